Background: an optimization exercise with open tools, aiming at small area. Do not read the settings as production practice. RTL that was checked went through simulation tests only; none was proved equivalent to the original. The runs stand in the order in which they began. Some may have run side by side, so a run need not build on the results above it, and the first need not be the original design. The series may have gaps, and a smaller design here may also do less where the tests do not look. The RTL of runs 9 and 10 was laid out without a check of its function. Power figures rest on the tool's default switching activity, not on a simulated workload. The flow treats the clock pin as an ideal source, which a real chip does not have.

## design/flow/design.v

```verilog
`timescale 1ns/1ps
`default_nettype none
module test_mode_select
(
    input  wire                     w_bus_clk,
    input  wire                     w_adc_rst,
    input  wire [3:0]               sw,
    output logic [1:0]    test_mode_0,
    output logic [1:0]    test_mode_1,
    output logic [1:0]    test_mode_2
);
    localparam logic [1:0] mode_live      = 2'd0;
    logic [3:0] sw_q;    
    always_ff @(posedge w_bus_clk)
    begin
        if (w_adc_rst)
        begin
            sw_q        <= 4'b1100;      
            test_mode_0 <= mode_live;
            test_mode_1 <= mode_live;
            test_mode_2 <= mode_live;
        end
        else
        begin
            sw_q <= sw;
            case (sw_q[3:2])
                2'd0:    test_mode_0 <= sw_q[1:0];
                2'd1:    test_mode_1 <= sw_q[1:0];
                2'd2:    test_mode_2 <= sw_q[1:0];
                default: ;                                   
            endcase
        end
    end
endmodule
`default_nettype wire
`timescale 1ns/1ps
`default_nettype none
module pixel_packer
(
    input  wire                         w_bus_clk,
    input  wire                         w_adc_rst,
    input  wire [11:0]      adc_data,
    input  wire                         sample_strobe,
    input  wire [1:0]   test_mode,
    output logic [127:0]             beat,
    output logic                        beat_valid
);
    localparam int SAMPLES_PER_BEAT = 8;
    localparam int LANE_WIDTH       = 16;
    localparam logic [1:0] mode_ramp      = 2'd1;
    localparam logic [1:0] mode_pattern_a = 2'd2;
    localparam logic [1:0] mode_pattern_b = 2'd3;
    localparam logic [11:0] PATTERN_A = 12'hAAA;
    localparam logic [11:0] PATTERN_B = 12'h555;
    localparam int LANE_IDX_W = $clog2(SAMPLES_PER_BEAT);
    logic [11:0]                ramp_cnt;        
    logic [11:0]                src_sample;
    logic [LANE_IDX_W-1:0]  lane_idx;
    logic                   last_lane;
    assign last_lane = (lane_idx == LANE_IDX_W'(SAMPLES_PER_BEAT - 1));
    always_comb
    begin
        case (test_mode)
            mode_ramp:      src_sample = ramp_cnt;
            mode_pattern_a: src_sample = PATTERN_A;
            mode_pattern_b: src_sample = PATTERN_B;
            default:        src_sample = adc_data;
        endcase
    end
    always_ff @(posedge w_bus_clk)
    begin
        if (w_adc_rst)
        begin
            ramp_cnt   <= '0;
            lane_idx   <= '0;
            beat_valid <= 1'b0;
        end
        else
        begin
            beat_valid <= sample_strobe && last_lane;    
            if (sample_strobe)
            begin
                ramp_cnt <= ramp_cnt + 1'b1;
                lane_idx <= last_lane ? '0 : lane_idx + 1'b1;
            end
        end
    end
    always_ff @(posedge w_bus_clk)
    begin
        if (sample_strobe)
            beat[lane_idx*LANE_WIDTH +: LANE_WIDTH] <= LANE_WIDTH'(src_sample);
    end
endmodule
`default_nettype wire
`timescale 1ns/1ps
`default_nettype none
module channel_dma_writer
#(
    parameter int FIFO_DEPTH = 4
)
(
    input  wire                         w_bus_clk,
    input  wire                         w_adc_rst,
    input  wire [127:0]        beat,
    input  wire                         beat_valid,
    input  wire                         dma_on,
    input  wire [27:0]  region_start,
    input  wire [27:0]  buf_size,
    input  wire                         dma_waitreq,
    output logic                        dma_write,
    output logic [27:0]       dma_address,
    output logic [127:0]             dma_writedata,
    output logic                        overflow,
    output logic [15:0]         done_cnt
);
    localparam int PTR_W = (FIFO_DEPTH > 1) ? $clog2(FIFO_DEPTH) : 1;
    localparam int CNT_W = $clog2(FIFO_DEPTH + 1);
    logic [127:0]              fifo_mem [FIFO_DEPTH];
    logic [PTR_W-1:0]   wr_ptr;
    logic [PTR_W-1:0]   rd_ptr;
    logic [CNT_W-1:0]   fill_cnt;
    logic [27:0]        ring_idx;        
    logic               fifo_full;
    logic               push;
    logic               pop;
    function automatic logic [PTR_W-1:0] ptr_next(input logic [PTR_W-1:0] ptr);
        if (ptr == PTR_W'(FIFO_DEPTH - 1))
            ptr_next = {PTR_W{1'b0}};
        else
            ptr_next = ptr + 1'b1;
    endfunction
    assign fifo_full = (fill_cnt == CNT_W'(FIFO_DEPTH));
    assign push      = beat_valid && dma_on && !fifo_full;
    assign pop       = dma_write && !dma_waitreq;
    assign dma_write     = (fill_cnt != '0);
    assign dma_address   = region_start + ring_idx;
    assign dma_writedata = fifo_mem[rd_ptr];
    always_ff @(posedge w_bus_clk)
    begin
        if (w_adc_rst)
        begin
            wr_ptr   <= '0;
            rd_ptr   <= '0;
            fill_cnt <= '0;
            ring_idx <= '0;
            done_cnt <= '0;
            overflow <= 1'b0;
        end
        else if (!dma_on)
        begin
            wr_ptr   <= '0;      
            rd_ptr   <= '0;
            fill_cnt <= '0;
            ring_idx <= '0;
            overflow <= 1'b0;
        end
        else
        begin
            overflow <= beat_valid && fifo_full;     
            if (push)
                wr_ptr <= ptr_next(wr_ptr);
            if (pop)
            begin
                rd_ptr <= ptr_next(rd_ptr);
                if (ring_idx >= buf_size - 1'b1)
                begin
                    ring_idx <= '0;
                    done_cnt <= done_cnt + 1'b1;
                end
                else
                    ring_idx <= ring_idx + 1'b1;
            end
            fill_cnt <= fill_cnt + CNT_W'(push) - CNT_W'(pop);
        end
    end
    always_ff @(posedge w_bus_clk)
    begin
        if (push)
            fifo_mem[wr_ptr] <= beat;
    end
endmodule
`default_nettype wire
`timescale 1ns/1ps
`default_nettype none
module dma_control
(
    input  wire                         w_bus_clk,
    input  wire                         w_adc_rst,
    input  wire [27:0]  dma_start_address,
    input  wire [27:0]  dma_buf_size,
    input  wire                         overflow_0,
    input  wire                         overflow_1,
    input  wire                         overflow_2,
    output logic [27:0]       region_start_0,
    output logic [27:0]       region_start_1,
    output logic [27:0]       region_start_2,
    output logic [27:0]       buf_size_q,
    output logic                        fifo_overflow
);
    logic [27:0] buf_size_x2;
    assign buf_size_x2 = dma_buf_size << 1;
    always_ff @(posedge w_bus_clk)
    begin
        region_start_0 <= dma_start_address;
        region_start_1 <= dma_start_address + dma_buf_size;
        region_start_2 <= dma_start_address + buf_size_x2;
        buf_size_q     <= dma_buf_size;
    end
    always_ff @(posedge w_bus_clk)
    begin
        if (w_adc_rst)
            fifo_overflow <= 1'b0;
        else if (overflow_0 || overflow_1 || overflow_2)
            fifo_overflow <= 1'b1;       
    end
endmodule
`default_nettype wire
`timescale 1ns/1ps
`default_nettype none
module sdram_write_arbiter
(
    input  wire                         w_bus_clk,
    input  wire                         w_adc_rst,
    input  wire                         dma_write_0,
    input  wire                         dma_write_1,
    input  wire                         dma_write_2,
    input  wire [27:0]  dma_address_0,
    input  wire [27:0]  dma_address_1,
    input  wire [27:0]  dma_address_2,
    input  wire [127:0]        dma_writedata_0,
    input  wire [127:0]        dma_writedata_1,
    input  wire [127:0]        dma_writedata_2,
    input  wire                         sdram_waitrequest,
    output logic                        dma_waitreq_0,
    output logic                        dma_waitreq_1,
    output logic                        dma_waitreq_2,
    output logic                        sdram_write,
    output logic [27:0]       sdram_address,
    output logic [127:0]             sdram_writedata
);
    localparam int CHANNELS         = 3;
    localparam int GRANT_W = $clog2(CHANNELS);
    logic [GRANT_W-1:0]     grant;
    logic [GRANT_W-1:0]     grant_next;
    logic [CHANNELS-1:0]    req;
    logic                   accepted;
    assign req      = {dma_write_2, dma_write_1, dma_write_0};
    assign accepted = sdram_write && !sdram_waitrequest;
    always_comb
    begin
        case (grant)
            2'd1:
            begin
                sdram_write     = dma_write_1;
                sdram_address   = dma_address_1;
                sdram_writedata = dma_writedata_1;
            end
            2'd2:
            begin
                sdram_write     = dma_write_2;
                sdram_address   = dma_address_2;
                sdram_writedata = dma_writedata_2;
            end
            default:
            begin
                sdram_write     = dma_write_0;
                sdram_address   = dma_address_0;
                sdram_writedata = dma_writedata_0;
            end
        endcase
    end
    assign dma_waitreq_0 = (grant == 2'd0) ? sdram_waitrequest : 1'b1;
    assign dma_waitreq_1 = (grant == 2'd1) ? sdram_waitrequest : 1'b1;
    assign dma_waitreq_2 = (grant == 2'd2) ? sdram_waitrequest : 1'b1;
    always_comb
    begin
        int idx;
        grant_next = grant;
        for (int i = CHANNELS; i >= 1; i--)
        begin
            idx = int'(grant) + i;
            if (idx >= CHANNELS)
                idx = idx - CHANNELS;
            if (req[idx])
                grant_next = GRANT_W'(idx);
        end
    end
    always_ff @(posedge w_bus_clk)
    begin
        if (w_adc_rst)
            grant <= '0;
        else if (accepted || !req[grant])
            grant <= grant_next;         
    end
endmodule
`default_nettype wire
`timescale 1ns/1ps
`default_nettype none
module scan_top
#(
    parameter int FIFO_DEPTH = 4
)
(
    input  wire                         w_bus_clk,
    input  wire                         w_adc_rst,
    input  wire [3:0]                   sw,
    input  wire [11:0]      adc_data_0,
    input  wire [11:0]      adc_data_1,
    input  wire [11:0]      adc_data_2,
    input  wire                         sample_strobe,
    input  wire                         dma_on,
    input  wire [27:0]  dma_start_address,
    input  wire [27:0]  dma_buf_size,
    input  wire                         sdram_waitrequest,
    output logic [127:0]             sdram_writedata,
    output logic [27:0]       sdram_address,
    output logic                        sdram_write,
    output logic                        fifo_overflow,
    output logic [15:0]         dma_done_cnt
);
    localparam int CHANNELS         = 3;
    logic [11:0]        adc_data      [CHANNELS];
    logic [1:0]     test_mode     [CHANNELS];
    logic [27:0]    region_start  [CHANNELS];
    logic [27:0]    buf_size_q;
    logic [127:0]          beat          [CHANNELS];
    logic           beat_valid    [CHANNELS];
    logic           dma_write     [CHANNELS];
    logic [27:0]    dma_address   [CHANNELS];
    logic [127:0]          dma_writedata [CHANNELS];
    logic           dma_waitreq   [CHANNELS];
    logic           overflow      [CHANNELS];
    logic [15:0]      done_cnt      [CHANNELS];
    assign adc_data[0]  = adc_data_0;
    assign adc_data[1]  = adc_data_1;
    assign adc_data[2]  = adc_data_2;
    assign dma_done_cnt = done_cnt[0];       
    test_mode_select test_mode_select_i
    (
        .w_bus_clk   ( w_bus_clk    ),
        .w_adc_rst   ( w_adc_rst    ),
        .sw          ( sw           ),
        .test_mode_0 ( test_mode[0] ),
        .test_mode_1 ( test_mode[1] ),
        .test_mode_2 ( test_mode[2] )
    );
    dma_control dma_control_i
    (
        .w_bus_clk         ( w_bus_clk         ),
        .w_adc_rst         ( w_adc_rst         ),
        .dma_start_address ( dma_start_address ),
        .dma_buf_size      ( dma_buf_size      ),
        .overflow_0        ( overflow[0]       ),
        .overflow_1        ( overflow[1]       ),
        .overflow_2        ( overflow[2]       ),
        .region_start_0    ( region_start[0]   ),
        .region_start_1    ( region_start[1]   ),
        .region_start_2    ( region_start[2]   ),
        .buf_size_q        ( buf_size_q        ),
        .fifo_overflow     ( fifo_overflow     )
    );
    for (genvar g = 0; g < CHANNELS; g++)
    begin : g_channel
        pixel_packer pixel_packer_i
        (
            .w_bus_clk     ( w_bus_clk     ),
            .w_adc_rst     ( w_adc_rst     ),
            .adc_data      ( adc_data[g]   ),
            .sample_strobe ( sample_strobe ),
            .test_mode     ( test_mode[g]  ),
            .beat          ( beat[g]       ),
            .beat_valid    ( beat_valid[g] )
        );
        channel_dma_writer #(.FIFO_DEPTH(FIFO_DEPTH)) channel_dma_writer_i
        (
            .w_bus_clk     ( w_bus_clk        ),
            .w_adc_rst     ( w_adc_rst        ),
            .beat          ( beat[g]          ),
            .beat_valid    ( beat_valid[g]    ),
            .dma_on        ( dma_on           ),
            .region_start  ( region_start[g]  ),
            .buf_size      ( buf_size_q       ),
            .dma_waitreq   ( dma_waitreq[g]   ),
            .dma_write     ( dma_write[g]     ),
            .dma_address   ( dma_address[g]   ),
            .dma_writedata ( dma_writedata[g] ),
            .overflow      ( overflow[g]      ),
            .done_cnt      ( done_cnt[g]      )
        );
    end
    sdram_write_arbiter sdram_write_arbiter_i
    (
        .w_bus_clk         ( w_bus_clk         ),
        .w_adc_rst         ( w_adc_rst         ),
        .dma_write_0       ( dma_write[0]      ),
        .dma_write_1       ( dma_write[1]      ),
        .dma_write_2       ( dma_write[2]      ),
        .dma_address_0     ( dma_address[0]    ),
        .dma_address_1     ( dma_address[1]    ),
        .dma_address_2     ( dma_address[2]    ),
        .dma_writedata_0   ( dma_writedata[0]  ),
        .dma_writedata_1   ( dma_writedata[1]  ),
        .dma_writedata_2   ( dma_writedata[2]  ),
        .sdram_waitrequest ( sdram_waitrequest ),
        .dma_waitreq_0     ( dma_waitreq[0]    ),
        .dma_waitreq_1     ( dma_waitreq[1]    ),
        .dma_waitreq_2     ( dma_waitreq[2]    ),
        .sdram_write       ( sdram_write       ),
        .sdram_address     ( sdram_address     ),
        .sdram_writedata   ( sdram_writedata   )
    );
endmodule
`default_nettype wire
```

## design/flow/run.sh

```bash
#!/bin/bash
# synth_recipe.tcl (not shown) runs the flow's synth.tcl, then flattens the netlist and writes it again
# the make line also repeats each setting of config.mk as NAME=value (left out here)
make -C /OpenROAD-flow-scripts/flow DESIGN_CONFIG=/design/flow/config.mk WORK_HOME=/design/flow/orfs CLKGATE_MAP_FILE= SYNTH_SCRIPT=/design/flow/synth_recipe.tcl finish
```

## design/flow/config.mk

```make
export PLATFORM = sky130hd
export DESIGN_NAME = scan_top
export DESIGN_NICKNAME = scan_top
export VERILOG_FILES = /design/flow/design.v
export SDC_FILE = /design/flow/constraint.sdc
export NUM_CORES = 4
export LEC_CHECK = 0
export CAP_MARGIN = 20
export CORE_MARGIN = 2
export CORE_UTILIZATION = 40
export SLEW_MARGIN = 20
```

## design/flow/constraint.sdc

```tcl
create_clock -name core_clock -period 7.0 [get_ports {w_bus_clk}]
set_input_delay 1.4000 -clock core_clock [delete_from_list [all_inputs] [get_ports {w_bus_clk}]]
set_output_delay 1.4000 -clock core_clock [all_outputs]
set_load 0.01 [all_outputs]
```

==> results of run 1 <==
## cell families after synthesis
family / after synthesis
xor+xnor: 268
fa+ha+maj: 267
compound gates: 965
simple gates: 1313
mux: 412
flops: 2222
buf+inv: 333
## sequential cells by signal (all words and copies together) (netlist names), 3 cells and up, named ones only
register                                 flops
g_channel.channel_dma_writer_i.fifo_mem   1536
g_channel.pixel_packer_i.beat              384
g_channel.channel_dma_writer_i.ring_idx     84
g_channel.pixel_packer_i.ramp_cnt           36
dma_control_i.buf_size_q                    28
dma_control_i.region_start_1                28
dma_control_i.region_start_2                28
dma_control_i.region_start_0                27
g_channel.channel_dma_writer_i.done_cnt     16
g_channel.channel_dma_writer_i.fill_cnt      9
g_channel.pixel_packer_i.lane_idx            9
g_channel.channel_dma_writer_i.rd_ptr        6
g_channel.channel_dma_writer_i.wr_ptr        6
test_mode_select_i.sw_q                      4
g_channel.channel_dma_writer_i.overflow      3
g_channel.pixel_packer_i.beat_valid          3
## worst register-to-register path, cell delays in order, from the launching register on
cell and delay [ns]:
dfxtp_1 0.34, inv_1 0.16, ha_1 0.44, nor3b_1 0.47, nand2_1 0.15, or3_1 0.35, or3_1 0.33, xor2_1 0.34
ha_1 0.24, a21o_1 0.11, a211oi_1 0.09, a211oi_1 0.23, o21ai_0 0.24, a211o_1 0.36, a31oi_4 0.41, nand4_2 0.25
or4_1 0.51, a21oi_1 0.15
## cells in the final DEF, fill, tap and decap left out, drive strengths merged, types with 10 or more instances in the layout
master / Yosys / routed
o21a: 21 / 21
and4: 10 / 10
xor2: 131 / 131
a21oi: 198 / 198
a221oi: 151 / 151
dfxtp: 302 / 302
nor3: 78 / 78
nand2: 193 / 193
xnor2: 137 / 137
inv: 84 / 90
nand3: 69 / 69
nor4: 22 / 22
or3: 21 / 21
mux4: 384 / 384
a211oi: 20 / 20
ha: 259 / 259
nor2: 587 / 587
nand2b: 29 / 29
a31oi: 12 / 12
clkinv: 0 / 96
clkbuf: 209 / 291
nand4: 52 / 52
o21bai: 20 / 20
bufinv: 0 / 28
nor2b: 38 / 38
clkdlybuf4s50: 0 / 272
a22o: 291 / 291
a21o: 59 / 59
mux2i: 25 / 25
o31ai: 12 / 12
buf: 40 / 160
o21ai: 97 / 97
and3: 59 / 59
and2: 123 / 123
edfxtp: 1920 / 1920
## power by group
| part | switching (W) | total [W] | internal (W) |
|---|---|---|---|
| sequential | 0.000263 | 0.0150 | 0.0147 |
| combinational | 0.00215 | 0.00327 | 0.00111 |
| clock | 0.00530 | 0.0125 | 0.00715 |
| total | 0.00772 | 0.0307 | 0.0230 |
## per-stage QoR
| step | total power [W] | util | std cells | area (µm²) | hold WS (ns) |
|---|---|---|---|---|---|
| floorplan | 0.01655 | - | 5780 | 93100 | 0.4054 |
| global placement | 0.01848 | 0.4332 | 9005 | 100600 | 0.4200 |
| detailed placement | 0.01851 | 0.4334 | 9006 | 100600 | 0.4265 |
| CTS | 0.03086 | 0.4665 | 9435 | 108300 | 0.4352 |
| global route | 0.03155 | 0.4665 | 9436 | 108300 | 0.4715 |
| finish | 0.03070 | 0.4665 | 9438 | 108300 | 0.4362 |
## how the worst min path moves through the flow
stage	start	end	slack, ns	cells past startpoint
2_1_floorplan	g_channel[1].pixel_packer_i.beat_valid$_SDFF_PP0_	g_channel[1].channel_dma_writer_i.overflow$_SDFF_PP0_	0.41	2
3_3_place_gp	g_channel[2].channel_dma_writer_i.overflow$_SDFF_PP0_	dma_control_i.fifo_overflow$_SDFFE_PP0P_	0.42	2
3_5_place_dp	g_channel[1].pixel_packer_i.beat_valid$_SDFF_PP0_	g_channel[1].channel_dma_writer_i.overflow$_SDFF_PP0_	0.43	2
4_1_cts	g_channel[1].pixel_packer_i.beat_valid$_SDFF_PP0_	g_channel[1].channel_dma_writer_i.overflow$_SDFF_PP0_	0.44	2
5_1_grt	g_channel[1].pixel_packer_i.beat_valid$_SDFF_PP0_	g_channel[1].channel_dma_writer_i.overflow$_SDFF_PP0_	0.47	2
6_report	g_channel[1].pixel_packer_i.beat_valid$_SDFF_PP0_	g_channel[1].channel_dma_writer_i.overflow$_SDFF_PP0_	0.44	2
## layout make-up
cell class / instances / share of cell area
diodes: 3 / 0.00006933
clock buffers: 291 / 0.05572
clock inverters: 138 / 0.01516
inverters: 84 / 0.002958
multi-input cells: 3225 / 0.2629
flip-flops and latches: 2222 / 0.5885
well taps: 3043 / 0.03516
repair buffers: 432 / 0.03950
## routing by layer
layer	wire, µm	vias to the layer above	share of wire	track usage
met2	135600	2517	0.48	0.3847
met3	24160	438	0.085	0.04407
met1	114300	29340	0.40	0.3205
met5	27	-	0.000095	0
li1	-	23750	-	-
met4	11010	4	0.039	0.08561
==> notes.md, run 1 <==
status complete, no violations; GPL Wtd Cong 0.8923; worst hold path type reg -> reg; CTS Buffer Depth 3; setup violators final 0; end of the critical path sdram_address[26]; Startpoint Class flip-flop; xor and xnor area share after synthesis 0.02529; Synth top cells by count edfxtp_1 (1920), nor2_1 (566), mux4_2 (384); cell count along the critical path 13; CP startpoint g_channel[1].channel_dma_writer_i.ring_idx[0]$_SDFFE_PP0P_; CTS resizes 0; R2R Path Start dma_control_i.buf_size_q[0]$_DFF_P_; critical-path maximum fanout 4; nets@finish 6560; DIE HEIGHT 486.4 µm; vias per inst roughly 6; largest family of logic cells by synthesized area multiplexers; Area Growth Syn to Fin 16.30%; CTS clk-pin slew, worst paths 0.06 ns; post-synthesis async set-or-reset flop share 0; WS Path Type reg -> out; Synth area leaders edfxtp_1 (62%), mux4_2 (9.3%), dfxtp_1 (6.5%); largest net degree at the start of global routing slightly above 100; crit-path most repeated cell a211oi_1; average size of a mapped cell 16.11 µm²; Post-synth top flop edfxtp_1; CP Cell Sequence ha_1, fa_1, a211o_1, a211oi_1, nor3_1, o21a_1, or4_1, a211oi_1, a21oi_1, xor2_1, a221oi_1, a22oi_1, clkdlybuf4s50_1; I/O Buffers approximately 270; CP Data Arrival Time 5.35 ns; FF+latch count, synth 2222; IO Count 275; Setup crit end kind output port; CP peak stage delay roughly 0.62 ns; final clock skew approximately 0.09 ns; post-synthesis compound-gate area fraction 0.07713; Initial Util 0.4011; hold_buf cts 0; PwrDens 283.6 nW/µm²; post-synthesis cell type count 83; core footprint 232100 µm²; mux contribution to synthesized area 0.09594; die area 236600 µm²; fillers 19770; gr ovfl total 0; worst r2r dst g_channel[0].channel_dma_writer_i.done_cnt[10]$_SDFFE_PP0P_; maxcap violations 0; final hold vios 0; relative slew slack 0.1934; drc violations 0; initial DRC count 5972; Synth Instances 5780; yosys warns 18; post-synthesis simple-gate area fraction 0.06729; WL/cell between 30 and 40 µm; part of the cycle the worst path needs 0.9641; share of cells above drive strength 1 0.1563; final setup TNS 0 ns; Worst Reg-to-Reg Cells 17; Die X approximately 500 µm; Crit path buffers/inverters 1; clock latency (worst-skew pair) roughly 0.9 ns; register area share after synthesis 0.6842; Post-Syn Area 93100 µm²; area taken by multi-input logic gates 28460 µm²; first-pass GRT wire length approximately 400 mm; minimum clock period 6.748 ns; FF+latch area 63720 µm²; most frequent cell after synthesis edfxtp_1; Yosys top cell by area edfxtp_1; area share of the leading cell type in the synthesized netlist 0.6193; Via Count 56050; RSZ-0062 raised after global routing false; Pleak 36.28 nW; dpl ws about 1.2 ns; peak supply drop 0.2536 mV; post-DP HPWL 176.5 mm; CTS root buf clkbuf_16; 1st-pass router iterations 5; Total Wirelength 285.2 mm; Final Max Tran Viols 0; Post-synth EDFFs between 1500 and 2000; CTS tree done; R2R Setup Slk 1.69 ns; GRT Resource Usage Total 0.2375; Req. time, crit path 5.60 ns; delay-heaviest family, CP compound AO/OA/AOI/OAI gates; antenna violations before repair 15; cts bufs inserted 227; clk sinks roughly 2200; post-synthesis adder-cell area fraction 0.03653; Rows between 150 and 200; Final ANT Viol Nets 0; Slowest cell on crit path or4_1; H-tree depth 4; Fmax achieved 148.2 MHz; setup ws final ~0.25 ns; worst slew pin tran around 1.2 ns; vias in the first global route 55240; setup bufs post-CTS 0
==> run 2: changes to the inputs <==
==> design/flow/design.v (replaced) <==
`timescale 1ns/1ps
`default_nettype none
module scan_top
#(
    parameter int FIFO_DEPTH = 4
)
(
    input  wire                         w_bus_clk,
    input  wire                         w_adc_rst,
    input  wire [3:0]                   sw,
    input  wire [11:0]      adc_data_0,
    input  wire [11:0]      adc_data_1,
    input  wire [11:0]      adc_data_2,
    input  wire                         sample_strobe,
    input  wire                         dma_on,
    input  wire [27:0]  dma_start_address,
    input  wire [27:0]  dma_buf_size,
    input  wire                         sdram_waitrequest,
    output logic [127:0]             sdram_writedata,
    output logic [27:0]       sdram_address,
    output logic                        sdram_write,
    output logic                        fifo_overflow,
    output logic [15:0]         dma_done_cnt
);
    localparam int CH = 3;
    logic [3:0] sw_q;
    logic [1:0] tm [CH];
    always_ff @(posedge w_bus_clk)
    begin
        if (w_adc_rst)
        begin
            sw_q  <= 4'b1100;
            tm[0] <= 2'd0;
            tm[1] <= 2'd0;
            tm[2] <= 2'd0;
        end
        else
        begin
            sw_q <= sw;
            case (sw_q[3:2])
                2'd0:    tm[0] <= sw_q[1:0];
                2'd1:    tm[1] <= sw_q[1:0];
                2'd2:    tm[2] <= sw_q[1:0];
                default: ;
            endcase
        end
    end
    logic [11:0] ramp_cnt;
    logic [2:0]  lane_idx;
    logic        beat_valid;
    logic        last_lane;
    assign last_lane = (lane_idx == 3'd7);
    always_ff @(posedge w_bus_clk)
    begin
        if (w_adc_rst)
        begin
            ramp_cnt   <= '0;
            lane_idx   <= '0;
            beat_valid <= 1'b0;
        end
        else
        begin
            beat_valid <= sample_strobe && last_lane;
            if (sample_strobe)
            begin
                ramp_cnt <= ramp_cnt + 1'b1;
                lane_idx <= lane_idx + 1'b1;
            end
        end
    end
    logic [27:0] start_q;
    logic [27:0] size_q;
    always_ff @(posedge w_bus_clk)
    begin
        start_q <= dma_start_address;
        size_q  <= dma_buf_size;
    end
    logic [1:0]  grant;
    logic [2:0]  req;
    logic        req_g;
    logic [27:0] idx_g;
    logic [28:0] idx_inc;
    logic        wrap;
    logic [27:0] idx_nxt;
    logic [11:0] src      [CH];
    logic [11:0] beat     [CH][7];
    logic [11:0] mem      [CH][4][8];
    logic [1:0]  wr_ptr   [CH];
    logic [1:0]  rd_ptr   [CH];
    logic [2:0]  fill     [CH];
    logic [27:0] ring_idx [CH];
    logic        full     [CH];
    logic        push     [CH];
    logic        pop      [CH];
    logic [1:0]  wr_nxt   [CH];
    logic [2:0]  fill_nxt [CH];
    logic [15:0] done_cnt;
    logic        ovf_any;
    assign src[0] = (tm[0] == 2'd1) ? ramp_cnt : (tm[0] == 2'd2) ? 12'hAAA :
                    (tm[0] == 2'd3) ? 12'h555 : adc_data_0;
    assign src[1] = (tm[1] == 2'd1) ? ramp_cnt : (tm[1] == 2'd2) ? 12'hAAA :
                    (tm[1] == 2'd3) ? 12'h555 : adc_data_1;
    assign src[2] = (tm[2] == 2'd1) ? ramp_cnt : (tm[2] == 2'd2) ? 12'hAAA :
                    (tm[2] == 2'd3) ? 12'h555 : adc_data_2;
    for (genvar c = 0; c < CH; c++)
    begin : g_ch
        assign full[c] = fill[c][2];
        assign req[c]  = (fill[c] != 3'd0);
        assign push[c] = beat_valid && dma_on && !full[c];
        assign pop[c]  = (grant == 2'(c)) && req[c] && !sdram_waitrequest;
        always_comb
        begin
            if (w_adc_rst || !dma_on)
            begin
                wr_nxt[c]   = 2'd0;
                fill_nxt[c] = 3'd0;
            end
            else
            begin
                wr_nxt[c]   = wr_ptr[c] + 2'(push[c]);
                fill_nxt[c] = fill[c] + 3'(push[c]) - 3'(pop[c]);
            end
        end
        always_ff @(posedge w_bus_clk)
        begin
            wr_ptr[c] <= wr_nxt[c];
            fill[c]   <= fill_nxt[c];
            if (w_adc_rst || !dma_on)
            begin
                rd_ptr[c]   <= 2'd0;
                ring_idx[c] <= '0;
            end
            else if (pop[c])
            begin
                rd_ptr[c]   <= rd_ptr[c] + 1'b1;
                ring_idx[c] <= idx_nxt;
            end
        end
        for (genvar k = 0; k < 7; k++)
        begin : g_lane
            always_ff @(posedge w_bus_clk)
            begin
                if (sample_strobe && lane_idx == 3'(k))
                    beat[c][k] <= src[c];
            end
        end
        for (genvar i = 0; i < 4; i++)
        begin : g_slot
            for (genvar k = 0; k < 7; k++)
            begin : g_lane
                always_ff @(posedge w_bus_clk)
                begin
                    if (push[c] && wr_ptr[c] == 2'(i))
                        mem[c][i][k] <= beat[c][k];
                end
            end
            always_ff @(posedge w_bus_clk)
            begin
                if (sample_strobe && last_lane && !fill_nxt[c][2] && wr_nxt[c] == 2'(i))
                    mem[c][i][7] <= src[c];
            end
        end
    end
    always_comb
    begin
        case (grant)
            2'd1:    begin req_g = req[1]; idx_g = ring_idx[1]; end
            2'd2:    begin req_g = req[2]; idx_g = ring_idx[2]; end
            default: begin req_g = req[0]; idx_g = ring_idx[0]; end
        endcase
    end
    assign idx_inc = {1'b0, idx_g} + 29'd1;
    assign wrap    = idx_inc[28] || ((size_q != 28'd0) && (idx_inc[27:0] >= size_q));
    assign idx_nxt = wrap ? 28'd0 : idx_inc[27:0];
    always_ff @(posedge w_bus_clk)
    begin
        if (w_adc_rst)
            done_cnt <= '0;
        else if (dma_on && pop[0] && wrap)
            done_cnt <= done_cnt + 1'b1;
    end
    assign dma_done_cnt = done_cnt;
    always_ff @(posedge w_bus_clk)
    begin
        if (w_adc_rst)
        begin
            ovf_any       <= 1'b0;
            fifo_overflow <= 1'b0;
        end
        else
        begin
            ovf_any <= dma_on && beat_valid && (full[0] || full[1] || full[2]);
            if (ovf_any)
                fifo_overflow <= 1'b1;
        end
    end
    logic [1:0] grant_next;
    always_comb
    begin
        case (grant)
            2'd1:    grant_next = req[2] ? 2'd2 : req[0] ? 2'd0 : 2'd1;
            2'd2:    grant_next = req[0] ? 2'd0 : req[1] ? 2'd1 : 2'd2;
            default: grant_next = req[1] ? 2'd1 : req[2] ? 2'd2 : 2'd0;
        endcase
    end
    always_ff @(posedge w_bus_clk)
    begin
        if (w_adc_rst)
            grant <= 2'd0;
        else if (!req_g || !sdram_waitrequest)
            grant <= grant_next;
    end
    logic [27:0] offset;
    logic [95:0] head;
    always_comb
    begin
        case (grant)
            2'd1:    offset = size_q;
            2'd2:    offset = {size_q[26:0], 1'b0};
            default: offset = 28'd0;
        endcase
    end
    assign sdram_write   = req_g;
    assign sdram_address = start_q + offset + idx_g;
    always_comb
    begin
        head = '0;
        for (int c = 0; c < CH; c++)
            for (int i = 0; i < 4; i++)
                if (grant == 2'(c) && rd_ptr[c] == 2'(i))
                    for (int k = 0; k < 8; k++)
                        head[k*12 +: 12] = head[k*12 +: 12] | mem[c][i][k];
    end
    for (genvar k = 0; k < 8; k++)
    begin : g_out
        assign sdram_writedata[k*16 +: 16] = {4'h0, head[k*12 +: 12]};
    end
endmodule
`default_nettype wire
==> notes.md, run 2 <==
share of cells above drive strength 1 0.09795 (was 0.1563); post-synthesis cell type count 71 (was 83); final instance area 71290 µm² (was 108300 µm²); part of the cycle the worst path needs 0.9621 (was 0.9641); gr ovfl total 0 (unchanged); clock latency (worst-skew pair) 0.82 ns (was 0.90 ns); WL/cell 29.26 µm (was 30.21 µm); Final Max Tran Viols 0 (unchanged); commonest non-fill, non-tap cell in the layout edfxtp_1 (unchanged); GPL Wtd Cong 0.8051 (was 0.8923); Crit path buffers/inverters 5 (was 1); Biggest register mem (was g_channel.channel_dma_writer_i.fifo_mem); Setup crit end kind output port (unchanged); DIE HEIGHT 393.9 µm (was 486.4 µm); Req. time, crit path 5.60 ns (about the same); biggest registers after layout mem (1152), beat (252), ring_idx (84) (was g_channel.channel_dma_writer_i.fifo_mem (1536), g_channel.pixel_packer_i.beat (384), g_channel.channel_dma_writer_i.ring_idx (84)); final hold vios 0 (unchanged); Post-synth top flop edfxtp_1 (unchanged); CTS tree done (unchanged); drc violations 0 (unchanged); most frequent cells in the layout edfxtp_1 (1404), a22o_1 (325), a221oi_1 (290) (was edfxtp_1 (1920), nor2_1 (548), mux4_2 (384)); yosys warns 14 (was 18); Yosys top cell by area edfxtp_1 (unchanged); delay-heaviest family, CP compound AO/OA/AOI/OAI gates (unchanged); Die X 393.9 µm (was 486.4 µm); final setup TNS 0 ns (unchanged); max FFs per register 1152 (was 1536); relative slew slack 0.2324 (was 0.1934); PwrDens 271.2 nW/µm² (was 283.6 nW/µm²); die area 155100 µm² (was 236600 µm²); Total Wirelength 182.0 mm (was 285.2 mm); post-synthesis async set-or-reset flop share 0 (unchanged); initial DRC count 4069 (was 5972); core footprint 151400 µm² (was 232100 µm²); H-tree depth 4 (unchanged); worst slew pin tran 1.149 ns (was 1.210 ns); vias per inst 5.813 (was 5.939); CP Cell Sequence inv_1, ha_2, buf_12, a22oi_1, a21oi_2, inv_2, fa_1, inv_1, ha_1, a211oi_1, o21bai_1, a21oi_2, o21ai_1, and2_1, o41a_1, a21oi_1, xnor2_1, clkdlybuf4s50_1 (was ha_1, fa_1, a211o_1, a211oi_1, nor3_1, o21a_1, or4_1, a211oi_1, a21oi_1, xor2_1, a221oi_1, a22oi_1, clkdlybuf4s50_1); vias in the first global route 36190 (was 55240); Synth area leaders edfxtp_1 (69%), dfxtp_1 (6.8%), a22o_1 (4.7%) (was edfxtp_1 (62%), mux4_2 (9.3%), dfxtp_1 (6.5%)); I/O Buffers 242 (was 274); CTS root buf clkbuf_16 (unchanged); nets@finish 4276 (was 6560); CP Data Arrival Time 5.33 ns (was 5.35 ns); worst hold path type reg -> reg (unchanged); IO Count 275 (unchanged); RSZ-0062 raised after global routing false (unchanged); setup violators final 0 (unchanged); register area share after synthesis 0.7617 (was 0.6842); Rows 143 (was 177); first-pass GRT wire length 259.7 mm (was 403.0 mm); average size of a mapped cell 16.25 µm² (was 16.11 µm²); Synth Instances 3741 (was 5780); 1st-pass router iterations 5 (unchanged); clk sinks 1611 (was 2222); status complete, no violations (unchanged); Synth top cells by count edfxtp_1 (1404), a22o_1 (325), a221oi_1 (290) (was edfxtp_1 (1920), nor2_1 (566), mux4_2 (384)); Cell Area, Placed 65880 µm² (was 100600 µm²); CTS Buffer Depth 3 (unchanged); WS Path Type reg -> out (unchanged); CP peak stage delay 0.56 ns (was 0.62 ns); Post-Syn Area 60790 µm² (was 93100 µm²); most frequent cell after synthesis edfxtp_1 (unchanged); antenna violations before repair 16 (was 15); maxcap violations 0 (unchanged); Startpoint Class flip-flop (unchanged); Post-synth EDFFs 1404 (was 1920); FF+latch count, synth 1611 (was 2222); final clock skew 0.06621 ns (was 0.09000 ns); hold_buf cts 0 (unchanged); peak supply drop 0.2111 mV (was 0.2536 mV); Via Count 36150 (was 56050); critical-path maximum fanout 34 (was 4); post-DP HPWL 100.6 mm (was 176.5 mm); Final ANT Viol Nets 0 (unchanged); Fmax achieved 148.5 MHz (was 148.2 MHz); largest net degree at the start of global routing 97 (was 103); minimum clock period 6.735 ns (was 6.748 ns); Pleak 23.89 nW (was 36.28 nW); area share of the leading cell type in the synthesized netlist 0.6935 (was 0.6193); GRT Resource Usage Total 0.2315 (was 0.2375); CTS clk-pin slew, worst paths 0.06 ns (about the same); Initial Util 0.4016 (was 0.4011); Area Growth Syn to Fin 17.27% (was 16.30%); cts bufs inserted 165 (was 227); Slowest cell on crit path clkdlybuf4s50_1 (was or4_1)
## run 2: per-layer routing
layer | track usage | wire length (µm) | vias up
met3 | 0.05068 | 17300 | 293
met5 | 0 | 80 | -
met2 | 0.3659 | 84960 | 1886
li1 | - | - | 15430
met1 | 0.3213 | 74300 | 18530
met4 | 0.06903 | 5335 | 14
## run 2: through the flow
| step | instances | util | setup slack, ns | total power [W] | hold slack, ns |
|---|---|---|---|---|---|
| 2_1_floorplan | 3772 | - | -3.229 | 0.01087 | 0.4114 |
| 3_3_place_gp | 5914 | 0.4352 | 0.08248 | 0.01113 | 0.4425 |
| 3_5_place_dp | 5914 | 0.4352 | -0.002177 | 0.01114 | 0.4492 |
| 4_1_cts | 6210 | 0.4700 | 0.007507 | 0.01944 | 0.4565 |
| 5_1_grt | 6216 | 0.4710 | 0.007126 | 0.01985 | 0.4677 |
| 6_report | 6219 | 0.4710 | 0.2654 | 0.01934 | 0.4424 |
## run 2: path summary, 6_finish.rpt
check / startpoint / endpoint / slack, ns / depth (start not counted)
max: grant[0]$_SDFFE_PP0P_ / sdram_address[24] / 0.27 / 18
min: ovf_any$_SDFF_PP0_ / fifo_overflow$_SDFFE_PP0P_ / 0.44 / 2
max reg2reg: grant[0]$_SDFFE_PP0P_ / ring_idx[2][4]$_SDFFE_PN0P_ / 1.14 / 20
min reg2reg: ovf_any$_SDFF_PP0_ / fifo_overflow$_SDFFE_PP0P_ / 0.44 / 2
## run 2: tightest hold or removal path, cell delays in order, from the launching register on
cell and delay (ns):
dfxtp_1 0.34, nor2_1 0.05, nor2_1 0.07
## run 2: kinds of logic after synthesis
logic type / Yosys count / synth area share
AOI/OAI and AO/OA: 904 / 0.1173
adders and majority gates: 118 / 0.02811
xor gates and xnor gates: 74 / 0.01066
buffers and inverters: 381 / 0.02674
other: 1 / 0.00006168
DFF: 1611 / 0.7617
muxes: 27 / 0.004672
and+or+nand+nor: 625 / 0.05077
## run 2: final cells by class
type                       instances  area [µm²]
fill                           12900       80070
sequential                      1611       46300
multi-input combinational       1780       13220
clock buffer                     208        4342
timing repair buffer             348        3486
tap                             2030        2540
clock inverter                    88       829.5
inverter                         151       566.8
antenna                            3       7.507
## run 2: where the power goes
| group | switching, W | internal (W) | total, W |
|---|---|---|---|
| clock | 0.00370 | 0.00469 | 0.00839 |
| sequential | 0.0000657 | 0.0105 | 0.0105 |
| combinational | 0.000284 | 0.000121 | 0.000405 |
| total | 0.00405 | 0.0153 | 0.0193 |
## run 2: timing repair
| item | CTS | global route |
|---|---|---|
| endpoints found under the setup margin | 11 | 10 |
| gates resized for setup | 18 | 22 |
| pin swaps | 0 | 4 |
| setup buffers | 0 | 5 |
==> run 3: changes to the inputs <==
--- a/design/flow/config.mk
+++ b/design/flow/config.mk
@@ -5,6 +5,7 @@
 export SDC_FILE = /design/flow/constraint.sdc
 export NUM_CORES = 4
 export LEC_CHECK = 0
+export ABC_AREA = 1
 export CAP_MARGIN = 20
 export CORE_MARGIN = 2
 export CORE_UTILIZATION = 40
==> notes.md, run 3 <==
post-DP HPWL 102.9 mm (was 100.6 mm); WL/cell 26.31 µm (was 29.26 µm); Setup crit end kind output port (unchanged); GRT Resource Usage Total 0.2239 (was 0.2315); dpl ws 0.6638 ns (was -0.002177 ns); Final Max Tran Viols 0 (unchanged); Area Growth Syn to Fin 16.98% (was 17.27%); setup violators final 0 (unchanged); Post-synth top flop edfxtp_1 (unchanged); biggest registers after layout mem (1152), beat (252), ring_idx (84) (unchanged); peak supply drop 0.2180 mV (was 0.2111 mV); initial DRC count 4410 (was 4069); Initial Util 0.4023 (was 0.4016); most frequent cell after synthesis edfxtp_1 (unchanged); Fmax achieved 149.2 MHz (was 148.5 MHz); RSZ-0062 raised after global routing false (unchanged); gr ovfl total 0 (unchanged); DIE HEIGHT 397.6 µm (was 393.9 µm); 1st-pass router iterations 6 (was 5); Startpoint Class flip-flop (unchanged); GPL Wtd Cong 0.8807 (was 0.8051); commonest non-fill, non-tap cell in the layout edfxtp_1 (unchanged); Post-Syn Area 61970 µm² (was 60790 µm²); Synth top cells by count edfxtp_1 (1404), nand2_1 (491), inv_1 (313) (was edfxtp_1 (1404), a22o_1 (325), a221oi_1 (290)); register area share after synthesis 0.7472 (was 0.7617); IO Count 275 (unchanged); Via Count 38100 (was 36150); critical-path maximum fanout 10 (was 34); cts bufs inserted 164 (was 165); relative slew slack 0.2330 (was 0.2324); average size of a mapped cell 14.36 µm² (was 16.25 µm²); worst hold path type reg -> reg (unchanged); Total Wirelength 179.2 mm (was 182.0 mm); CTS root buf clkbuf_16 (unchanged); I/O Buffers 242 (unchanged); final setup TNS 0 ns (unchanged); antenna violations before repair 23 (was 16); nets@finish 4850 (was 4276); die area 158100 µm² (was 155100 µm²); WS Path Type reg -> out (unchanged); hold_buf cts 0 (unchanged); area share of the leading cell type in the synthesized netlist 0.6803 (was 0.6935); CTS clk-pin slew, worst paths 0.06 ns (about the same); first-pass GRT wire length 255.5 mm (was 259.7 mm); Req. time, crit path 5.60 ns (about the same); largest net degree at the start of global routing 89 (was 97); status complete, no violations (unchanged); final instance area 72490 µm² (was 71290 µm²); max FFs per register 1152 (unchanged); vias per inst 5.593 (was 5.813); final hold vios 0 (unchanged); total power 0.01976 W (was 0.01934 W); part of the cycle the worst path needs 0.9575 (was 0.9621); PwrDens 272.5 nW/µm² (was 271.2 nW/µm²); post-synthesis async set-or-reset flop share 0 (unchanged); maxcap violations 0 (unchanged); core footprint 154000 µm² (was 151400 µm²); CTS Buffer Depth 3 (unchanged); Biggest register mem (unchanged); worst slew pin tran 1.143 ns (was 1.149 ns); FF+latch count, synth 1611 (unchanged); vias in the first global route 36820 (was 36190); yosys warns 14 (unchanged); CTS tree done (unchanged); post-synthesis cell type count 48 (was 71); clk sinks 1611 (unchanged); drc violations 0 (unchanged); Cell Area, Placed 67070 µm² (was 65880 µm²); share of cells above drive strength 1 0.09240 (was 0.09795); CP Data Arrival Time 5.30 ns (was 5.33 ns); setup ws final 0.2975 ns (was 0.2654 ns); hold slack final 0.4505 ns (was 0.4424 ns); clock latency (worst-skew pair) 0.82 ns (about the same); Final ANT Viol Nets 0 (unchanged); Synth area leaders edfxtp_1 (68%), dfxtp_1 (6.7%), nand2_1 (3.0%) (was edfxtp_1 (69%), dfxtp_1 (6.8%), a22o_1 (4.7%)); Pleak 24.84 nW (was 23.89 nW); final clock skew 0.05256 ns (was 0.06621 ns); Post-synth EDFFs 1404 (unchanged); Yosys top cell by area edfxtp_1 (unchanged); H-tree depth 4 (unchanged); most frequent cells in the layout edfxtp_1 (1404), nand2_1 (491), inv_1 (310) (was edfxtp_1 (1404), a22o_1 (325), a221oi_1 (290)); Synth Instances 4316 (was 3741); Die X 397.6 µm (was 393.9 µm); minimum clock period 6.703 ns (was 6.735 ns); Rows 144 (was 143)
==> run 3: cell count changes after synthesis, moves of 92 or more <==
cell and change:
a22o_1 -177, a32o_1 +92, inv_1 +165, nand2_1 +341, o21ai_0 +103, a21oi_1 +154
==> run 3: area by class of cell <==
| cell class | instances | area [µm²] |
|---|---|---|
| multi-input cells | 2177 | 13660 |
| flip-flops and latches | 1611 | 46300 |
| clock buffers | 201 | 4294 |
| fillers | 13350 | 81550 |
| inverters | 330 | 1269 |
| repair buffers | 347 | 3337 |
| well taps | 2044 | 2557 |
| clock inverters | 96 | 1057 |
| diodes | 6 | 15.01 |
==> run 3: logic make-up after synthesis <==
group	synth area share
other cells	0.00006051
simple gates	0.07359
buf+inv	0.03753
compound gates	0.1057
flops	0.7472
xor+xnor	0.008318
fa+ha+maj	0.02758
==> run 3: per-stage QoR <==
step                        util  cells
after floorplan                -   4347
after global placement    0.4354   6508
after detailed placement  0.4354   6508
after CTS                 0.4701   6805
after global routing      0.4705   6808
final                     0.4706   6812
==> run 3: worst paths after layout <==
kind	from	slack [ns]	to	depth (start not counted)
worst max-delay path	grant[1]$_SDFFE_PP0P_	0.30	sdram_address[19]	17
worst min-delay path	ovf_any$_SDFF_PP0_	0.45	fifo_overflow$_SDFFE_PP0P_	2
worst max register to register	grant[1]$_SDFFE_PP0P_	2.02	ring_idx[2][7]$_SDFFE_PN0P_	26
worst min register to register	ovf_any$_SDFF_PP0_	0.45	fifo_overflow$_SDFFE_PP0P_	2
==> run 3: power by group <==
| group | internal [W] | switching (W) | total (W) |
|---|---|---|---|
| logic | 0.000135 | 0.000394 | 0.000529 |
| registers | 0.0105 | 0.0000571 | 0.0106 |
| clock network | 0.00490 | 0.00378 | 0.00867 |
| total | 0.0155 | 0.00423 | 0.0198 |
==> run 3: critical path: stages, from the launching register on <==
cell             delay [ns]
dfxtp_1                0.39
inv_1                  0.08
ha_2                   0.47
nand2_2                0.23
inv_2                  0.12
a22oi_1                0.08
fa_1                   0.44
inv_1                  0.07
ha_1                   0.22
inv_1                  0.08
fa_1                   0.45
o21ai_0                0.34
inv_1                  0.14
o21ai_2                0.28
a21oi_1                0.15
o21ai_0                0.21
xor2_1                 0.18
clkdlybuf4s50_1        0.56
==> run 3: what timing repair did <==
item,in CTS,in global routing
endpoints found under the setup margin,10,17
setup buffers,0,1
pin swaps,0,0
resized for setup,2,11
==> run 3: per-layer routing <==
metal / global-route usage / vias up / part of all wire
met4: 0.06142 / 2 / 0.023
met3: 0.04841 / 252 / 0.099
met2: 0.3522 / 1843 / 0.46
met1: 0.3141 / 19170 / 0.41
met5: 0 / - / 0.000073
li1: - / 16830 / -
==> run 4: changes to the inputs <==
--- a/design/flow/config.mk
+++ b/design/flow/config.mk
@@ -5,8 +5,10 @@
 export SDC_FILE = /design/flow/constraint.sdc
 export NUM_CORES = 4
 export LEC_CHECK = 0
-export ABC_AREA = 1
 export CAP_MARGIN = 20
 export CORE_MARGIN = 2
 export CORE_UTILIZATION = 40
+export CTS_BUF_LIST = sky130_fd_sc_hd__clkbuf_16
+export CTS_CLUSTER_DIAMETER = 80
+export CTS_CLUSTER_SIZE = 30
 export SLEW_MARGIN = 20
==> notes.md, run 4 <==
share of cells above drive strength 1 0.07874 (was 0.09240); part of the cycle the worst path needs 0.9615 (was 0.9575); Startpoint Class flip-flop (unchanged); setup violators final 0 (unchanged); CTS tree done (unchanged); CTS Buffer Depth 3 (unchanged); area share of the leading cell type in the synthesized netlist 0.6935 (was 0.6803); Rows 143 (was 144); post-synthesis simple-gate area fraction 0.05077 (was 0.07359); commonest non-fill, non-tap cell in the layout edfxtp_1 (unchanged); Slowest cell on crit path clkdlybuf4s50_1 (unchanged); initial DRC count 3874 (was 4410); R2R Path Start grant[0]$_SDFFE_PP0P_ (was grant[1]$_SDFFE_PP0P_); RSZ-0062 raised after global routing false (unchanged); CTS clk-pin slew, worst paths 0.11 ns (was 0.06 ns); CTS root buf clkbuf_16 (unchanged); H-tree depth 3 (was 4); maxcap violations 0 (unchanged); CP Cell Sequence inv_1, ha_4, buf_6, buf_8, mux2i_2, fa_1, inv_1, ha_1, a21o_1, a211o_1, o211ai_1, a21oi_1, o41a_1, a21oi_1, xnor2_1, clkdlybuf4s50_1 (was inv_1, ha_2, nand2_2, inv_2, a22oi_1, fa_1, inv_1, ha_1, inv_1, fa_1, o21ai_0, inv_1, o21ai_2, a21oi_1, o21ai_0, xor2_1, clkdlybuf4s50_1); WL/cell 29.72 µm (was 26.31 µm); Area Growth Syn to Fin 13.45% (was 16.98%); WS Path Type reg -> out (unchanged); antenna violations before repair 14 (was 23); Setup crit end kind output port (unchanged); mux contribution to synthesized area 0.004672 (was 0); post-synthesis async set-or-reset flop share 0 (unchanged); Post-synth EDFFs 1404 (unchanged); FF+latch count, synth 1611 (unchanged); most frequent cells in the layout edfxtp_1 (1404), a22o_1 (325), a221oi_1 (290) (was edfxtp_1 (1404), nand2_1 (491), inv_1 (310)); setup ws final 0.2692 ns (was 0.2975 ns); core footprint 151400 µm² (was 154000 µm²); relative slew slack 0.2144 (was 0.2330); Hold EP mem[35][9]$_DFFE_PP_ (was fifo_overflow$_SDFFE_PP0P_); largest family of logic cells by synthesized area compound AO/OA/AOI/OAI gates (unchanged); nets@finish 4190 (was 4850); Final Max Tran Viols 0 (unchanged); GPL Wtd Cong 0.8051 (was 0.8807); Pleak 22.77 nW (was 24.84 nW); gr ovfl total 0 (unchanged); final setup TNS 0 ns (unchanged); first-pass GRT wire length 256.4 mm (was 255.5 mm); Final ANT Viol Nets 0 (unchanged); Final Util 0.4556 (was 0.4706); post-synthesis cell type count 71 (was 48); Req. time, crit path 5.60 ns (about the same); Synth top cells by count edfxtp_1 (1404), a22o_1 (325), a221oi_1 (290) (was edfxtp_1 (1404), nand2_1 (491), inv_1 (313)); Worst Reg-to-Reg Cells 20 (was 26); PwrDens 243.1 nW/µm² (was 272.5 nW/µm²); hold_buf cts 0 (unchanged); Total Wirelength 180.2 mm (was 179.2 mm); status complete, no violations (unchanged); DIE HEIGHT 393.9 µm (was 397.6 µm); Die X 393.9 µm (was 397.6 µm); Via Count 35530 (was 38100); worst slew pin tran 1.178 ns (was 1.143 ns); Yosys top cell by area edfxtp_1 (unchanged); Post-synth top flop edfxtp_1 (unchanged); IO Count 275 (unchanged); Synth Instances 3741 (was 4316); Post-Syn Area 60790 µm² (was 61970 µm²); worst r2r dst ring_idx[2][4]$_SDFFE_PN0P_ (was ring_idx[2][7]$_SDFFE_PN0P_); average size of a mapped cell 16.25 µm² (was 14.36 µm²); post-DP HPWL 100.6 mm (was 102.9 mm); die area 155100 µm² (was 158100 µm²); xor and xnor area share after synthesis 0.01066 (was 0.008318); Initial Util 0.4016 (was 0.4023); clock latency (worst-skew pair) 0.76 ns (was 0.82 ns); delay-heaviest family, CP compound AO/OA/AOI/OAI gates (was adder cells); minimum clock period 6.731 ns (was 6.703 ns); clk sinks 1611 (unchanged); Biggest register mem (unchanged); cts bufs inserted 83 (was 164); vias per inst 5.862 (was 5.593); hold slack final 0.4440 ns (was 0.4505 ns); largest net degree at the start of global routing 97 (was 89); hold path cells 0 (was 2); final clock skew 0.07203 ns (was 0.05256 ns); vias in the first global route 35420 (was 36820); peak supply drop 0.2007 mV (was 0.2180 mV); R2R Setup Slk 1.12 ns (was 2.02 ns); GRT Resource Usage Total 0.2281 (was 0.2239); I/O Buffers 242 (unchanged); final hold vios 0 (unchanged); CP Data Arrival Time 5.33 ns (was 5.30 ns); drc violations 0 (unchanged); Synth area leaders edfxtp_1 (69%), dfxtp_1 (6.8%), a22o_1 (4.7%) (was edfxtp_1 (68%), dfxtp_1 (6.7%), nand2_1 (3.0%)); critical-path maximum fanout 23 (was 10); biggest registers after layout mem (1152), beat (252), ring_idx (84) (unchanged); yosys warns 14 (unchanged); post-synthesis adder-cell area fraction 0.02811 (was 0.02758); Fmax achieved 148.6 MHz (was 149.2 MHz); post-synthesis compound-gate area fraction 0.1173 (was 0.1057); dpl ws -0.002177 ns (was 0.6638 ns); 1st-pass router iterations 5 (was 6); max FFs per register 1152 (unchanged); Crit path buffers/inverters 5 (was 6); worst hold path type reg -> reg (unchanged); worst hold start beat[10][9]$_DFFE_PP_ (was ovf_any$_SDFF_PP0_); most frequent cell after synthesis edfxtp_1 (unchanged); CP peak stage delay 0.56 ns (about the same); register area share after synthesis 0.7617 (was 0.7472)
==> run 4: cell count changes after synthesis, sizes merged, moves of 62 or more <==
cell,delta
nand2,-348
a22o,+177
inv,-168
a21oi,-150
o21ai,-102
a32o,-92
a221oi,+89
nor2,-62
==> run 4: cell families (layout without fill, tap and decap cells) <==
family                   count (synthesis)  after routing
AO/OA/AOI/OAI                          904            904
multiplexers                            27             27
adder cells (fa/ha/maj)                118            118
flip-flops                            1611           1611
other                                    1             37
AND/OR/NAND/NOR                        625            625
XOR/XNOR                                74             74
buffers and inverters                  381            635
==> run 4: worst max-delay path by stage <==
| stage | from | endpoint | slack [ns] | cells past startpoint |
|---|---|---|---|---|
| global route | grant[0]$_SDFFE_PP0P_ | sdram_address[20] | 0.002 | 18 |
| floorplan | dma_on | mem[0][0]$_DFFE_PP_ | -3.23 | 2 |
| CTS | grant[0]$_SDFFE_PP0P_ | sdram_address[27] | -0.02 | 17 |
| global placement | grant[0]$_SDFFE_PP0P_ | sdram_address[27] | 0.08 | 18 |
| detailed placement | grant[1]$_SDFFE_PP0P_ | sdram_address[27] | -0.002 | 16 |
| finish | grant[0]$_SDFFE_PP0P_ | sdram_address[24] | 0.27 | 16 |
==> run 4: metal layers <==
layer | track usage | wire [µm]
met1 | 0.3217 | 73820
met2 | 0.3649 | 84550
met3 | 0.03898 | 17070
met4 | 0.06342 | 4631
met5 | 0 | 76
==> run 4: final cells by class <==
cell class,instances,area [µm²]
timing repair buffer,344,3435
antenna,5,12.51
sequential,1611,46300
tap,2030,2540
fill,13090,82400
inverter,151,566.8
multi-input combinational,1780,13210
clock inverter,56,800.8
clock buffer,84,2102
==> run 4: metrics by stage <==
step | std cells | total power (W) | area, µm²
floorplan | 3772 | 0.01087 | 60920
global placement | 5914 | 0.01113 | 65880
detailed placement | 5914 | 0.01114 | 65880
CTS | 6054 | 0.01684 | 68840
global route | 6056 | 0.01719 | 68960
finish | 6061 | 0.01676 | 68970
==> run 4: worst register-to-register path, delay by kind of cell (launching register included) <==
family	cells	cell delay, ns
AO/OA/AOI/OAI	7	1.87
AND/OR/NAND/NOR	6	1.84
buffers and inverters	4	0.84
adder cells (fa/ha/maj)	2	0.56
flip-flops	1	0.34
XOR/XNOR	1	0.34
==> run 4: what timing repair did <==
item	in CTS	in global routing
gates resized for setup	12	22
pin swaps	0	2
hold endpoints to repair	0	0
setup buffers	0	1
endpoints found under the setup margin	11	10
==> run 4: power by group <==
group | internal [W] | total, W | leakage, nW | switching [W]
registers | 0.0105 | 0.0105 | 14.3 | 0.0000658
logic | 0.000121 | 0.000405 | 7.03 | 0.000284
clock network | 0.00242 | 0.00583 | 1.40 | 0.00341
==> run 5: changes to the inputs <==
--- a/design/flow/design.v
+++ b/design/flow/design.v
@@ -126,15 +126,11 @@
             wr_ptr[c] <= wr_nxt[c];
             fill[c]   <= fill_nxt[c];
             if (w_adc_rst || !dma_on)
-            begin
                 rd_ptr[c]   <= 2'd0;
-                ring_idx[c] <= '0;
-            end
             else if (pop[c])
-            begin
                 rd_ptr[c]   <= rd_ptr[c] + 1'b1;
-                ring_idx[c] <= idx_nxt;
-            end
+            if (w_adc_rst || !dma_on || pop[c])
+                ring_idx[c] <= idx_d;
         end
         for (genvar k = 0; k < 7; k++)
         begin : g_lane
@@ -170,8 +166,17 @@
         endcase
     end
     assign idx_inc = {1'b0, idx_g} + 29'd1;
-    assign wrap    = idx_inc[28] || ((size_q != 28'd0) && (idx_inc[27:0] >= size_q));
+    logic [28:0] ge;
+    always_comb
+    begin
+        ge[0] = 1'b1;
+        for (int i = 0; i < 28; i++)
+            ge[i+1] = (idx_inc[i] & ~size_q[i]) | (idx_inc[i] & ge[i]) | (~size_q[i] & ge[i]);
+    end
+    assign wrap    = idx_inc[28] || ((size_q != 28'd0) && ge[28]);
     assign idx_nxt = wrap ? 28'd0 : idx_inc[27:0];
+    logic [27:0] idx_d;
+    assign idx_d = (w_adc_rst || !dma_on) ? 28'd0 : idx_nxt;
     always_ff @(posedge w_bus_clk)
     begin
         if (w_adc_rst)
@@ -221,7 +226,10 @@
         endcase
     end
     assign sdram_write   = req_g;
-    assign sdram_address = start_q + offset + idx_g;
+    logic [27:0] csa_s, csa_c;
+    assign csa_s = start_q ^ offset ^ idx_g;
+    assign csa_c = (start_q & offset) | (start_q & idx_g) | (offset & idx_g);
+    assign sdram_address = csa_s + {csa_c[26:0], 1'b0};
     always_comb
     begin
         head = '0;
==> notes.md, run 5 <==
IO Count 275 (unchanged); total power 0.01692 W (was 0.01676 W); Power Internal 0.01314 W (was 0.01300 W); Rows 142 (was 143); Area Growth Syn to Fin 13.60% (was 13.45%); share of cells above drive strength 1 0.09458 (was 0.07874); FF+latch count, synth 1611 (unchanged); Synth area leaders edfxtp_1 (74%), a22o_1 (4.4%), a221oi_1 (4.2%) (was edfxtp_1 (69%), dfxtp_1 (6.8%), a22o_1 (4.7%)); final clock skew 0.05672 ns (was 0.07203 ns); Initial Util 0.4029 (was 0.4016); part of the power in combinational logic 0.046 (was 0.024); most frequent cell after synthesis edfxtp_1 (unchanged); post-synthesis cell type count 87 (was 71); PwrDens 246.8 nW/µm² (was 243.1 nW/µm²); Startpoint Class flip-flop (unchanged); CTS tree done (unchanged); R2R Setup Slk 1.66 ns (was 1.12 ns); WL/cell 29.31 µm (was 29.72 µm); CTS root buf clkbuf_16 (unchanged); CTS Buffer Depth 3 (unchanged); post-synthesis async set-or-reset flop share 0 (unchanged); first-pass GRT wire length 242.8 mm (was 256.4 mm); DIE HEIGHT 392.4 µm (was 393.9 µm); antenna violations before repair 12 (was 14); post-DP HPWL 94.91 mm (was 100.6 mm); yosys warns 14 (unchanged); peak supply drop 0.1770 mV (was 0.2007 mV); Post-synth top flop edfxtp_1 (unchanged); largest net degree at the start of global routing 85 (was 97); Pleak 22.26 nW (was 22.77 nW); maxcap violations 0 (unchanged); gr ovfl total 0 (unchanged); nets@finish 3983 (was 4190); clock latency (worst-skew pair) 0.74 ns (was 0.76 ns); Setup crit end kind output port (unchanged); clk sinks 1611 (unchanged); GPL Wtd Cong 0.8168 (was 0.8051); Yosys top cell by area edfxtp_1 (unchanged); cts bufs inserted 77 (was 83); drc violations 0 (unchanged); WS Path Type reg -> out (unchanged); vias per inst 5.862 (about the same); max FFs per register 1152 (unchanged); Die X 392.4 µm (was 393.9 µm); critical-path maximum fanout 6 (was 23); GRT Resource Usage Total 0.2203 (was 0.2281); commonest non-fill, non-tap cell in the layout edfxtp_1 (unchanged); most frequent cells in the layout edfxtp_1 (1488), a22o_1 (304), a221oi_1 (289) (was edfxtp_1 (1404), a22o_1 (325), a221oi_1 (290)); minimum clock period 6.790 ns (was 6.731 ns); Post-synth EDFFs 1488 (was 1404); biggest registers after layout mem (1152), beat (252), ring_idx (84) (unchanged); hold slack final 0.4490 ns (was 0.4440 ns); Switching Share 0.2232 (was 0.2246); H-tree depth 3 (unchanged); Final Max Tran Viols 0 (unchanged); Synth Instances 3515 (was 3741); status complete, no violations (unchanged); RSZ-0062 raised after global routing true (was false); initial DRC count 3913 (was 3874); die area 154000 µm² (was 155100 µm²); register area share after synthesis 0.7812 (was 0.7617); Fmax achieved 147.3 MHz (was 148.6 MHz); worst hold path type reg -> reg (unchanged); vias in the first global route 33880 (was 35420); Req. time, crit path 5.60 ns (about the same); final hold vios 0 (unchanged); area share of the leading cell type in the synthesized netlist 0.7404 (was 0.6935); Biggest register mem (unchanged); Post-Syn Area 60350 µm² (was 60790 µm²); final setup TNS 0 ns (unchanged); clock power share 0.324 (was 0.348); CP Data Arrival Time 5.39 ns (was 5.33 ns); Via Count 34330 (was 35530); relative slew slack 0.1941 (was 0.2144); part of the cycle the worst path needs 0.9700 (was 0.9615); fillers 12760 (was 13090); Total Wirelength 171.6 mm (was 180.2 mm); 1st-pass router iterations 5 (unchanged); Net Sw Power 0.003777 W (was 0.003765 W); Synth top cells by count edfxtp_1 (1488), a22o_1 (304), a221oi_1 (289) (was edfxtp_1 (1404), a22o_1 (325), a221oi_1 (290)); I/O Buffers 242 (unchanged); setup violators final 0 (unchanged); Flop pwr share 0.630 (was 0.628); worst slew pin tran 1.209 ns (was 1.178 ns); Final ANT Viol Nets 0 (unchanged); average size of a mapped cell 17.17 µm² (was 16.25 µm²); CTS clk-pin slew, worst paths 0.10 ns (was 0.11 ns); core footprint 149800 µm² (was 151400 µm²)
## run 5: cell count changes after synthesis, moves of 11 or more
cell	before	now
dfxtp_1	207	123
edfxtp_1	1404	1488
nand3_1	178	121
nand2_1	150	116
o21ai_0	98	67
inv_1	148	118
a21oi_1	80	52
ha_1	87	59
a22o_1	325	304
clkbuf_1	157	140
nor2_1	140	151
## run 5: critical path: stages, from the launching register on
cell and delay [ns]:
dfxtp_4 0.37, inv_4 0.05, ha_4 0.27, buf_4 0.17
a21oi_2 0.12, buf_4 0.15, inv_2 0.04, fa_1 0.59
inv_1 0.06, ha_1 0.28, a21o_1 0.18, a21oi_4 0.14
o21ai_2 0.08, a21oi_2 0.17, o21bai_1 0.10, a21oi_2 0.16
o21bai_1 0.12, a2111oi_2 0.36, buf_4 0.19, nor2_4 0.05
a31oi_4 0.23, o311a_1 0.24, buf_6 0.12, buf_4 0.09
nand3_1 0.06, o311ai_1 0.11, buf_2 0.18
## run 5: cell families after synthesis
logic type               count (synthesis)  synth area share
AO/OA/AOI/OAI                          839            0.1125
buffers and inverters                  329           0.02374
AND/OR/NAND/NOR                        550           0.04478
multiplexers                            22          0.004375
flip-flops                            1611            0.7812
adder cells (fa/ha/maj)                 94           0.02320
XOR/XNOR                                69           0.01014
other                                    1        0.00006214
## run 5: cell type report
cell class                      instances  area [µm²]  area share
Sequential cell                      1611       47150      0.6878
Multi-Input combinational cell       1606       12200      0.1779
Timing Repair Buffer                  377        3632     0.05298
Tap cell                             2016        2522     0.03679
Clock buffer                           78        1952     0.02847
Clock inverter                         47       643.1    0.009381
Inverter                              119       449.2    0.006552
Antenna cell                            3       7.507   0.0001095
## run 5: path summary, 6_finish.rpt
path	from	to	depth (start not counted)
hold reg to reg	ovf_any$_SDFF_PP0_	fifo_overflow$_SDFFE_PP0P_	2
hold / removal	ovf_any$_SDFF_PP0_	fifo_overflow$_SDFFE_PP0P_	2
setup reg to reg	grant[0]$_SDFFE_PP0P_	ring_idx[1][3]$_DFFE_PP_	21
setup / recovery	grant[0]$_SDFFE_PP0P_	sdram_address[26]	26
## run 5: power by group through the flow
| stage | sequential, W | clock (W) | combinational (W) |
|---|---|---|---|
| 2_1_floorplan | 0.0108 | 0 | 0.000373 |
| 3_3_place_gp | 0.0109 | 0 | 0.000754 |
| 3_5_place_dp | 0.0109 | 0 | 0.000757 |
| 4_1_cts | 0.0107 | 0.00557 | 0.000764 |
| 5_1_grt | 0.0107 | 0.00587 | 0.000834 |
| 6_report | 0.0107 | 0.00549 | 0.000776 |
## run 5: what timing repair did
| item | 4_1_cts | 5_1_grt |
|---|---|---|
| setup buffers | 12 | 4 |
| hold buffers | 0 | 0 |
| hold endpoints to repair | 0 | 0 |
| setup endpoints to repair | 14 | 14 |
| resized for setup | 40 | 43 |
| pin swaps | 11 | 19 |
## run 5: stage by stage
stage | util | cells | area, µm² | setup WS [ns]
global route | 0.4577 | 5854 | 68550 | -0.09001
finish | 0.4577 | 5857 | 68560 | 0.2098
floorplan | - | 3546 | 60470 | -3.229
detailed placement | 0.4384 | 5713 | 65670 | 0.006631
global placement | 0.4384 | 5713 | 65670 | 0.08397
CTS | 0.4568 | 5850 | 68420 | 0.003581
## run 5: layer usage
layer,track usage,vias to the layer above,wire (µm)
met4,0.05965,0,4778
li1,-,14550,-
met2,0.3610,1759,81890
met1,0.3092,17790,69620
met5,0,-,0
met3,0.02954,235,15350
==> run 6: changes to the inputs <==
--- a/design/flow/config.mk
+++ b/design/flow/config.mk
@@ -5,10 +5,10 @@
 export SDC_FILE = /design/flow/constraint.sdc
 export NUM_CORES = 4
 export LEC_CHECK = 0
-export CAP_MARGIN = 20
+export CAP_MARGIN = 0
 export CORE_MARGIN = 2
 export CORE_UTILIZATION = 40
 export CTS_BUF_LIST = sky130_fd_sc_hd__clkbuf_16
 export CTS_CLUSTER_DIAMETER = 80
 export CTS_CLUSTER_SIZE = 30
-export SLEW_MARGIN = 20
+export SLEW_MARGIN = 0
==> notes.md, run 6 <==
status complete, no violations (unchanged); Final Max Tran Viols 0 (unchanged); area share of the leading cell type in the synthesized netlist 0.7404 (unchanged); Die X 392.4 µm (unchanged); WL/cell 29.31 µm (unchanged); final clock skew 0.05672 ns (unchanged); first-pass GRT wire length 242.8 mm (unchanged); cts bufs inserted 77 (unchanged); most frequent cells in the layout edfxtp_1 (1488), a22o_1 (304), a221oi_1 (289) (unchanged); Setup crit end kind output port (unchanged); worst hold start ovf_any$_SDFF_PP0_ (unchanged); Synth top cells by count edfxtp_1 (1488), a22o_1 (304), a221oi_1 (289) (unchanged); share of cells above drive strength 1 0.09458 (unchanged); hold_buf cts 0 (unchanged); part of the cycle the worst path needs 0.9700 (unchanged); top sig layer met4 (unchanged); PwrDens 246.8 nW/µm² (unchanged); WS Path Type reg -> out (unchanged); wl on met1 69.62 mm (unchanged); worst hold path type reg -> reg (unchanged); R2R Path Start grant[0]$_SDFFE_PP0P_ (unchanged); maxcap violations 0 (unchanged); total power 0.01692 W (unchanged); CP Data Arrival Time 5.39 ns (about the same); initial DRC count 3913 (unchanged); IO Count 275 (unchanged); CP startpoint grant[0]$_SDFFE_PP0P_ (unchanged); hold slack final 0.4490 ns (unchanged); Startpoint Class flip-flop (unchanged); CTS Buffer Depth 3 (unchanged); Post-synth top flop edfxtp_1 (unchanged); Req. time, crit path 5.60 ns (about the same); biggest registers after layout mem (1152), beat (252), ring_idx (84) (unchanged); clock power share 0.324 (about the same); GPL Wtd Cong 0.8168 (unchanged); Area Growth Syn to Fin 13.60% (unchanged); Total Wirelength 171.6 mm (unchanged); commonest non-fill, non-tap cell in the layout edfxtp_1 (unchanged); largest net degree at the start of global routing 85 (unchanged); register area share after synthesis 0.7812 (unchanged); FF+latch count, synth 1611 (unchanged); Switching Share 0.2232 (unchanged); Flop pwr share 0.630 (about the same); CTS root buf clkbuf_16 (unchanged); H-tree depth 3 (unchanged); most frequent cell after synthesis edfxtp_1 (unchanged); antenna violations before repair 12 (unchanged); gr ovfl total 0 (unchanged); Synth area leaders edfxtp_1 (74%), a22o_1 (4.4%), a221oi_1 (4.2%) (unchanged); Worst Reg-to-Reg Cells 21 (unchanged); max FFs per register 1152 (unchanged); clk sinks 1611 (unchanged); die area 154000 µm² (unchanged); post-DP HPWL 94.91 mm (unchanged); Post-synth EDFFs 1488 (unchanged); Final ANT Viol Nets 0 (unchanged); Net Sw Power 0.003777 W (unchanged); DIE HEIGHT 392.4 µm (unchanged); part of the power in combinational logic 0.046 (about the same); Final Util 0.4577 (unchanged); Synth Instances 3515 (unchanged); Pleak 22.26 nW (unchanged); final hold vios 0 (unchanged); Via Count 34330 (unchanged); DR WL met3 15.35 mm (unchanged); Biggest register mem (unchanged); post-synthesis async set-or-reset flop share 0 (unchanged); hold path cells 2 (unchanged); worst slew pin tran 1.209 ns (unchanged); Yosys top cell by area edfxtp_1 (unchanged); nets@finish 3983 (unchanged); peak supply drop 0.1770 mV (unchanged); Rows 142 (unchanged); drc violations 0 (unchanged); yosys warns 14 (unchanged); fillers 12760 (unchanged); CTS tree done (unchanged); Fmax achieved 147.3 MHz (unchanged); minimum clock period 6.790 ns (unchanged); vias per inst 5.862 (unchanged); 1st-pass router iterations 5 (unchanged); CTS clk-pin slew, worst paths 0.10 ns (about the same); post-synthesis cell type count 87 (unchanged); GRT Resource Usage Total 0.2203 (unchanged); core footprint 149800 µm² (unchanged); vias in the first global route 33880 (unchanged); routed wl met2 81.89 mm (unchanged); I/O Buffers 242 (unchanged); critical-path maximum fanout 6 (unchanged); RSZ-0062 raised after global routing true (unchanged); setup violators final 0 (unchanged); relative slew slack 0.1941 (unchanged); average size of a mapped cell 17.17 µm² (unchanged); clock latency (worst-skew pair) 0.74 ns (about the same); Post-Syn Area 60350 µm² (unchanged); Power Internal 0.01314 W (unchanged); Initial Util 0.4029 (unchanged)
run 6: metal layers:
layer	global-route usage	vias to the layer above
met3	0.02954	235
li1	-	14550
met1	0.3092	17790
met4	0.05965	0
met5	0	-
met2	0.3610	1759
run 6: layout make-up:
class,instances,area (µm²),area share
Sequential cell,1611,47150,0.6878
Clock buffer,78,1952,0.02847
Clock inverter,47,643.1,0.009381
Antenna cell,3,7.507,0.0001095
Multi-Input combinational cell,1606,12200,0.1779
Tap cell,2016,2522,0.03679
Timing Repair Buffer,377,3632,0.05298
Inverter,119,449.2,0.006552
run 6: power groups by stage:
| stage | sequential (W) | clock (W) | combinational [W] |
|---|---|---|---|
| final | 0.0107 | 0.00549 | 0.000776 |
| after global routing | 0.0107 | 0.00587 | 0.000834 |
| after CTS | 0.0107 | 0.00557 | 0.000764 |
| after detailed placement | 0.0109 | 0 | 0.000757 |
| after global placement | 0.0109 | 0 | 0.000754 |
| after floorplan | 0.0108 | 0 | 0.000373 |
run 6: through the flow:
stage / area [µm²] / std cells / TNS [ns] / worst slack (ns)
detailed placement: 65670 / 5713 / 0 / 0.006631
global placement: 65670 / 5713 / 0 / 0.08397
global route: 68550 / 5854 / -0.3603 / -0.09001
floorplan: 60470 / 3546 / -813.60 / -3.229
finish: 68560 / 5857 / 0 / 0.2098
CTS: 68420 / 5850 / 0 / 0.003581
run 6: worst paths after layout:
kind              slack, ns                          to
setup / recovery       0.21           sdram_address[26]
hold / removal         0.45  fifo_overflow$_SDFFE_PP0P_
setup reg to reg       1.66    ring_idx[1][3]$_DFFE_PP_
hold reg to reg        0.45  fifo_overflow$_SDFFE_PP0P_
run 6: logic make-up (layout without fill, tap and decap cells):
| family | count (synthesis) | in the layout | synth area share |
|---|---|---|---|
| flops | 1611 | 1611 | 0.7812 |
| xor+xnor | 69 | 69 | 0.01014 |
| buf+inv | 329 | 621 | 0.02374 |
| fa+ha+maj | 94 | 94 | 0.02320 |
| simple gates | 550 | 550 | 0.04478 |
| mux | 22 | 22 | 0.004375 |
| other cells | 1 | 35 | 0.00006214 |
| compound gates | 839 | 839 | 0.1125 |
run 6: timing repair:
item / in CTS / in global routing
setup buffers: 12 / 4
pin swaps: 11 / 19
setup endpoints to repair: 14 / 14
gates resized for setup: 40 / 43
run 6: critical path, stage by stage, from the launching register on:
cell and delay (ns):
dfxtp_4 0.37, inv_4 0.05, ha_4 0.27, buf_4 0.17, a21oi_2 0.12, buf_4 0.15
inv_2 0.04, fa_1 0.59, inv_1 0.06, ha_1 0.28, a21o_1 0.18, a21oi_4 0.14
o21ai_2 0.08, a21oi_2 0.17, o21bai_1 0.10, a21oi_2 0.16, o21bai_1 0.12, a2111oi_2 0.36
buf_4 0.19, nor2_4 0.05, a31oi_4 0.23, o311a_1 0.24, buf_6 0.12, buf_4 0.09
nand3_1 0.06, o311ai_1 0.11, buf_2 0.18
==> run 7: changes to the inputs <==
==> design/flow/flow/run.sh (new file) <==
#!/bin/bash
# Own layout flow: the standard ORFS flow (standard.sh) with these changes.
# Synthesis: the standard flow's synthesis script, but ABC maps with flow/area.abc
#   (flow/my_synth.tcl) and Yosys does not pre-extract half/full adder cells
#   (ADDER_MAP_FILE empty), so ABC maps the arithmetic too. Registers are mapped
#   before ABC, exactly as in the standard synthesis.
# Layout: port buffers are sky130_fd_sc_hd__buf_1 (buffer_ports -buffer_cell),
#   and the clock tree is built without dummy loads (-dont_use_dummy_load).
# Each step's full output goes to a log of its own in this folder; ORFS also
# keeps its per-step logs under orfs/logs.
set -euo pipefail
here=$(pwd)
CTS="-sink_clustering_enable -repair_clock_nets -sink_clustering_size 30"
CTS="$CTS -sink_clustering_max_diameter 80 -buf_list sky130_fd_sc_hd__clkbuf_16"
CTS="$CTS -dont_use_dummy_load"
bash standard.sh "SYNTH_SCRIPT=$here/flow/my_synth.tcl" "ADDER_MAP_FILE=" synth > synth.log 2>&1
bash standard.sh "BUFFER_PORTS_ARGS=-buffer_cell sky130_fd_sc_hd__buf_1" \
    "CTS_ARGS=$CTS" finish > layout.log 2>&1
==> design/flow/flow/area.abc (new file) <==
&get -n
&st
&syn2
&dch
&nf -R 1000
&put
==> design/flow/flow/my_synth.tcl (new file) <==
# The standard synthesis (synth_recipe.tcl in the work folder), with ABC's
# final mapping run with flow/area.abc (an area-recovering mapping) in place of
# ORFS's speed script. Registers are mapped before ABC runs, so they are the
# standard synthesis's.
set my_dir [file dirname [file normalize [info script]]]
proc abc {args} {
  set i [lsearch -exact $args -script]
  if {$i >= 0} {
    lset args [expr {$i + 1}] [file join $::my_dir area.abc]
  }
  yosys abc {*}$args
}
source [file join $my_dir .. synth_recipe.tcl]
==> design/flow/standard.sh (new file) <==
#!/bin/bash
# synth_recipe.tcl (not shown) runs the flow's synth.tcl, then flattens the netlist and writes it again
# the make line also repeats each setting of config.mk as NAME=value (left out here)
make -C /OpenROAD-flow-scripts/flow DESIGN_CONFIG=/design/flow/config.mk WORK_HOME=/design/flow/orfs CLKGATE_MAP_FILE= SYNTH_SCRIPT=/design/flow/synth_recipe.tcl "${@:-finish}"
==> design/flow/config.mk (replaced) <==
export PLATFORM = sky130hd
export DESIGN_NAME = scan_top
export DESIGN_NICKNAME = scan_top
export VERILOG_FILES = /design/flow/design.v
export SDC_FILE = /design/flow/constraint.sdc
export NUM_CORES = 4
export LEC_CHECK = 0
export CAP_MARGIN = 20
export CORE_AREA = 2.3 2.72 390.08 388.96
export CTS_BUF_LIST = sky130_fd_sc_hd__clkbuf_16
export CTS_CLUSTER_DIAMETER = 80
export CTS_CLUSTER_SIZE = 30
export DIE_AREA = 0 0 392.42 392.42
export SLEW_MARGIN = 20
removed: design/flow/run.sh
==> notes.md, run 7 <==
status complete, but fails checks (was complete, no violations); SO Faults negative setup slack; Setup crit end kind output port (unchanged); maxcap violations 0 (unchanged); R2R Setup Slk 0.15 ns (was 1.66 ns); Area Growth Syn to Fin 12.80% (was 13.60%); vias in the first global route 32430 (was 33880); final hold vios 0 (unchanged); Post-synth EDFFs 1488 (unchanged); total power 0.01573 W (was 0.01692 W); end of the critical path sdram_address[27] (was sdram_address[26]); CTS Buffer Depth 3 (unchanged); Final ANT Viol Nets 0 (unchanged); first-pass GRT wire length 229.3 mm (was 242.8 mm); worst hold path type reg -> reg (unchanged); CTS root buf clkbuf_16 (unchanged); area share of the leading cell type in the synthesized netlist 0.7716 (was 0.7404); drc violations 0 (unchanged); Biggest register mem (unchanged); post-synthesis cell type count 46 (was 87); final clock skew 0.1293 ns (was 0.05672 ns); commonest non-fill, non-tap cell in the layout edfxtp_1 (unchanged); vias per inst 5.778 (was 5.862); Switching Share 0.2038 (was 0.2232); Startpoint Class flip-flop (unchanged); gr ovfl total 0 (unchanged); most frequent cells in the layout edfxtp_1 (1488), nand2_1 (320), a222oi_1 (240) (was edfxtp_1 (1488), a22o_1 (304), a221oi_1 (289)); CP Data Arrival Time 5.62 ns (was 5.39 ns); PwrDens 240.8 nW/µm² (was 246.8 nW/µm²); die area 154000 µm² (unchanged); I/O Buffers 242 (unchanged); Req. time, crit path 5.60 ns (about the same); critical-path maximum fanout 6 (unchanged); clock latency (worst-skew pair) 0.73 ns (was 0.74 ns); Die X 392.4 µm (unchanged); nets@finish 3877 (was 3983); setup violators final 1 (was 0); Worst Reg-to-Reg Cells 42 (was 21); share of cells above drive strength 1 0.09963 (was 0.09458); Rows 142 (unchanged); Total Wirelength 162.7 mm (was 171.6 mm); core footprint 149800 µm² (unchanged); FF+latch area 47150 µm² (about the same); CP peak stage delay 0.39 ns (was 0.59 ns); CP startpoint grant[1]$_SDFFE_PP0P_ (was grant[0]$_SDFFE_PP0P_); GRT Resource Usage Total 0.2068 (was 0.2203); register area share after synthesis 0.8141 (was 0.7812); FF+latch count, synth 1611 (unchanged); Cells after DPL 5675 (was 5713); Antenna diodes 0 (was 3); post-DP HPWL 89.90 mm (was 94.91 mm); biggest registers after layout mem (1152), beat (252), ring_idx (84) (unchanged); hold_buf cts 0 (unchanged); Fmax achieved 142.5 MHz (was 147.3 MHz); Post-Syn Area 57910 µm² (was 60350 µm²); relative slew slack 0.2319 (was 0.1941); area taken by multi-input logic gates 11240 µm² (was 12200 µm²); cts bufs inserted 69 (was 77); crit-path most repeated cell buf_6 (was buf_4); Power Internal 0.01252 W (was 0.01314 W); WL/cell 28.10 µm (was 29.31 µm); Non-Filler Instances 5790 (was 5857); WS Path Type reg -> out (unchanged); Flop pwr share 0.676 (was 0.630); yosys warns 14 (unchanged); hold slack final 0.4391 ns (was 0.4490 ns); Pleak 20.32 nW (was 22.26 nW); GPL Wtd Cong 0.8171 (was 0.8168); fillers 13060 (was 12760); minimum clock period 7.020 ns (was 6.790 ns); average size of a mapped cell 17.71 µm² (was 17.17 µm²); worst slew pin tran 1.144 ns (was 1.209 ns); 1st-pass router iterations 8 (was 5); Net Sw Power 0.003206 W (was 0.003777 W); part of the cycle the worst path needs 1.003 (was 0.9700); Synth top cells by count edfxtp_1 (1488), nand2_1 (323), a222oi_1 (240) (was edfxtp_1 (1488), a22o_1 (304), a221oi_1 (289)); CTS clk-pin slew, worst paths 0.11 ns (was 0.10 ns); R2R Path Start grant[0]$_SDFFE_PP0P_ (unchanged); Slowest cell on crit path dfxtp_4 (was fa_1); clk sinks 1611 (unchanged); RSZ-0062 raised after global routing true (unchanged); post-synthesis async set-or-reset flop share 0 (unchanged); Synth Instances 3270 (was 3515); max FFs per register 1152 (unchanged); largest net degree at the start of global routing 97 (was 85); peak supply drop 0.2404 mV (was 0.1770 mV); Initial Util 0.3866 (was 0.4029); Via Count 33450 (was 34330); Final Max Tran Viols 0 (unchanged); setup ws final -0.01984 ns (was 0.2098 ns); Synth area leaders edfxtp_1 (77%), dfxtp_1 (4.3%), a222oi_1 (4.1%) (was edfxtp_1 (74%), a22o_1 (4.4%), a221oi_1 (4.2%)); DIE HEIGHT 392.4 µm (unchanged); Final Util 0.4361 (was 0.4577); Yosys top cell by area edfxtp_1 (unchanged); antenna violations before repair 9 (was 12); H-tree depth 3 (unchanged); Post-synth top flop edfxtp_1 (unchanged); IO Count 275 (unchanged); initial DRC count 4959 (was 3913); most frequent cell after synthesis edfxtp_1 (unchanged); clock power share 0.288 (was 0.324); worst r2r dst done_cnt[15]$_SDFFE_PP0P_ (was ring_idx[1][3]$_DFFE_PP_); part of the power in combinational logic 0.036 (was 0.046); CTS tree done (unchanged)
## run 7: power by group through the flow
stage | clock (W) | sequential [W] | combinational (W)
2_1_floorplan | 0 | 0.0108 | 0.000282
3_3_place_gp | 0 | 0.0108 | 0.000516
3_5_place_dp | 0 | 0.0108 | 0.000516
4_1_cts | 0.00461 | 0.0106 | 0.000551
5_1_grt | 0.00491 | 0.0106 | 0.000616
6_report | 0.00452 | 0.0106 | 0.000572
## run 7: per-stage QoR
step                TNS (ns)  setup WS, ns  area (µm²)
finish              -0.01984      -0.01984       65320
CTS                        0      0.004128       65030
global route          -2.650       -0.3559       65320
detailed placement   -0.1410       -0.1011       62920
global placement     -0.2154       -0.1329       62920
floorplan           -1828.08        -3.984       58210
## run 7: how the worst min path moves through the flow
stage	depth (start not counted)	to	from
4_1_cts	0	mem[89][11]$_DFFE_PP_	beat[15][11]$_DFFE_PP_
6_report	0	mem[14][7]$_DFFE_PP_	beat[6][7]$_DFFE_PP_
2_1_floorplan	2	fifo_overflow$_SDFFE_PP0P_	ovf_any$_SDFF_PP0_
3_5_place_dp	2	fifo_overflow$_SDFFE_PP0P_	ovf_any$_SDFF_PP0_
3_3_place_gp	2	fifo_overflow$_SDFFE_PP0P_	ovf_any$_SDFF_PP0_
5_1_grt	0	mem[17][7]$_DFFE_PP_	beat[1][7]$_DFFE_PP_
## run 7: layer usage
| layer | global-route usage | wire length, µm |
|---|---|---|
| met1 | 0.2932 | 66110 |
| met2 | 0.3249 | 74940 |
| met3 | 0.04716 | 17880 |
| met4 | 0.04685 | 3645 |
| met5 | 0 | 116 |
## run 7: worst max-delay path: cells and delay by family (launching register included)
family | cells | cell delay (ns)
buffers and inverters | 6 | 0.79
AND/OR/NAND/NOR | 9 | 0.83
AO/OA/AOI/OAI | 14 | 2.10
adder cells (fa/ha/maj) | 1 | 0.32
flip-flops | 1 | 0.39
XOR/XNOR | 3 | 0.47
## run 7: kinds of logic after synthesis
logic type                 after synthesis  share of synthesized area
AOI/OAI and AO/OA                      656                    0.09112
muxes                                    4                  0.0006914
xor gates and xnor gates               129                    0.01951
and+or+nand+nor                        803                    0.06618
DFF                                   1611                     0.8141
buffers and inverters                   48                   0.005186
other                                    1                 0.00006476
adders and majority gates               18                   0.003111
## run 7: cell type report
type                            instances  share of cell area
Clock buffer                           69             0.02643
Inverter                               16           0.0009194
Multi-Input combinational cell       1642              0.1721
Sequential cell                      1611              0.7219
Tap cell                             2016             0.03862
Timing Repair Buffer                  436             0.04009
## run 7: repair_timing
| item | in CTS | in global routing |
|---|---|---|
| gates resized for setup | 43 | 45 |
| setup buffers | 26 | 20 |
| endpoints found under the hold margin | 0 | 0 |
| gates cloned | 0 | 0 |
| pin swaps | 56 | 36 |
| setup endpoints to repair | 10 | 13 |
==> run 8: changes to the inputs <==
--- a/design/flow/flow/run.sh
+++ b/design/flow/flow/run.sh
@@ -11,7 +11,7 @@
 set -euo pipefail
 here=$(pwd)
 CTS="-sink_clustering_enable -repair_clock_nets -sink_clustering_size 30"
-CTS="$CTS -sink_clustering_max_diameter 80 -buf_list sky130_fd_sc_hd__clkbuf_16"
+CTS="$CTS -sink_clustering_max_diameter 110 -buf_list sky130_fd_sc_hd__clkbuf_16"
 CTS="$CTS -dont_use_dummy_load"
 bash standard.sh "SYNTH_SCRIPT=$here/flow/my_synth.tcl" "ADDER_MAP_FILE=" synth > synth.log 2>&1
 bash standard.sh "BUFFER_PORTS_ARGS=-buffer_cell sky130_fd_sc_hd__buf_1" \
==> notes.md, run 8 <==
worst slew pin tran 1.114 ns (was 1.144 ns); WS Path Type reg -> out (unchanged); yosys warns 14 (unchanged); peak supply drop 0.2279 mV (was 0.2404 mV); WL/cell 28.12 µm (was 28.10 µm); CTS Buffer Depth 3 (unchanged); Via Count 33530 (was 33450); final instance area 65050 µm² (was 65320 µm²); Yosys top cell by area edfxtp_1 (unchanged); CTS clk-pin slew, worst paths 0.11 ns (about the same); largest net degree at the start of global routing 97 (unchanged); GRT Resource Usage Total 0.2059 (was 0.2068); minimum clock period 7.068 ns (was 7.020 ns); setup violators final 1 (unchanged); average size of a mapped cell 17.71 µm² (unchanged); setup ws final -0.06811 ns (was -0.01984 ns); 1st-pass router iterations 8 (unchanged); initial DRC count 4686 (was 4959); SO Faults negative setup slack (unchanged); Rows 142 (unchanged); fillers 13090 (was 13060); worst hold path type reg -> reg (unchanged); Final Max Tran Viols 0 (unchanged); Antenna diodes 0 (unchanged); Die X 392.4 µm (unchanged); status complete, but fails checks (unchanged); gr ovfl total 0 (unchanged); clk sinks 1611 (unchanged); first-pass GRT wire length 229.2 mm (was 229.3 mm); core footprint 149800 µm² (unchanged); CTS root buf clkbuf_16 (unchanged); Area Growth Syn to Fin 12.34% (was 12.80%); total power 0.01544 W (was 0.01573 W); PwrDens 237.3 nW/µm² (was 240.8 nW/µm²); cts bufs inserted 60 (was 69); Post-Syn Area 57910 µm² (unchanged); max FFs per register 1152 (unchanged); commonest non-fill, non-tap cell in the layout edfxtp_1 (unchanged); critical-path maximum fanout 6 (unchanged); post-DP HPWL 89.90 mm (unchanged); Initial Util 0.3866 (unchanged); Cell Area, Placed 62920 µm² (unchanged); Setup crit end kind output port (unchanged); CP peak stage delay 0.39 ns (about the same); DIE HEIGHT 392.4 µm (unchanged); post-synthesis cell type count 46 (unchanged); Req. time, crit path 5.60 ns (about the same); dpl ws -0.1011 ns (unchanged); FF+latch count, synth 1611 (unchanged); IO Count 275 (unchanged); nets@finish 3865 (was 3877); delay-heaviest family, CP compound AO/OA/AOI/OAI gates (unchanged); vias per inst 5.803 (was 5.778); maxcap violations 0 (unchanged); I/O Buffers 242 (unchanged); Biggest register mem (unchanged); die area 154000 µm² (unchanged); area taken by multi-input logic gates 11220 µm² (was 11240 µm²); CP Data Arrival Time 5.67 ns (was 5.62 ns); Total Wirelength 162.5 mm (was 162.7 mm); hold_buf cts 0 (unchanged); FF+latch area 47150 µm² (unchanged); final hold vios 0 (unchanged); final clock skew 0.09065 ns (was 0.1293 ns); register area share after synthesis 0.8141 (unchanged); antenna violations before repair 11 (was 9); Pleak 20.18 nW (was 20.32 nW); part of the cycle the worst path needs 1.010 (was 1.003); Fmax achieved 141.5 MHz (was 142.5 MHz); area share of the leading cell type in the synthesized netlist 0.7716 (unchanged); Slowest cell on crit path dfxtp_4 (unchanged); most frequent cell after synthesis edfxtp_1 (unchanged); H-tree depth 2 (was 3); post-synthesis async set-or-reset flop share 0 (unchanged); most frequent cells in the layout edfxtp_1 (1488), nand2_1 (320), a222oi_1 (240) (unchanged); biggest registers after layout mem (1152), beat (252), ring_idx (84) (unchanged); Post-synth EDFFs 1488 (unchanged); GPL Wtd Cong 0.8171 (unchanged); relative slew slack 0.2522 (was 0.2319); vias in the first global route 32400 (was 32430); CTS tree done (unchanged); share of cells above drive strength 1 0.09569 (was 0.09963); clock latency (worst-skew pair) 0.76 ns (was 0.73 ns); Final Util 0.4343 (was 0.4361); Synth top cells by count edfxtp_1 (1488), nand2_1 (323), a222oi_1 (240) (unchanged); Final ANT Viol Nets 0 (unchanged); Post-synth top flop edfxtp_1 (unchanged); Crit path buffers/inverters 5 (was 6); RSZ-0062 raised after global routing true (unchanged); Synth Instances 3270 (unchanged); drc violations 0 (unchanged); Startpoint Class flip-flop (unchanged); Synth area leaders edfxtp_1 (77%), dfxtp_1 (4.3%), a222oi_1 (4.1%) (unchanged)
-- run 8: power breakdown --
group / total [W] / switching [W] / internal (W)
clock network: 0.00424 / 0.00270 / 0.00154
logic: 0.000569 / 0.000380 / 0.000189
registers: 0.0106 / 0.0000787 / 0.0106
-- run 8: routing by layer --
metal / global-route usage / share of wire / vias to the layer above
li1: - / - / 14340
met1: 0.2935 / 0.40 / 17130
met2: 0.3252 / 0.46 / 1826
met3: 0.04134 / 0.11 / 217
met4: 0.04839 / 0.024 / 18
met5: 0 / 0.00078 / -
-- run 8: kinds of logic after synthesis --
kind of cell,count (synthesis),synth area share
flip-flops,1611,0.8141
AND/OR/NAND/NOR,803,0.06618
AO/OA/AOI/OAI,656,0.09112
XOR/XNOR,129,0.01951
buffers and inverters,48,0.005186
adder cells (fa/ha/maj),18,0.003111
multiplexers,4,0.0006914
other,1,0.00006476
-- run 8: cell type report --
class,instances,share of cell area
clock buffers,60,0.02308
repair buffers,433,0.03987
multi-input cells,1642,0.1725
flip-flops and latches,1611,0.7248
inverters,16,0.0009232
well taps,2016,0.03877
-- run 8: final timing paths --
check                                      startpoint                        end  slack (ns)  depth (start not counted)
worst max-delay path            grant[0]$_SDFFE_PP0P_          sdram_address[27]       -0.07                         33
worst min-delay path             beat[6][7]$_DFFE_PP_       mem[22][7]$_DFFE_PP_        0.45                          0
worst max register to register  grant[0]$_SDFFE_PP0P_  done_cnt[15]$_SDFFE_PP0P_        0.14                         42
worst min register to register   beat[6][7]$_DFFE_PP_       mem[22][7]$_DFFE_PP_        0.45                          0
-- run 8: through the flow --
step                      std cells  hold slack (ns)  setup TNS (ns)
after detailed placement       5675           0.4346         -0.1410
after global routing           5778           0.4645          -2.585
after floorplan                3301           0.4114        -1828.08
final                          5778           0.4493        -0.06811
after global placement         5675           0.4277         -0.2154
after CTS                      5761           0.4550       -0.008322
-- run 8: worst register-to-register path, delay by kind of cell, from the launching register on --
kind	cells	cell delay [ns]
DFF	1	0.42
adders and majority gates	3	0.91
AOI/OAI and AO/OA	21	2.38
xor gates and xnor gates	1	0.14
buffers and inverters	1	0.12
and+or+nand+nor	16	2.77
-- run 8: timing repair --
| action | CTS | global route |
|---|---|---|
| resized for setup | 43 | 36 |
| endpoints found under the setup margin | 10 | 13 |
| pin swaps | 56 | 37 |
| setup buffers | 26 | 17 |
==> run 9: changes to the inputs <==
--- a/design/flow/design.v
+++ b/design/flow/design.v
@@ -68,13 +68,9 @@
             end
         end
     end
-    logic [27:0] start_q;
     logic [27:0] size_q;
     always_ff @(posedge w_bus_clk)
-    begin
-        start_q <= dma_start_address;
-        size_q  <= dma_buf_size;
-    end
+        size_q <= dma_buf_size;
     logic [1:0]  grant;
     logic [2:0]  req;
     logic        req_g;
@@ -208,28 +204,33 @@
             default: grant_next = req[1] ? 2'd1 : req[2] ? 2'd2 : 2'd0;
         endcase
     end
-    always_ff @(posedge w_bus_clk)
-    begin
-        if (w_adc_rst)
-            grant <= 2'd0;
+    logic [1:0] grant_d;
+    always_comb
+    begin
+        if (w_adc_rst)
+            grant_d = 2'd0;
         else if (!req_g || !sdram_waitrequest)
-            grant <= grant_next;
-    end
-    logic [27:0] offset;
+            grant_d = grant_next;
+        else
+            grant_d = grant;
+    end
+    always_ff @(posedge w_bus_clk)
+        grant <= grant_d;
+    logic [27:0] offset_d;
+    logic [27:0] base_q;
     logic [95:0] head;
     always_comb
     begin
-        case (grant)
-            2'd1:    offset = size_q;
-            2'd2:    offset = {size_q[26:0], 1'b0};
-            default: offset = 28'd0;
+        case (grant_d)
+            2'd1:    offset_d = dma_buf_size;
+            2'd2:    offset_d = {dma_buf_size[26:0], 1'b0};
+            default: offset_d = 28'd0;
         endcase
     end
+    always_ff @(posedge w_bus_clk)
+        base_q <= dma_start_address + offset_d;
     assign sdram_write   = req_g;
-    logic [27:0] csa_s, csa_c;
-    assign csa_s = start_q ^ offset ^ idx_g;
-    assign csa_c = (start_q & offset) | (start_q & idx_g) | (offset & idx_g);
-    assign sdram_address = csa_s + {csa_c[26:0], 1'b0};
+    assign sdram_address = base_q + idx_g;
     always_comb
     begin
         head = '0;
--- a/design/flow/config.mk
+++ b/design/flow/config.mk
@@ -7,8 +7,5 @@
 export LEC_CHECK = 0
 export CAP_MARGIN = 20
 export CORE_AREA = 2.3 2.72 390.08 388.96
-export CTS_BUF_LIST = sky130_fd_sc_hd__clkbuf_16
-export CTS_CLUSTER_DIAMETER = 80
-export CTS_CLUSTER_SIZE = 30
 export DIE_AREA = 0 0 392.42 392.42
 export SLEW_MARGIN = 20
==> notes.md, run 9 <==
status complete, but fails checks (unchanged); SO Faults negative setup slack (unchanged); commonest non-fill, non-tap cell in the layout edfxtp_1 (unchanged); core footprint 149800 µm² (unchanged); DIE HEIGHT 392.4 µm (unchanged); maxcap violations 0 (unchanged); average size of a mapped cell 17.49 µm² (was 17.71 µm²); gr ovfl total 0 (unchanged); end of the critical path sdram_address[26] (was sdram_address[27]); Synth area leaders edfxtp_1 (77%), dfxtp_1 (4.2%), a222oi_1 (4.2%) (was edfxtp_1 (77%), dfxtp_1 (4.3%), a222oi_1 (4.1%)); area taken by multi-input logic gates 11380 µm² (was 11220 µm²); clock latency (worst-skew pair) 0.75 ns (was 0.76 ns); post-synthesis adder-cell area fraction 0.002413 (was 0.003111); WL/cell 27.54 µm (was 28.12 µm); Worst Reg-to-Reg Cells 46 (was 42); Cell Area, Placed 63200 µm² (was 62920 µm²); mux contribution to synthesized area 0.0006893 (was 0.0006914); RSZ-0062 raised after global routing true (unchanged); Synth top cells by count edfxtp_1 (1488), nand2_1 (348), a222oi_1 (244) (was edfxtp_1 (1488), nand2_1 (323), a222oi_1 (240)); critical-path maximum fanout 5 (was 6); post-synthesis compound-gate area fraction 0.08811 (was 0.09112); minimum clock period 7.568 ns (was 7.068 ns); worst slew pin tran 1.110 ns (was 1.114 ns); FF+latch area 47150 µm² (unchanged); nets@finish 3911 (was 3865); Pleak 20.11 nW (was 20.18 nW); final hold vios 0 (unchanged); CTS root buf clkbuf_16 (unchanged); biggest registers after layout mem (1152), beat (252), ring_idx (84) (unchanged); vias in the first global route 32760 (was 32400); peak supply drop 0.2468 mV (was 0.2279 mV); 1st-pass router iterations 9 (was 8); xor and xnor area share after synthesis 0.01960 (was 0.01951); Total Wirelength 160.4 mm (was 162.5 mm); share of cells above drive strength 1 0.09401 (was 0.09569); final setup TNS -2.748 ns (was -0.06811 ns); vias per inst 5.736 (was 5.803); R2R Setup Slk -0.41 ns (was 0.14 ns); CP Data Arrival Time 6.17 ns (was 5.67 ns); Req. time, crit path 5.60 ns (about the same); Slowest cell on crit path dfxtp_4 (unchanged); Setup crit end kind output port (unchanged); Startpoint Class flip-flop (unchanged); largest net degree at the start of global routing 97 (unchanged); clk sinks 1611 (unchanged); IO Count 275 (unchanged); final clock skew 0.1216 ns (was 0.09065 ns); most frequent cell after synthesis edfxtp_1 (unchanged); Non-Filler Instances 5824 (was 5778); die area 154000 µm² (unchanged); Via Count 33410 (was 33530); setup ws final -0.5684 ns (was -0.06811 ns); Yosys top cell by area edfxtp_1 (unchanged); initial DRC count 4803 (was 4686); antenna violations before repair 7 (was 11); worst hold path type reg -> reg (unchanged); WS Path Type reg -> out (unchanged); H-tree depth 2 (unchanged); final instance area 65120 µm² (was 65050 µm²); GRT Resource Usage Total 0.2039 (was 0.2059); hold slack final 0.3984 ns (was 0.4493 ns); post-DP HPWL 87.47 mm (was 89.90 mm); largest family of logic cells by synthesized area compound AO/OA/AOI/OAI gates (unchanged); Final Max Tran Viols 0 (unchanged); relative slew slack 0.2548 (was 0.2522); worst r2r dst done_cnt[15]$_SDFFE_PP0P_ (unchanged); Antenna diodes 0 (unchanged); post-synthesis cell type count 49 (was 46); drc violations 0 (unchanged); Fmax achieved 132.1 MHz (was 141.5 MHz); post-synthesis simple-gate area fraction 0.07232 (was 0.06618); cts bufs inserted 61 (was 60); Biggest register mem (unchanged); Synth Instances 3321 (was 3270); Final ANT Viol Nets 0 (unchanged); CTS tree done (unchanged); area share of the leading cell type in the synthesized netlist 0.7693 (was 0.7716); CP peak stage delay 0.41 ns (was 0.39 ns); hold_buf cts 0 (unchanged); Die X 392.4 µm (unchanged); CP startpoint grant[1]$_DFF_P_ (was grant[0]$_SDFFE_PP0P_); CTS Buffer Depth 3 (unchanged); Area Growth Syn to Fin 12.12% (was 12.34%); max FFs per register 1152 (unchanged); CTS clk-pin slew, worst paths 0.11 ns (about the same); fillers 13170 (was 13090); Post-Syn Area 58080 µm² (was 57910 µm²); dpl ws -0.5397 ns (was -0.1011 ns); PwrDens 236.3 nW/µm² (was 237.3 nW/µm²); register area share after synthesis 0.8117 (was 0.8141); Initial Util 0.3878 (was 0.3866); Cells after DPL 5742 (was 5675); first-pass GRT wire length 228.0 mm (was 229.2 mm); most frequent cells in the layout edfxtp_1 (1488), nand2_1 (345), a222oi_1 (244) (was edfxtp_1 (1488), nand2_1 (320), a222oi_1 (240)); GPL Wtd Cong 0.7998 (was 0.8171); Post-synth top flop edfxtp_1 (unchanged); Post-synth EDFFs 1488 (unchanged); R2R Path Start grant[1]$_DFF_P_ (was grant[0]$_SDFFE_PP0P_); Rows 142 (unchanged); crit-path most repeated cell nand2b_1; FF+latch count, synth 1611 (unchanged); yosys warns 14 (unchanged); I/O Buffers 242 (unchanged); setup violators final 11 (was 1); part of the cycle the worst path needs 1.081 (was 1.010); post-synthesis async set-or-reset flop share 0 (unchanged)
==> run 9: how the worst min path moves through the flow <==
| stage | from | endpoint | slack (ns) | depth (start not counted) |
|---|---|---|---|---|
| floorplan | ovf_any$_SDFF_PP0_ | fifo_overflow$_SDFFE_PP0P_ | 0.41 | 2 |
| global placement | ovf_any$_SDFF_PP0_ | fifo_overflow$_SDFFE_PP0P_ | 0.44 | 2 |
| CTS | beat[19][1]$_DFFE_PP_ | mem[93][1]$_DFFE_PP_ | 0.41 | 0 |
| finish | beat[19][1]$_DFFE_PP_ | mem[93][1]$_DFFE_PP_ | 0.40 | 0 |
| global route | beat[5][11]$_DFFE_PP_ | mem[5][11]$_DFFE_PP_ | 0.44 | 0 |
| detailed placement | ovf_any$_SDFF_PP0_ | fifo_overflow$_SDFFE_PP0P_ | 0.44 | 2 |
==> run 9: repair_timing <==
item / CTS / global route
resized for setup: 36 / 29
setup buffers: 29 / 9
setup endpoints to repair: 16 / 24
pin swaps: 37 / 17
gates cloned: 0 / 0
==> run 9: power breakdown <==
part / total (W) / leakage, nW / internal (W) / switching, W
Clock: 0.00423 / 0.752 / 0.00156 / 0.00267
Combinational: 0.000533 / 4.76 / 0.000170 / 0.000363
Sequential: 0.0106 / 14.6 / 0.0106 / 0.0000693
==> run 9: logic make-up after synthesis <==
| logic type | Yosys count |
|---|---|
| DFF | 1611 |
| and+or+nand+nor | 869 |
| AOI/OAI and AO/OA | 645 |
| xor gates and xnor gates | 130 |
| buffers and inverters | 47 |
| adders and majority gates | 14 |
| muxes | 4 |
| other | 1 |
==> run 9: layout make-up <==
| type | instances | share of cell area |
|---|---|---|
| clock buffer | 61 | 0.02344 |
| inverter | 15 | 0.0008838 |
| multi-input combinational | 1694 | 0.1748 |
| sequential | 1611 | 0.7241 |
| tap | 2016 | 0.03873 |
| timing repair buffer | 427 | 0.03806 |
==> run 9: layer usage <==
metal  track usage  share of wire
met5             0        0.00050
met3       0.03489           0.10
met4       0.04308          0.021
met2        0.3348           0.47
met1        0.2853           0.40
==> run 9: worst max-delay path, delay by kind of cell, from the launching register on <==
| kind | cells | cell delay [ns] |
|---|---|---|
| AND/OR/NAND/NOR | 10 | 1.26 |
| AO/OA/AOI/OAI | 15 | 2.45 |
| buffers and inverters | 4 | 0.37 |
| XOR/XNOR | 1 | 0.15 |
| flip-flops | 1 | 0.41 |
| adder cells (fa/ha/maj) | 3 | 0.85 |
==> run 9: metrics by stage <==
step / power [W] / util
final: 0.01539 / 0.4348
after global routing: 0.01581 / 0.4348
after CTS: 0.01547 / 0.4342
after detailed placement: 0.01135 / 0.4220
after global placement: 0.01134 / 0.4217
after floorplan: 0.01108 / -
==> run 10: changes to the inputs <==
--- a/design/flow/flow/run.sh
+++ b/design/flow/flow/run.sh
@@ -1,6 +1,7 @@
 #!/bin/bash
 # Own layout flow: the standard ORFS flow (standard.sh) with these changes.
-# Synthesis: the standard flow's synthesis script, but ABC maps with flow/area.abc
+# Synthesis: the standard flow's synthesis script, but ABC maps with flow/area.abc outside
+#   the sdram_address / base_q cones
 #   (flow/my_synth.tcl) and Yosys does not pre-extract half/full adder cells
 #   (ADDER_MAP_FILE empty), so ABC maps the arithmetic too. Registers are mapped
 #   before ABC, exactly as in the standard synthesis.
==> design/flow/flow/my_synth.tcl (replaced) <==
# The standard synthesis (synth_recipe.tcl in the work folder), with ABC's
# final mapping split in two:
#  - the logic feeding sdram_address and the base_q registers (the paths with
#    little slack) is mapped with ORFS's own speed script, as in the standard
#    synthesis;
#  - all other logic is mapped with flow/area.abc, an area-recovering script.
# Registers are mapped before ABC runs, so they are the standard synthesis's.
set my_dir [file dirname [file normalize [info script]]]
proc abc {args} {
  set i [lsearch -exact $args -script]
  if {$i < 0} {
    yosys abc {*}$args
    return
  }
  set cone {o:sdram_address c:base_q* %ci1:+sky130_fd_sc_hd__dfxtp_1[D] %u}
  lappend cone {%ci*:-sky130_fd_sc_hd__dfxtp_1[D]:-sky130_fd_sc_hd__edfxtp_1[D,DE]}
  yosys select -set speed_cone {*}$cone
  yosys abc {*}$args @speed_cone
  lset args [expr {$i + 1}] [file join $::my_dir area.abc]
  yosys abc {*}$args
}
source [file join $my_dir .. synth_recipe.tcl]
==> notes.md, run 10 <==
status complete, but fails checks (unchanged); SO Faults negative setup slack (unchanged); Post-synth top flop edfxtp_1 (unchanged); worst slew pin tran 1.173 ns (was 1.110 ns); nets@finish 3961 (was 3911); initial DRC count 4610 (was 4803); fillers 13120 (was 13170); area share of the leading cell type in the synthesized netlist 0.7557 (was 0.7693); Synth area leaders edfxtp_1 (76%), dfxtp_1 (4.2%), a222oi_1 (4.0%) (was edfxtp_1 (77%), dfxtp_1 (4.2%), a222oi_1 (4.2%)); critical-path maximum fanout 6 (was 5); IO Count 275 (unchanged); yosys warns 14 (unchanged); commonest non-fill, non-tap cell in the layout edfxtp_1 (unchanged); Pleak 21.05 nW (was 20.11 nW); GRT Resource Usage Total 0.2047 (was 0.2039); largest net degree at the start of global routing 97 (unchanged); maxcap violations 0 (unchanged); Cell Area, Placed 63940 µm² (was 63200 µm²); FF+latch area 47150 µm² (unchanged); share of cells above drive strength 1 0.1161 (was 0.09401); final setup TNS -1.337 ns (was -2.748 ns); FF+latch count, synth 1611 (unchanged); PwrDens 232.2 nW/µm² (was 236.3 nW/µm²); Die X 392.4 µm (unchanged); final instance area 66320 µm² (was 65120 µm²); RSZ-0062 raised after global routing true (unchanged); cts bufs inserted 61 (unchanged); worst hold start beat[5][1]$_DFFE_PP_ (was beat[19][1]$_DFFE_PP_); antenna violations before repair 9 (was 7); Rows 142 (unchanged); hold slack final 0.3949 ns (was 0.3984 ns); Yosys top cell by area edfxtp_1 (unchanged); max FFs per register 1152 (unchanged); GPL Wtd Cong 0.8075 (was 0.7998); worst hold path type reg -> reg (unchanged); setup ws final -0.3427 ns (was -0.5684 ns); most frequent cells in the layout edfxtp_1 (1488), a222oi_1 (239), buf_1 (201) (was edfxtp_1 (1488), nand2_1 (345), a222oi_1 (244)); CP startpoint grant[1]$_DFF_P_ (unchanged); crit-path most repeated cell o21ai_1 (was nand2b_1); Synth Instances 3373 (was 3321); clk sinks 1611 (unchanged); Synth top cells by count edfxtp_1 (1488), a222oi_1 (239), nand2_1 (187) (was edfxtp_1 (1488), nand2_1 (348), a222oi_1 (244)); Area Growth Syn to Fin 12.15% (was 12.12%); register area share after synthesis 0.7973 (was 0.8117); most frequent cell after synthesis edfxtp_1 (unchanged); post-synthesis async set-or-reset flop share 0 (unchanged); CP peak stage delay 0.57 ns (was 0.41 ns); post-synthesis cell type count 87 (was 49); part of the cycle the worst path needs 1.049 (was 1.081); setup violators final 5 (was 11); area taken by multi-input logic gates 12250 µm² (was 11380 µm²); first-pass GRT wire length 229.5 mm (was 228.0 mm); Post-Syn Area 59130 µm² (was 58080 µm²); WL/cell 27.69 µm (was 27.54 µm); post-DP HPWL 90.14 mm (was 87.47 mm); Via Count 34160 (was 33410); Startpoint Class flip-flop (unchanged); Biggest register mem (unchanged); average size of a mapped cell 17.53 µm² (was 17.49 µm²); Req. time, crit path 7.55 ns (was 5.60 ns); CTS clk-pin slew, worst paths 0.11 ns (about the same); Post-synth EDFFs 1488 (unchanged); final hold vios 0 (unchanged); DIE HEIGHT 392.4 µm (unchanged); Total Wirelength 162.7 mm (was 160.4 mm); peak supply drop 0.2579 mV (was 0.2468 mV); Final Util 0.4428 (was 0.4348); CTS Buffer Depth 3 (unchanged); I/O Buffers 242 (unchanged); CTS root buf clkbuf_16 (unchanged); R2R Path Start grant[1]$_DFF_P_ (unchanged); H-tree depth 2 (unchanged); 1st-pass router iterations 9 (unchanged); final clock skew 0.1128 ns (was 0.1216 ns); CP Data Arrival Time 7.89 ns (was 6.17 ns); die area 154000 µm² (unchanged); drc violations 0 (unchanged); biggest registers after layout mem (1152), beat (252), ring_idx (84) (unchanged); clock latency (worst-skew pair) 0.70 ns (was 0.75 ns); Final Max Tran Viols 0 (unchanged); total power 0.01540 W (was 0.01539 W); CTS tree done (unchanged); relative slew slack 0.2131 (was 0.2548); Setup crit end kind flip-flop (was output port); core footprint 149800 µm² (unchanged); Fmax achieved 136.2 MHz (was 132.1 MHz); gr ovfl total 0 (unchanged); vias in the first global route 33220 (was 32760); Initial Util 0.3948 (was 0.3878); Final ANT Viol Nets 0 (unchanged); vias per inst 5.814 (was 5.736); WS Path Type reg -> reg (was reg -> out); Slowest cell on crit path or4_4 (was dfxtp_4); minimum clock period 7.343 ns (was 7.568 ns)
-- run 10: cell count changes in the layout (fill, tap and decap cells not counted), moves of 35 or more --
cell      delta
mux2i_1     +43
buf_1       -35
a221oi_1    +53
a22oi_1     -69
nor2_1      -51
nand2_1    -160
inv_1       +43
a22o_1      +41
a21oi_1     +86
and4_1      -94
-- run 10: power by group --
part / switching (W) / internal [W] / leakage, nW
Sequential: 0.0000643 / 0.0105 / 14.6
Combinational: 0.000375 / 0.000182 / 5.70
Clock: 0.00267 / 0.00156 / 0.752
Total: 0.00311 / 0.0123 / 21.0
-- run 10: cell type report --
class / instances / area share
diodes: 1 / 0.00003773
multi-input cells: 1692 / 0.1847
clock buffers: 61 / 0.02302
inverters: 50 / 0.002868
repair buffers: 444 / 0.04032
well taps: 2016 / 0.03804
flip-flops and latches: 1611 / 0.7110
-- run 10: metrics by stage --
stage	std cells	worst slack, ns
after floorplan	3404	-0.8985
after global placement	5763	-0.4318
after detailed placement	5764	-0.4392
after CTS	5858	-0.3593
after global routing	5874	-0.8264
final	5875	-0.3427
-- run 10: kinds of logic after synthesis --
group           Yosys count  synth area share
flops                  1611            0.7973
simple gates            675           0.05544
buf+inv                 104          0.009564
other cells               1        0.00006342
xor+xnor                129           0.01947
compound gates          765            0.1029
mux                      52          0.008866
fa+ha+maj                36          0.006327
-- run 10: path summary, 6_finish.rpt --
kind         slack (ns)  depth (start not counted)                   endpoint
min reg2reg        0.39                          0       mem[13][1]$_DFFE_PP_
max               -0.34                         41  done_cnt[15]$_SDFFE_PP0P_
min                0.39                          0       mem[13][1]$_DFFE_PP_
max reg2reg       -0.34                         41  done_cnt[15]$_SDFFE_PP0P_
-- run 10: routing by layer --
layer,GRT usage,part of all wire,vias up
met5,0,0.00033,-
met4,0.04538,0.022,10
met3,0.02975,0.095,172
met2,0.3306,0.47,1647
met1,0.2939,0.41,17520
li1,-,-,14810
-- run 10: repair_timing --
| action | 4_1_cts | 5_1_grt |
|---|---|---|
| hold buffers | 0 | 0 |
| gates cloned | 0 | 3 |
| hold endpoints to repair | 0 | 0 |
| pin swaps | 28 | 30 |
| gates resized for setup | 77 | 51 |
| setup buffers | 33 | 14 |
| endpoints found under the setup margin | 6 | 111 |
-- run 10: worst max-delay path: cells and delay by family (launching register included) --
kind | cells | cell delay, ns
DFF | 1 | 0.40
and+or+nand+nor | 16 | 3.58
buffers and inverters | 2 | 0.22
adders and majority gates | 3 | 0.93
xor gates and xnor gates | 2 | 0.25
AOI/OAI and AO/OA | 18 | 1.86
==> run 11: changes to the inputs <==
--- a/design/flow/design.v
+++ b/design/flow/design.v
@@ -68,9 +68,13 @@
             end
         end
     end
+    logic [27:0] start_q;
     logic [27:0] size_q;
     always_ff @(posedge w_bus_clk)
-        size_q <= dma_buf_size;
+    begin
+        start_q <= dma_start_address;
+        size_q  <= dma_buf_size;
+    end
     logic [1:0]  grant;
     logic [2:0]  req;
     logic        req_g;
@@ -204,33 +208,28 @@
             default: grant_next = req[1] ? 2'd1 : req[2] ? 2'd2 : 2'd0;
         endcase
     end
-    logic [1:0] grant_d;
-    always_comb
-    begin
-        if (w_adc_rst)
-            grant_d = 2'd0;
+    always_ff @(posedge w_bus_clk)
+    begin
+        if (w_adc_rst)
+            grant <= 2'd0;
         else if (!req_g || !sdram_waitrequest)
-            grant_d = grant_next;
-        else
-            grant_d = grant;
-    end
-    always_ff @(posedge w_bus_clk)
-        grant <= grant_d;
-    logic [27:0] offset_d;
-    logic [27:0] base_q;
+            grant <= grant_next;
+    end
+    logic [27:0] offset;
     logic [95:0] head;
     always_comb
     begin
-        case (grant_d)
-            2'd1:    offset_d = dma_buf_size;
-            2'd2:    offset_d = {dma_buf_size[26:0], 1'b0};
-            default: offset_d = 28'd0;
+        case (grant)
+            2'd1:    offset = size_q;
+            2'd2:    offset = {size_q[26:0], 1'b0};
+            default: offset = 28'd0;
         endcase
     end
-    always_ff @(posedge w_bus_clk)
-        base_q <= dma_start_address + offset_d;
     assign sdram_write   = req_g;
-    assign sdram_address = base_q + idx_g;
+    logic [27:0] csa_s, csa_c;
+    assign csa_s = start_q ^ offset ^ idx_g;
+    assign csa_c = (start_q & offset) | (start_q & idx_g) | (offset & idx_g);
+    assign sdram_address = csa_s + {csa_c[26:0], 1'b0};
     always_comb
     begin
         head = '0;
==> design/flow/flow/run.sh (replaced) <==
#!/bin/bash
# Own layout flow: the standard ORFS flow (standard.sh, with the standard
# synthesis unchanged), with two knobs changed after synthesis:
#  - the port buffers are sky130_fd_sc_hd__buf_1 (buffer_ports -buffer_cell)
#    instead of the resizer's default pick;
#  - the clock tree is built without dummy loads (-dont_use_dummy_load).
# Each step's full output goes to a log of its own in this folder; ORFS also
# keeps its per-step logs under orfs/logs.
set -euo pipefail
CTS="-sink_clustering_enable -repair_clock_nets -sink_clustering_size 30"
CTS="$CTS -sink_clustering_max_diameter 80 -buf_list sky130_fd_sc_hd__clkbuf_16"
CTS="$CTS -dont_use_dummy_load"
bash standard.sh synth > synth.log 2>&1
bash standard.sh "BUFFER_PORTS_ARGS=-buffer_cell sky130_fd_sc_hd__buf_1" \
    "CTS_ARGS=$CTS" finish > layout.log 2>&1
--- a/design/flow/config.mk
+++ b/design/flow/config.mk
@@ -6,6 +6,9 @@
 export NUM_CORES = 4
 export LEC_CHECK = 0
 export CAP_MARGIN = 20
-export CORE_AREA = 2.3 2.72 390.08 388.96
-export DIE_AREA = 0 0 392.42 392.42
+export CORE_MARGIN = 2
+export CORE_UTILIZATION = 40
+export CTS_BUF_LIST = sky130_fd_sc_hd__clkbuf_16
+export CTS_CLUSTER_DIAMETER = 80
+export CTS_CLUSTER_SIZE = 30
 export SLEW_MARGIN = 20
removed: design/flow/flow/area.abc
removed: design/flow/flow/my_synth.tcl
==> notes.md, run 11 <==
gr ovfl total 0 (unchanged); Final ANT Viol Nets 0 (unchanged); largest net degree at the start of global routing 85 (was 97); Pleak 21.12 nW (was 21.05 nW); yosys warns 14 (unchanged); Area Growth Syn to Fin 9.716% (was 12.15%); max FFs per register 1152 (unchanged); die area 154000 µm² (unchanged); Synth area leaders edfxtp_1 (74%), a22o_1 (4.4%), a221oi_1 (4.2%) (was edfxtp_1 (76%), dfxtp_1 (4.2%), a222oi_1 (4.0%)); biggest registers after layout mem (1152), beat (252), ring_idx (84) (unchanged); status complete, no violations (was complete, but fails checks); average size of a mapped cell 17.17 µm² (was 17.53 µm²); worst hold path type reg -> reg (unchanged); DIE HEIGHT 392.4 µm (unchanged); final setup TNS 0 ns (was -1.337 ns); worst r2r dst done_cnt[15]$_SDFFE_PP0P_ (unchanged); Req. time, crit path 5.60 ns (was 7.55 ns); Final Util 0.4421 (was 0.4428); Post-Syn Area 60350 µm² (was 59130 µm²); commonest non-fill, non-tap cell in the layout edfxtp_1 (unchanged); nets@finish 3951 (was 3961); vias in the first global route 33230 (was 33220); CP Cell Sequence inv_1, ha_4, buf_4, buf_4, a21oi_4, fa_1, ha_1, inv_1, fa_1, nor2b_1, o21ai_2, a21boi_2, o41ai_2, a21boi_0, o21ai_1, a21oi_2, o41ai_4, a21oi_2, nand2b_1, nand2b_1, a31oi_1, xnor2_1, clkbuf_2; vias per inst 5.854 (was 5.814); relative slew slack 0.1957 (was 0.2131); register area share after synthesis 0.7812 (was 0.7973); CP peak stage delay 0.52 ns (was 0.57 ns); part of the cycle the worst path needs 0.9667 (was 1.049); Synth Instances 3515 (was 3373); post-synthesis async set-or-reset flop share 0 (unchanged); share of cells above drive strength 1 0.07424 (was 0.1161); Startpoint Class flip-flop (unchanged); critical-path maximum fanout 8 (was 6); drc violations 0 (unchanged); R2R Setup Slk 1.47 ns (was -0.34 ns); peak supply drop 0.1786 mV (was 0.2579 mV); GPL Wtd Cong 0.7895 (was 0.8075); post-DP HPWL 92.70 mm (was 90.14 mm); Slowest cell on crit path fa_1 (was or4_4); clk sinks 1611 (unchanged); Fmax achieved 147.8 MHz (was 136.2 MHz); initial DRC count 3848 (was 4610); cts bufs inserted 80 (was 61); PwrDens 244.6 nW/µm² (was 232.2 nW/µm²); I/O Buffers 242 (unchanged); Rows 142 (unchanged); dpl ws 0.2206 ns (was -0.4392 ns); minimum clock period 6.767 ns (was 7.343 ns); Post-synth top flop edfxtp_1 (unchanged); setup violators final 0 (was 5); Synth top cells by count edfxtp_1 (1488), a22o_1 (304), a221oi_1 (289) (was edfxtp_1 (1488), a222oi_1 (239), nand2_1 (187)); Via Count 33820 (was 34160); post-synthesis cell type count 87 (unchanged); Biggest register mem (unchanged); GRT Resource Usage Total 0.2178 (was 0.2047); setup ws final 0.2330 ns (was -0.3427 ns); most frequent cell after synthesis edfxtp_1 (unchanged); CTS tree done (unchanged); maxcap violations 0 (unchanged); IO Count 275 (unchanged); CP Data Arrival Time 5.37 ns (was 7.89 ns); worst slew pin tran 1.204 ns (was 1.173 ns); CP startpoint grant[0]$_SDFFE_PP0P_ (was grant[1]$_DFF_P_); worst hold start beat[6][8]$_DFFE_PP_ (was beat[5][1]$_DFFE_PP_); Initial Util 0.4029 (was 0.3948); Final Max Tran Viols 0 (unchanged); core footprint 149800 µm² (unchanged); 1st-pass router iterations 6 (was 9); area share of the leading cell type in the synthesized netlist 0.7404 (was 0.7557); WL/cell 29.57 µm (was 27.69 µm); Setup crit end kind output port (was flip-flop); hold path cells 0 (unchanged); Yosys top cell by area edfxtp_1 (unchanged); hold_buf cts 0 (unchanged); FF+latch count, synth 1611 (unchanged); R2R Path Start grant[1]$_SDFFE_PP0P_ (was grant[1]$_DFF_P_); Post-synth EDFFs 1488 (unchanged); Hold EP mem[14][8]$_DFFE_PP_ (was mem[13][1]$_DFFE_PP_); Total Wirelength 170.8 mm (was 162.7 mm); CTS root buf clkbuf_16 (unchanged); Crit path buffers/inverters 5 (was 2); CTS Buffer Depth 3 (unchanged); Worst Reg-to-Reg Cells 21 (was 41); final hold vios 0 (unchanged); WS Path Type reg -> out (was reg -> reg); CTS clk-pin slew, worst paths 0.11 ns (about the same); delay-heaviest family, CP compound AO/OA/AOI/OAI gates (was simple AND/OR/NAND/NOR gates); Die X 392.4 µm (unchanged); final clock skew 0.1439 ns (was 0.1128 ns); H-tree depth 3 (was 2); antenna violations before repair 12 (was 9); clock latency (worst-skew pair) 0.75 ns (was 0.70 ns); first-pass GRT wire length 239.3 mm (was 229.5 mm); most frequent cells in the layout edfxtp_1 (1488), a22o_1 (304), a221oi_1 (289) (was edfxtp_1 (1488), a222oi_1 (239), buf_1 (201))
[run 11: cell type report]
class,count,area [µm²]
Tap cell,2016,2522
Antenna cell,2,5.005
Multi-Input combinational cell,1606,12180
Timing Repair Buffer,342,1906
Inverter,119,446.7
Sequential cell,1611,47150
Clock buffer,80,2002
Fill cell,13100,83570
[run 11: kinds of logic (layout without fill, tap and decap cells)]
kind of cell    after synthesis  in the layout  share of synthesized area
compound gates              839            839                     0.1125
simple gates                550            550                    0.04478
mux                          22             22                   0.004375
flops                      1611           1611                     0.7812
buf+inv                     329            541                    0.02374
fa+ha+maj                    94             94                    0.02320
other cells                   1             34                 0.00006214
xor+xnor                     69             69                    0.01014
[run 11: worst max path at each step]
| stage | end | slack, ns | depth (start not counted) |
|---|---|---|---|
| 6_report | sdram_address[27] | 0.23 | 23 |
| 4_1_cts | sdram_address[27] | -0.01 | 22 |
| 5_1_grt | sdram_address[27] | -0.03 | 23 |
| 3_3_place_gp | sdram_address[20] | 0.29 | 22 |
| 2_1_floorplan | mem[0][0]$_DFFE_PP_ | -3.23 | 2 |
| 3_5_place_dp | sdram_address[27] | 0.22 | 22 |
[run 11: per-stage QoR]
stage / std cells / power, W / cell area (µm²) / hold WS [ns]
floorplan: 3546 / 0.01122 / 60470 / 0.4114
global placement: 5682 / 0.01152 / 63940 / 0.4421
detailed placement: 5683 / 0.01153 / 63960 / 0.4413
CTS: 5764 / 0.01625 / 66020 / 0.4391
global route: 5774 / 0.01662 / 66210 / 0.4603
finish: 5776 / 0.01619 / 66210 / 0.4356
[run 11: what timing repair did]
action,CTS,global route
resized for setup,10,31
pin swaps,2,13
setup buffers,1,10
endpoints found under the setup margin,12,12
[run 11: metal layers]
layer  share of wire  vias up  global-route usage
met3           0.088      218             0.03864
met5               0        -                   0
met1            0.40    17570              0.3000
met4           0.030        0             0.06294
met2            0.48     1603              0.3542
li1                -    14430                   -
[run 11: power by group]
group	leakage, nW	total, W	switching, W	internal, W
clock network	0.986	0.00486	0.00282	0.00204
logic	5.54	0.000672	0.000474	0.000198
registers	14.6	0.0107	0.0000778	0.0106
total	21.1	0.0162	0.00337	0.0128
==> run 12: changes to the inputs <==
--- a/design/flow/flow/run.sh
+++ b/design/flow/flow/run.sh
@@ -8,7 +8,7 @@
 # keeps its per-step logs under orfs/logs.
 set -euo pipefail
 CTS="-sink_clustering_enable -repair_clock_nets -sink_clustering_size 30"
-CTS="$CTS -sink_clustering_max_diameter 80 -buf_list sky130_fd_sc_hd__clkbuf_16"
+CTS="$CTS -sink_clustering_max_diameter 100 -buf_list sky130_fd_sc_hd__clkbuf_16"
 CTS="$CTS -dont_use_dummy_load"
 bash standard.sh synth > synth.log 2>&1
 bash standard.sh "BUFFER_PORTS_ARGS=-buffer_cell sky130_fd_sc_hd__buf_1" \
--- a/design/flow/config.mk
+++ b/design/flow/config.mk
@@ -8,7 +8,5 @@
 export CAP_MARGIN = 20
 export CORE_MARGIN = 2
 export CORE_UTILIZATION = 40
-export CTS_BUF_LIST = sky130_fd_sc_hd__clkbuf_16
-export CTS_CLUSTER_DIAMETER = 80
-export CTS_CLUSTER_SIZE = 30
+export PLACE_DENSITY = 0.8
 export SLEW_MARGIN = 20
==> notes.md, run 12 <==
post-synthesis compound-gate area fraction 0.1125 (unchanged); final hold vios 0 (unchanged); largest family of logic cells by synthesized area compound AO/OA/AOI/OAI gates (unchanged); hold_buf cts 0 (unchanged); mux contribution to synthesized area 0.004375 (unchanged); gr ovfl total 0 (unchanged); Post-synth EDFFs 1488 (unchanged); GRT Resource Usage Total 0.2091 (was 0.2178); post-synthesis simple-gate area fraction 0.04478 (unchanged); CTS clk-pin slew, worst paths 0.11 ns (about the same); clock latency (worst-skew pair) 0.73 ns (was 0.75 ns); Die X 392.4 µm (unchanged); Cells after DPL 5672 (was 5683); Initial Util 0.4029 (unchanged); cts bufs inserted 61 (was 80); area taken by multi-input logic gates 12230 µm² (was 12180 µm²); Final ANT Viol Nets 0 (unchanged); critical-path maximum fanout 10 (was 8); total power 0.01552 W (was 0.01619 W); CP Data Arrival Time 5.32 ns (was 5.37 ns); H-tree depth 2 (was 3); peak supply drop 0.2314 mV (was 0.1786 mV); setup violators final 0 (unchanged); largest net degree at the start of global routing 85 (unchanged); Req. time, crit path 5.60 ns (about the same); maxcap violations 0 (unchanged); post-DP HPWL 93.53 mm (was 92.70 mm); RSZ-0062 raised after global routing false; DIE HEIGHT 392.4 µm (unchanged); Via Count 34950 (was 33820); post-synthesis cell type count 87 (unchanged); IO Count 275 (unchanged); WL/cell 28.88 µm (was 29.57 µm); relative slew slack 0.1731 (was 0.1957); GR Util met1 0.2727 (was 0.3000); CTS tree done (unchanged); drc violations 0 (unchanged); Total Wirelength 166.0 mm (was 170.8 mm); Biggest register mem (unchanged); xor and xnor area share after synthesis 0.01014 (unchanged); GPL Wtd Cong 0.8473 (was 0.7895); most frequent cells in the layout edfxtp_1 (1488), a22o_1 (304), a221oi_1 (289) (unchanged); initial DRC count 5334 (was 3848); worst hold path type reg -> reg (unchanged); met3 Use GR 0.05630 (was 0.03864); routing usage on met2 0.3358 (was 0.3542); status complete, no violations (unchanged); area share of the leading cell type in the synthesized netlist 0.7404 (unchanged); worst slew pin tran 1.240 ns (was 1.204 ns); final clock skew 0.09179 ns (was 0.1439 ns); vias per inst 6.082 (was 5.854); Post-Syn Area 60350 µm² (unchanged); max FFs per register 1152 (unchanged); CTS Buffer Depth 3 (unchanged); I/O Buffers 242 (unchanged); nets@finish 3917 (was 3951); Startpoint Class flip-flop (unchanged); Setup crit end kind output port (unchanged); first-pass GRT wire length 233.7 mm (was 239.3 mm); core footprint 149800 µm² (unchanged); vias in the first global route 34240 (was 33230); biggest registers after layout mem (1152), beat (252), ring_idx (84) (unchanged); Synth area leaders edfxtp_1 (74%), a22o_1 (4.4%), a221oi_1 (4.2%) (unchanged); average size of a mapped cell 17.17 µm² (unchanged); Pleak 20.81 nW (was 21.12 nW); Area Growth Syn to Fin 8.731% (was 9.716%); most frequent cell after synthesis edfxtp_1 (unchanged); Yosys top cell by area edfxtp_1 (unchanged); 1st-pass router iterations 6 (unchanged); final setup TNS 0 ns (unchanged); part of the cycle the worst path needs 0.9606 (was 0.9667); Rows 142 (unchanged); FF+latch area 47150 µm² (about the same); Post-synth top flop edfxtp_1 (unchanged); WS Path Type reg -> out (unchanged); PwrDens 236.5 nW/µm² (was 244.6 nW/µm²); most used routing layer met2 (unchanged); die area 154000 µm² (unchanged); minimum clock period 6.725 ns (was 6.767 ns); Final Max Tran Viols 0 (unchanged); post-synthesis adder-cell area fraction 0.02320 (unchanged); FF+latch count, synth 1611 (unchanged); antenna violations before repair 11 (was 12); Synth Instances 3515 (unchanged); Fmax achieved 148.7 MHz (was 147.8 MHz); post-synthesis async set-or-reset flop share 0 (unchanged); register area share after synthesis 0.7812 (unchanged); clk sinks 1611 (unchanged); commonest non-fill, non-tap cell in the layout edfxtp_1 (unchanged); yosys warns 14 (unchanged); share of cells above drive strength 1 0.06767 (was 0.07424); CTS root buf clkbuf_16 (unchanged); Synth top cells by count edfxtp_1 (1488), a22o_1 (304), a221oi_1 (289) (unchanged); fillers 12490 (was 13100); Final Util 0.4381 (was 0.4421); Non-Filler Instances 5746 (was 5776)
run 12: cell types whose count changed in the layout (fill, tap and decap cells not counted), moves of 4 or more:
cell	change
buf_12	-6
clkbuf_16	-19
o21ai_1	-4
diode_2	+4
buf_4	-10
run 12: worst max-delay path, cell delays in order, from the launching register on:
cell	delay [ns]
dfxtp_4	0.39
inv_2	0.07
ha_4	0.28
clkbuf_4	0.20
buf_6	0.17
a21oi_4	0.17
inv_2	0.07
fa_1	0.51
inv_1	0.07
ha_4	0.25
nor2b_1	0.13
o21ai_1	0.20
a21boi_2	0.10
o41ai_2	0.36
a21boi_1	0.14
o21ai_1	0.22
a21oi_2	0.12
o41ai_4	0.39
a21oi_2	0.13
nand2b_1	0.18
nand2b_1	0.11
a31oi_1	0.09
xnor2_1	0.16
clkbuf_2	0.15
run 12: timing repair:
action                                 CTS  global route
resized for setup                       11            33
pin swaps                                2            16
setup endpoints to repair               13            13
setup buffers                            2             4
endpoints found under the hold margin    0             0
run 12: cell families after synthesis:
kind of cell / Yosys count
muxes: 22
DFF: 1611
buffers and inverters: 329
other: 1
AOI/OAI and AO/OA: 839
and+or+nand+nor: 550
xor gates and xnor gates: 69
adders and majority gates: 94
run 12: power by group:
| part | leakage [nW] | total [W] | internal (W) | switching (W) |
|---|---|---|---|---|
| Sequential | 14.6 | 0.0107 | 0.0106 | 0.0000808 |
| Combinational | 5.46 | 0.000664 | 0.000191 | 0.000473 |
| Clock | 0.752 | 0.00420 | 0.00156 | 0.00264 |
run 12: metrics by stage:
stage	cell area (µm²)	hold WS [ns]	setup slack (ns)
6_report	65620	0.4201	0.2755
5_1_grt	65600	0.4618	0.001291
2_1_floorplan	60470	0.4114	-3.229
3_5_place_dp	63820	0.4709	0.04384
4_1_cts	65430	0.4290	-0.001413
3_3_place_gp	63820	0.4564	0.2379
run 12: path summary, 6_finish.rpt:
kind,startpoint,slack [ns],depth (start not counted),end
worst max-delay path,grant[0]$_SDFFE_PP0P_,0.28,23,sdram_address[27]
worst min-delay path,beat[6][11]$_DFFE_PP_,0.42,0,mem[6][11]$_DFFE_PP_
worst max register to register,grant[0]$_SDFFE_PP0P_,1.36,20,done_cnt[0]$_SDFFE_PP0P_
worst min register to register,beat[6][11]$_DFFE_PP_,0.42,0,mem[6][11]$_DFFE_PP_
run 12: per-layer routing:
layer  vias to the layer above  part of all wire  routed length (µm)
met5                         -           0.00065                 108
met4                        16             0.040                6684
li1                      14350                 -                   -
met2                      2771              0.46               76850
met1                     17400              0.35               58330
met3                       403              0.14               23980
run 12: final cells by class:
type	instances	area share
multi-input combinational	1606	0.1864
clock buffer	61	0.02326
sequential	1611	0.7186
timing repair buffer	327	0.02626
antenna	6	0.0002288
tap	2016	0.03844
inverter	119	0.006807
==> run 13: changes to the inputs <==
--- a/design/flow/config.mk
+++ b/design/flow/config.mk
@@ -8,5 +8,5 @@
 export CAP_MARGIN = 20
 export CORE_MARGIN = 2
 export CORE_UTILIZATION = 40
-export PLACE_DENSITY = 0.8
+export PLACE_DENSITY = 0.9
 export SLEW_MARGIN = 20
==> notes.md, run 13 <==
setup violators final 0 (unchanged); xor and xnor area share after synthesis 0.01014 (unchanged); H-tree depth 2 (unchanged); final clock skew 0.1464 ns (was 0.09179 ns); Final ANT Viol Nets 0 (unchanged); final instance area 65680 µm² (was 65620 µm²); GRT Resource Usage Total 0.2158 (was 0.2091); core footprint 149800 µm² (unchanged); 1st-pass router iterations 8 (was 6); CTS tree done (unchanged); Total Wirelength 170.4 mm (was 166.0 mm); post-synthesis async set-or-reset flop share 0 (unchanged); worst slew pin tran 1.247 ns (was 1.240 ns); vias in the first global route 35920 (was 34240); Synth top cells by count edfxtp_1 (1488), a22o_1 (304), a221oi_1 (289) (unchanged); vias per inst 6.240 (was 6.082); area share of the leading cell type in the synthesized netlist 0.7404 (unchanged); share of cells above drive strength 1 0.06731 (was 0.06767); peak supply drop 0.2141 mV (was 0.2314 mV); post-synthesis adder-cell area fraction 0.02320 (unchanged); first-pass GRT wire length 241.7 mm (was 233.7 mm); drc violations 0 (unchanged); CTS clk-pin slew, worst paths 0.11 ns (about the same); final hold vios 0 (unchanged); CTS Buffer Depth 3 (unchanged); WL/cell 29.56 µm (was 28.88 µm); Synth area leaders edfxtp_1 (74%), a22o_1 (4.4%), a221oi_1 (4.2%) (unchanged); I/O Buffers 242 (unchanged); largest family of logic cells by synthesized area compound AO/OA/AOI/OAI gates (unchanged); cts bufs inserted 60 (was 61); PwrDens 236.6 nW/µm² (was 236.5 nW/µm²); setup ws final 0.2643 ns (was 0.2755 ns); clk sinks 1611 (unchanged); commonest non-fill, non-tap cell in the layout edfxtp_1 (unchanged); worst hold path type reg -> reg (unchanged); IO Count 275 (unchanged); relative slew slack 0.1664 (was 0.1731); hold slack final 0.3875 ns (was 0.4201 ns); Yosys top cell by area edfxtp_1 (unchanged); Fmax achieved 148.5 MHz (was 148.7 MHz); Area Growth Syn to Fin 8.843% (was 8.731%); Via Count 35970 (was 34950); Cell Area, Placed 63830 µm² (was 63820 µm²); post-synthesis cell type count 87 (unchanged); Setup crit end kind output port (unchanged); Post-synth top flop edfxtp_1 (unchanged); CP Data Arrival Time 5.34 ns (was 5.32 ns); Pleak 20.82 nW (was 20.81 nW); WS Path Type reg -> out (unchanged); register area share after synthesis 0.7812 (unchanged); Initial Util 0.4029 (unchanged); post-synthesis simple-gate area fraction 0.04478 (unchanged); fillers 12110 (was 12490); status complete, no violations (unchanged); GPL Wtd Cong 0.8816 (was 0.8473); Die X 392.4 µm (unchanged); Cells after DPL 5677 (was 5672); FF+latch area 47150 µm² (about the same); Synth Instances 3515 (unchanged); DIE HEIGHT 392.4 µm (unchanged); max FFs per register 1152 (unchanged); minimum clock period 6.736 ns (was 6.725 ns); FF+latch count, synth 1611 (unchanged); nets@finish 3922 (was 3917); Post-synth EDFFs 1488 (unchanged); gr ovfl total 0 (unchanged); Final Max Tran Viols 0 (unchanged); most frequent cell after synthesis edfxtp_1 (unchanged); dpl ws 0.2194 ns (was 0.04384 ns); mux contribution to synthesized area 0.004375 (unchanged); Startpoint Class flip-flop (unchanged); antenna violations before repair 23 (was 11); Non-Filler Instances 5764 (was 5746); biggest registers after layout mem (1152), beat (252), ring_idx (84) (unchanged); total power 0.01554 W (was 0.01552 W); clock latency (worst-skew pair) 0.76 ns (was 0.73 ns); average size of a mapped cell 17.17 µm² (unchanged); R2R Setup Slk 1.28 ns (was 1.36 ns); maxcap violations 0 (unchanged); post-DP HPWL 98.14 mm (was 93.53 mm); Req. time, crit path 5.60 ns (about the same); part of the cycle the worst path needs 0.9622 (was 0.9606); die area 154000 µm² (unchanged); Post-Syn Area 60350 µm² (unchanged); largest net degree at the start of global routing 97 (was 85); CTS root buf clkbuf_16 (unchanged); most frequent cells in the layout edfxtp_1 (1488), a22o_1 (304), a221oi_1 (289) (unchanged); post-synthesis compound-gate area fraction 0.1125 (unchanged); area taken by multi-input logic gates 12230 µm² (about the same); Biggest register mem (unchanged); critical-path maximum fanout 11 (was 10); initial DRC count 6288 (was 5334); yosys warns 14 (unchanged); Rows 142 (unchanged)
==> run 13: report_power, final <==
| group | switching [W] | internal [W] |
|---|---|---|
| clock | 0.00266 | 0.00154 |
| combinational | 0.000479 | 0.000192 |
| sequential | 0.0000856 | 0.0106 |
| total | 0.00323 | 0.0123 |
==> run 13: area by class of cell <==
| type | instances | area share |
|---|---|---|
| well taps | 2016 | 0.03840 |
| repair buffers | 333 | 0.02722 |
| clock buffers | 60 | 0.02286 |
| flip-flops and latches | 1611 | 0.7178 |
| diodes | 19 | 0.0007239 |
| multi-input cells | 1606 | 0.1862 |
| inverters | 119 | 0.006800 |
==> run 13: worst paths after layout <==
check                                            from                       end  cells after the start
worst min-delay path             beat[4][0]$_DFFE_PP_      mem[20][0]$_DFFE_PP_                      0
worst max-delay path            grant[1]$_SDFFE_PP0P_         sdram_address[27]                     23
worst max register to register  grant[0]$_SDFFE_PP0P_  done_cnt[1]$_SDFFE_PP0P_                     21
worst min register to register   beat[4][0]$_DFFE_PP_      mem[20][0]$_DFFE_PP_                      0
==> run 13: per-stage QoR <==
stage | utilization | TNS, ns
6_report | 0.4385 | 0
2_1_floorplan | - | -813.60
4_1_cts | 0.4368 | 0
3_5_place_dp | 0.4262 | 0
3_3_place_gp | 0.4262 | 0
5_1_grt | 0.4382 | -0.06179
==> run 13: cells by family after synthesis <==
| group | after synthesis |
|---|---|
| muxes | 22 |
| AOI/OAI and AO/OA | 839 |
| adders and majority gates | 94 |
| other | 1 |
| DFF | 1611 |
| buffers and inverters | 329 |
| and+or+nand+nor | 550 |
| xor gates and xnor gates | 69 |
==> run 13: metal layers <==
layer | vias up | global-route usage | part of all wire
met3 | 533 | 0.06684 | 0.16
met5 | - | 0 | 0.00055
li1 | 14390 | - | -
met1 | 17420 | 0.2657 | 0.32
met4 | 14 | 0.1011 | 0.051
met2 | 3608 | 0.3473 | 0.46
==> run 13: worst max-delay path, stage by stage, from the launching register on <==
cell      delay (ns)
dfxtp_2         0.37
inv_1           0.11
ha_4            0.31
and2_2          0.23
a22o_1          0.25
fa_1            0.48
ha_1            0.17
inv_1           0.07
fa_1            0.46
nor2b_1         0.13
o21ai_1         0.09
a21boi_2        0.20
o41ai_2         0.09
a21boi_0        0.20
o21ai_1         0.14
a21oi_2         0.22
o41ai_2         0.09
buf_4           0.15
a21oi_2         0.16
nand2b_1        0.15
nand2b_1        0.08
a31oi_1         0.16
xnor2_1         0.15
buf_1           0.17
==> run 13: what timing repair did <==
action / CTS / global route
setup buffers: 0 / 6
endpoints found under the setup margin: 12 / 11
hold buffers: 0 / 0
pin swaps: 1 / 9
gates resized for setup: 17 / 31
==> run 14: changes to the inputs <==
--- a/design/flow/design.v
+++ b/design/flow/design.v
@@ -76,6 +76,7 @@
         size_q  <= dma_buf_size;
     end
     logic [1:0]  grant;
+    logic [2:0]  gsel;    
     logic [2:0]  req;
     logic        req_g;
     logic [27:0] idx_g;
@@ -160,10 +161,12 @@
     always_comb
     begin
         case (grant)
-            2'd1:    begin req_g = req[1]; idx_g = ring_idx[1]; end
-            2'd2:    begin req_g = req[2]; idx_g = ring_idx[2]; end
-            default: begin req_g = req[0]; idx_g = ring_idx[0]; end
+            2'd1:    req_g = req[1];
+            2'd2:    req_g = req[2];
+            default: req_g = req[0];
         endcase
+        idx_g = ({28{gsel[0]}} & ring_idx[0]) | ({28{gsel[1]}} & ring_idx[1]) |
+                ({28{gsel[2]}} & ring_idx[2]);
     end
     assign idx_inc = {1'b0, idx_g} + 29'd1;
     logic [28:0] ge;
@@ -211,19 +214,21 @@
     always_ff @(posedge w_bus_clk)
     begin
         if (w_adc_rst)
+        begin
             grant <= 2'd0;
+            gsel  <= 3'b001;
+        end
         else if (!req_g || !sdram_waitrequest)
+        begin
             grant <= grant_next;
+            gsel  <= 3'b001 << grant_next;
+        end
     end
     logic [27:0] offset;
     logic [95:0] head;
     always_comb
     begin
-        case (grant)
-            2'd1:    offset = size_q;
-            2'd2:    offset = {size_q[26:0], 1'b0};
-            default: offset = 28'd0;
-        endcase
+        offset = ({28{gsel[1]}} & size_q) | ({28{gsel[2]}} & {size_q[26:0], 1'b0});
     end
     assign sdram_write   = req_g;
     logic [27:0] csa_s, csa_c;
@@ -235,7 +240,7 @@
         head = '0;
         for (int c = 0; c < CH; c++)
             for (int i = 0; i < 4; i++)
-                if (grant == 2'(c) && rd_ptr[c] == 2'(i))
+                if (gsel[c] && rd_ptr[c] == 2'(i))
                     for (int k = 0; k < 8; k++)
                         head[k*12 +: 12] = head[k*12 +: 12] | mem[c][i][k];
     end
--- a/design/flow/config.mk
+++ b/design/flow/config.mk
@@ -8,5 +8,5 @@
 export CAP_MARGIN = 20
 export CORE_MARGIN = 2
 export CORE_UTILIZATION = 40
-export PLACE_DENSITY = 0.9
+export PLACE_DENSITY = 0.8
 export SLEW_MARGIN = 20
==> notes.md, run 14 <==
Pleak 20.80 nW (was 20.82 nW); Final ANT Viol Nets 0 (unchanged); most frequent cell after synthesis edfxtp_1 (unchanged); clock latency (worst-skew pair) 0.76 ns (about the same); Via Count 34760 (was 35970); Fmax achieved 147.8 MHz (was 148.5 MHz); area taken by multi-input logic gates 12040 µm² (was 12230 µm²); WL/cell 28.72 µm (was 29.56 µm); gr ovfl total 0 (unchanged); drc violations 0 (unchanged); Synth Instances 3463 (was 3515); CP Cell Sequence buf_4, a222oi_1, inv_1, fa_1, ha_1, o21a_1, o21ai_0, a221oi_1, o31a_1, o31a_1, o2111ai_1, a31o_2, o2111ai_1, a21oi_1, xnor2_1, buf_1 (was inv_1, ha_4, and2_2, a22o_1, fa_1, ha_1, inv_1, fa_1, nor2b_1, o21ai_1, a21boi_2, o41ai_2, a21boi_0, o21ai_1, a21oi_2, o41ai_2, buf_4, a21oi_2, nand2b_1, nand2b_1, a31oi_1, xnor2_1, buf_1); Rows 142 (unchanged); worst hold path type reg -> reg (unchanged); IO Count 275 (unchanged); setup ws final 0.2342 ns (was 0.2643 ns); commonest non-fill, non-tap cell in the layout edfxtp_1 (unchanged); wl on met1 56.33 mm (was 54.95 mm); Post-Syn Area 60210 µm² (was 60350 µm²); Total Wirelength 163.5 mm (was 170.4 mm); area share of the leading cell type in the synthesized netlist 0.7421 (was 0.7404); Post-synth EDFFs 1488 (unchanged); Req. time, crit path 5.60 ns (about the same); max FFs per register 1152 (unchanged); 1st-pass router iterations 6 (was 8); first-pass GRT wire length 233.0 mm (was 241.7 mm); share of cells above drive strength 1 0.06042 (was 0.06731); core footprint 149600 µm² (was 149800 µm²); clk sinks 1614 (was 1611); FF+latch count, synth 1614 (was 1611); post-DP HPWL 93.53 mm (was 98.14 mm); maxcap violations 0 (unchanged); total power 0.01548 W (was 0.01554 W); PwrDens 236.9 nW/µm² (was 236.6 nW/µm²); status complete, no violations (unchanged); CTS root buf clkbuf_16 (unchanged); Initial Util 0.4025 (was 0.4029); CP peak stage delay 0.64 ns (was 0.48 ns); largest net degree at the start of global routing 85 (was 97); cts bufs inserted 61 (was 60); GRT Resource Usage Total 0.2081 (was 0.2158); hold slack final 0.4139 ns (was 0.3875 ns); fillers 12630 (was 12110); minimum clock period 6.766 ns (was 6.736 ns); FF+latch area 47210 µm² (was 47150 µm²); DR WL met3 22.60 mm (was 27.56 mm); Final Max Tran Viols 0 (unchanged); Setup crit end kind output port (unchanged); initial DRC count 5200 (was 6288); I/O Buffers 242 (unchanged); post-synthesis cell type count 76 (was 87); Synth top cells by count edfxtp_1 (1488), a22o_1 (314), a221oi_1 (289) (was edfxtp_1 (1488), a22o_1 (304), a221oi_1 (289)); Startpoint Class flip-flop (unchanged); die area 153600 µm² (was 154000 µm²); CTS clk-pin slew, worst paths 0.11 ns (about the same); critical-path maximum fanout 28 (was 11); antenna violations before repair 11 (was 23); relative slew slack 0.1373 (was 0.1664); worst slew pin tran 1.294 ns (was 1.247 ns); CP Data Arrival Time 5.37 ns (was 5.34 ns); peak supply drop 0.2134 mV (was 0.2141 mV); post-synthesis async set-or-reset flop share 0 (unchanged); Yosys top cell by area edfxtp_1 (unchanged); Post-synth top flop edfxtp_1 (unchanged); hold path cells 0 (unchanged); Cells after DPL 5617 (was 5677); Die X 392.0 µm (was 392.4 µm); DIE HEIGHT 392.0 µm (was 392.4 µm); average size of a mapped cell 17.39 µm² (was 17.17 µm²); top sig layer met5 (unchanged); final clock skew 0.09872 ns (was 0.1464 ns); most frequent cells in the layout edfxtp_1 (1488), a22o_1 (314), a221oi_1 (289) (was edfxtp_1 (1488), a22o_1 (304), a221oi_1 (289)); final hold vios 0 (unchanged); hold_buf cts 0 (unchanged); H-tree depth 2 (unchanged); Area Growth Syn to Fin 8.505% (was 8.843%); Non-Filler Instances 5695 (was 5764); part of the cycle the worst path needs 0.9665 (was 0.9622); GPL Wtd Cong 0.9208 (was 0.8816); biggest registers after layout mem (1152), beat (252), ring_idx (84) (unchanged); dpl ws 0.9181 ns (was 0.2194 ns); Biggest register mem (unchanged); yosys warns 14 (unchanged); routed wl met2 77.37 mm (was 79.15 mm); CTS tree done (unchanged); Synth area leaders edfxtp_1 (74%), a22o_1 (4.6%), a221oi_1 (4.2%) (was edfxtp_1 (74%), a22o_1 (4.4%), a221oi_1 (4.2%)); register area share after synthesis 0.7840 (was 0.7812); setup violators final 0 (unchanged); Worst Reg-to-Reg Cells 13 (was 21); vias per inst 6.103 (was 6.240); Slowest cell on crit path a222oi_1 (was fa_1); WS Path Type reg -> out (unchanged); CTS Buffer Depth 3 (unchanged); vias in the first global route 34550 (was 35920); nets@finish 3867 (was 3922)
run 14: changes by cell type in the layout (fill, tap and decap cells not counted), sizes merged, moves of 8 or more:
cell / change
a2111oi: +8
a21oi: -19
a222oi: +27
a22o: +10
a22oi: -35
diode: -14
inv: -48
mux2: +13
mux2i: -12
nor2b: +10
o21ai: -13
xor2: -8
run 14: per-stage QoR:
step	cell area (µm²)	TNS [ns]	utilization
floorplan	60330	-1479.62	-
global placement	63690	0	0.4258
detailed placement	63690	0	0.4258
CTS	65220	0	0.4360
global route	65320	-0.06222	0.4366
finish	65330	0	0.4367
run 14: final timing paths:
kind / start / to / slack (ns)
worst min register to register: beat[10][11]$_DFFE_PP_ / mem[59][11]$_DFFE_PP_ / 0.41
worst max-delay path: gsel[1]$_SDFFE_PP0P_ / sdram_address[27] / 0.23
worst min-delay path: beat[10][11]$_DFFE_PP_ / mem[59][11]$_DFFE_PP_ / 0.41
worst max register to register: gsel[0]$_SDFFE_PP1P_ / ring_idx[2][13]$_DFFE_PP_ / 1.01
run 14: cells by family (layout without fill, tap and decap cells):
family | after synthesis | after routing | synth area share
AOI/OAI and AO/OA | 822 | 822 | 0.1136
and+or+nand+nor | 560 | 560 | 0.04516
DFF | 1614 | 1614 | 0.7840
buffers and inverters | 285 | 465 | 0.02061
other | 1 | 37 | 0.00006228
adders and majority gates | 91 | 91 | 0.02273
xor gates and xnor gates | 67 | 67 | 0.009746
muxes | 23 | 23 | 0.004094
run 14: routing by layer:
metal  up-vias  track usage
li1      14300            -
met1     17360       0.2642
met2      2735       0.3444
met3       363      0.04972
met4         4      0.08126
met5         -            0
run 14: critical path, delay by kind of cell, from the launching register on:
kind                     cells  cell delay (ns)
XOR/XNOR                     1             0.13
buffers and inverters        3             0.56
flip-flops                   1             0.38
AO/OA/AOI/OAI               10             2.73
adder cells (fa/ha/maj)      2             0.87
run 14: timing repair:
| action | in CTS | in global routing |
|---|---|---|
| gates resized for setup | 0 | 0 |
| setup buffers | 0 | 12 |
| endpoints found under the setup margin | 0 | 4 |
run 14: area by class of cell:
class,instances,share of cell area
diodes,5,0.0001915
clock buffers,61,0.02336
inverters,71,0.004079
multi-input cells,1595,0.1843
flip-flops and latches,1614,0.7226
well taps,2016,0.03861
repair buffers,333,0.02687
run 14: power by group:
part           internal (W)  total, W  switching, W
Clock               0.00156   0.00421       0.00265
Sequential           0.0106    0.0107     0.0000817
Combinational      0.000173  0.000598      0.000425
Total                0.0123    0.0155       0.00315
==> run 15: changes to the inputs <==
--- a/design/flow/config.mk
+++ b/design/flow/config.mk
@@ -7,6 +7,6 @@
 export LEC_CHECK = 0
 export CAP_MARGIN = 20
 export CORE_MARGIN = 2
-export CORE_UTILIZATION = 40
+export CORE_UTILIZATION = 50
 export PLACE_DENSITY = 0.8
 export SLEW_MARGIN = 20
==> notes.md, run 15 <==
area share of the leading cell type in the synthesized netlist 0.7421 (unchanged); Pleak 20.73 nW (was 20.80 nW); PwrDens 238.4 nW/µm² (was 236.9 nW/µm²); Total Wirelength 157.6 mm (was 163.5 mm); Slowest cell on crit path a222oi_1 (unchanged); Via Count 34340 (was 34760); Req. time, crit path 5.60 ns (about the same); core footprint 119700 µm² (was 149600 µm²); post-DP HPWL 88.26 mm (was 93.53 mm); CTS root buf clkbuf_16 (unchanged); area taken by multi-input logic gates 12070 µm² (was 12040 µm²); die area 123200 µm² (was 153600 µm²); FF+latch count, synth 1614 (unchanged); vias per inst 6.511 (was 6.103); biggest registers after layout mem (1152), beat (252), ring_idx (84) (unchanged); GRT Resource Usage Total 0.2531 (was 0.2081); post-synthesis compound-gate area fraction 0.1136 (unchanged); post-synthesis simple-gate area fraction 0.04516 (unchanged); Biggest register mem (unchanged); Die X 351.0 µm (was 392.0 µm); critical-path maximum fanout 20 (was 28); cts bufs inserted 61 (unchanged); worst hold path type reg -> reg (unchanged); end of the critical path sdram_address[27] (unchanged); Rows 127 (was 142); part of the cycle the worst path needs 0.9559 (was 0.9665); post-synthesis cell type count 76 (unchanged); mux contribution to synthesized area 0.004094 (unchanged); most used routing layer met2 (unchanged); first-pass GRT wire length 226.4 mm (was 233.0 mm); Startpoint Class flip-flop (unchanged); R2R Setup Slk 1.10 ns (was 1.01 ns); largest net degree at the start of global routing 88 (was 85); minimum clock period 6.691 ns (was 6.766 ns); final clock skew 0.09986 ns (was 0.09872 ns); clk sinks 1614 (unchanged); commonest non-fill, non-tap cell in the layout edfxtp_1 (unchanged); Worst Reg-to-Reg Cells 13 (unchanged); status complete, no violations (unchanged); Setup crit end kind output port (unchanged); xor and xnor area share after synthesis 0.009746 (unchanged); initial DRC count 5263 (was 5200); vias in the first global route 33910 (was 34550); DIE HEIGHT 351.0 µm (was 392.0 µm); Post-synth top flop edfxtp_1 (unchanged); worst r2r dst ring_idx[1][13]$_DFFE_PP_ (was ring_idx[2][13]$_DFFE_PP_); total power 0.01544 W (was 0.01548 W); antenna violations before repair 11 (unchanged); max FFs per register 1152 (unchanged); Synth Instances 3463 (unchanged); most frequent cell after synthesis edfxtp_1 (unchanged); CTS tree done (unchanged); clock latency (worst-skew pair) 0.74 ns (was 0.76 ns); average size of a mapped cell 17.39 µm² (unchanged); CTS clk-pin slew, worst paths 0.11 ns (about the same); hold slack final 0.4521 ns (was 0.4139 ns); met3 Use GR 0.06076 (was 0.04972); final hold vios 0 (unchanged); Crit path buffers/inverters 2 (was 3); GPL Wtd Cong 0.8957 (was 0.9208); CP Cell Sequence a222oi_1, inv_1, fa_1, ha_1, o21a_1, o21ai_1, a221oi_1, o31a_1, o31a_1, o2111ai_1, a31o_2, o2111ai_1, a21oi_1, xnor2_1, buf_1 (was buf_4, a222oi_1, inv_1, fa_1, ha_1, o21a_1, o21ai_0, a221oi_1, o31a_1, o31a_1, o2111ai_1, a31o_2, o2111ai_1, a21oi_1, xnor2_1, buf_1); Post-Syn Area 60210 µm² (unchanged); cell count along the critical path 15 (was 16); H-tree depth 2 (unchanged); fillers 8918 (was 12630); peak supply drop 0.2707 mV (was 0.2134 mV); WL/cell 29.90 µm (was 28.72 µm); yosys warns 14 (unchanged); most frequent cells in the layout edfxtp_1 (1488), a22o_1 (314), a221oi_1 (289) (unchanged); post-synthesis async set-or-reset flop share 0 (unchanged); worst slew pin tran 1.231 ns (was 1.294 ns); Synth area leaders edfxtp_1 (74%), a22o_1 (4.6%), a221oi_1 (4.2%) (unchanged); 1st-pass router iterations 7 (was 6); Area Growth Syn to Fin 7.566% (was 8.505%); final setup TNS 0 ns (unchanged); worst hold start beat[3][0]$_DFFE_PP_ (was beat[10][11]$_DFFE_PP_); CP startpoint gsel[1]$_SDFFE_PP0P_ (unchanged); Yosys top cell by area edfxtp_1 (unchanged); Final ANT Viol Nets 0 (unchanged); post-synthesis adder-cell area fraction 0.02273 (unchanged); Fmax achieved 149.4 MHz (was 147.8 MHz); R2R Path Start gsel[0]$_SDFFE_PP1P_ (unchanged); nets@finish 3850 (was 3867); FF+latch area 47210 µm² (unchanged); gr ovfl total 0 (unchanged); Final Max Tran Viols 0 (unchanged); Synth top cells by count edfxtp_1 (1488), a22o_1 (314), a221oi_1 (289) (unchanged); relative slew slack 0.1791 (was 0.1373); maxcap violations 0 (unchanged); register area share after synthesis 0.7840 (unchanged); WS Path Type reg -> out (unchanged); CP peak stage delay 0.90 ns (was 0.64 ns); IO Count 275 (unchanged); CTS Buffer Depth 3 (unchanged); share of cells above drive strength 1 0.05852 (was 0.06042); drc violations 0 (unchanged); GR Util met1 0.3407 (was 0.2642); delay-heaviest family, CP compound AO/OA/AOI/OAI gates (unchanged); largest family of logic cells by synthesized area compound AO/OA/AOI/OAI gates (unchanged); I/O Buffers 242 (unchanged); Post-synth EDFFs 1488 (unchanged); setup violators final 0 (unchanged); routing usage on met2 0.4066 (was 0.3444); CP Data Arrival Time 5.29 ns (was 5.37 ns); Initial Util 0.5032 (was 0.4025)
run 15: cell types whose count changed in the layout (fill, tap and decap cells not counted), sizes merged:
cell / change
diode: -1
buf: -17
run 15: final cells by class:
type / instances / share of cell area
flip-flops and latches: 1614 / 0.7289
well taps: 1612 / 0.03114
repair buffers: 316 / 0.02571
diodes: 4 / 0.0001546
clock buffers: 61 / 0.02357
inverters: 71 / 0.004115
multi-input cells: 1595 / 0.1864
run 15: repair_timing:
item	CTS	global route
setup buffers	0	5
hold buffers	0	0
gates resized for setup	0	2
endpoints found under the setup margin	0	4
run 15: layer usage:
| layer | up-vias | part of all wire |
|---|---|---|
| met3 | 331 | 0.14 |
| met1 | 17080 | 0.36 |
| li1 | 14280 | - |
| met4 | 10 | 0.037 |
| met5 | - | 0.00040 |
| met2 | 2637 | 0.46 |
run 15: worst min-delay path by stage:
stage                                 end  slack (ns)  cells past startpoint
5_1_grt              mem[85][5]$_DFFE_PP_        0.47                      0
3_5_place_dp   fifo_overflow$_SDFFE_PP0P_        0.44                      2
3_3_place_gp   fifo_overflow$_SDFFE_PP0P_        0.43                      2
6_report             mem[27][0]$_DFFE_PP_        0.45                      0
2_1_floorplan  fifo_overflow$_SDFFE_PP0P_        0.41                      2
4_1_cts              mem[85][5]$_DFFE_PP_        0.45                      0
run 15: worst register-to-register path: stages, from the launching register on:
cell and delay [ns]:
dfxtp_1 0.53, buf_4 0.35, a222oi_1 0.26, buf_4 0.20
nor4_4 0.38, nand4_1 0.44, nor4_1 0.46, xnor2_1 0.27
o221ai_1 0.23, a211oi_1 0.35, a2111oi_4 0.15, o31ai_2 0.75
nand3_2 0.74, nor3_1 0.57
run 15: kinds of logic (layout without fill, tap and decap cells):
logic type / after synthesis / count (layout)
AO/OA/AOI/OAI: 822 / 822
XOR/XNOR: 67 / 67
adder cells (fa/ha/maj): 91 / 91
other: 1 / 36
buffers and inverters: 285 / 448
flip-flops: 1614 / 1614
multiplexers: 23 / 23
AND/OR/NAND/NOR: 560 / 560
run 15: power breakdown:
group	switching [W]	total [W]	leakage (nW)	internal [W]
Sequential	0.0000812	0.0107	14.6	0.0106
Combinational	0.000419	0.000587	5.36	0.000169
Clock	0.00262	0.00418	0.752	0.00156
Total	0.00312	0.0154	20.7	0.0123
run 15: through the flow:
| stage | cells | instance area [µm²] | setup WS (ns) | utilization |
|---|---|---|---|---|
| after CTS | 5264 | 64700 | 0.1486 | 0.5408 |
| after detailed placement | 5203 | 63180 | 0.9044 | 0.5280 |
| after floorplan | 3494 | 60330 | -3.960 | - |
| final | 5273 | 64770 | 0.3086 | 0.5413 |
| after global placement | 5203 | 63180 | 0.9589 | 0.5280 |
| after global routing | 5269 | 64760 | -0.007551 | 0.5412 |
==> run 16: changes to the inputs <==
--- a/design/flow/flow/run.sh
+++ b/design/flow/flow/run.sh
@@ -7,7 +7,7 @@
 # Each step's full output goes to a log of its own in this folder; ORFS also
 # keeps its per-step logs under orfs/logs.
 set -euo pipefail
-CTS="-sink_clustering_enable -repair_clock_nets -sink_clustering_size 30"
+CTS="-sink_clustering_enable -repair_clock_nets -sink_clustering_size 32"
 CTS="$CTS -sink_clustering_max_diameter 100 -buf_list sky130_fd_sc_hd__clkbuf_16"
 CTS="$CTS -dont_use_dummy_load"
 bash standard.sh synth > synth.log 2>&1
--- a/design/flow/config.mk
+++ b/design/flow/config.mk
@@ -7,6 +7,6 @@
 export LEC_CHECK = 0
 export CAP_MARGIN = 20
 export CORE_MARGIN = 2
-export CORE_UTILIZATION = 50
+export CORE_UTILIZATION = 40
 export PLACE_DENSITY = 0.8
 export SLEW_MARGIN = 20
==> notes.md, run 16 <==
dpl ws 0.9181 ns (was 0.9044 ns); relative slew slack 0.1857 (was 0.1791); setup ws final 0.2334 ns (was 0.3086 ns); clock latency (worst-skew pair) 0.75 ns (was 0.74 ns); most frequent cell after synthesis edfxtp_1 (unchanged); drc violations 0 (unchanged); area share of the leading cell type in the synthesized netlist 0.7421 (unchanged); Fmax achieved 147.8 MHz (was 149.4 MHz); Biggest register mem (unchanged); CP peak stage delay 0.66 ns (was 0.90 ns); GRT Resource Usage Total 0.2074 (was 0.2531); CTS tree done (unchanged); Startpoint Class flip-flop (unchanged); peak supply drop 0.2692 mV (was 0.2707 mV); CTS clk-pin slew, worst paths 0.11 ns (about the same); GPL Wtd Cong 0.9208 (was 0.8957); average size of a mapped cell 17.39 µm² (unchanged); WS Path Type reg -> out (unchanged); FF+latch area 47210 µm² (unchanged); nets@finish 3864 (was 3850); PwrDens 235.5 nW/µm² (was 238.4 nW/µm²); final clock skew 0.08950 ns (was 0.09986 ns); Slowest cell on crit path a222oi_1 (unchanged); maxcap violations 0 (unchanged); share of cells above drive strength 1 0.05993 (was 0.05852); IO Count 275 (unchanged); Yosys top cell by area edfxtp_1 (unchanged); Rows 142 (was 127); critical-path maximum fanout 29 (was 20); post-synthesis cell type count 76 (unchanged); Total Wirelength 163.1 mm (was 157.6 mm); commonest non-fill, non-tap cell in the layout edfxtp_1 (unchanged); yosys warns 14 (unchanged); I/O Buffers 242 (unchanged); initial DRC count 5214 (was 5263); final hold vios 0 (unchanged); CP Cell Sequence buf_4, a222oi_1, inv_1, fa_1, ha_1, o21a_1, o21ai_0, a221oi_2, o31a_1, o31a_1, o2111ai_1, a31o_2, o2111ai_1, a21oi_1, xnor2_1, buf_1 (was a222oi_1, inv_1, fa_1, ha_1, o21a_1, o21ai_1, a221oi_1, o31a_1, o31a_1, o2111ai_1, a31o_2, o2111ai_1, a21oi_1, xnor2_1, buf_1); Final ANT Viol Nets 0 (unchanged); cts bufs inserted 58 (was 61); worst hold path type reg -> reg (unchanged); H-tree depth 2 (unchanged); Post-synth EDFFs 1488 (unchanged); FF+latch count, synth 1614 (unchanged); part of the cycle the worst path needs 0.9667 (was 0.9559); register area share after synthesis 0.7840 (unchanged); CP Data Arrival Time 5.37 ns (was 5.29 ns); Die X 392.0 µm (was 351.0 µm); largest net degree at the start of global routing 85 (was 88); fillers 12650 (was 8918); Req. time, crit path 5.60 ns (about the same); Post-synth top flop edfxtp_1 (unchanged); vias in the first global route 34500 (was 33910); minimum clock period 6.767 ns (was 6.691 ns); Crit path buffers/inverters 3 (was 2); 1st-pass router iterations 7 (unchanged); CTS Buffer Depth 3 (unchanged); Post-Syn Area 60210 µm² (unchanged); status complete, no violations (unchanged); Pleak 20.76 nW (was 20.73 nW); worst slew pin tran 1.221 ns (was 1.231 ns); vias per inst 6.090 (was 6.511); hold_buf cts 0 (unchanged); die area 153600 µm² (was 123200 µm²); antenna violations before repair 13 (was 11); Via Count 34660 (was 34340); Synth area leaders edfxtp_1 (74%), a22o_1 (4.6%), a221oi_1 (4.2%) (unchanged); core footprint 149600 µm² (was 119700 µm²); WL/cell 28.65 µm (was 29.90 µm); DIE HEIGHT 392.0 µm (was 351.0 µm); first-pass GRT wire length 232.4 mm (was 226.4 mm); setup violators final 0 (unchanged); max FFs per register 1152 (unchanged); Area Growth Syn to Fin 8.387% (was 7.566%); gr ovfl total 0 (unchanged); post-synthesis async set-or-reset flop share 0 (unchanged); Initial Util 0.4025 (was 0.5032); Synth Instances 3463 (unchanged); Non-Filler Instances 5691 (was 5273); delay-heaviest family, CP compound AO/OA/AOI/OAI gates (unchanged); Synth top cells by count edfxtp_1 (1488), a22o_1 (314), a221oi_1 (289) (unchanged); CTS root buf clkbuf_16 (unchanged); biggest registers after layout mem (1152), beat (252), ring_idx (84) (unchanged); R2R Setup Slk 1.06 ns (was 1.10 ns); post-DP HPWL 93.53 mm (was 88.26 mm); most frequent cells in the layout edfxtp_1 (1488), a22o_1 (314), a221oi_1 (288) (was edfxtp_1 (1488), a22o_1 (314), a221oi_1 (289)); area taken by multi-input logic gates 12050 µm² (was 12070 µm²); clk sinks 1614 (unchanged); Final Max Tran Viols 0 (unchanged); Setup crit end kind output port (unchanged); Cells after DPL 5617 (was 5203)
## run 16: cell counts after synthesis
Identical to the previous run, type by type.
## run 16: path summary, 6_finish.rpt
check,from,to,cells after the start
worst max-delay path,gsel[0]$_SDFFE_PP1P_,sdram_address[27],16
worst min register to register,beat[19][5]$_DFFE_PP_,mem[93][5]$_DFFE_PP_,0
worst min-delay path,beat[19][5]$_DFFE_PP_,mem[93][5]$_DFFE_PP_,0
worst max register to register,gsel[0]$_SDFFE_PP1P_,ring_idx[2][13]$_DFFE_PP_,13
## run 16: final cells by class
class / count / share of cell area
antenna: 4 / 0.0001534
clock buffer: 58 / 0.02224
inverter: 71 / 0.004084
multi-input combinational: 1595 / 0.1846
sequential: 1614 / 0.7234
tap: 2016 / 0.03865
timing repair buffer: 333 / 0.02690
## run 16: kinds of logic after synthesis
logic type / share of synthesized area
other cells: 0.00006228
simple gates: 0.04516
flops: 0.7840
xor+xnor: 0.009746
compound gates: 0.1136
fa+ha+maj: 0.02273
buf+inv: 0.02061
mux: 0.004094
## run 16: routing by layer
metal | GRT usage | vias to the layer above | wire [µm]
li1 | - | 14290 | -
met1 | 0.2655 | 17340 | 56540
met2 | 0.3430 | 2659 | 77300
met3 | 0.04528 | 359 | 21870
met4 | 0.08336 | 8 | 7313
met5 | 0 | - | 47
## run 16: power breakdown
part | switching, W | leakage [nW] | total (W) | internal (W)
clock network | 0.00261 | 0.715 | 0.00410 | 0.00149
logic | 0.000427 | 5.43 | 0.000600 | 0.000174
registers | 0.0000816 | 14.6 | 0.0107 | 0.0106
## run 16: metrics by stage
step | hold WS (ns) | utilization | area, µm² | TNS, ns | power, W
4_1_cts | 0.4196 | 0.4355 | 65150 | 0 | 0.01537
3_5_place_dp | 0.4367 | 0.4258 | 63690 | 0 | 0.01146
5_1_grt | 0.4508 | 0.4362 | 65250 | -0.05446 | 0.01572
6_report | 0.4232 | 0.4362 | 65260 | 0 | 0.01537
2_1_floorplan | 0.4114 | - | 60330 | -1479.62 | 0.01119
3_3_place_gp | 0.4296 | 0.4258 | 63690 | 0 | 0.01144
## run 16: repair_timing
action	in CTS	in global routing
gates resized for setup	0	1
setup endpoints to repair	0	4
setup buffers	0	12
==> run 17: changes to the inputs <==
--- a/design/flow/config.mk
+++ b/design/flow/config.mk
@@ -7,6 +7,6 @@
 export LEC_CHECK = 0
 export CAP_MARGIN = 20
 export CORE_MARGIN = 2
-export CORE_UTILIZATION = 40
+export CORE_UTILIZATION = 50
 export PLACE_DENSITY = 0.8
 export SLEW_MARGIN = 20
==> notes.md, run 17 <==
CTS clk-pin slew, worst paths 0.11 ns (about the same); CTS tree done (unchanged); critical-path maximum fanout 20 (was 29); part of the cycle the worst path needs 0.9568 (was 0.9667); Cell Area, Placed 63180 µm² (was 63690 µm²); Yosys top cell by area edfxtp_1 (unchanged); cts bufs inserted 57 (was 58); I/O Buffers 242 (unchanged); vias per inst 6.541 (was 6.090); clk sinks 1614 (unchanged); vias in the first global route 33930 (was 34500); Synth area leaders edfxtp_1 (74%), a22o_1 (4.6%), a221oi_1 (4.2%) (unchanged); Slowest cell on crit path a222oi_1 (unchanged); RSZ-0062 raised after global routing false; post-synthesis cell type count 76 (unchanged); relative slew slack 0.1763 (was 0.1857); die area 123200 µm² (was 153600 µm²); worst hold path type reg -> reg (unchanged); final instance area 64690 µm² (was 65260 µm²); max FFs per register 1152 (unchanged); average size of a mapped cell 17.39 µm² (unchanged); 1st-pass router iterations 7 (unchanged); Area Growth Syn to Fin 7.442% (was 8.387%); WL/cell 29.99 µm (was 28.65 µm); clock latency (worst-skew pair) 0.74 ns (was 0.75 ns); hold_buf cts 0 (unchanged); setup violators final 0 (unchanged); IO Count 275 (unchanged); Non-Filler Instances 5276 (was 5691); CP peak stage delay 0.90 ns (was 0.66 ns); hold slack final 0.4158 ns (was 0.4232 ns); Biggest register mem (unchanged); first-pass GRT wire length 227.3 mm (was 232.4 mm); nets@finish 3846 (was 3864); CP Data Arrival Time 5.30 ns (was 5.37 ns); Post-Syn Area 60210 µm² (unchanged); WS Path Type reg -> out (unchanged); drc violations 0 (unchanged); GRT Resource Usage Total 0.2542 (was 0.2074); commonest non-fill, non-tap cell in the layout edfxtp_1 (unchanged); Pleak 20.68 nW (was 20.76 nW); biggest registers after layout mem (1152), beat (252), ring_idx (84) (unchanged); Setup crit end kind output port (unchanged); total power 0.01534 W (was 0.01537 W); minimum clock period 6.698 ns (was 6.767 ns); final clock skew 0.1304 ns (was 0.08950 ns); antenna violations before repair 12 (was 13); Total Wirelength 158.2 mm (was 163.1 mm); CTS Buffer Depth 3 (unchanged); DIE HEIGHT 351.0 µm (was 392.0 µm); setup ws final 0.3023 ns (was 0.2334 ns); peak supply drop 0.2700 mV (was 0.2692 mV); CP Cell Sequence a222oi_1, inv_1, fa_1, ha_1, o21a_1, o21ai_1, a221oi_1, o31a_1, o31a_1, o2111ai_1, a31o_2, o2111ai_1, a21oi_1, xnor2_1, buf_1 (was buf_4, a222oi_1, inv_1, fa_1, ha_1, o21a_1, o21ai_0, a221oi_2, o31a_1, o31a_1, o2111ai_1, a31o_2, o2111ai_1, a21oi_1, xnor2_1, buf_1); most frequent cell after synthesis edfxtp_1 (unchanged); share of cells above drive strength 1 0.05749 (was 0.05993); Die X 351.0 µm (was 392.0 µm); maxcap violations 0 (unchanged); Req. time, crit path 5.60 ns (about the same); Synth top cells by count edfxtp_1 (1488), a22o_1 (314), a221oi_1 (289) (unchanged); largest net degree at the start of global routing 88 (was 85); post-DP HPWL 88.26 mm (was 93.53 mm); most frequent cells in the layout edfxtp_1 (1488), a22o_1 (314), a221oi_1 (289) (was edfxtp_1 (1488), a22o_1 (314), a221oi_1 (288)); Via Count 34510 (was 34660); Synth Instances 3463 (unchanged); register area share after synthesis 0.7840 (unchanged); core footprint 119700 µm² (was 149600 µm²); FF+latch count, synth 1614 (unchanged); H-tree depth 2 (unchanged); Rows 127 (was 142); worst slew pin tran 1.236 ns (was 1.221 ns); initial DRC count 5204 (was 5214); Final ANT Viol Nets 0 (unchanged); CTS root buf clkbuf_16 (unchanged); Initial Util 0.5032 (was 0.4025); Fmax achieved 149.3 MHz (was 147.8 MHz); status complete, no violations (unchanged); Post-synth top flop edfxtp_1 (unchanged); Startpoint Class flip-flop (unchanged); Cells after DPL 5203 (was 5617); post-synthesis async set-or-reset flop share 0 (unchanged); final hold vios 0 (unchanged); Final Max Tran Viols 0 (unchanged); gr ovfl total 0 (unchanged); Post-synth EDFFs 1488 (unchanged); yosys warns 14 (unchanged); GPL Wtd Cong 0.8957 (was 0.9208); dpl ws 0.9044 ns (was 0.9181 ns); PwrDens 237.1 nW/µm² (was 235.5 nW/µm²); area share of the leading cell type in the synthesized netlist 0.7421 (unchanged)
## run 17: cell counts after synthesis
Identical to the previous run, type by type.
## run 17: metrics by stage
stage                 util  setup TNS [ns]
CTS                 0.5399               0
finish              0.5407               0
floorplan                -        -1479.62
global route        0.5404               0
detailed placement  0.5280               0
global placement    0.5280               0
## run 17: final timing paths
path,start,depth (start not counted),slack (ns),to
max,gsel[1]$_SDFFE_PP0P_,15,0.30,sdram_address[27]
min,beat[3][11]$_DFFE_PP_,0,0.42,mem[27][11]$_DFFE_PP_
max reg2reg,gsel[0]$_SDFFE_PP1P_,13,1.11,ring_idx[2][17]$_DFFE_PP_
min reg2reg,beat[3][11]$_DFFE_PP_,0,0.42,mem[27][11]$_DFFE_PP_
## run 17: area by class of cell
class	instances	area, µm²
Inverter	71	266.5
Clock buffer	57	1426
Fill cell	8932	54960
Timing Repair Buffer	316	1665
Multi-Input combinational cell	1595	12080
Antenna cell	11	27.53
Tap cell	1612	2017
Sequential cell	1614	47210
## run 17: power breakdown
part	total, W	switching (W)	internal [W]	leakage [nW]
registers	0.0107	0.0000816	0.0106	14.6
logic	0.000587	0.000418	0.000169	5.36
clock network	0.00408	0.00261	0.00147	0.702
## run 17: repair_timing
item | in CTS | in global routing
hold endpoints to repair | 0 | 0
setup endpoints to repair | 0 | 4
resized for setup | 0 | 2
setup buffers | 0 | 5
## run 17: logic make-up after synthesis
kind of cell	synth area share
AOI/OAI and AO/OA	0.1136
xor gates and xnor gates	0.009746
adders and majority gates	0.02273
buffers and inverters	0.02061
DFF	0.7840
muxes	0.004094
other	0.00006228
and+or+nand+nor	0.04516
## run 17: worst max-delay path: cells and delay by family (launching register included)
kind / cells / cell delay (ns)
buffers and inverters: 2 / 0.36
XOR/XNOR: 1 / 0.13
adder cells (fa/ha/maj): 2 / 0.86
AO/OA/AOI/OAI: 10 / 2.85
flip-flops: 1 / 0.46
## run 17: per-layer routing
layer,share of wire,GRT usage,routed length (µm)
met1,0.36,0.3441,57170
met2,0.47,0.4118,74090
met4,0.034,0.07962,5353
met3,0.14,0.05764,21570
met5,0.00031,0,49
==> run 18: changes to the inputs <==
--- a/design/flow/config.mk
+++ b/design/flow/config.mk
@@ -7,6 +7,6 @@
 export LEC_CHECK = 0
 export CAP_MARGIN = 20
 export CORE_MARGIN = 2
-export CORE_UTILIZATION = 50
-export PLACE_DENSITY = 0.8
+export CORE_UTILIZATION = 60
+export PLACE_DENSITY = 0.85
 export SLEW_MARGIN = 20
==> notes.md, run 18 <==
Initial Util 0.6030 (was 0.5032); clk sinks 1614 (unchanged); final instance area 64310 µm² (was 64690 µm²); Crit path buffers/inverters 3 (was 2); FF+latch count, synth 1614 (unchanged); relative slew slack 0.1436 (was 0.1763); register area share after synthesis 0.7840 (unchanged); Post-synth EDFFs 1488 (unchanged); Rows 116 (was 127); Pleak 20.73 nW (was 20.68 nW); Non-Filler Instances 4976 (was 5276); commonest non-fill, non-tap cell in the layout edfxtp_1 (unchanged); biggest registers after layout mem (1152), beat (252), ring_idx (84) (unchanged); gr ovfl total 0 (unchanged); clock latency (worst-skew pair) 0.76 ns (was 0.74 ns); IO Count 275 (unchanged); post-synthesis async set-or-reset flop share 0 (unchanged); final clock skew 0.1336 ns (was 0.1304 ns); Total Wirelength 161.4 mm (was 158.2 mm); vias in the first global route 35070 (was 33930); most frequent cells in the layout edfxtp_1 (1488), a22o_1 (314), a221oi_1 (288) (was edfxtp_1 (1488), a22o_1 (314), a221oi_1 (289)); WL/cell 32.44 µm (was 29.99 µm); 1st-pass router iterations 6 (was 7); hold_buf cts 0 (unchanged); Slowest cell on crit path a222oi_1 (unchanged); Final ANT Viol Nets 0 (unchanged); Synth Instances 3463 (unchanged); initial DRC count 5925 (was 5204); Post-synth top flop edfxtp_1 (unchanged); Biggest register mem (unchanged); Die X 320.8 µm (was 351.0 µm); H-tree depth 2 (unchanged); Synth top cells by count edfxtp_1 (1488), a22o_1 (314), a221oi_1 (289) (unchanged); average size of a mapped cell 17.39 µm² (unchanged); most frequent cell after synthesis edfxtp_1 (unchanged); post-synthesis cell type count 76 (unchanged); worst slew pin tran 1.282 ns (was 1.236 ns); GPL Wtd Cong 0.8940 (was 0.8957); setup violators final 0 (unchanged); nets@finish 3861 (was 3846); CP Cell Sequence buf_4, a222oi_1, inv_1, fa_1, ha_1, a21o_1, a211oi_2, a221oi_2, o31a_1, o31a_1, o2111ai_1, a31o_2, o2111ai_1, a21oi_1, xnor2_1, buf_1 (was a222oi_1, inv_1, fa_1, ha_1, o21a_1, o21ai_1, a221oi_1, o31a_1, o31a_1, o2111ai_1, a31o_2, o2111ai_1, a21oi_1, xnor2_1, buf_1); maxcap violations 0 (unchanged); Final Max Tran Viols 0 (unchanged); share of cells above drive strength 1 0.06025 (was 0.05749); drc violations 0 (unchanged); Yosys top cell by area edfxtp_1 (unchanged); final hold vios 0 (unchanged); core footprint 99860 µm² (was 119700 µm²); Post-Syn Area 60210 µm² (unchanged); Cell Area, Placed 62770 µm² (was 63180 µm²); PwrDens 238.7 nW/µm² (was 237.1 nW/µm²); Via Count 35230 (was 34510); WS Path Type reg -> out (unchanged); Req. time, crit path 5.60 ns (about the same); post-DP HPWL 89.05 mm (was 88.26 mm); cts bufs inserted 57 (unchanged); fillers 6351 (was 8932); Final Util 0.6440 (was 0.5407); max FFs per register 1152 (unchanged); largest net degree at the start of global routing 97 (was 88); delay-heaviest family, CP compound AO/OA/AOI/OAI gates (unchanged); area taken by multi-input logic gates 12050 µm² (was 12080 µm²); Setup crit end kind output port (unchanged); Cells after DPL 4899 (was 5203); CTS Buffer Depth 3 (unchanged); status complete, no violations (unchanged); yosys warns 14 (unchanged); GRT Resource Usage Total 0.3101 (was 0.2542); first-pass GRT wire length 230.3 mm (was 227.3 mm); Fmax achieved 148.9 MHz (was 149.3 MHz); part of the cycle the worst path needs 0.9595 (was 0.9568); CP peak stage delay 0.61 ns (was 0.90 ns); peak supply drop 0.2610 mV (was 0.2700 mV); CP Data Arrival Time 5.32 ns (was 5.30 ns); vias per inst 7.079 (was 6.541); FF+latch area 47210 µm² (about the same); area share of the leading cell type in the synthesized netlist 0.7421 (unchanged); critical-path maximum fanout 20 (unchanged); final setup TNS 0 ns (unchanged); DIE HEIGHT 320.8 µm (was 351.0 µm); minimum clock period 6.717 ns (was 6.698 ns); Startpoint Class flip-flop (unchanged); die area 102900 µm² (was 123200 µm²); antenna violations before repair 13 (was 12); CTS tree done (unchanged); CTS root buf clkbuf_16 (unchanged); Area Growth Syn to Fin 6.812% (was 7.442%); I/O Buffers 242 (unchanged); CTS clk-pin slew, worst paths 0.12 ns (was 0.11 ns); Synth area leaders edfxtp_1 (74%), a22o_1 (4.6%), a221oi_1 (4.2%) (unchanged); worst hold path type reg -> reg (unchanged)
run 18: timing repair:
action                                  in CTS  in global routing
endpoints found under the setup margin       1                  4
pin swaps                                    1                  6
resized for setup                            1                  3
setup buffers                                0                 10
run 18: where the power goes:
part / switching (W) / internal (W)
sequential: 0.0000866 / 0.0106
clock: 0.00261 / 0.00147
combinational: 0.000424 / 0.000175
total: 0.00312 / 0.0122
run 18: cell families (layout without fill, tap and decap cells):
logic type / count (synthesis) / in the layout / synth area share
fa+ha+maj: 91 / 91 / 0.02273
flops: 1614 / 1614 / 0.7840
xor+xnor: 67 / 67 / 0.009746
compound gates: 822 / 822 / 0.1136
mux: 23 / 23 / 0.004094
simple gates: 560 / 560 / 0.04516
other cells: 1 / 42 / 0.00006228
buf+inv: 285 / 459 / 0.02061
run 18: layout make-up:
type                    instances  area share
diodes                         10   0.0003891
clock buffers                  57     0.02218
multi-input cells            1595      0.1873
flip-flops and latches       1614      0.7341
well taps                    1298     0.02525
inverters                      71    0.004144
repair buffers                331     0.02667
run 18: path summary, 6_finish.rpt:
kind / start / endpoint / slack, ns / depth (start not counted)
worst min register to register: beat[20][9]$_DFFE_PP_ / mem[70][9]$_DFFE_PP_ / 0.44 / 0
worst min-delay path: beat[20][9]$_DFFE_PP_ / mem[70][9]$_DFFE_PP_ / 0.44 / 0
worst max register to register: gsel[1]$_SDFFE_PP0P_ / ring_idx[2][13]$_DFFE_PP_ / 0.72 / 13
worst max-delay path: gsel[0]$_SDFFE_PP1P_ / sdram_address[27] / 0.28 / 16
run 18: worst register-to-register path, delay by kind of cell, from the launching register on:
kind | cells | cell delay [ns]
AND/OR/NAND/NOR | 5 | 2.70
AO/OA/AOI/OAI | 5 | 1.86
buffers and inverters | 2 | 0.72
flip-flops | 1 | 0.53
XOR/XNOR | 1 | 0.28
run 18: metrics by stage:
stage          setup WS (ns)  total power, W  hold slack, ns
2_1_floorplan         -3.960         0.01119          0.4114
3_3_place_gp          0.8578         0.01143          0.4298
3_5_place_dp          0.7624         0.01146          0.4354
4_1_cts              0.09485         0.01529          0.4341
5_1_grt             -0.01903         0.01565          0.4491
6_report              0.2835         0.01535          0.4432
run 18: routing by layer:
layer,GRT usage,routed length [µm],vias up
met5,0,126,-
met4,0.1523,8938,18
met3,0.07877,24500,552
met2,0.4863,74280,3114
met1,0.4089,53560,17250
li1,-,-,14300

## port drivers added, routing unchanged
No port has a modelled driver above. Below, the same layouts with a new extraction and two added sets of constraints. Step 1 assumes that a clkbuf_16 drives the clock port and a buf_2 every other input. Step 2 also shifts input and output timing later by t, the mid clock arrival at the registers, as if the neighbouring blocks saw the same clock. Slacks: ideal / step 1 / step 2; pairs: ideal / step 1.
run | shift t [ns] | setup WS [ns] | slew at the worst register clock pin (ns) | worst data-port slew with drivers (ns)
run 1 | 0.950 | 0.252 / 0.157 / 1.107 | 0.07 / 0.07 | 0.16
run 2 | 0.880 | 0.265 / 0.177 / 1.057 | 0.06 / 0.06 | 0.09
run 3 | 0.879 | 0.297 / 0.212 / 1.092 | 0.07 / 0.07 | 0.11
run 4 | 0.815 | 0.269 / 0.181 / 0.996 | 0.11 / 0.11 | 0.10
run 5 | 0.791 | 0.210 / 0.131 / 0.923 | 0.12 / 0.12 | 0.10
run 6 | 0.791 | 0.210 / 0.131 / 0.923 | 0.12 / 0.12 | 0.10
run 7 | 0.745 | -0.020 / -0.094 / 0.148 | 0.12 / 0.12 | 0.16
run 8 | 0.769 | -0.068 / -0.136 / 0.138 | 0.12 / 0.12 | 0.15
run 9 | 0.767 | -0.568 / -0.651 / -0.413 | 0.12 / 0.12 | 0.13
run 10 | 0.740 | -0.343 / -0.343 / -0.343 | 0.12 / 0.12 | 0.14
run 11 | 0.762 | 0.233 / 0.150 / 0.912 | 0.11 / 0.11 | 0.08
run 12 | 0.760 | 0.275 / 0.208 / 0.968 | 0.12 / 0.12 | 0.10
run 13 | 0.758 | 0.264 / 0.194 / 0.951 | 0.12 / 0.12 | 0.11
run 14 | 0.779 | 0.234 / 0.156 / 0.935 | 0.12 / 0.12 | 0.07
run 15 | 0.738 | 0.309 / 0.240 / 0.978 | 0.11 / 0.11 | 0.09
run 16 | 0.772 | 0.233 / 0.155 / 0.927 | 0.12 / 0.12 | 0.07
run 17 | 0.747 | 0.302 / 0.235 / 0.982 | 0.12 / 0.12 | 0.10
run 18 | 0.761 | 0.283 / 0.213 / 0.723 | 0.12 / 0.12 | 0.11
